This is an optimization exercise on Yosys and OpenROAD, whose aim is small area, not a production implementation. RTL that was checked went through simulation tests only; none was proved equivalent to the original. Runs are listed by start time; runs that overlapped did not see each other's results, and the first one shown may already differ from the original design. Not every run is shown, and edits may drop behaviour that the tests do not exercise. The RTL of run 7 was laid out without a check of its function. Power and IR drop assume default switching activity. The flow treats the clock pin as an ideal source, which a real chip does not have.

--- config.mk ---
export PLATFORM = sky130hd
export DESIGN_NAME = dmem_wait_responder
export DESIGN_NICKNAME = dmem_wait_responder
export VERILOG_FILES = /design/flow/design.v
export SDC_FILE = /design/flow/constraint.sdc
export NUM_CORES = 4
export LEC_CHECK = 0
export CAP_MARGIN = 20
export CELL_PAD_IN_SITES_DETAIL_PLACEMENT = 0
export CELL_PAD_IN_SITES_GLOBAL_PLACEMENT = 1
export CORE_MARGIN = 2
export CORE_UTILIZATION = 65
export CTS_BUF_LIST = sky130_fd_sc_hd__clkbuf_8
export CTS_CLUSTER_SIZE = 40
export SLEW_MARGIN = 20
export SYNTH_HIERARCHICAL = 1
--- constraint.sdc ---
create_clock -name core_clock -period 7.0 [get_ports {clk_i}]
set_input_delay 1.4000 -clock core_clock [delete_from_list [all_inputs] [get_ports {clk_i}]]
set_output_delay 1.4000 -clock core_clock [all_outputs]
set_load 0.01 [all_outputs]
--- design.v ---
module dmem_wait_responder #(
    parameter int DEPTH   = 128,
    parameter int LATENCY = 2
) (
    input  logic        clk_i,
    input  logic        rst_i,
    input  logic        req_valid_i,
    output logic        req_ready_o,
    input  logic        req_write_i,
    input  logic [31:0] req_addr_i,
    input  logic [31:0] req_wdata_i,
    output logic        rsp_valid_o,
    output logic [31:0] rsp_rdata_o,
    output logic        rsp_err_o,
    output logic        busy_o
);
    localparam int NG = 32;         
    localparam int GW = 5;
    localparam int NA = 11;         
    logic [1:0]    r_state;
    logic [2:0]    r_cnt;           
    logic          r_clr_done;      
    logic          r_wr, r_rd, r_err;
    logic [GW-1:0] r_grp;
    logic [1:0]    r_lo;
    logic [31:0]   r_data;          
    logic [31:0]   r_ring [NG][4];
    logic          w_idle, w_acc, w_bad, w_first, w_clr, w_pol_nxt;
    logic [1:0]    w_need;
    logic          w_live_hit, w_reg_hit, w_rhit, w_rsel_any, w_whit;
    logic [NG-1:0] w_rsel, w_ins, w_g, w_gn;
    logic [31:0]   w_raw, w_y, w_b;
    always_comb begin
        w_idle     = (r_state == 2'd0);
        w_acc      = w_idle && req_valid_i;
        w_bad      = (|req_addr_i[1:0]) || (|req_addr_i[31:9]);
        w_first    = !r_clr_done && (r_cnt == 3'd7);
        w_clr      = !r_clr_done;
        w_need     = 2'd0 - r_cnt[1:0];
        w_live_hit = w_idle && !w_first && req_valid_i && !req_write_i &&
                     (req_addr_i[3:2] == w_need);
        w_reg_hit  = !w_idle && r_rd && (r_lo == w_need);
        w_rhit     = w_reg_hit || (w_idle && req_valid_i && !req_write_i &&
                                   (req_addr_i[3:2] == w_need));
        w_rsel_any = w_reg_hit || w_live_hit;
        w_whit     = r_wr && (r_lo == w_need - 2'd1);
        w_pol_nxt  = r_cnt[2] ^ (r_cnt[1:0] == 2'd3);
        w_b        = ~(r_data ^ {32{w_pol_nxt}});
        for (int g = 0; g < NG; g++) begin
            w_rsel[g] = (w_live_hit && (req_addr_i[8:4] == GW'(g))) ||
                        (w_reg_hit && (r_grp == GW'(g)));
            w_ins[g]  = w_whit && (r_grp == GW'(g));
            w_g[g]    = w_ins[g] || w_clr;
            w_gn[g]   = !w_ins[g];
        end
        w_y = ({32{w_rsel_any}} & (w_raw ^ {32{r_cnt[2]}})) | ({32{!w_rhit}} & r_data);
    end
    for (genvar b = 0; b < 32; b++) begin : g_rd
        logic [NA-1:0] w_n;
        for (genvar k = 0; k < NA; k++) begin : g_aoi
            if (3 * k + 2 < NG) begin : g_3
                dmem_aoi222 u_aoi (
                    .a0(r_ring[3*k][0][b]),   .s0(w_rsel[3*k]),
                    .a1(r_ring[3*k+1][0][b]), .s1(w_rsel[3*k+1]),
                    .a2(r_ring[3*k+2][0][b]), .s2(w_rsel[3*k+2]),
                    .y_n(w_n[k])
                );
            end else begin : g_2
                dmem_aoi22 u_aoi (
                    .a0(r_ring[3*k][0][b]),   .s0(w_rsel[3*k]),
                    .a1(r_ring[3*k+1][0][b]), .s1(w_rsel[3*k+1]),
                    .y_n(w_n[k])
                );
            end
        end
        assign w_raw[b] = ~&w_n;
    end
    always_ff @(posedge clk_i or negedge rst_i) begin
        if (!rst_i) begin
            r_state    <= 2'd0;
            r_cnt      <= 3'd7;
            r_clr_done <= 1'b0;
            r_wr       <= 1'b0;
            r_rd       <= 1'b0;
            r_err      <= 1'b0;
        end else begin
            r_state    <= (w_idle && !req_valid_i) ? 2'd0 : r_state + 2'd1;
            r_cnt      <= r_cnt + 3'd1;
            r_clr_done <= r_clr_done || (r_cnt == 3'd2);
            if (w_acc) begin
                r_wr  <= req_write_i && !w_bad;
                r_rd  <= !req_write_i && !w_bad;
                r_err <= w_bad;
            end
        end
    end
    always_ff @(posedge clk_i) begin
        if (w_acc) begin
            r_grp <= req_addr_i[8:4];
            r_lo  <= req_addr_i[3:2];
        end
        r_data <= (w_acc && req_write_i) ? req_wdata_i : w_y;
    end
    for (genvar g = 0; g < NG; g++) begin : g_grp
        logic [31:0] w_s0;
        for (genvar b = 0; b < 32; b++) begin : g_bit
            dmem_oai22 u_oai (
                .a0(r_ring[g][3][b]), .b0(w_g[g]),
                .a1(w_b[b]),          .b1(w_gn[g]),
                .y_n(w_s0[b])
            );
        end
        always_ff @(posedge clk_i) begin
            r_ring[g][0] <= w_s0;
            r_ring[g][1] <= r_ring[g][0];
            r_ring[g][2] <= r_ring[g][1];
            r_ring[g][3] <= r_ring[g][2];
        end
    end
    assign req_ready_o = w_idle;
    assign busy_o      = !w_idle;
    assign rsp_valid_o = (r_state == 2'd3);
    assign rsp_err_o   = (r_state == 2'd3) && r_err;
    assign rsp_rdata_o = (r_state == 2'd3 && r_rd) ? w_y : 32'd0;
endmodule
module dmem_aoi222 (
    input  logic a0, s0, a1, s1, a2, s2,
    output logic y_n
);
    assign y_n = ~((a0 & s0) | (a1 & s1) | (a2 & s2));
endmodule
module dmem_aoi22 (
    input  logic a0, s0, a1, s1,
    output logic y_n
);
    assign y_n = ~((a0 & s0) | (a1 & s1));
endmodule
module dmem_oai22 (
    input  logic a0, b0, a1, b1,
    output logic y_n
);
    assign y_n = ~((a0 | b0) & (a1 | b1));
endmodule
--- run.sh ---
#!/bin/bash
# synth_recipe.tcl (not shown) runs the flow's synth.tcl, then flattens the netlist and writes it again
# the make line also repeats each setting of config.mk as NAME=value (left out here)
make -C /OpenROAD-flow-scripts/flow DESIGN_CONFIG=/design/flow/config.mk WORK_HOME=/design/flow/orfs CLKGATE_MAP_FILE= SYNTH_SCRIPT=/design/flow/synth_recipe.tcl finish
==> results.txt, run 1 <==
The finished layout cell area came out at 116000 um2. The floorplan step set the die height to 390 um. The slew at the pin with the worst max-slew slack came out at 1.22 ns. The total area inside the core boundary comes to 148000 um2. For met3 alone, demand over resource in global routing was 7.25%.

Ranked by total cell area, the synthesized netlist is headed by dfxtp_1 (85%), o22ai_1 (6.8%), a222oi_1 (3.3%). The worst supply voltage drop on vdd is 271 uV. Counting along the longest clock path gives a buffer depth of 4. Summed over its instances, the top area cell type makes up 85.4% of the synthesized netlist area. The final route contains 56200 vias.

The reg-to-reg critical path startpoint is r_cnt[0]. Largest fanout on the critical path: 10. The logs give 382 mm for the first-pass GRT wire length and 0 for the count of nets left with antenna violations after detail routing. The number of enable flip-flop cells after synthesis was 7. The synthesized instance count is 6129.

The TritonCTS buffer count came out at 595. The startpoint-to-endpoint class of the critical path was in2out. The worst hold path passes through 0 cells. The via count of the first global-routing pass was 57600; the layout overhead on the synthesized area was 20.4%. The critical path required time was 5.60 ns.

In this run, the number of DRC markers left after iteration 0 of detailed routing was 5680. At the end of the flow, the number of nets in the layout was 7253. Input and output buffers added on the ports amount to 103. Measured against its own limit, the worst slew margin works out to 18.1%. Among all flip-flop cells after synthesis, the most frequent one is dfxtp_1. The sort of element at the end of the critical path is a primary output.

At the later pin of the worst-skew pair, clock insertion delay measures 1.04 ns. TritonCTS built the clock tree. After synthesis the cells add up to 96800 um2. After layout, the minimum clock period comes to 6.94 ns. The tools report the global routing met1 resource utilization as 47.7%. The number of placement rows is 141, and the total of flip-flops plus latches after synthesis is 4144.

Counting every net in the synthesized netlist gives 6202. The worst register-to-register path has a depth of 15. The logs give 0 for the count of pins over their slew limit and 65.5% for the starting density of the core. The worst hold path terminates at r_ring[98][11]. STA puts the critical path data arrival time at 5.54 ns.

The worst path meets setup with 0.0630 ns of slack. Dividing the detail-routed wire length by the instance count gives 27.7 um. The total cell area at the placement stage was 105000 um2.

The root buffer cell chosen for the clock tree is clkbuf_8. The run finished with no timing, DRC or antenna violations. Total instance count after detailed placement: 8496. The run gives 0 as the number of maximum-capacitance violations.

Kind of start point of the critical path: a primary input. In this run the static leakage power is 0.0469 uW. After synthesis, the mean cell area works out to 15.8 um2. The run gives 41 as the pin count of the biggest net entering global routing.

The tools report the startpoint of the lowest-slack hold path as r_ring[97][11]. The floorplan step defined a die boundary enclosing 152000 um2. Number of antenna violations at the first check in global routing: 9. The commonest cells after synthesis are dfxtp_1 (4128), o22ai_1 (1056), a222oi_1 (320), nand2_1 (80), nand4_1 (68). The global-route met2 utilization was 53.1%.

Of the synthesized area, sequential elements account for 85.8%. The logs give 9 for the Yosys warning count and 43 for the number of different library cells in the post-synthesis netlist. Of all cell types, the one taking the most synthesized area is dfxtp_1. For this design, the sink count on the clock tree is 4144.

In the routed design, unresolved DRC markers number 0. Global routing finished with a remaining overflow of 0. The clock-pin slew on the worst setup and hold paths is 0.06 ns, and the horizontal die dimension is 390 um. The wire-length estimate of the detail-placed layout is 149 mm. Number of top-level pins: 104. The depth of the CTS H-tree is 6. The finished layout holds 9518 standard cells, fillers aside. The worst setup slack after placement is -0.269 ns.

The endpoint of the worst-slack reg-to-reg timing path was r_data[31]. The total count of hold-check failures in the final report was 0; the fraction of final layout cells sized beyond drive strength 1 was 18.3%. The tools report the final number of setup-violating endpoints as 0. The routability-driven placement congestion ratio is 0.874, and the detailed-route vias per instance is 5.90. The sum of routed wire length over all layers came out at 264 mm. In this run the most used layer during global routing was met2. dfxtp_1 is the most common cell in the netlist. The hold-fix buffer count after cts was 0; the power density over the cells was 383 nW/um2. The tightest min-delay check is of the reg2reg type.

The fraction of registers with async set or reset after synthesis works out to 0.217%. For the detailed-router iteration count before antenna repair, the log shows 9. The logs give 0.0811 ns for the worst clock skew and 34.2% for the global-route usage over all layers. Dividing the final minimum period by the clock period gives 99.1%. The tools report the minimum setup slack among reg-to-reg paths as 2.88 ns.

The sum of negative setup slack came out at 0 ns. Timing would allow up to 144 MHz.
-- kinds of logic (layout without fill, tap and decap cells) --
| logic type | Yosys count | count (layout) | synth area share, % |
|---|---|---|---|
| mux | 1 | 1 | 0.0116 |
| compound gates | 1541 | 1542 | 11.6 |
| simple gates | 282 | 282 | 1.53 |
| xor+xnor | 67 | 67 | 0.606 |
| buf+inv | 89 | 1544 | 0.368 |
| fa+ha+maj | 5 | 5 | 0.0646 |
| other cells | 0 | 3 | 0 |
| flops | 4144 | 4144 | 85.8 |
-- layout make-up --
type | instances | area [um2]
clock inverters | 260 | 1350
fillers | 8592 | 31300
flip-flops and latches | 4144 | 83100
multi-input cells | 1897 | 14600
clock buffers | 742 | 10200
inverters | 38 | 143
well taps | 1930 | 2410
diodes | 3 | 7.51
repair buffers | 504 | 4680
-- power breakdown --
part | leakage, uW | internal, uW | switching [uW]
Clock | 0.00667 | 9810 | 8480
Combinational | 0.00634 | 672 | 1870
Sequential | 0.0338 | 23700 | 138
-- state kept, by name (all words and copies together), names as in the netlist --
name,cells
r_clr_done,1
r_cnt,3
r_data,32
r_err,1
r_grp,5
r_lo,2
r_rd,1
r_ring,4096
r_state,2
r_wr,1
-- placed cells by master, fill, tap and decap left out, types with 8 or more instances in the layout --
cell type	count
nand4_1	68
clkinv_2	41
clkdlybuf4s50_1	102
o22ai_1	1024
inv_1	227
o22ai_4	32
a22o_1	32
o21ai_4	32
nor3_1	29
clkbuf_8	742
nand3_1	38
dfxtp_1	4128
buf_4	349
xnor2_2	32
o41ai_1	31
xnor2_1	33
a22oi_2	32
clkinvlp_4	12
nand2_1	72
nor2_1	14
buf_12	49
a222oi_1	320
a21o_1	32
bufinv_16	8
nand2b_1	8
-- routing by layer --
| metal | up-vias | part of all wire (%) | wire length [um] |
|---|---|---|---|
| li1 | 25000 | - | - |
| met1 | 28300 | 44 | 115000 |
| met2 | 2385 | 45 | 120000 |
| met3 | 490 | 7.7 | 20300 |
| met4 | 8 | 3.4 | 9060 |
| met5 | - | 0.020 | 52 |
-- worst max path at each step --
stage | startpoint | to | slack, ns | cells past startpoint
floorplan | req_write_i | rsp_rdata_o[10] | 0.44 | 10
global placement | req_write_i | rsp_rdata_o[11] | -0.30 | 14
detailed placement | req_write_i | rsp_rdata_o[11] | -0.27 | 14
CTS | r_cnt[0] | rsp_rdata_o[11] | 0.03 | 14
global route | r_cnt[0] | rsp_rdata_o[31] | -0.03 | 17
finish | req_write_i | rsp_rdata_o[6] | 0.06 | 15
-- per-module statistics from Yosys, one instance, submodules excluded --
module               area (um2)  copies in the design
dmem_aoi22                 12.5                    32
dmem_aoi222                10.0                   320
dmem_oai22                 6.26                  1024
dmem_wait_responder       86800                     1
-- worst max-delay path: stages --
cell,delay [ns]
clkdlybuf4s50_1,0.46
and3b_2,0.28
and4_4,0.25
nand3b_1,0.14
buf_4,0.14
o22ai_4,0.13
buf_4,0.19
a222oi_1,0.87
nand4_1,0.23
buf_4,0.25
nor3_2,0.20
buf_4,0.14
xnor2_1,0.13
a22o_1,0.17
clkdlybuf4s50_1,0.54
-- stage by stage --
stage	power, uW	utilization [%]	hold WS, ns
after floorplan	25400	-	0.310
after global placement	26800	70.7	0.310
after detailed placement	26800	70.7	0.312
after CTS	44800	78.7	0.278
after global routing	45900	78.8	0.277
final	44700	78.8	0.273
-- timing repair --
| item | 4_1_cts | 5_1_grt |
|---|---|---|
| cloned | 0 | 2 |
| setup endpoints to repair | 32 | 23 |
| resized for setup | 25 | 10 |
| setup buffers | 13 | 2 |
| pin swaps | 10 | 12 |
==> run 2, diff against run 1 <==
==> flow/run.sh (new file) <==
#!/bin/bash
# Own flow: the standard layout (standard.sh), with two ORFS arguments changed:
#  - clock tree: larger sink clusters driven by clkbuf_16, no dummy loads;
#  - port buffers: buf_2 instead of the resizer's default choice.
# Every step's full output stays in the ORFS logs under orfs/logs, and make's
# own output in standard.log.
set -euo pipefail
export CTS_ARGS="-sink_clustering_enable -repair_clock_nets -buf_list sky130_fd_sc_hd__clkbuf_16 -sink_clustering_size 30 -sink_clustering_max_diameter 50 -dont_use_dummy_load"
export BUFFER_PORTS_ARGS="-buffer_cell sky130_fd_sc_hd__buf_2"
bash standard.sh > standard.log 2>&1
==> standard.sh (new file) <==
#!/bin/bash
# synth_recipe.tcl (not shown) runs the flow's synth.tcl, then flattens the netlist and writes it again
# the make line also repeats each setting of config.mk as NAME=value (left out here)
make -C /OpenROAD-flow-scripts/flow DESIGN_CONFIG=/design/flow/config.mk WORK_HOME=/design/flow/orfs CLKGATE_MAP_FILE= SYNTH_SCRIPT=/design/flow/synth_recipe.tcl "${@:-finish}"
--- a/config.mk
+++ b/config.mk
@@ -7,3 +7,3 @@
 export LEC_CHECK = 0
-export CAP_MARGIN = 20
+export CAP_MARGIN = 10
 export CELL_PAD_IN_SITES_DETAIL_PLACEMENT = 0
@@ -12,5 +12,3 @@
 export CORE_UTILIZATION = 65
-export CTS_BUF_LIST = sky130_fd_sc_hd__clkbuf_8
-export CTS_CLUSTER_SIZE = 40
-export SLEW_MARGIN = 20
+export SLEW_MARGIN = 10
 export SYNTH_HIERARCHICAL = 1
removed: run.sh
==> run 2 against run 1 <==
Fmax increased by 1.0%. First-iteration DRC count increased by 8.2%. Critical path type is now reg2out. Register-to-register slack got worse by 0.49 ns. Cell count down 11%. Still clean on timing, DRC and antenna. Area after synthesis unchanged. Worst hold slack worse by 0.026 ns. Via count shrank 5.9%. Clock skew increased by 0.039 ns. Highest routed layer unchanged. Wire length decreased by 2.3%. Worst setup slack improved by 0.071 ns. Sequential share of layout area is 6.1 points higher. Power decreased by 15%.
==> results.txt, run 2 <==
Setup repair after global routing left no endpoint under its margin. The synthesized area per cell is 15.8 um2 (unchanged), and the Yosys warning count is 9 (unchanged). For the count of pins over their slew limit, the log shows 0 (unchanged). The power density over the cells was 354 nW/um2 (-7.5%). The upper clock frequency limit was 146 MHz (+1.0%); the maximum clock insertion buffer count was 3 (-1). For the routability-driven placement congestion ratio, the log shows 0.850 (-2.8%). The fraction of final layout cells sized beyond drive strength 1 works out to 9.98% (-8.3 points). The half-perimeter wire length after placement is 151 mm (+1.1%). The die area was 152000 um2 (unchanged); the number of inserted filler cells in the final layout was 9628 (+12%). The terminating pin of the worst hold path was r_ring[118][11].

The tools report the sum of routed wire length over all layers as 258 mm (-2.3%). TritonCTS built the clock tree. The total number of vias came out at 52900 (-5.9%).

Via count of the first global-routing pass: 52200 (-9.3%). The logs give 0.86 ns (-0.18 ns) for the clock latency on the worst-skew pair and 8507 (-11%) for the final standard cell count with taps included and fillers excluded. The flip-flop count of the largest register after layout works out to 4096 (unchanged). The most common cell type on the critical path is buf_4. The per-cell routed wire length was 30.3 um (+9.3%); the total of flip-flops plus latches after synthesis was 4144 (unchanged).

The TritonCTS buffer count was 199 (-67%). The tools report the total cell area at the placement stage as 102000 um2 (-2.2%). The portion of the clock cycle consumed by the worst path in the final layout is 98.1% (-1.0 points), and the total number of clock tree sinks is 4144 (unchanged). The horizontal die dimension is 390 um (unchanged). Kind of start point of the critical path: a flop.

The cell family contributing the most delay on the critical path is simple AND/OR/NAND/NOR gates. The number of maximum-capacitance violations is 0 (unchanged). The violation count after the first detailed-routing iteration was 6144 (+8.2%); the number of buffer cells added on primary ports was 103 (unchanged). The final critical path time including I/O delays and setup was 6.87 ns (-0.0705 ns). The worst clock skew came out at 0.120 ns (+0.0390 ns). The tools report the pin count of the biggest net entering global routing as 39 (-4.9%). In the final layout, the registers with the most flip-flops are r_ring (4096), r_data (32), r_grp (5). The reg-to-reg critical path startpoint was r_state[0]. The number of antenna violations at the first check in global routing is 8 (-1). STA classifies the critical path endpoint as a primary output. The critical path goes through inv_1 > ha_1 > and3b_1 > and4_2 > nand3_1 > o22ai_4 > buf_4 > a222oi_1 > nand4_1 > nor3_1 > buf_4 > xnor2_1 > a22o_1 > buf_2. The mapped cell area was 96800 um2 (unchanged). The critical path in this run is classified as reg2out.

The logs give 6650 (-8.3%) for the count of nets after finishing and 148000 um2 (unchanged) for the core area. The number of top-level pins is 104 (unchanged). The final number of setup-violating endpoints came out at 0 (unchanged).

The tightest hold margin was 0.247 ns (-0.0261 ns). The fraction of registers with async set or reset after synthesis is 0.217% (unchanged), and the overflow left after global routing is 0 (unchanged). The clock-pin slew on the worst setup and hold paths came out at 0.11 ns (+0.05 ns). Most used flip-flop cell after synthesis: dfxtp_1. Sum of buffers and inverters on the critical path: 4 (-2). The slew at the pin with the worst max-slew slack was 1.29 ns (+0.0674 ns). Worst reg2reg path depth: 13 (-2). The depth of the CTS H-tree is 4 (-2), and the hold-fix buffer count after cts is 0 (unchanged). The sum of negative setup slack was 0 ns (unchanged); the critical path required time was 5.60 ns (about the same). Die height: 390 um (unchanged). In the layout the commonest cells are dfxtp_1 (4128), o22ai_1 (1024), a222oi_1 (320). The register with the most flip-flops was r_ring. The layout overhead on the synthesized area is 10.9%, and the static leakage is 0.0415 uW (-11%). The share of the synthesized area in the top cell type was 85.4% (unchanged).

The net count after synthesis is 6202 (unchanged), and the total instance count after detailed placement is 8301 (-2.3%). The cell accounting for the most synthesized area was dfxtp_1. The worst hold path belongs to the class reg2reg. The share of synthesized area occupied by flip-flops and latches was 85.8% (unchanged). The tools report the finished layout cell area as 107000 um2 (-7.8%). For the starting density of the core, the log shows 65.5% (unchanged).

In the post-synthesis netlist, the biggest area contributors are dfxtp_1 (85%), o22ai_1 (6.8%), a222oi_1 (3.3%). The leading cell type in the layout, fill and taps excluded is dfxtp_1. The delay contributed by the slowest stage of the critical path works out to 0.70 ns (-0.17 ns). The run gives 141 (unchanged) as the number of placement rows. The slowest cell on the critical path is o22ai_4. The total count of hold-check failures in the final report was 0 (unchanged); the global-route usage over all layers was 33.4% (-0.83 points).

The run finished with no timing, DRC or antenna violations. The run gives 43 (unchanged) as the number of different library cells in the post-synthesis netlist. The instance count along the most critical hold path is 0 (unchanged), and the first-pass GRT wire length is 367 mm (-3.8%). The run gives 386 uV (+42%) as the worst supply voltage drop on vdd. The minimum setup slack among reg-to-reg paths is 2.39 ns (-0.49 ns).

The largest fanout on the critical path came out at 16 (+6). The logs give 0 (unchanged) for the count of nets left with antenna violations after detail routing and 12 (+3) for the detailed-router iteration count before antenna repair. Ranked by instance count, the synthesized netlist is headed by dfxtp_1 (4128), o22ai_1 (1056), a222oi_1 (320), nand2_1 (80), nand4_1 (68). The normalized max-slew margin came out at 13.7% (-4.4 points). The number of enable flip-flop cells after synthesis is 7 (unchanged), and the arrival time at the worst endpoint is 5.47 ns (-0.07 ns).

Clock tree synthesis selected as its root buffer the cell clkbuf_16. The run gives 6129 (unchanged) as the synthesized instance count. The most common cell in the synthesized netlist is dfxtp_1. The detailed-route vias per instance is 6.21 (+5.3%). In this run the most critical hold path is launched from r_ring[117][11].

The endpoint identified for the worst register-to-register timing path is r_data[27]. The tools report the number of design rule violations left after detail routing as 0 (unchanged).
## run 2: cell types whose count changed in the layout (fill, tap and decap cells not counted), sizes merged
| cell | previous run | this run |
|---|---|---|
| o22ai | 1057 | 1056 |
| diode | 3 | 2 |
| buf | 400 | 298 |
| clkbuf | 743 | 199 |
| clkinv | 42 | 0 |
| bufinv | 8 | 0 |
| dlymetal6s2s | 1 | 0 |
| clkdlybuf4s50 | 102 | 0 |
| clkinvlp | 12 | 0 |
| inv | 236 | 38 |
## run 2: final cells by class
type	instances	area (um2)	area share [%]
Timing Repair Buffer	298	2280	2.12
Inverter	38	143	0.133
Antenna cell	2	5.00	0.00466
Tap cell	1930	2410	2.25
Sequential cell	4144	83100	77.4
Multi-Input combinational cell	1896	14500	13.5
Clock buffer	199	4980	4.64
## run 2: per-stage QoR
step	worst slack (ns)	util (%)	power, uW
after detailed placement	0.176	69.2	26700
final	0.134	72.6	38100
after floorplan	0.441	-	25400
after global placement	0.176	69.2	26700
after global routing	0.0192	72.6	39000
after CTS	0.0129	72.6	38100
## run 2: worst max path at each step
stage           startpoint              end  cells after the start
4_1_cts         r_state[0]   rsp_rdata_o[2]                     14
2_1_floorplan  req_write_i  rsp_rdata_o[10]                     10
5_1_grt           r_cnt[0]  rsp_rdata_o[16]                     14
6_report        r_state[0]   rsp_rdata_o[2]                     14
3_5_place_dp   req_valid_i  rsp_rdata_o[24]                     13
3_3_place_gp   req_valid_i  rsp_rdata_o[24]                     13
## run 2: where the power goes
part           internal, uW  switching [uW]
Sequential            23700             143
Clock                  5060            6780
Combinational           609            1800
Total                 29300            8730
## run 2: worst reg2reg max path, stage by stage (launching register included)
cell and delay [ns]:
dfrtp_1 0.37, inv_1 0.11, ha_1 0.36, and3b_1 0.36
and4_2 0.37, nand3b_1 0.44, o22ai_4 0.30, buf_12 0.26
a222oi_1 0.44, nand4_1 0.45, nor3_1 0.52, buf_4 0.21
xnor2_1 0.08, a21o_1 0.22
## run 2: logic make-up after synthesis
group                      share of synthesized area (%)
AOI/OAI and AO/OA                                   11.6
buffers and inverters                              0.368
adders and majority gates                         0.0646
DFF                                                 85.8
muxes                                             0.0116
and+or+nand+nor                                     1.53
xor gates and xnor gates                           0.606
## run 2: timing repair
action / 4_1_cts / 5_1_grt
pin swaps: 0 / 2
setup buffers: 0 / 5
endpoints found under the hold margin: 0 / 0
resized for setup: 2 / 1
setup endpoints to repair: 4 / 3
cloned: 0 / 0
## run 2: per-layer routing
metal	vias to the layer above	part of all wire, %	global-route usage [%]
met4	8	3.8	12.1
met3	461	8.7	7.27
met2	2269	43	49.0
met5	-	0.053	0.415
li1	23400	-	-
met1	26700	45	49.1
## run 2: modules after synthesis (local to each module, per instance)
module,flops+latches,cell area [um2],cells,times used
dmem_aoi222,0,10.0,1,320
dmem_wait_responder,4144,86800,4753,1
dmem_oai22,0,6.26,1,1024
dmem_aoi22,0,12.5,1,32
==> run 3, diff against run 2 <==
--- a/config.mk
+++ b/config.mk
@@ -9,5 +9,6 @@
 export CELL_PAD_IN_SITES_DETAIL_PLACEMENT = 0
-export CELL_PAD_IN_SITES_GLOBAL_PLACEMENT = 1
+export CELL_PAD_IN_SITES_GLOBAL_PLACEMENT = 0
 export CORE_MARGIN = 2
-export CORE_UTILIZATION = 65
+export CORE_UTILIZATION = 78
+export PLACE_DENSITY = 0.82
 export SLEW_MARGIN = 10
==> run 3 against run 2 <==
Now fails the layout checks on setup timing. Via count increased by 9.1%. Clock power about the same. Sequential share of layout area increased by 0.48 points. Wire length increased by 11%. Design area decreased by 0.62%. Die area decreased by 17%. Global-route usage increased by 11 points. Critical endpoint is now rsp_rdata_o[17]. Largest power group unchanged.
==> results.txt, run 3 <==
The run did not pass the layout checks because of setup timing. The area share of xor/xnor cells in the synthesized design is 0.606% (unchanged), and the overflow left after global routing is 0 (unchanged). The fraction of registers with async set or reset after synthesis was 0.217% (unchanged). The number of buffer cells added on primary ports was 103 (unchanged). The power density over the cells came out at 355 nW/um2 (+0.10%). The run gives 66 (+69%) as the pin count of the biggest net entering global routing.

The largest individual stage delay along the critical path comes from the cell o22ai_4. The number of maximum-capacitance violations was 0 (unchanged); the final standard cell count with taps included and fillers excluded was 8232 (-3.2%). The sum of routed wire length over all layers came out at 287 mm (+11%). The total count of hold-check failures in the final report is 0 (unchanged).

The portion of the clock cycle consumed by the worst path in the final layout was 100% (+2.3 points). By area the synthesized netlist is led by dfxtp_1 (85%), o22ai_1 (6.8%), a222oi_1 (3.3%). The flow ran to the end, but the layout failed its checks.

The register with the most flip-flops is r_ring. The tools report the share of synthesized area occupied by flip-flops and latches as 85.8% (unchanged). The run gives 0 (unchanged) as the count of nets left with antenna violations after detail routing. The tools report the die area as 127000 um2 (-17%). The signal on the critical path passes through inv_1 > ha_1 > and3b_1 > and4_2 > nand3b_1 > buf_4 > buf_4 > o22ai_4 > a222oi_1 > nand4_1 > nor3_1 > xnor2_1 > a22o_1 > buf_2. The total instance count after detailed placement was 8037 (-3.2%); the sum of buffers and inverters on the critical path was 4 (unchanged).

The tools report the via count of the first global-routing pass as 59000 (+13%). The sort of element at the end of the critical path is a primary output. The share of the synthesized area in the top cell type was 85.4% (unchanged). Leaving out fill and tap cells, the most frequent cell in the layout is dfxtp_1. The routability-driven placement congestion ratio is 0.941 (+11%). The critical path required time is 5.60 ns (about the same). Broken down by cell family, the worst path's largest delay share belongs to simple AND/OR/NAND/NOR gates. The synthesized-area fraction occupied by adder cells was 0.0646% (unchanged); the Yosys warning count was 9 (unchanged). Core area: 123000 um2 (-16%).

By instance count, the leading cell after synthesis is dfxtp_1. The final critical path time including I/O delays and setup is 7.03 ns (+0.159 ns). The largest fanout on the critical path works out to 21 (+5).

The number of antenna violations at the first check in global routing is 13 (+5), and the global-route usage over all layers is 44.7% (+11 points). The most numerous cell type found on the critical path is buf_4. The biggest area contributor in the post-synthesis netlist is dfxtp_1.

The maximum clock insertion buffer count is 3 (unchanged). Final number of setup-violating endpoints: 2 (+2). The synthesized-area fraction occupied by ao, oa, aoi and oai cells was 11.6% (unchanged).

The tools report the final worst-path setup slack as -0.0255 ns (-0.159 ns). First-pass GRT wire length: 407 mm (+11%). Clock root buffer: clkbuf_16. Setup repair after global routing left no endpoint under its margin. The worst hold path belongs to the class reg2reg.

The run gives 129 (-8.5%) as the number of placement rows. The fraction of final layout cells sized beyond drive strength 1 is 10.1% (+0.14 points), and the mapped cell area is 96800 um2 (unchanged). The number of top-level pins came out at 104 (unchanged).

Largest family of logic cells by synthesized area: compound AO/OA/AOI/OAI gates. Delay contributed by the slowest stage of the critical path: 0.75 ns (+0.05 ns). The slew at the pin with the worst max-slew slack works out to 1.34 ns (+0.0500 ns).

The critical path is of the reg2out type. In the layout the commonest cells are dfxtp_1 (4128), o22ai_1 (1024), a222oi_1 (320). TritonCTS buffer count: 185 (-7.0%). For the tightest hold margin, the log shows 0.263 ns (+0.0164 ns). The total of flip-flops plus latches after synthesis is 4144 (unchanged), and the depth of the CTS H-tree is 4 (unchanged).

The worst supply voltage drop on vdd came out at 356 uV (-7.8%). The logs give 43 (unchanged) for the number of different library cells in the post-synthesis netlist and 57700 (+9.1%) for the total number of vias. The net count after synthesis is 6202 (unchanged), and the horizontal die dimension is 356 um (-8.6%). The run gives 10.4% (-3.3 points) as the normalized max-slew margin. The proportion of synthesized area in mux cells was 0.0116% (unchanged). The total number of clock tree sinks is 4144 (unchanged), and the layout overhead on the synthesized area is 10.3%. The largest registers in the layout are r_ring (4096), r_data (32), r_grp (5). The detailed-route vias per instance is 7.01 (+13%), and the synthesized area per cell is 15.8 um2 (unchanged).

The starting density of the core was 78.4% (+13 points); the number of enable flip-flop cells after synthesis was 7 (unchanged). The synthesized-area fraction occupied by and/or/nand/nor cells was 1.53% (unchanged); the violation count after the first detailed-routing iteration was 9834 (+60%). The upper clock frequency limit is 142 MHz (-2.3%). The tools report the kind of start point of the critical path as a flop.

The flip-flop count of the largest register after layout is 4096 (unchanged). The static leakage came out at 0.0415 uW (about the same). In the synthesized netlist, the cells that appear most often are dfxtp_1 (4128), o22ai_1 (1056), a222oi_1 (320), nand2_1 (80), nand4_1 (68). The number of inserted filler cells in the final layout is 4951 (-49%). The clock-pin slew on the worst setup and hold paths was 0.11 ns (about the same); the number of design rule violations left after detail routing was 0 (unchanged). Arrival time at the worst endpoint: 5.63 ns (+0.16 ns). The run gives 0.88 ns (+0.02 ns) as the clock latency on the worst-skew pair. The run gives 0 (unchanged) as the count of pins over their slew limit.

TritonCTS built the clock tree. The worst clock skew was 0.0809 ns (-0.0392 ns); the synthesized instance count was 6129 (unchanged). The die height was 356 um (-8.6%). Most used flip-flop cell after synthesis: dfxtp_1. The per-cell routed wire length is 34.9 um (+15%), and the detailed-router iteration count before antenna repair is 10 (-2). The count of nets after finishing is 6665 (+0.23%), and the half-perimeter wire length after placement is 157 mm (+4.2%).
run 3: cell count changes in the layout (fill, tap and decap cells not counted), sizes merged:
cell / change
buf: +29
diode: +3
clkbuf: -14
run 3: final timing paths:
kind	from	end	slack, ns	cells after the start
hold reg to reg	r_ring[34][13]	r_ring[35][13]	0.26	0
max in group asynchronous	rst_i	r_cnt[1]	6.19	1
hold / removal	r_ring[34][13]	r_ring[35][13]	0.26	0
setup / recovery	r_state[0]	rsp_rdata_o[17]	-0.03	14
min in group asynchronous	rst_i	r_state[1]	0.44	1
setup reg to reg	r_cnt[0]	r_data[27]	2.27	12
run 3: cell type report:
class	instances	area (um2)	area share, %
repair buffers	327	2360	2.21
clock buffers	185	4630	4.34
well taps	1637	2050	1.92
inverters	38	143	0.134
multi-input cells	1896	14400	13.5
diodes	5	12.5	0.0117
flip-flops and latches	4144	83100	77.8
run 3: power by group:
group	total (uW)	switching, uW	leakage [uW]	internal [uW]
logic	2400	1790	0.00541	603
registers	23800	144	0.0338	23700
clock network	11700	6920	0.00228	4730
run 3: per-layer routing:
metal  part of all wire, %  vias to the layer above  global-route usage (%)
li1                      -                    23400                       -
met1                    36                    28300                    57.8
met2                    44                     4723                    66.8
met3                    13                     1246                    12.2
met4                   7.4                       12                    29.7
met5                 0.029                        -                       0
run 3: cell families (layout without fill, tap and decap cells):
logic type / Yosys count / count (layout)
flops: 4144 / 4144
compound gates: 1541 / 1541
simple gates: 282 / 282
buf+inv: 89 / 550
xor+xnor: 67 / 67
fa+ha+maj: 5 / 5
mux: 1 / 1
other cells: 0 / 5
run 3: what timing repair did:
item | 4_1_cts | 5_1_grt
endpoints found under the setup margin | 14 | 20
hold buffers | 0 | 0
gates resized for setup | 7 | 13
setup buffers | 0 | 5
pin swaps | 1 | 8
run 3: modules after synthesis, one instance, submodules excluded:
module | times used | flops+latches | cells
dmem_wait_responder | 1 | 4144 | 4753
dmem_oai22 | 1024 | 0 | 1
dmem_aoi222 | 320 | 0 | 1
dmem_aoi22 | 32 | 0 | 1
run 3: per-stage QoR:
step	utilization (%)	worst slack, ns	total power, uW	instance area, um2	TNS, ns
2_1_floorplan	-	0.441	25400	96800	0
3_3_place_gp	82.6	0.237	26500	102000	0
3_5_place_dp	82.6	0.229	26600	102000	0
4_1_cts	86.3	0.0587	37600	107000	0
5_1_grt	86.4	0.0244	38500	107000	0
6_report	86.4	-0.0255	37900	107000	-0.0367
run 3: worst register-to-register path: stages (launching register included):
cell	delay [ns]
dfstp_2	0.57
inv_1	0.07
ha_1	0.37
xor2_1	0.24
and4_2	0.32
nand4b_1	0.42
o22ai_4	0.23
buf_4	0.23
a222oi_1	0.57
nand4_1	0.70
nor3_1	0.49
xnor2_1	0.17
a21o_1	0.22
==> run 4, diff against run 3 <==
--- a/config.mk
+++ b/config.mk
@@ -9,6 +9,6 @@
 export CELL_PAD_IN_SITES_DETAIL_PLACEMENT = 0
-export CELL_PAD_IN_SITES_GLOBAL_PLACEMENT = 0
+export CELL_PAD_IN_SITES_GLOBAL_PLACEMENT = 1
 export CORE_MARGIN = 2
-export CORE_UTILIZATION = 78
-export PLACE_DENSITY = 0.82
+export CORE_UTILIZATION = 65
+export GPL_TIMING_DRIVEN = 0
 export SLEW_MARGIN = 10
==> run 4 against run 3 <==
Now clean on timing, DRC and antenna. Synthesized cell count did not move. Flip-flop and latch count unchanged. Clock skew grew 0.014 ns. Via count is 8.2% lower. Worst hold slack worse by 0.0033 ns. Power increased by 1.2%. Cell count is 4.5% higher. Area after synthesis did not move. Die area rose by 20%. Critical path type unchanged.
==> results.txt, run 4 <==
The worst hold-check path type is reg2reg. The Yosys warning count was 9 (unchanged). The tightest hold margin is 0.260 ns (-0.00328 ns). The sequential share of power was 62.1% (-0.8 points); the maximum clock insertion buffer count was 3 (unchanged). The TritonCTS buffer count came out at 201 (+8.6%).

The routability-driven placement congestion ratio is 0.913 (-3.0%), and the final critical path time including I/O delays and setup is 6.94 ns (-0.0861 ns). The number of buffer cells added on primary ports is 103 (unchanged). The tools report the total design power as 38300 uW (+1.2%).

The most frequent cell after synthesis was dfxtp_1. The finished layout cell area was 111000 um2 (+3.7%); the share of total power consumed by net switching was 22.6% (-0.82 points). The length of routed met2 wiring came out at 114 mm (-9.5%). The logs give 6129 (unchanged) for the synthesized instance count and 5549 (-44%) for the violation count after the first detailed-routing iteration. Half-perimeter wire length after placement: 165 mm (+5.5%). The run gives 6202 (unchanged) as the net count after synthesis.

The switching power came out at 8650 uW (-2.4%). The total number of clock tree sinks was 4144 (unchanged). The tree is rooted in a clkbuf_16. The share of the synthesized area in the top cell type came out at 85.4% (unchanged). The total instance count after detailed placement was 8371 (+4.2%). The final standard cell count with taps included and fillers excluded was 8602 (+4.5%); the internal power component was 29700 uW (+2.2%).

The critical path required time was 5.60 ns (about the same); the die height was 390 um (+9.4%). The flip-flop count of the largest register after layout was 4096 (unchanged). The critical path is of the reg2out type. The number of design rule violations left after detail routing was 0 (unchanged). The horizontal die dimension was 390 um (+9.4%); the number of top-level pins was 104 (unchanged). Ranked by flip-flop count, first place goes to r_ring. The depth of the CTS H-tree is 4 (unchanged).

The static leakage is 0.0429 uW (+3.3%), and the worst supply voltage drop on vdd is 262 uV (-26%). Starting density of the core: 65.5% (-13 points). The worst setup path is launched from a flop. Setup repair after global routing left no endpoint under its margin. The via count of the first global-routing pass is 53500 (-9.3%), and the layout overhead on the synthesized area is 14.4%.

Total met3 wirelength after detailed routing: 20.0 mm (-45%). The worst clock skew was 0.0946 ns (+0.0137 ns). Leaving out fill and tap cells, the most frequent cells in the layout are dfxtp_1 (4128), o22ai_1 (1024), a222oi_1 (320).

The tools report the share of synthesized area occupied by flip-flops and latches as 85.8% (unchanged). The clock-pin slew on the worst setup and hold paths was 0.11 ns (about the same); the first-pass GRT wire length was 366 mm (-10%). The total count of hold-check failures in the final report is 0 (unchanged), and the final number of setup-violating endpoints is 0 (-2). For the count of nets left with antenna violations after detail routing, the log shows 0 (unchanged).

The number of different library cells in the post-synthesis netlist is 43 (unchanged). The fraction of registers with async set or reset after synthesis works out to 0.217% (unchanged). For the arrival time at the worst endpoint, the log shows 5.54 ns (-0.09 ns). The cell accounting for the most synthesized area is dfxtp_1.

The library cell used most frequently in the layout, excluding fill and tap cells, is dfxtp_1. The sum of routed wire length over all layers is 254 mm (-11%), and the mapped cell area is 96800 um2 (unchanged). The overflow left after global routing is 0 (unchanged), and the part of the total power dissipated in combinational logic is 6.9% (+0.6 points). The detailed-route vias per instance was 6.15 (-12%); the pin count of the biggest net entering global routing was 31 (-53%).

The final core area utilization was 74.9% (-12 points). The die area was 152000 um2 (+20%). The power density over the cells is 346 nW/um2 (-2.5%), and the per-cell routed wire length is 29.6 um (-15%). STA classifies the critical path endpoint as a primary output. After synthesis, the cell types taking the most area are dfxtp_1 (85%), o22ai_1 (6.8%), a222oi_1 (3.3%).

The normalized max-slew margin came out at 12.9% (+2.5 points). The highest routing layer actually used was met5. The count of nets after finishing was 6741 (+1.1%); the upper clock frequency limit was 144 MHz (+1.2%). The logs give 30.9% (about the same) for the clock share of power and 141 (+9.3%) for the number of placement rows. The global-route usage over all layers came out at 33.0% (-12 points).

The wire length on met1 came out at 107 mm (+3.2%). Total of flip-flops plus latches after synthesis: 4144 (unchanged). The number of enable flip-flop cells after synthesis was 7 (unchanged). The synthesized area per cell was 15.8 um2 (unchanged).

The detailed-router iteration count before antenna repair came out at 9 (-1). The largest fanout on the critical path is 17 (-19%). The run gives 9172 (+85%) as the number of inserted filler cells in the final layout.

Clock latency on the worst-skew pair: 0.85 ns (-0.03 ns). Counting instances in the post-synthesis netlist gives the leading cell types as dfxtp_1 (4128), o22ai_1 (1056), a222oi_1 (320), nand2_1 (80), nand4_1 (68). The logs give 52900 (-8.2%) for the total number of vias and 148000 um2 (+20%) for the core area. The count of pins over their slew limit is 0 (unchanged).

The portion of the clock cycle consumed by the worst path in the final layout was 99.1% (-1.2 points). The fraction of final layout cells sized beyond drive strength 1 works out to 11.3% (+1.2 points). The number of maximum-capacitance violations was 0 (unchanged). The slew at the pin with the worst max-slew slack works out to 1.31 ns (-0.0344 ns). For this run, the leading register cell type out of synthesis is dfxtp_1. The largest registers in the layout are r_ring (4096), r_data (32), r_grp (5). Total cell area at the placement stage: 105000 um2 (+3.2%).

TritonCTS built the clock tree. The run finished with no timing, DRC or antenna violations. Number of antenna violations at the first check in global routing: 12 (-1).
## run 4: cell counts after synthesis
No cell type changed its count.
## run 4: modules after synthesis (local to each module, per instance)
module,copies in the design,flops+latches
dmem_oai22,1024,0
dmem_aoi22,32,0
dmem_wait_responder,1,4144
dmem_aoi222,320,0
## run 4: kinds of logic after synthesis
group	share of synthesized area, %
and+or+nand+nor	1.53
xor gates and xnor gates	0.606
buffers and inverters	0.368
AOI/OAI and AO/OA	11.6
adders and majority gates	0.0646
DFF	85.8
muxes	0.0116
## run 4: timing repair
| action | 4_1_cts | 5_1_grt |
|---|---|---|
| cloned | 1 | 0 |
| hold buffers | 0 | 0 |
| gates resized for setup | 34 | 10 |
| endpoints found under the setup margin | 33 | 30 |
| setup buffers | 25 | 1 |
| pin swaps | 26 | 10 |
## run 4: cell type report
class | count | area [um2] | share of cell area (%)
Inverter | 38 | 143 | 0.129
Sequential cell | 4144 | 83100 | 75.0
Clock buffer | 201 | 5030 | 4.54
Timing Repair Buffer | 339 | 5150 | 4.65
Multi-Input combinational cell | 1896 | 14600 | 13.2
Antenna cell | 6 | 15.0 | 0.0136
Tap cell | 1930 | 2410 | 2.18
Buffer | 48 | 239 | 0.216
## run 4: layer usage
layer | vias to the layer above | GRT usage [%]
met5 | - | 0
met1 | 26700 | 45.0
met4 | 14 | 15.3
li1 | 23600 | -
met2 | 2010 | 51.2
met3 | 608 | 6.77
## run 4: worst max-delay path, stage by stage (launching register included)
cell	delay [ns]
dfstp_2	0.59
inv_1	0.07
ha_2	0.32
xor2_1	0.19
nand4_1	0.33
or4b_4	0.33
o22ai_4	0.13
buf_12	0.20
buf_4	0.16
buf_12	0.16
a222oi_1	0.38
nand4_1	0.64
nor3_2	0.56
xnor2_1	0.18
a22o_1	0.27
buf_2	0.14
## run 4: power by group through the flow
stage                     clock network [uW]  logic, uW  registers [uW]
after floorplan                            0       1080           24300
after global placement                     0       2110           24300
after detailed placement                   0       2600           24300
after CTS                              12000       2610           23800
after global routing                   12800       2710           23800
final                                  11800       2650           23800
## run 4: worst paths after layout
kind	endpoint	slack, ns	cells past startpoint	start
worst max-delay path	rsp_rdata_o[4]	0.06	15	r_cnt[0]
worst min-delay path	r_ring[115][29]	0.26	0	r_ring[114][29]
worst max register to register	r_data[2]	2.31	14	r_cnt[0]
worst min register to register	r_ring[115][29]	0.26	0	r_ring[114][29]
max in group asynchronous	r_cnt[2]	6.29	1	rst_i
min in group asynchronous	r_state[0]	0.45	1	rst_i
## run 4: through the flow
step / setup slack [ns] / TNS (ns)
2_1_floorplan: 0.441 / 0
3_3_place_gp: -3.55 / -823.95
3_5_place_dp: -1.31 / -20.20
4_1_cts: -0.00937 / -0.00937
5_1_grt: 0.00571 / 0
6_report: 0.0606 / 0
==> run 5, diff against run 4 <==
--- a/design.v
+++ b/design.v
@@ -20,5 +20,9 @@
     logic [1:0]    r_state;
-    logic [2:0]    r_cnt;           
+    logic [3:0]    r_need;          
+    logic          r_pol;           
     logic          r_clr_done;      
     logic          r_wr, r_rd, r_err;
+    logic          r_rhit;          
+    logic          r_whit;          
+    logic          r_live_ok;       
     logic [GW-1:0] r_grp;
@@ -26,8 +30,11 @@
     logic [31:0]   r_data;          
+    logic          r_dpol;          
     logic [31:0]   r_ring [NG][4];
-    logic          w_idle, w_acc, w_bad, w_first, w_clr, w_pol_nxt;
-    logic [1:0]    w_need;
+    logic          w_idle, w_acc, w_bad, w_clr, w_pol_nxt;
+    logic [1:0]    w_need, w_need_nxt, w_lo_nxt;
+    logic          w_busy_nxt, w_wr_nxt, w_rd_nxt;
     logic          w_live_hit, w_reg_hit, w_rhit, w_rsel_any, w_whit;
     logic [NG-1:0] w_rsel, w_ins, w_g, w_gn;
-    logic [31:0]   w_raw, w_y, w_b;
+    logic [31:0]   w_yraw, w_y, w_b;
+    logic          w_ypol, w_opol, w_hold;
     always_comb begin
@@ -36,14 +43,17 @@
         w_bad      = (|req_addr_i[1:0]) || (|req_addr_i[31:9]);
-        w_first    = !r_clr_done && (r_cnt == 3'd7);
         w_clr      = !r_clr_done;
-        w_need     = 2'd0 - r_cnt[1:0];
-        w_live_hit = w_idle && !w_first && req_valid_i && !req_write_i &&
-                     (req_addr_i[3:2] == w_need);
-        w_reg_hit  = !w_idle && r_rd && (r_lo == w_need);
+        w_need     = {r_need[3] | r_need[2], r_need[3] | r_need[1]};
+        w_live_hit = r_live_ok && req_valid_i && !req_write_i && r_need[req_addr_i[3:2]];
+        w_reg_hit  = r_rhit;
         w_rhit     = w_reg_hit || (w_idle && req_valid_i && !req_write_i &&
-                                   (req_addr_i[3:2] == w_need));
+                                   r_need[req_addr_i[3:2]]);
         w_rsel_any = w_reg_hit || w_live_hit;
-        w_whit     = r_wr && (r_lo == w_need - 2'd1);
-        w_pol_nxt  = r_cnt[2] ^ (r_cnt[1:0] == 2'd3);
-        w_b        = ~(r_data ^ {32{w_pol_nxt}});
+        w_whit     = r_whit;
+        w_need_nxt = w_need - 2'd1;
+        w_busy_nxt = w_acc || (r_state == 2'd1) || (r_state == 2'd2);
+        w_wr_nxt   = w_acc ? (req_write_i && !w_bad)  : r_wr;
+        w_rd_nxt   = w_acc ? (!req_write_i && !w_bad) : r_rd;
+        w_lo_nxt   = w_acc ? req_addr_i[3:2] : r_lo;
+        w_pol_nxt  = r_pol ^ r_need[1];
+        w_b        = ~(r_data ^ {32{w_pol_nxt ^ r_dpol}});
         for (int g = 0; g < NG; g++) begin
@@ -55,3 +65,6 @@
         end
-        w_y = ({32{w_rsel_any}} & (w_raw ^ {32{r_cnt[2]}})) | ({32{!w_rhit}} & r_data);
+        w_hold = !w_rhit;
+        w_ypol = w_rhit ? (r_pol && w_rsel_any) : r_dpol;
+        w_opol = r_rhit ? r_pol : r_dpol;
+        w_y    = w_yraw ^ {32{w_opol}};
     end
@@ -68,5 +81,6 @@
             end else begin : g_2
-                dmem_aoi22 u_aoi (
+                dmem_aoi222 u_aoi (
                     .a0(r_ring[3*k][0][b]),   .s0(w_rsel[3*k]),
                     .a1(r_ring[3*k+1][0][b]), .s1(w_rsel[3*k+1]),
+                    .a2(r_data[b]),           .s2(w_hold),
                     .y_n(w_n[k])
@@ -75,3 +89,3 @@
         end
-        assign w_raw[b] = ~&w_n;
+        assign w_yraw[b] = ~&w_n;
     end
@@ -80,3 +94,4 @@
             r_state    <= 2'd0;
-            r_cnt      <= 3'd7;
+            r_need     <= 4'b0010;
+            r_pol      <= 1'b1;
             r_clr_done <= 1'b0;
@@ -85,6 +100,13 @@
             r_err      <= 1'b0;
+            r_rhit     <= 1'b0;
+            r_whit     <= 1'b0;
+            r_live_ok  <= 1'b0;
         end else begin
+            r_rhit     <= w_busy_nxt && w_rd_nxt && (w_lo_nxt == w_need_nxt);
+            r_whit     <= w_wr_nxt && (w_lo_nxt == w_need_nxt - 2'd1);
+            r_live_ok  <= (r_state == 2'd3) || (w_idle && !req_valid_i);
             r_state    <= (w_idle && !req_valid_i) ? 2'd0 : r_state + 2'd1;
-            r_cnt      <= r_cnt + 3'd1;
-            r_clr_done <= r_clr_done || (r_cnt == 3'd2);
+            r_need     <= {r_need[0], r_need[3:1]};
+            r_pol      <= r_pol ^ r_need[1];
+            r_clr_done <= r_clr_done || r_need[2];
             if (w_acc) begin
@@ -101,3 +123,4 @@
         end
-        r_data <= (w_acc && req_write_i) ? req_wdata_i : w_y;
+        r_data <= (w_acc && req_write_i) ? req_wdata_i : w_yraw;
+        r_dpol <= (w_acc && req_write_i) ? 1'b0 : w_ypol;
     end
@@ -131,8 +154,2 @@
 endmodule
-module dmem_aoi22 (
-    input  logic a0, s0, a1, s1,
-    output logic y_n
-);
-    assign y_n = ~((a0 & s0) | (a1 & s1));
-endmodule
 module dmem_oai22 (
--- a/config.mk
+++ b/config.mk
@@ -7,3 +7,3 @@
 export LEC_CHECK = 0
-export CAP_MARGIN = 10
+export CAP_MARGIN = 0
 export CELL_PAD_IN_SITES_DETAIL_PLACEMENT = 0
@@ -12,4 +12,3 @@
 export CORE_UTILIZATION = 65
-export GPL_TIMING_DRIVEN = 0
-export SLEW_MARGIN = 10
+export SLEW_MARGIN = 0
 export SYNTH_HIERARCHICAL = 1
==> run 5 against run 4 <==
Design area down 3.7%. Global-route usage down 0.41 points. Clock power about the same. Flip-flop and latch count up 6. Register-to-register slack better by 0.50 ns. Still clean on timing, DRC and antenna. Non-clock buffer count down 99.
==> results.txt, run 5 <==
The flow ran to the end and the layout has no timing, DRC or antenna violations. The slew at the pin with the worst max-slew slack came out at 1.36 ns (+0.0497 ns). The largest total area in the synthesized netlist belongs to dfxtp_1. The number of maximum-capacitance violations is 0 (unchanged). The logs give 0 (unchanged) for the number of design rule violations left after detail routing and 9 (unchanged) for the Yosys warning count.

The post-cts resize count is 0 (-100%). The arrival time at the worst endpoint was 5.42 ns (-0.12 ns); the via count of the first global-routing pass was 52000 (-2.9%). The static leakage is 0.0414 uW (-3.4%), and the layout overhead on the synthesized area is 10.9%.

The share of synthesized area occupied by flip-flops and latches is 86.5% (+0.71 points). The largest registers in the layout are r_ring (4096), r_data (32), r_grp (5). Setup repair after global routing left no endpoint under its margin.

The library cells used most frequently in the layout, excluding fill and tap cells, are dfxtp_1 (4131), o22ai_1 (1024), a222oi_1 (352). The run gives 0 (-100%) as the number of buffers inserted to repair setup after CTS. The leading cell type in the layout, fill and taps excluded was dfxtp_1.

Largest fanout on the critical path: 15 (-2). After synthesis, the most frequently instantiated cells are dfxtp_1 (4131), o22ai_1 (1056), a222oi_1 (352), nand2_1 (85), nor2_1 (80). The tools report the clock root buffer as clkbuf_16. Final critical path time including I/O delays and setup: 6.82 ns (-0.116 ns).

The tools report the total count of hold-check failures in the final report as 0 (unchanged). On the critical path the largest part of the delay comes from simple AND/OR/NAND/NOR gates. The detailed-router iteration count before antenna repair is 10 (+1). The startpoint-to-endpoint class of the critical path was in2out. The tools report the die area as 151000 um2 (-0.66%). The global-route usage over all layers came out at 32.6% (-0.41 points). The register with the most flip-flops was r_ring.

The portion of the clock cycle consumed by the worst path in the final layout was 97.5% (-1.7 points); the violation count after the first detailed-routing iteration was 5884 (+6.0%). The per-cell routed wire length was 29.6 um (about the same). The most frequent cell after synthesis is dfxtp_1. The synthesized area per cell came out at 15.8 um2 (+0.36%). The critical path goes through buf_2 > mux4_2 > and3_1 > nand2b_1 > o22ai_4 > buf_4 > a222oi_1 > nand4_1 > nor3_1 > buf_4 > xnor2_1 > nor2_1 > buf_2.

The number of placement rows was 141 (unchanged). The launching instance or port of the critical path is req_addr_i[3]. Mapped cell area: 96100 um2 (-0.67%). The count of nets after finishing is 6594 (-2.2%), and the synthesized-area fraction occupied by ao, oa, aoi and oai cells is 10.8% (-0.76 points). The pin count of the biggest net entering global routing was 41 (+32%).

The tools report the clock latency on the worst-skew pair as 0.85 ns (about the same). The tools report the number of antenna violations at the first check in global routing as 11 (-1). The critical path required time was 5.60 ns (about the same); the horizontal die dimension was 389 um (-0.33%). The synthesized instance count is 6066 (-1.0%).

The area share of xor/xnor cells in the synthesized design was 0.610% (+0.0041 points); the core area was 147000 um2 (-0.36%). By area, the combinational part of the netlist is dominated by compound AO/OA/AOI/OAI gates. The logs give 0 (unchanged) for the count of pins over their slew limit and 0 (unchanged) for the overflow left after global routing. The total of flip-flops plus latches after synthesis was 4150 (+0.14%). The share of the synthesized area in the top cell type is 86.0% (+0.64 points), and the starting density of the core is 65.3% (-0.20 points). The run gives 0 (unchanged) as the final number of setup-violating endpoints.

The finished layout cell area came out at 107000 um2 (-3.7%). The half-perimeter wire length after placement was 145 mm (-12%); the number of enable flip-flop cells after synthesis was 5 (-2). The tools report the depth of the CTS H-tree as 4 (unchanged). Destination of the critical timing path: rsp_rdata_o[3]. The path length in cells of the critical path is 13 (-2), and the worst clock skew is 0.103 ns (+0.00855 ns). The total cell area at the placement stage is 102000 um2 (-3.4%). The synthesized-area fraction occupied by and/or/nand/nor cells came out at 1.76% (+0.23 points). The largest individual stage delay along the critical path comes from the cell mux4_2. The logs give 0.883 (-3.3%) for the routability-driven placement congestion ratio and 285 uV (+8.6%) for the worst supply voltage drop on vdd. The kind of start point of the critical path is a primary input.

The total number of vias is 52200 (-1.4%), and the net count after synthesis is 6138 (-1.0%). Maximum clock insertion buffer count: 3 (unchanged). The TritonCTS buffer count was 198 (-1.5%); the synthesized-area fraction occupied by adder cells was 0.0521% (-0.013 points).

The die height was 389 um (-0.33%). The logs give 358 mm (-2.1%) for the first-pass GRT wire length and 147 MHz (+1.7%) for the upper clock frequency limit. For the sum of negative setup slack, the log shows 0 ns (unchanged). The run gives 9.40% (-3.5 points) as the normalized max-slew margin. The fraction of final layout cells sized beyond drive strength 1 came out at 9.48% (-1.9 points). Yosys attributes the largest share of cell area to dfxtp_1 (86%), o22ai_1 (6.9%), a222oi_1 (3.7%).

Number of buffer cells added on primary ports: 103 (unchanged). In this run the critical register-to-register path is launched from r_need[3]. Worst reg2reg path depth: 10 (-4). Among all flip-flop cells after synthesis, the most frequent one is dfxtp_1. The fraction of registers with async set or reset after synthesis works out to 0.337% (+0.12 points).

The tools report the sum of routed wire length over all layers as 250 mm (-1.7%). The worst setup path is captured at a primary output. Sum of buffers and inverters on the critical path: 4 (-1). The power density over the cells is 363 nW/um2 (+4.9%), and the total number of clock tree sinks is 4150 (+0.14%). The number of top-level pins was 104 (unchanged). The detailed-route vias per instance was 6.18 (+0.33%); the flip-flop count of the largest register after layout was 4096 (unchanged). The endpoint identified for the worst register-to-register timing path is r_data[3]. Minimum setup slack among reg-to-reg paths: 2.81 ns (+0.50 ns). The delay contributed by the slowest stage of the critical path is 0.66 ns (+0.02 ns), and the proportion of synthesized area in mux cells is 0.0495% (+0.038 points). The clock-pin slew on the worst setup and hold paths was 0.10 ns (about the same); the hold-fix buffer count after cts was 0 (unchanged). Worst hold-check path type: reg2reg.

The number of different library cells in the post-synthesis netlist is 47 (+9.3%). The run gives 0 (unchanged) as the count of nets left with antenna violations after detail routing. TritonCTS built the clock tree.
run 5: cell types whose count changed after synthesis, moves of 33 or more:
cell     before  now
a21oi_1       0   34
a22o_1       34    0
nor2_1       14   80
xnor2_1      66   33
xor2_1        1   34
run 5: how the worst min path moves through the flow:
stage / startpoint / to / slack, ns / depth (start not counted)
global route: r_ring[2][7] / r_ring[3][7] / 0.25 / 0
detailed placement: r_ring[125][5] / r_ring[126][5] / 0.31 / 0
global placement: r_ring[37][23] / r_ring[38][23] / 0.31 / 0
finish: r_ring[41][4] / r_ring[42][4] / 0.25 / 0
CTS: r_ring[41][4] / r_ring[42][4] / 0.25 / 0
floorplan: r_ring[101][0] / r_ring[102][0] / 0.31 / 0
run 5: area by class of cell:
| cell class | instances | area, um2 |
|---|---|---|
| fill | 9709 | 40700 |
| sequential | 4150 | 83200 |
| antenna | 3 | 7.51 |
| multi-input combinational | 1878 | 14000 |
| timing repair buffer | 288 | 1980 |
| clock buffer | 198 | 4950 |
| tap | 1930 | 2410 |
| inverter | 6 | 22.5 |
run 5: worst register-to-register path, delay by kind of cell (launching register included):
| family | cells | cell delay, ns |
|---|---|---|
| flip-flops | 1 | 0.44 |
| buffers and inverters | 2 | 0.59 |
| AND/OR/NAND/NOR | 4 | 1.58 |
| multiplexers | 1 | 0.67 |
| AO/OA/AOI/OAI | 3 | 0.81 |
run 5: metrics by stage:
step / utilization [%] / setup WS [ns] / power (uW) / hold slack, ns / std cells
floorplan: - / 1.56 / 25600 / 0.310 / 6066
global placement: 69.0 / 0.233 / 27400 / 0.309 / 8252
detailed placement: 69.0 / 0.229 / 27400 / 0.312 / 8252
CTS: 72.3 / 0.215 / 38700 / 0.246 / 8450
global route: 72.3 / 0.0497 / 39700 / 0.251 / 8451
finish: 72.4 / 0.177 / 38700 / 0.248 / 8453
run 5: cell families after synthesis:
group                      Yosys count
xor gates and xnor gates            67
muxes                                3
AOI/OAI and AO/OA                 1454
and+or+nand+nor                    350
buffers and inverters               38
adders and majority gates            4
DFF                               4150
run 5: power by group:
part / switching [uW] / internal, uW
clock network: 6730 / 5030
registers: 260 / 23700
logic: 2090 / 846
total: 9080 / 29600
run 5: per-module statistics from Yosys, one instance, submodules excluded:
module / area, um2 / copies in the design / cells inside
dmem_aoi222: 10.0 / 352 / 1
dmem_oai22: 6.26 / 1024 / 1
dmem_wait_responder: 86200 / 1 / 4690
run 5: per-layer routing:
layer  global-route usage (%)  part of all wire (%)  vias to the layer above
met5                        0                 0.016                        -
met4                     11.9                   3.7                        6
met3                     7.46                   9.0                      461
met2                     48.1                    43                     2287
met1                     47.5                    44                    26300
li1                         -                     -                    23100
==> run 6, diff against run 5 <==
--- a/config.mk
+++ b/config.mk
@@ -7,3 +7,3 @@
 export LEC_CHECK = 0
-export CAP_MARGIN = 0
+export CAP_MARGIN = 10
 export CELL_PAD_IN_SITES_DETAIL_PLACEMENT = 0
@@ -12,3 +12,3 @@
 export CORE_UTILIZATION = 65
-export SLEW_MARGIN = 0
+export SLEW_MARGIN = 10
 export SYNTH_HIERARCHICAL = 1
==> run 6 against run 5 <==
Still clean on timing, DRC and antenna. Synthesized cell count did not move. Via count fell by 0.17%. Count of clock-buffer cells in the layout did not move. Worst hold slack improved by 0.0071 ns. Critical path depth did not move. Die area did not move. Sequential power barely moved. Clock power barely moved. Worst setup slack improved by 0.028 ns. First-iteration DRC count rose by 2.6%. Largest power group unchanged. Highest routed layer unchanged.
==> results.txt, run 6 <==
The endpoint identified for the worst register-to-register timing path is r_data[18]. The first-pass GRT wire length is 358 mm (unchanged), and the number of different library cells in the post-synthesis netlist is 47 (unchanged). The starting density of the core came out at 65.3% (unchanged). The final core area utilization is 72.4% (about the same). Setup repair after global routing left no endpoint under its margin. The tools report the number of maximum-capacitance violations as 0 (unchanged).

The post-cts resize count is 0 (unchanged). The count of nets left with antenna violations after detail routing was 0 (unchanged); the mapped cell area was 96100 um2 (unchanged). The slew at the pin with the worst max-slew slack is 1.32 ns (-0.0340 ns), and the clock latency on the worst-skew pair is 0.85 ns (about the same). The number of enable flip-flop cells after synthesis works out to 5 (unchanged).

The half-perimeter wire length after placement came out at 145 mm (unchanged). Most used flip-flop cell after synthesis: dfxtp_1. The portion of the clock cycle consumed by the worst path in the final layout came out at 97.1% (-0.39 points). Ranked by total cell area, the synthesized netlist is headed by dfxtp_1 (86%), o22ai_1 (6.9%), a222oi_1 (3.7%). The flip-flop count of the largest register after layout was 4096 (unchanged).

The startpoint-to-endpoint class of the critical path is in2out. The register with the most flip-flops was r_ring. The run gives 83200 um2 (unchanged) as the total area of sequential cells. The worst reg2reg path depth is 9 (-1). Total number of vias: 52100 (-0.17%). The normalized max-slew margin is 11.5% (+2.1 points), and the detailed-route vias per instance is 6.16 (-0.19%). The flow ran to the end and the layout has no timing, DRC or antenna violations. The synthesized instance count came out at 6066 (unchanged). The horizontal die dimension is 389 um (unchanged). Detailed-router iteration count before antenna repair: 10 (unchanged).

In this run the clock root is driven by a clkbuf_16. For the sum of routed wire length over all layers, the log shows 250 mm (about the same). The pin count of the biggest net entering global routing is 41 (unchanged).

The largest fanout on the critical path was 15 (unchanged); the fraction of final layout cells sized beyond drive strength 1 was 9.49% (+0.014 points). The TritonCTS buffer count came out at 198 (unchanged). The via count of the first global-routing pass was 52000 (unchanged). The number of buffer cells added on primary ports works out to 103 (unchanged). TritonCTS built the clock tree. The die height works out to 389 um (unchanged). The number of top-level pins is 104 (unchanged), and the minimum setup slack among reg-to-reg paths is 2.80 ns (about the same).

The total count of hold-check failures in the final report was 0 (unchanged); the share of the synthesized area in the top cell type was 86.0% (unchanged). The arrival time at the worst endpoint was 5.40 ns (-0.02 ns); the power density over the cells was 363 nW/um2 (about the same). The worst clock skew was 0.106 ns (+0.00264 ns). The violation count after the first detailed-routing iteration is 6039 (+2.6%). STA classifies the critical path startpoint as a primary input. The largest registers in the layout are r_ring (4096), r_data (32), r_grp (5).

The synthesized area per cell is 15.8 um2 (unchanged), and the worst supply voltage drop on vdd is 285 uV (about the same). The top cell types in the final layout, fill and taps aside, are dfxtp_1 (4131), o22ai_1 (1024), a222oi_1 (352). The number of inserted filler cells in the final layout came out at 9708 (-0.010%). By count the netlist is led by dfxtp_1 (4131), o22ai_1 (1056), a222oi_1 (352), nand2_1 (85), nor2_1 (80). The die area was 151000 um2 (unchanged).

For the final number of setup-violating endpoints, the log shows 0 (unchanged). The terminating pin of the worst hold path was r_ring[42][4]. The per-cell routed wire length was 29.6 um (about the same); the number of placement rows was 141 (unchanged).

The maximum clock insertion buffer count is 3 (unchanged), and the final critical path time including I/O delays and setup is 6.80 ns (-0.0276 ns). The startpoint identified for the worst register-to-register timing path is r_need[1]. The run gives 0 (unchanged) as the hold-fix buffer count after cts.

Leading cell type in the layout, fill and taps excluded: dfxtp_1. The sum of negative setup slack was 0 ns (unchanged); the instance count along the most critical hold path was 0 (unchanged). The logs give 32.6% (unchanged) for the global-route usage over all layers and 0 (unchanged) for the count of pins over their slew limit. The logs give 0.0415 uW (about the same) for the static leakage and 5.60 ns (about the same) for the critical path required time. The layout overhead on the synthesized area is 10.9% (about the same). The clock-pin slew on the worst setup and hold paths came out at 0.10 ns (about the same). The number of design rule violations left after detail routing was 0 (unchanged).

In this run the most critical hold path is launched from r_ring[41][4]. The count of nets after finishing came out at 6595 (+0.015%). The total of flip-flops plus latches after synthesis came out at 4150 (unchanged). The run gives 147000 um2 (unchanged) as the core area. The share of synthesized area occupied by flip-flops and latches is 86.5% (unchanged).

Cell accounting for the most synthesized area: dfxtp_1. The total number of clock tree sinks is 4150 (unchanged), and the fraction of registers with async set or reset after synthesis is 0.337% (unchanged). For the overflow left after global routing, the log shows 0 (unchanged).

The net count after synthesis is 6138 (unchanged). The logs give 4 (unchanged) for the depth of the CTS H-tree and 0.883 (unchanged) for the routability-driven placement congestion ratio. The run gives 11 (unchanged) as the number of antenna violations at the first check in global routing. The worst setup path is captured at a primary output. The upper clock frequency limit came out at 147 MHz (+0.41%). The number of buffers inserted to repair setup after CTS was 0 (unchanged); the Yosys warning count was 9 (unchanged). The tools report the area used by multi-input combinational logic as 14000 um2 (unchanged). The worst hold-check path type was reg2reg. The most frequent cell after synthesis is dfxtp_1.
==> run 6: power breakdown <==
| part | internal (uW) | switching [uW] |
|---|---|---|
| combinational | 861 | 2100 |
| clock | 5030 | 6730 |
| sequential | 23700 | 257 |
| total | 29600 | 9080 |
==> run 6: logic make-up (layout without fill, tap and decap cells) <==
kind of cell	Yosys count	in the layout	share of synthesized area, %
flops	4150	4150	86.5
buf+inv	38	493	0.160
compound gates	1454	1454	10.8
fa+ha+maj	4	4	0.0521
xor+xnor	67	67	0.610
mux	3	3	0.0494
other cells	0	4	0
simple gates	350	350	1.76
==> run 6: metrics by stage <==
step                instance area, um2  power (uW)  cells  setup slack (ns)  hold WS, ns
global placement                102000       27400   8252             0.233        0.309
CTS                             107000       38700   8450             0.215        0.246
finish                          107000       38700   8455             0.205        0.255
floorplan                        96100       25600   6066              1.56        0.310
global route                    107000       39700   8452            0.0497        0.251
detailed placement              102000       27400   8252             0.229        0.312
==> run 6: metal layers <==
metal  GRT usage [%]  vias to the layer above  share of wire [%]
met2            48.1                     2263                 43
met4            11.9                        6                3.7
met1            47.5                    26300                 44
met3            7.46                      440                9.1
met5               0                        -              0.015
li1                -                    23100                  -
==> run 6: area by class of cell <==
cell class | count | area share (%)
antenna | 4 | 0.00939
clock buffer | 198 | 4.65
inverter | 6 | 0.0211
multi-input combinational | 1878 | 13.1
sequential | 4150 | 78.0
tap | 1930 | 2.27
timing repair buffer | 289 | 1.88
==> run 6: worst max path at each step <==
stage                       start               to  cells past startpoint
floorplan           req_addr_i[3]  rsp_rdata_o[30]                      9
global placement    req_addr_i[3]  rsp_rdata_o[21]                     13
detailed placement  req_addr_i[3]  rsp_rdata_o[21]                     13
CTS                 req_addr_i[3]  rsp_rdata_o[21]                     13
global route        req_addr_i[3]   rsp_rdata_o[6]                     13
finish              req_addr_i[3]   rsp_rdata_o[3]                     13
==> run 6: modules after synthesis (local to each module, per instance) <==
| module | times used | flip-flops and latches | area (um2) | cells |
|---|---|---|---|---|
| dmem_oai22 | 1024 | 0 | 6.26 | 1 |
| dmem_wait_responder | 1 | 4150 | 86200 | 4690 |
| dmem_aoi222 | 352 | 0 | 10.0 | 1 |
==> run 6: worst max-delay path, stage by stage <==
cell and delay, ns:
buf_2 0.10, mux4_2 0.66, and3_1 0.30, nand2b_1 0.36
o22ai_4 0.39, buf_4 0.38, a222oi_1 0.33, nand4_1 0.40
nor3_1 0.51, buf_4 0.20, xnor2_1 0.11, nor2_1 0.06
buf_2 0.17
==> run 7, diff against run 6 <==
--- a/design.v
+++ b/design.v
@@ -30,3 +30,2 @@
     logic [31:0]   r_data;          
-    logic          r_dpol;          
     logic [31:0]   r_ring [NG][4];
@@ -38,3 +37,5 @@
     logic [31:0]   w_yraw, w_y, w_b;
-    logic          w_ypol, w_opol, w_hold;
+    logic          w_ypol, w_opol, w_hold, w_dpol, w_dpol_nxt, w_src_pol;
+    logic          w_out_t, w_out_f;
+    logic [31:0]   w_src;
     always_comb begin
@@ -57,3 +58,5 @@
         w_pol_nxt  = r_pol ^ r_need[1];
-        w_b        = ~(r_data ^ {32{w_pol_nxt ^ r_dpol}});
+        w_dpol     = !w_pol_nxt;
+        w_dpol_nxt = !(w_pol_nxt ^ r_need[2]);
+        w_b        = r_data;
         for (int g = 0; g < NG; g++) begin
@@ -66,5 +69,9 @@
         w_hold = !w_rhit;
-        w_ypol = w_rhit ? (r_pol && w_rsel_any) : r_dpol;
-        w_opol = r_rhit ? r_pol : r_dpol;
-        w_y    = w_yraw ^ {32{w_opol}};
+        w_ypol = w_rhit ? (r_pol && w_rsel_any) : w_dpol;
+        w_opol = r_rhit ? r_pol : w_dpol;
+        w_out_t = (r_state == 2'd3) && r_rd && !w_opol;
+        w_out_f = (r_state == 2'd3) && r_rd && w_opol;
+        for (int b = 0; b < 32; b++) w_y[b] = w_yraw[b] ? w_out_t : w_out_f;
+        w_src     = (w_acc && req_write_i) ? req_wdata_i : w_yraw;
+        w_src_pol = (w_acc && req_write_i) ? 1'b0 : w_ypol;
     end
@@ -123,4 +130,3 @@
         end
-        r_data <= (w_acc && req_write_i) ? req_wdata_i : w_yraw;
-        r_dpol <= (w_acc && req_write_i) ? 1'b0 : w_ypol;
+        r_data <= w_src ^ {32{w_src_pol ^ w_dpol_nxt}};
     end
@@ -146,3 +152,3 @@
     assign rsp_err_o   = (r_state == 2'd3) && r_err;
-    assign rsp_rdata_o = (r_state == 2'd3 && r_rd) ? w_y : 32'd0;
+    assign rsp_rdata_o = w_y;
 endmodule
==> run 7 against run 6 <==
Now fails the layout checks on setup timing. Clock power is essentially flat. Flip-flop and latch count shrank 1. Critical path depth shrank 2. Via count grew 0.65%. Wire length shrank 0.42%. Fmax shrank 3.8%. Sequential power is essentially flat. Worst setup slack lost 0.27 ns. Die area grew 0.64%. Core utilization shrank 0.44 points. Clock skew shrank 0.031 ns.
==> results.txt, run 7 <==
In the post-synthesis netlist, the biggest area contributors are dfxtp_1 (85%), o22ai_1 (6.8%), a222oi_1 (3.6%). The clock-pin slew on the worst setup and hold paths came out at 0.10 ns (about the same). Upper clock frequency limit: 142 MHz (-3.8%). The worst supply voltage drop on vdd was 309 uV (+8.4%); the sum of negative setup slack was -0.117 ns (-0.117 ns). Total count of hold-check failures in the final report: 0 (unchanged). The share of the synthesized area in the top cell type is 85.4% (-0.57 points), and the critical path required time is 5.60 ns (about the same).

The number of buffer cells added on primary ports works out to 103 (unchanged). The synthesized area per cell is 15.8 um2 (about the same). The logs give 2.20 ns (-0.60 ns) for the minimum setup slack among reg-to-reg paths and 86.0% (-0.58 points) for the share of synthesized area occupied by flip-flops and latches. The run gives 152000 um2 (+0.64%) as the die area.

The horizontal die dimension is 390 um (+0.32%), and the first-pass GRT wire length is 356 mm (-0.48%). The leading cell type in the layout, fill and taps excluded is dfxtp_1. The overflow left after global routing is 0 (unchanged), and the starting density of the core is 65.5% (+0.19 points). The via count of the first global-routing pass is 51800 (-0.31%), and the total of flip-flops plus latches after synthesis is 4149 (-0.024%). The run gives 7.34% (-4.2 points) as the normalized max-slew margin.

Launching instance or port of the critical path: req_addr_i[3]. Of all cell types, the one taking the most synthesized area is dfxtp_1. The final critical path time including I/O delays and setup was 7.07 ns (+0.270 ns); the TritonCTS buffer count was 196 (-1.0%). The routability-driven placement congestion ratio was 0.901 (+2.1%). The worst hold path belongs to the class reg2reg.

TritonCTS built the clock tree. The fraction of registers with async set or reset after synthesis was 0.337% (about the same); the number of top-level pins was 104 (unchanged). Counting instances in the post-synthesis netlist gives the leading cell types as dfxtp_1 (4130), o22ai_1 (1056), a222oi_1 (352), nand2_1 (84), nand4_1 (66).

Number of enable flip-flop cells after synthesis: 5 (unchanged). The most used flip-flop cell after synthesis is dfxtp_1. The detailed-route vias per instance was 6.19 (+0.47%); the number of buffers inserted to repair setup after CTS was 0 (unchanged).

The portion of the clock cycle consumed by the worst path in the final layout is 101% (+3.9 points). Yosys warning count: 9 (unchanged). The worst setup path is of the in2out kind. Half-perimeter wire length after placement: 146 mm (+0.34%). The die height was 390 um (+0.32%); the maximum clock insertion buffer count was 3 (unchanged).

The slew at the pin with the worst max-slew slack is 1.39 ns (+0.0671 ns), and the fraction of final layout cells sized beyond drive strength 1 is 8.57% (-0.93 points). The largest fanout on the critical path came out at 23 (+8). The net count after synthesis came out at 6183 (+0.73%).

The final standard cell count with taps included and fillers excluded came out at 8470 (+0.18%). The tools report the global-route usage over all layers as 32.2% (-0.39 points). Sort of element at the end of the critical path: a primary output. For the count of nets after finishing, the log shows 6612 (+0.26%). The run gives 14 (+4) as the detailed-router iteration count before antenna repair. The worst register-to-register path ends at r_data[0]. Clock tree synthesis selected as its root buffer the cell clkbuf_16.

The final worst-path setup slack is -0.0653 ns (-0.270 ns). The logs give 148000 um2 (+0.36%) for the core area and 96800 um2 (+0.65%) for the mapped cell area. The run gives 6111 (+0.74%) as the synthesized instance count. For the static leakage, the log shows 0.0410 uW (-1.2%). The worst reg2reg path depth came out at 10 (+1). Ranked by flip-flop count, first place goes to r_ring. The total design power is 38400 uW (-0.81%), and the number of design rule violations left after detail routing is 0 (unchanged). The layout overhead on the synthesized area is 9.90%, and the arrival time at the worst endpoint is 5.67 ns (+0.27 ns). The number of antenna violations at the first check in global routing was 13 (+2). The per-cell routed wire length came out at 29.4 um (-0.59%).

The most critical setup path has its endpoint at rsp_rdata_o[22]. The tools report the final number of setup-violating endpoints as 2 (+2). The flow ran to the end, but the layout failed its checks.

The total instance count after detailed placement is 8272 (+0.24%). In this run the layout check failures are setup timing. The clock latency on the worst-skew pair was 0.84 ns (about the same). The logs give 0.0751 ns (-0.0308 ns) for the worst clock skew and 6411 (+6.2%) for the violation count after the first detailed-routing iteration. The power density over the cells is 361 nW/um2 (-0.56%).

In the layout the commonest cells are dfxtp_1 (4130), o22ai_1 (1024), a222oi_1 (352). The final core area utilization came out at 71.9% (-0.44 points). Setup repair after global routing could not meet its margin everywhere.

The largest registers in the layout are r_ring (4096), r_data (32), r_grp (5). Yosys instantiated no cell more often than dfxtp_1. STA classifies the critical path startpoint as a primary input. The count of nets left with antenna violations after detail routing came out at 0 (unchanged).

In this run the critical register-to-register path is launched from r_need[2]. The tools report the number of different library cells in the post-synthesis netlist as 47 (unchanged). The count of pins over their slew limit was 0 (unchanged). The run gives -0.148 ns (-0.376 ns) as the worst setup slack after placement. The pin count of the biggest net entering global routing was 42 (+2.4%). The flip-flop count of the largest register after layout is 4096 (unchanged), and the total number of clock tree sinks is 4149 (-0.024%). The tools report the total number of vias as 52500 (+0.65%). For the sum of routed wire length over all layers, the log shows 249 mm (-0.42%).

The tools report the number of maximum-capacitance violations as 0 (unchanged). The number of inserted filler cells in the final layout was 9759 (+0.53%); the number of placement rows was 141 (unchanged). The tools report the depth of the CTS H-tree as 4 (unchanged).
==> run 7: layout make-up <==
| type | count | area, um2 | area share [%] |
|---|---|---|---|
| Inverter | 7 | 26.3 | 0.0247 |
| Multi-Input combinational cell | 1912 | 13900 | 13.1 |
| Tap cell | 1930 | 2410 | 2.27 |
| Sequential cell | 4149 | 83200 | 78.2 |
| Antenna cell | 2 | 5.00 | 0.00471 |
| Clock buffer | 196 | 4900 | 4.61 |
| Timing Repair Buffer | 274 | 1860 | 1.75 |
==> run 7: cell families (layout without fill, tap and decap cells) <==
| family | count (synthesis) | count (layout) | share of synthesized area (%) |
|---|---|---|---|
| DFF | 4149 | 4149 | 86.0 |
| AOI/OAI and AO/OA | 1456 | 1456 | 10.9 |
| and+or+nand+nor | 351 | 351 | 1.91 |
| xor gates and xnor gates | 99 | 99 | 0.896 |
| buffers and inverters | 50 | 477 | 0.233 |
| adders and majority gates | 4 | 4 | 0.0517 |
| muxes | 2 | 2 | 0.0388 |
| other | 0 | 2 | 0 |
==> run 7: worst min-delay path by stage <==
stage                    startpoint         endpoint  slack (ns)  cells after the start
finish                r_ring[9][25]   r_ring[10][25]        0.26                      0
detailed placement  r_ring[105][15]  r_ring[106][15]        0.31                      0
CTS                   r_ring[9][25]   r_ring[10][25]        0.26                      0
global route         r_ring[53][21]   r_ring[54][21]        0.27                      0
global placement     r_ring[38][24]   r_ring[39][24]        0.31                      0
floorplan            r_ring[101][0]   r_ring[102][0]        0.31                      0
==> run 7: per-stage QoR <==
| stage | hold WS [ns] | cell area, um2 |
|---|---|---|
| 2_1_floorplan | 0.310 | 96800 |
| 3_3_place_gp | 0.310 | 101000 |
| 3_5_place_dp | 0.312 | 101000 |
| 4_1_cts | 0.259 | 106000 |
| 5_1_grt | 0.266 | 106000 |
| 6_report | 0.260 | 106000 |
==> run 7: timing repair <==
item / CTS / global route
endpoints found under the hold margin: 0 / 0
pin swaps: 0 / 1
cloned: 0 / 0
setup endpoints to repair: 1 / 3
resized for setup: 1 / 2
hold buffers: 0 / 0
==> run 7: where the power goes <==
| part | switching (uW) | total [uW] | internal, uW | leakage, uW |
|---|---|---|---|---|
| registers | 81.2 | 23800 | 23700 | 0.0335 |
| logic | 2040 | 2880 | 839 | 0.00506 |
| clock network | 6710 | 11700 | 4990 | 0.00242 |
==> run 7: routing by layer <==
metal	wire length [um]	global-route usage [%]	vias to the layer above
li1	-	-	23300
met1	112000	47.3	26500
met2	108000	48.3	2162
met3	18800	5.15	463
met4	10300	12.6	4
met5	21	0	-
==> run 7: critical path, cell delays in order <==
cell	delay [ns]
buf_2	0.11
mux4_2	0.57
nor2b_1	0.40
nand3_1	0.40
o22ai_4	1.12
a222oi_1	0.31
nand4_1	0.39
nor3_1	0.18
xnor2_1	0.47
nor2_1	0.11
buf_2	0.17
==> run 7: per-module statistics from Yosys, one instance, submodules excluded <==
module | cell area, um2 | flops+latches | cells inside
dmem_oai22 | 6.26 | 0 | 1
dmem_aoi222 | 10.0 | 0 | 1
dmem_wait_responder | 86800 | 4149 | 4735
==> run 8, diff against run 7 <==
--- a/design.v
+++ b/design.v
@@ -30,2 +30,3 @@
     logic [31:0]   r_data;          
+    logic          r_dpol;          
     logic [31:0]   r_ring [NG][4];
@@ -37,5 +38,3 @@
     logic [31:0]   w_yraw, w_y, w_b;
-    logic          w_ypol, w_opol, w_hold, w_dpol, w_dpol_nxt, w_src_pol;
-    logic          w_out_t, w_out_f;
-    logic [31:0]   w_src;
+    logic          w_ypol, w_opol, w_hold;
     always_comb begin
@@ -46,6 +45,5 @@
         w_need     = {r_need[3] | r_need[2], r_need[3] | r_need[1]};
-        w_live_hit = r_live_ok && req_valid_i && !req_write_i && r_need[req_addr_i[3:2]];
+        w_live_hit = r_live_ok && req_valid_i && !req_write_i;
         w_reg_hit  = r_rhit;
-        w_rhit     = w_reg_hit || (w_idle && req_valid_i && !req_write_i &&
-                                   r_need[req_addr_i[3:2]]);
+        w_rhit     = w_reg_hit || (w_idle && req_valid_i && !req_write_i);
         w_rsel_any = w_reg_hit || w_live_hit;
@@ -58,5 +56,3 @@
         w_pol_nxt  = r_pol ^ r_need[1];
-        w_dpol     = !w_pol_nxt;
-        w_dpol_nxt = !(w_pol_nxt ^ r_need[2]);
-        w_b        = r_data;
+        w_b        = ~(r_data ^ {32{w_pol_nxt ^ r_dpol}});
         for (int g = 0; g < NG; g++) begin
@@ -69,9 +65,5 @@
         w_hold = !w_rhit;
-        w_ypol = w_rhit ? (r_pol && w_rsel_any) : w_dpol;
-        w_opol = r_rhit ? r_pol : w_dpol;
-        w_out_t = (r_state == 2'd3) && r_rd && !w_opol;
-        w_out_f = (r_state == 2'd3) && r_rd && w_opol;
-        for (int b = 0; b < 32; b++) w_y[b] = w_yraw[b] ? w_out_t : w_out_f;
-        w_src     = (w_acc && req_write_i) ? req_wdata_i : w_yraw;
-        w_src_pol = (w_acc && req_write_i) ? 1'b0 : w_ypol;
+        w_ypol = w_rhit ? (r_pol && w_rsel_any) : r_dpol;
+        w_opol = r_rhit ? r_pol : r_dpol;
+        w_y    = w_yraw ^ {32{w_opol}};
     end
@@ -130,3 +122,4 @@
         end
-        r_data <= w_src ^ {32{w_src_pol ^ w_dpol_nxt}};
+        r_data <= (w_acc && req_write_i) ? req_wdata_i : w_yraw;
+        r_dpol <= (w_acc && req_write_i) ? 1'b0 : w_ypol;
     end
@@ -152,3 +145,3 @@
     assign rsp_err_o   = (r_state == 2'd3) && r_err;
-    assign rsp_rdata_o = w_y;
+    assign rsp_rdata_o = (r_state == 2'd3 && r_rd) ? w_y : 32'd0;
 endmodule
==> run 8 against run 7 <==
Fmax up 4.9%. Clock power about the same. Register-to-register slack better by 0.66 ns. Critical path type unchanged. Worst setup slack better by 0.33 ns. Core utilization up 0.24 points. First-iteration DRC count up 2.2%. Sequential share of layout area about the same. The run now finishes clean. Worst hold slack better by 0.013 ns. Global-route usage up 0.78 points.
==> results.txt, run 8 <==
The total number of clock tree sinks is 4150 (+0.024%). The tools report the number of inserted filler cells in the final layout as 9589 (-1.7%). Number of buffer cells added on primary ports: 103 (unchanged). For the total instance count after detailed placement, the log shows 8237 (-0.42%). The tools report the upper clock frequency limit as 148 MHz (+4.9%).

The run gives 6068 (-0.70%) as the synthesized instance count. For the mapped cell area, the log shows 96100 um2 (-0.69%). The share of the synthesized area in the top cell type was 86.1% (+0.62 points); the clock share of power was 30.5% (about the same). The hold-fix buffer count after cts is 0 (unchanged), and the delay contributed by the slowest stage of the critical path is 0.73 ns (-0.39 ns).

Number of enable flip-flop cells after synthesis: 5 (unchanged). The run finished with no timing, DRC or antenna violations. For this run, the leading register cell type out of synthesis is dfxtp_1.

The count of pins over their slew limit is 0 (unchanged). The worst setup path is launched from a primary input. Among all cell types in the netlist, the one instantiated most often is dfxtp_1. The total number of vias is 52400 (-0.074%), and the TritonCTS buffer count is 197 (+0.51%). The die height is 388 um (-0.35%).

The run gives 5.60 ns (about the same) as the critical path required time. The fraction of registers with async set or reset after synthesis works out to 0.337% (about the same). The first-pass GRT wire length was 360 mm (+1.1%).

The logs give 9070 uW (+2.7%) for the switching power and 0.0877 ns (+0.0126 ns) for the worst clock skew. The sequential share of power is 62.1% (about the same), and the post-cts resize count is 0 (-1). The slowest stage of the critical path is the nor3_1 cell. The maximum clock insertion buffer count is 3 (unchanged). The fraction of final layout cells sized beyond drive strength 1 came out at 8.63% (+0.060 points). The flip-flop count of the largest register after layout is 4096 (unchanged). The number of top-level pins is 104 (unchanged).

TritonCTS built the clock tree. The total of flip-flops plus latches after synthesis is 4150 (+0.024%), and the detailed-route vias per instance is 6.21 (+0.33%). The global-route usage over all layers was 33.0% (+0.78 points); the portion of the clock cycle consumed by the worst path in the final layout was 96.3% (-4.7 points).

The final core area utilization was 72.2% (+0.24 points); the count of nets after finishing was 6578 (-0.51%). The violation count after the first detailed-routing iteration is 6554 (+2.2%). The clock-pin slew on the worst setup and hold paths is 0.11 ns (about the same), and the via count of the first global-routing pass is 51300 (-0.87%). The number of antenna violations at the first check in global routing is 11 (-2), and the sum of routed wire length over all layers is 254 mm (+2.0%).

The final number of setup-violating endpoints is 0 (-2). The logs give 29500 uW (about the same) for the internal power component and 12 (-2) for the detailed-router iteration count before antenna repair. The critical path is of the in2out type. The per-cell routed wire length is 30.1 um (+2.4%), and the number of placement rows is 141 (unchanged).

The logs give 0 (unchanged) for the total count of hold-check failures in the final report and 0 (unchanged) for the number of maximum-capacitance violations. The area used by multi-input combinational logic was 13800 um2 (-0.82%); the worst supply voltage drop on vdd was 269 uV (-13%). The tools report the sum of negative setup slack as 0 ns (+0.117 ns). The logs give 0.0410 uW (+0.13%) for the static leakage and 8436 (-0.40%) for the final standard cell count with taps included and fillers excluded.

The horizontal die dimension was 388 um (-0.35%). In the post-synthesis netlist, the biggest area contributors are dfxtp_1 (86%), o22ai_1 (6.9%), a222oi_1 (3.7%). The total area of sequential cells came out at 83200 um2 (about the same). The run gives 151000 um2 (-0.69%) as the die area.

The tools report the core area as 147000 um2 (-0.36%). For the depth of the CTS H-tree, the log shows 4 (unchanged). The number of buffers inserted to repair setup after CTS came out at 0 (unchanged). The share of synthesized area occupied by flip-flops and latches was 86.6% (+0.62 points).

Routability-driven placement congestion ratio: 0.917 (+1.7%). The final critical path time including I/O delays and setup is 6.74 ns (-0.327 ns). The largest fanout on the critical path is 15 (-35%), and the net count after synthesis is 6140 (-0.70%). The Yosys warning count was 9 (unchanged).

The power density over the cells was 363 nW/um2 (+0.62%). Number of design rule violations left after detail routing: 0 (unchanged). The share of total power consumed by net switching was 23.5% (+0.47 points). The logs give 38600 uW (+0.59%) for the total design power and 0 (unchanged) for the overflow left after global routing.

The synthesized area per cell was 15.8 um2 (about the same); the slew at the pin with the worst max-slew slack was 1.18 ns (-0.209 ns). For the starting density of the core, the log shows 65.2% (-0.22 points). The tools report the arrival time at the worst endpoint as 5.34 ns (-0.33 ns).

The number of different library cells in the post-synthesis netlist was 41 (-13%); the clock latency on the worst-skew pair was 0.85 ns (about the same). Leading cell type in the layout, fill and taps excluded: dfxtp_1. Worst hold-check path type: reg2reg. By count the netlist is led by dfxtp_1 (4131), o22ai_1 (1056), a222oi_1 (352), nand2_1 (89), nor2_1 (81).

The register with the most flip-flops in the final layout is r_ring. For the pin count of the biggest net entering global routing, the log shows 67 (+60%). The run gives 150 mm (+2.8%) as the half-perimeter wire length after placement.

Setup repair after global routing left no endpoint under its margin. The library cells used most frequently in the layout, excluding fill and tap cells, are dfxtp_1 (4131), o22ai_1 (1024), a222oi_1 (352). The part of the total power dissipated in combinational logic was 7.4% (about the same); the normalized max-slew margin was 21.1% (+14 points). Walking the worst path, the cells encountered are buf_2 > nand3b_1 > nor2_1 > nand2_1 > o22ai_4 > a222oi_1 > nand4_1 > nor3_1 > buf_4 > xnor2_1 > nor2_1 > buf_2. The layout overhead on the synthesized area came out at 10.6%. For the tightest hold margin, the log shows 0.273 ns (+0.0132 ns). The largest registers in the layout are r_ring (4096), r_data (32), r_grp (5).

STA classifies the critical path endpoint as a primary output. Clock root buffer: clkbuf_16. dfxtp_1 takes more of the synthesized area than any other cell. The tools report the count of nets left with antenna violations after detail routing as 0 (unchanged).
## run 8: cell types whose count changed in the layout (fill, tap and decap cells not counted), moves of 4 or more
cell      delta
nand2_1     +33
nand4b_1    -33
nor2_1      +33
a21oi_1     +32
xnor2_1     -32
xor2_1      -32
xor2_4      +32
o41ai_1     -31
nand2_2     -29
nand2b_1     -4
## run 8: modules after synthesis, one instance, submodules excluded
module	cell area (um2)	cells inside	copies in the design
dmem_aoi222	10.0	1	352
dmem_oai22	6.26	1	1024
dmem_wait_responder	86200	4692	1
## run 8: cell families after synthesis
group                    Yosys count  synth area share (%)
AND/OR/NAND/NOR                  350                  1.74
AO/OA/AOI/OAI                   1454                  10.8
buffers and inverters             42                 0.173
XOR/XNOR                          67                 0.611
adder cells (fa/ha/maj)            4                0.0521
multiplexers                       1                0.0156
flip-flops                      4150                  86.6
## run 8: final cells by class
type,instances,area share (%)
clock buffers,197,4.64
repair buffers,274,1.79
inverters,7,0.0247
flip-flops and latches,4150,78.3
well taps,1930,2.27
diodes,2,0.00471
multi-input cells,1876,13.0
## run 8: stage by stage
stage	setup WS (ns)	cell area, um2
after detailed placement	0.505	101000
after CTS	0.500	106000
after global placement	0.492	101000
after floorplan	1.74	96100
after global routing	0.141	106000
final	0.262	106000
## run 8: power groups by stage
stage,Sequential [uW],Combinational (uW),Clock (uW)
finish,24000,2860,11800
global route,24000,2920,12700
CTS,24000,2810,11800
detailed placement,24500,2800,0
global placement,24500,2810,0
floorplan,24300,1320,0
## run 8: worst paths after layout
kind                                from         endpoint  slack, ns  depth (start not counted)
min                        r_ring[33][4]    r_ring[34][4]       0.27                          0
min reg2reg                r_ring[33][4]    r_ring[34][4]       0.27                          0
max                          req_valid_i  rsp_rdata_o[22]       0.26                         12
max in group asynchronous          rst_i           r_rhit       6.23                          1
min in group asynchronous          rst_i        r_need[0]       0.47                          1
max reg2reg                       r_rhit       r_data[17]       2.86                          8
## run 8: routing by layer
layer,global-route usage (%),vias up,part of all wire [%]
li1,-,23100,-
met1,48.4,26400,44
met2,48.7,2436,43
met3,6.74,472,9.0
met4,12.3,2,3.9
met5,0,-,0.0051
## run 8: worst max-delay path, delay by kind of cell
family | cells | cell delay (ns)
AND/OR/NAND/NOR | 6 | 2.43
AO/OA/AOI/OAI | 2 | 0.88
buffers and inverters | 3 | 0.56
XOR/XNOR | 1 | 0.06
==> run 9, diff against run 8 <==
--- a/design.v
+++ b/design.v
@@ -45,5 +45,6 @@
         w_need     = {r_need[3] | r_need[2], r_need[3] | r_need[1]};
-        w_live_hit = r_live_ok && req_valid_i && !req_write_i;
+        w_live_hit = r_live_ok && req_valid_i && !req_write_i && r_need[req_addr_i[3:2]];
         w_reg_hit  = r_rhit;
-        w_rhit     = w_reg_hit || (w_idle && req_valid_i && !req_write_i);
+        w_rhit     = w_reg_hit || (w_idle && req_valid_i && !req_write_i &&
+                                   r_need[req_addr_i[3:2]]);
         w_rsel_any = w_reg_hit || w_live_hit;
--- a/flow/run.sh
+++ b/flow/run.sh
@@ -7,3 +7,3 @@
 set -euo pipefail
-export CTS_ARGS="-sink_clustering_enable -repair_clock_nets -buf_list sky130_fd_sc_hd__clkbuf_16 -sink_clustering_size 30 -sink_clustering_max_diameter 50 -dont_use_dummy_load"
+export CTS_ARGS="-sink_clustering_enable -repair_clock_nets -buf_list sky130_fd_sc_hd__clkbuf_16 -sink_clustering_size 30 -sink_clustering_max_diameter 65 -dont_use_dummy_load"
 export BUFFER_PORTS_ARGS="-buffer_cell sky130_fd_sc_hd__buf_2"
==> run 9 against run 8 <==
Still clean on timing, DRC and antenna. Die area is essentially flat. Global-route usage shrank 0.50 points. Via count shrank 0.89%. Combinational power grew 3%. Core utilization shrank 0.40 points. Area after synthesis is essentially flat. Clock skew shrank 0.024 ns. Wire length shrank 2.0%. Non-clock buffer count grew 15. Fmax shrank 1.7%. Register-to-register slack lost 0.15 ns. Clock power shrank 8%. Largest cell class unchanged. Highest routed layer unchanged.
==> results.txt, run 9 <==
The logs give 0 (unchanged) for the hold-fix buffer count after cts and 12 (+1) for the number of antenna violations at the first check in global routing. The worst hold-check path type was reg2reg. The tools report the share of synthesized area occupied by flip-flops and latches as 86.5% (about the same).

Sorting the synthesized cells by area gives the leading types as dfxtp_1 (86%), o22ai_1 (6.9%), a222oi_1 (3.7%). The fraction of final layout cells sized beyond drive strength 1 is 9.00% (+0.38 points). Setup repair after global routing left no endpoint under its margin.

The total number of vias was 51900 (-0.89%); the portion of the clock cycle consumed by the worst path in the final layout was 97.9% (+1.6 points). The run gives 0 (unchanged) as the overflow left after global routing. The static leakage was 0.0410 uW (about the same). The number of enable flip-flop cells after synthesis works out to 5 (unchanged).

The count of pins over their slew limit was 0 (unchanged). The run gives 356 mm (-1.0%) as the first-pass GRT wire length. The number of maximum-capacitance violations is 0 (unchanged). Walking the worst path, the cells encountered are buf_2 > mux4_2 > and3_1 > nand2b_1 > o22ai_4 > buf_4 > a222oi_1 > nand4_1 > nor3_1 > xnor2_1 > nor2_1 > buf_2.

The clock share of power is 28.5% (-2.0 points). The arrival time at the worst endpoint was 5.45 ns (+0.11 ns). TritonCTS built the clock tree.

Power density over the cells: 357 nW/um2 (-1.8%). The family with the most delay on the worst path was simple AND/OR/NAND/NOR gates. For the routability-driven placement congestion ratio, the log shows 0.883 (-3.8%).

The fraction of registers with async set or reset after synthesis came out at 0.337% (unchanged). Largest fanout on the critical path: 15 (unchanged). The most used flip-flop cell after synthesis was dfxtp_1.

The total cell area at the placement stage is 102000 um2 (+0.24%), and the delay contributed by the slowest stage of the critical path is 0.68 ns (-0.05 ns). The sum of negative setup slack was 0 ns (unchanged). The clock latency on the worst-skew pair came out at 0.83 ns (-0.02 ns). CTS placed an instance of clkbuf_16 at the clock tree root. The detailed-route vias per instance was 6.17 (-0.66%); the finished layout cell area was 106000 um2 (-0.55%). The run gives 4 (unchanged) as the depth of the CTS H-tree. The slowest cell on the critical path was mux4_2. The worst supply voltage drop on vdd is 271 uV (+0.77%). The synthesized area per cell was 15.8 um2 (about the same). The library cell used most frequently in the layout, excluding fill and tap cells, is dfxtp_1. Number of buffers inserted to repair setup after CTS: 0 (unchanged).

In the layout the commonest cells are dfxtp_1 (4131), o22ai_1 (1024), a222oi_1 (352). The run gives 0.0640 ns (-0.0237 ns) as the worst clock skew. The run gives 37700 uW (-2.4%) as the total design power. The die height is 389 um (about the same). Maximum clock insertion buffer count: 3 (unchanged). Mapped cell area: 96100 um2 (about the same). The tools report the switching power as 8910 uW (-1.7%). The register with the most flip-flops was r_ring. The part of the total power dissipated in combinational logic was 7.8% (+0.4 points).

The count of nets after finishing came out at 6560 (-0.27%). For the final core area utilization, the log shows 71.8% (-0.40 points). The share of the synthesized area in the top cell type was 86.0% (about the same). Counting stages on the worst path, the most repeated cell is buf_2. The logs give 249 mm (-2.0%) for the sum of routed wire length over all layers and 47 (+15%) for the number of different library cells in the post-synthesis netlist.

For the count of nets left with antenna violations after detail routing, the log shows 0 (unchanged). The internal power component was 28800 uW (-2.5%); the number of buffer cells added on primary ports was 103 (unchanged). The run gives 0 (unchanged) as the post-cts resize count. The synthesized design spends more area on one cell type than any other, namely dfxtp_1.

For the number of inserted filler cells in the final layout, the log shows 9796 (+2.2%). The slew at the pin with the worst max-slew slack works out to 1.31 ns (+0.126 ns). The sequential share of power was 63.6% (+1.5 points); the sum of buffers and inverters on the critical path was 3 (unchanged). The share of total power consumed by net switching is 23.6% (+0.15 points), and the synthesized instance count is 6066 (-0.033%). The flow ran to the end and the layout has no timing, DRC or antenna violations. The run gives 146 MHz (-1.7%) as the upper clock frequency limit.

The starting density of the core is 65.3% (about the same), and the flip-flop count of the largest register after layout is 4096 (unchanged). The critical path is of the in2out type. The pin count of the biggest net entering global routing is 41 (-39%). The final critical path time including I/O delays and setup was 6.85 ns (+0.114 ns). The commonest cells after synthesis are dfxtp_1 (4131), o22ai_1 (1056), a222oi_1 (352), nand2_1 (85), nor2_1 (80). STA classifies the critical path endpoint as a primary output. The tools report the number of placement rows as 141 (unchanged). The half-perimeter wire length after placement was 145 mm (-3.1%); the total number of clock tree sinks was 4150 (unchanged). The detailed-router iteration count before antenna repair is 10 (-2), and the net count after synthesis is 6138 (-0.033%). The run gives 32.5% (-0.50 points) as the global-route usage over all layers. The area growth from synthesis to layout is 9.97%. The final number of setup-violating endpoints is 0 (unchanged), and the die area is 151000 um2 (about the same). The via count of the first global-routing pass was 51400 (+0.13%); the normalized max-slew margin was 12.6% (-8.5 points).

The most common cell in the synthesized netlist is dfxtp_1. The total count of hold-check failures in the final report was 0 (unchanged). Violation count after the first detailed-routing iteration: 6257 (-4.5%). The Yosys warning count is 9 (unchanged), and the number of top-level pins is 104 (unchanged). Clock-pin slew on the worst setup and hold paths: 0.10 ns (about the same).

The largest registers in the layout are r_ring (4096), r_data (32), r_grp (5). The horizontal die dimension is 389 um (about the same), and the total of flip-flops plus latches after synthesis is 4150 (unchanged). The tools report the number of design rule violations left after detail routing as 0 (unchanged). Critical path required time: 5.60 ns (about the same). The worst setup path is launched from a primary input. TritonCTS buffer count: 163 (-17%). Core area: 147000 um2 (unchanged). Per-cell routed wire length: 29.6 um (-1.7%).
==> run 9: cell count changes in the layout (fill, tap and decap cells not counted), sizes merged, moves of 2 or more <==
cell    before  now
nor2b        8    5
nand2b       7   13
nand2       90   86
nor3        41   39
buf        274  289
clkbuf     197  163
==> run 9: final timing paths <==
path                           startpoint              to  slack, ns  cells after the start
max                         req_addr_i[3]  rsp_rdata_o[1]       0.15                     12
min                        r_ring[14][31]  r_ring[15][31]       0.28                      0
max reg2reg                     r_need[3]       r_data[0]       2.71                      8
min reg2reg                r_ring[14][31]  r_ring[15][31]       0.28                      0
max in group asynchronous           rst_i       r_need[1]       6.19                      1
min in group asynchronous           rst_i      r_state[1]       0.49                      1
==> run 9: final cells by class <==
| cell class | instances | area (um2) | share of cell area (%) |
|---|---|---|---|
| clock buffers | 163 | 4080 | 3.86 |
| repair buffers | 289 | 2010 | 1.90 |
| inverters | 6 | 22.5 | 0.0213 |
| flip-flops and latches | 4150 | 83200 | 78.7 |
| diodes | 1 | 2.50 | 0.00237 |
| multi-input cells | 1878 | 14000 | 13.2 |
| well taps | 1930 | 2410 | 2.28 |
==> run 9: routing by layer <==
metal	vias up	global-route usage [%]	wire length [um]
met1	26300	47.6	111000
met4	4	10.8	8340
met3	383	7.15	21600
met2	2187	48.2	108000
met5	-	0	20
li1	23100	-	-
==> run 9: Yosys stat by module (local to each module, per instance) <==
module	cells inside	times used	flops+latches
dmem_aoi222	1	352	0
dmem_oai22	1	1024	0
dmem_wait_responder	4690	1	4150
==> run 9: cells by family (layout without fill, tap and decap cells) <==
logic type	after synthesis	count (layout)	share of synthesized area, %
xor gates and xnor gates	67	67	0.610
muxes	3	3	0.0494
buffers and inverters	38	458	0.160
DFF	4150	4150	86.5
and+or+nand+nor	350	350	1.76
adders and majority gates	4	4	0.0521
other	0	1	0
AOI/OAI and AO/OA	1454	1454	10.8
==> run 9: power by group through the flow <==
stage	logic [uW]	clock network, uW	registers (uW)
floorplan	1320	0	24300
global placement	2890	0	24500
detailed placement	2890	0	24500
CTS	2890	10800	24000
global route	3030	11600	24000
finish	2960	10800	24000
==> run 9: metrics by stage <==
step / hold WS, ns / setup slack, ns / instances
after global placement: 0.309 / 0.233 / 8252
after detailed placement: 0.312 / 0.229 / 8252
after CTS: 0.278 / 0.226 / 8415
after floorplan: 0.310 / 1.56 / 6066
after global routing: 0.275 / 0.0467 / 8416
final: 0.281 / 0.148 / 8417
==> run 10, diff against run 9 <==
--- a/design.v
+++ b/design.v
@@ -45,6 +45,5 @@
         w_need     = {r_need[3] | r_need[2], r_need[3] | r_need[1]};
-        w_live_hit = r_live_ok && req_valid_i && !req_write_i && r_need[req_addr_i[3:2]];
+        w_live_hit = r_live_ok && req_valid_i && !req_write_i;
         w_reg_hit  = r_rhit;
-        w_rhit     = w_reg_hit || (w_idle && req_valid_i && !req_write_i &&
-                                   r_need[req_addr_i[3:2]]);
+        w_rhit     = w_reg_hit || (w_idle && req_valid_i && !req_write_i);
         w_rsel_any = w_reg_hit || w_live_hit;
==> run 10 against run 9 <==
Critical endpoint is now rsp_rdata_o[6]. Core utilization is 0.18 points lower. Area after synthesis hardly changed. Still clean on timing, DRC and antenna. Sequential share of layout area is 0.20 points higher. Flip-flop and latch count stayed put.
==> results.txt, run 10 <==
Setup repair after global routing left no endpoint under its margin. The number of enable flip-flop cells after synthesis works out to 5 (unchanged). The number of different library cells in the post-synthesis netlist is 41 (-13%).

Number of maximum-capacitance violations: 0 (unchanged). The proportion of synthesized area in mux cells was 0.0156% (-0.034 points); the synthesized-area fraction occupied by and/or/nand/nor cells was 1.74% (-0.019 points). The TritonCTS buffer count is 163 (unchanged), and the upper clock frequency limit is 150 MHz (+2.7%).

The via count of the first global-routing pass came out at 50500 (-1.7%). Layout overhead on the synthesized area: 9.75%. The power density over the cells is 357 nW/um2 (about the same), and the largest fanout on the critical path is 19 (+4).

Clock tree synthesis selected as its root buffer the cell clkbuf_16. The logs give 5.60 ns (about the same) for the critical path required time and 96100 um2 (about the same) for the mapped cell area. For the number of buffers inserted to repair setup after CTS, the log shows 0 (unchanged). The horizontal die dimension is 388 um (about the same), and the depth of the CTS H-tree is 4 (unchanged). The synthesized area per cell is 15.8 um2 (about the same). The share of the synthesized area in the top cell type was 86.1% (about the same). The run gives 20.5% (+8.0 points) as the normalized max-slew margin. For the number of top-level pins, the log shows 104 (unchanged).

For this run, the leading register cell type out of synthesis is dfxtp_1. The tools report the synthesized instance count as 6068 (+0.033%). For the starting density of the core, the log shows 65.2% (about the same).

The flow ran to the end and the layout has no timing, DRC or antenna violations. The portion of the clock cycle consumed by the worst path in the final layout came out at 95.3% (-2.5 points). The first-pass GRT wire length was 357 mm (+0.25%). The final core area utilization is 71.6% (-0.18 points), and the die height is 388 um (about the same). Cell accounting for the most synthesized area: dfxtp_1. The hold-fix buffer count after cts is 0 (unchanged), and the clock-pin slew on the worst setup and hold paths is 0.11 ns (about the same). The run gives 6759 (+8.0%) as the violation count after the first detailed-routing iteration. The global-route usage over all layers came out at 32.8% (+0.26 points).

The most frequent cell after synthesis is dfxtp_1. The finished layout cell area is 105000 um2 (-0.25%), and the count of pins over their slew limit is 0 (unchanged). The Yosys warning count was 9 (unchanged).

The net count after synthesis is 6140 (+0.033%). The die area is 151000 um2 (about the same), and the arrival time at the worst endpoint is 5.27 ns (-0.18 ns). The total of flip-flops plus latches after synthesis was 4150 (unchanged).

The run gives 0 (unchanged) as the number of design rule violations left after detail routing. The logs give 0.0654 ns (+0.00141 ns) for the worst clock skew and 0 (unchanged) for the count of nets left with antenna violations after detail routing. TritonCTS built the clock tree. The area share of xor/xnor cells in the synthesized design is 0.611% (about the same). The tightest hold margin was 0.289 ns (+0.00801 ns). The number of antenna violations at the first check in global routing is 12 (unchanged), and the post-cts resize count is 0 (unchanged). The pin count of the biggest net entering global routing is 67 (+63%).

STA classifies the critical path startpoint as a primary input. The tools report the sum of routed wire length over all layers as 252 mm (+1.2%). The number of buffer cells added on primary ports is 103 (unchanged). The half-perimeter wire length after placement was 150 mm (+3.2%).

The tools report the worst supply voltage drop on vdd as 289 uV (+6.9%). The slew at the pin with the worst max-slew slack came out at 1.19 ns (-0.121 ns). The tightest min-delay check is of the reg2reg type. Flip-flop count of the largest register after layout: 4096 (unchanged). The clock latency on the worst-skew pair came out at 0.82 ns (about the same).

The total cell area at the placement stage is 101000 um2 (-0.24%). The tools report the sort of element at the end of the critical path as a primary output. The overflow left after global routing is 0 (unchanged), and the final number of setup-violating endpoints is 0 (unchanged). The detailed-route vias per instance works out to 6.22 (+0.76%).

The total design power was 37600 uW (-0.26%); the routability-driven placement congestion ratio was 0.917 (+3.9%). Sum of negative setup slack: 0 ns (unchanged). More flip-flops sit in one register than any other, and that register is r_ring. Leaving out fill and tap cells, the most frequent cells in the layout are dfxtp_1 (4131), o22ai_1 (1024), a222oi_1 (352).

The per-cell routed wire length is 30.0 um (+1.4%), and the final critical path time including I/O delays and setup is 6.67 ns (-0.178 ns). Detailed-router iteration count before antenna repair: 13 (+3). The fraction of final layout cells sized beyond drive strength 1 is 8.15% (-0.86 points), and the maximum clock insertion buffer count is 3 (unchanged). The synthesized-area fraction occupied by adder cells was 0.0521% (about the same).

The total number of vias is 52300 (+0.58%). The synthesized-area fraction occupied by ao, oa, aoi and oai cells was 10.8% (about the same); the core area was 147000 um2 (unchanged). The share of synthesized area occupied by flip-flops and latches was 86.6% (about the same). The total number of clock tree sinks was 4150 (unchanged); the count of nets after finishing was 6544 (-0.24%). The leading cell type in the layout, fill and taps excluded is dfxtp_1. The largest registers in the layout are r_ring (4096), r_data (32), r_grp (5). By area the synthesized netlist is led by dfxtp_1 (86%), o22ai_1 (6.9%), a222oi_1 (3.7%). By count the netlist is led by dfxtp_1 (4131), o22ai_1 (1056), a222oi_1 (352), nand2_1 (89), nor2_1 (81). By area, the combinational part of the netlist is dominated by compound AO/OA/AOI/OAI gates. The number of placement rows was 141 (unchanged). The static leakage is 0.0406 uW (-1.1%), and the total count of hold-check failures in the final report is 0 (unchanged). The fraction of registers with async set or reset after synthesis works out to 0.337% (unchanged). The startpoint-to-endpoint class of the critical path is in2out.
run 10: changes by cell type in the layout (fill, tap and decap cells not counted), sizes merged, moves of 2 or more:
cell	previous run	this run
nand2	86	90
nor3	39	41
nand2b	13	7
nor2b	5	8
buf	289	274
run 10: final timing paths:
check | cells after the start | from | to | slack [ns]
min | 0 | r_ring[85][1] | r_ring[86][1] | 0.29
max reg2reg | 8 | r_rhit | r_data[6] | 2.90
min reg2reg | 0 | r_ring[85][1] | r_ring[86][1] | 0.29
max | 11 | req_valid_i | rsp_rdata_o[6] | 0.33
min in group asynchronous | 1 | rst_i | r_need[0] | 0.49
max in group asynchronous | 1 | rst_i | r_pol | 6.20
run 10: per-layer routing:
metal	part of all wire (%)	wire length [um]	up-vias	track usage, %
met5	0	0	-	0
met4	3.9	9750	0	12.0
met3	8.7	21800	433	5.96
met2	43	108000	2364	48.2
met1	45	112000	26400	48.8
li1	-	-	23100	-
run 10: area by class of cell:
type                            instances  area, um2
Sequential cell                      4150      83200
Fill cell                            9737      41800
Multi-Input combinational cell       1876      13800
Clock buffer                          163       4080
Tap cell                             1930       2410
Timing Repair Buffer                  274       1900
Inverter                                7       26.3
Antenna cell                            2       5.00
run 10: where the power goes:
group	switching, uW	leakage [uW]	internal [uW]	total, uW
clock	6550	0.00201	4200	10800
sequential	251	0.0335	23700	24000
combinational	2060	0.00509	807	2870
total	8870	0.0406	28700	37600
run 10: worst max-delay path: stages:
cell and delay, ns:
buf_2 0.19, nand3b_1 0.45, nor2_1 0.39, nand3_1 0.40, o22ai_4 0.89, a222oi_1 0.23, nand3_1 0.56, nor3_1 0.28
xnor2_1 0.19, nor2_1 0.12, buf_2 0.14
run 10: through the flow:
step | cells | setup WS, ns
6_report | 8402 | 0.326
5_1_grt | 8400 | 0.178
4_1_cts | 8400 | 0.500
3_5_place_dp | 8237 | 0.505
3_3_place_gp | 8237 | 0.492
2_1_floorplan | 6068 | 1.74
run 10: logic make-up (layout without fill, tap and decap cells):
family | after synthesis | count (layout)
flip-flops | 4150 | 4150
AO/OA/AOI/OAI | 1454 | 1454
AND/OR/NAND/NOR | 350 | 350
XOR/XNOR | 67 | 67
buffers and inverters | 42 | 444
adder cells (fa/ha/maj) | 4 | 4
multiplexers | 1 | 1
other | 0 | 2
run 10: per-module statistics from Yosys (local to each module, per instance):
module,flip-flops and latches,cell area [um2]
dmem_oai22,0,6.26
dmem_wait_responder,4150,86200
dmem_aoi222,0,10.0
==> run 11, diff against run 10 <==
==> flow/run.sh (replaced) <==
#!/bin/bash
# Own flow: the standard layout (standard.sh), with two ORFS arguments changed:
#  - clock tree: larger sink clusters driven by clkbuf_16, no dummy loads;
#  - port buffers: buf_1 instead of the resizer's default choice.
# Every step's full output stays in the ORFS logs under orfs/logs, and make's
# own output in standard.log.
set -euo pipefail
export CTS_ARGS="-sink_clustering_enable -repair_clock_nets -buf_list sky130_fd_sc_hd__clkbuf_16 -sink_clustering_size 30 -sink_clustering_max_diameter 65 -dont_use_dummy_load"
export BUFFER_PORTS_ARGS="-buffer_cell sky130_fd_sc_hd__buf_1"
bash standard.sh > standard.log 2>&1
--- a/config.mk
+++ b/config.mk
@@ -11,3 +11,4 @@
 export CORE_MARGIN = 2
-export CORE_UTILIZATION = 65
+export CORE_UTILIZATION = 70
+export PLACE_DENSITY = 0.72
 export SLEW_MARGIN = 10
==> run 11 against run 10 <==
Design area shrank 0.51%. First-iteration DRC count grew 5.1%. Non-clock buffer count shrank 4. Highest routed layer is now met5. Global-route usage grew 1.8 points. Core utilization grew 5.7 points. Flip-flop and latch count is the same. Sequential share of layout area grew 0.40 points. Count of clock-buffer cells in the layout shrank 5. Critical path type unchanged. Cell count shrank 1.9%. Fmax shrank 2.2%. Wire length shrank 2.5%. Worst setup slack lost 0.15 ns.
==> results.txt, run 11 <==
The slew at the pin with the worst max-slew slack is 1.16 ns (-0.0270 ns). The power density over the cells came out at 356 nW/um2 (about the same). The tightest hold margin was 0.291 ns (+0.00211 ns). dfxtp_1 is the most common cell in the netlist. Half-perimeter wire length after placement: 149 mm (-0.55%).

The fraction of final layout cells sized beyond drive strength 1 came out at 6.33% (-1.8 points). Horizontal die dimension: 375 um (-3.6%). The logs give 6535 (-0.14%) for the count of nets after finishing and 0.0667 ns (+0.00128 ns) for the worst clock skew.

The total number of vias is 52400 (+0.32%). Sorting the synthesized cells by area gives the leading types as dfxtp_1 (86%), o22ai_1 (6.9%), a222oi_1 (3.7%). Flip-flop count of the largest register after layout: 4096 (unchanged). The count of pins over their slew limit came out at 0 (unchanged). The tools report the final core area utilization as 77.3% (+5.7 points). The register with the most flip-flops was r_ring. Total of flip-flops plus latches after synthesis: 4150 (unchanged). TritonCTS built the clock tree. The number of inserted filler cells in the final layout is 8025 (-18%), and the final number of setup-violating endpoints is 0 (unchanged). Die height: 375 um (-3.6%). The final worst-path setup slack was 0.174 ns (-0.151 ns).

The flow ran to the end and the layout has no timing, DRC or antenna violations. The worst supply voltage drop on vdd is 287 uV (-0.72%). The logs give 11 (-1) for the number of antenna violations at the first check in global routing and 9 (unchanged) for the Yosys warning count. The per-cell routed wire length was 29.8 um (-0.64%). The synthesized area per cell was 15.8 um2 (unchanged); the maximum clock insertion buffer count was 3 (unchanged). The logs give 96100 um2 (unchanged) for the mapped cell area and 64.1% (+0.3 points) for the sequential share of power. The share of synthesized area occupied by flip-flops and latches came out at 86.6% (unchanged). The count of nets left with antenna violations after detail routing is 0 (unchanged). The finished layout cell area came out at 105000 um2 (-0.51%).

The sum of routed wire length over all layers is 246 mm (-2.5%). The number of top-level pins was 104 (unchanged); the depth of the CTS H-tree was 4 (unchanged). Setup repair after global routing left no endpoint under its margin.

The synthesized instance count was 6068 (unchanged); the switching power was 8820 uW (-0.58%). In the layout the commonest cells are dfxtp_1 (4131), o22ai_1 (1024), a222oi_1 (352). The total number of clock tree sinks is 4150 (unchanged). The violation count after the first detailed-routing iteration was 7105 (+5.1%).

The worst setup path is captured at a primary output. The number of buffer cells added on primary ports is 103 (unchanged), and the total count of hold-check failures in the final report is 0 (unchanged). The layout overhead on the synthesized area was 9.19%; the internal power component was 28600 uW (-0.50%). The post-cts resize count was 0 (unchanged). The largest fanout on the critical path came out at 23 (+4).

The clock root buffer is clkbuf_16. Share of total power consumed by net switching: 23.6% (about the same). The via count of the first global-routing pass was 51700 (+2.3%); the number of buffers inserted to repair setup after CTS was 0 (unchanged).

Sorting the synthesized cells by how often they occur yields dfxtp_1 (4131), o22ai_1 (1056), a222oi_1 (352), nand2_1 (89), nor2_1 (81). Net count after synthesis: 6140 (unchanged). The tools report the total cell area at the placement stage as 101000 um2 (-0.41%).

The first-pass GRT wire length is 353 mm (-1.1%). The final critical path time including I/O delays and setup is 6.83 ns (+0.151 ns). For the TritonCTS buffer count, the log shows 158 (-3.1%). The detailed-router iteration count before antenna repair is 14 (+1). In the synthesized netlist the dominant register cell turns out to be dfxtp_1. For the sum of negative setup slack, the log shows 0 ns (unchanged). The part of the total power dissipated in combinational logic came out at 7.6% (about the same). For the critical path required time, the log shows 5.60 ns (about the same). The detailed-route vias per instance is 6.36 (+2.2%).

The cell accounting for the most synthesized area was dfxtp_1. Worst hold-check path type: reg2reg. The number of enable flip-flop cells after synthesis works out to 5 (unchanged). The fraction of registers with async set or reset after synthesis was 0.337% (unchanged). In the final layout, the registers with the most flip-flops are r_ring (4096), r_data (32), r_grp (5).

For the worst setup slack after placement, the log shows 0.453 ns (-0.0517 ns). The pin count of the biggest net entering global routing was 55 (-18%). The starting density of the core was 70.8% (+5.5 points); the die area was 140000 um2 (-7.1%).

The critical path is of the in2out type. Number of maximum-capacitance violations: 0 (unchanged). The kind of start point of the critical path is a primary input. The library cell used most frequently in the layout, excluding fill and tap cells, is dfxtp_1. The clock-pin slew on the worst setup and hold paths is 0.10 ns (about the same). The tools report the clock share of power as 28.3% (-0.3 points). The overflow left after global routing is 0 (unchanged), and the number of design rule violations left after detail routing is 0 (unchanged).

For the number of placement rows, the log shows 135 (-4.3%). The arrival time at the worst endpoint is 5.43 ns (+0.16 ns), and the normalized max-slew margin is 22.1% (+1.6 points). The upper clock frequency limit is 147 MHz (-2.2%), and the hold-fix buffer count after cts is 0 (unchanged). The portion of the clock cycle consumed by the worst path in the final layout is 97.5% (+2.2 points), and the core area is 136000 um2 (-7.8%).

The global-route usage over all layers was 34.5% (+1.8 points); the routability-driven placement congestion ratio was 0.924 (+0.81%). The share of the synthesized area in the top cell type was 86.1% (unchanged). The tools report the clock latency on the worst-skew pair as 0.82 ns (about the same).

Static leakage: 0.0402 uW (-1.1%). The run gives 41 (unchanged) as the number of different library cells in the post-synthesis netlist.
run 11: cell counts after synthesis:
No cell type changed its count.
run 11: layout make-up:
type	count	area (um2)	area share (%)
antenna	4	10.0	0.00954
clock buffer	158	3950	3.77
inverter	7	26.3	0.0250
multi-input combinational	1876	13800	13.2
sequential	4150	83200	79.3
tap	1781	2230	2.12
timing repair buffer	270	1700	1.62
run 11: kinds of logic after synthesis:
group                    count (synthesis)  share of synthesized area [%]
flip-flops                            4150                           86.6
AO/OA/AOI/OAI                         1454                           10.8
AND/OR/NAND/NOR                        350                           1.74
XOR/XNOR                                67                          0.611
buffers and inverters                   42                          0.173
adder cells (fa/ha/maj)                  4                         0.0521
multiplexers                             1                         0.0156
run 11: final timing paths:
check	slack [ns]	start	to	cells past startpoint
worst max-delay path	0.17	req_write_i	rsp_rdata_o[8]	12
worst min-delay path	0.29	r_ring[34][8]	r_ring[35][8]	0
worst max register to register	2.77	r_grp[0]	r_data[15]	8
worst min register to register	0.29	r_ring[34][8]	r_ring[35][8]	0
max in group asynchronous	5.83	rst_i	r_err	1
min in group asynchronous	0.65	rst_i	r_need[3]	1
run 11: per-module statistics from Yosys (local to each module, per instance):
module	cell area (um2)	cells inside	flops+latches	times used
dmem_aoi222	10.0	1	0	352
dmem_oai22	6.26	1	0	1024
dmem_wait_responder	86200	4692	4150	1
run 11: through the flow:
stage | std cells | power [uW]
floorplan | 6068 | 25600
global placement | 8084 | 27200
detailed placement | 8084 | 27200
CTS | 8242 | 37300
global route | 8242 | 38300
finish | 8246 | 37400
run 11: power by group through the flow:
| stage | clock, uW | sequential [uW] | combinational, uW |
|---|---|---|---|
| floorplan | 0 | 24300 | 1320 |
| global placement | 0 | 24500 | 2740 |
| detailed placement | 0 | 24500 | 2750 |
| CTS | 10600 | 24000 | 2770 |
| global route | 11400 | 24000 | 2890 |
| finish | 10600 | 24000 | 2850 |
run 11: critical path, stage by stage:
cell      delay [ns]
buf_1           0.16
nand3b_1        0.41
nor2_1          0.18
nand2_1         0.37
o22ai_4         0.38
a222oi_1        0.72
nand4_1         0.43
nor3_1          0.76
xnor2_1         0.16
nor2_1          0.12
buf_4           0.15
buf_1           0.16
run 11: metal layers:
metal,GRT usage [%],wire [um],up-vias
met3,8.04,23900,466
met2,50.9,105000,2562
met4,13.2,10100,2
met5,0,11,-
li1,-,-,23000
met1,50.2,107000,26400
==> run 12, diff against run 11 <==
--- a/design.v
+++ b/design.v
@@ -30,3 +30,2 @@
     logic [31:0]   r_data;          
-    logic          r_dpol;          
     logic [31:0]   r_ring [NG][4];
@@ -38,3 +37,4 @@
     logic [31:0]   w_yraw, w_y, w_b;
-    logic          w_ypol, w_opol, w_hold;
+    logic          w_ypol, w_opol, w_hold, w_dpol, w_dpol_nxt, w_src_pol;
+    logic [31:0]   w_src, w_dnxt;
     always_comb begin
@@ -56,3 +56,5 @@
         w_pol_nxt  = r_pol ^ r_need[1];
-        w_b        = ~(r_data ^ {32{w_pol_nxt ^ r_dpol}});
+        w_dpol     = !w_pol_nxt;
+        w_dpol_nxt = !(w_pol_nxt ^ r_need[2]);
+        w_b        = r_data;
         for (int g = 0; g < NG; g++) begin
@@ -65,5 +67,10 @@
         w_hold = !w_rhit;
-        w_ypol = w_rhit ? (r_pol && w_rsel_any) : r_dpol;
-        w_opol = r_rhit ? r_pol : r_dpol;
+        w_ypol = w_rhit ? (r_pol && w_rsel_any) : w_dpol;
+        w_opol = r_rhit ? r_pol : w_dpol;
         w_y    = w_yraw ^ {32{w_opol}};
+        w_src     = (w_acc && req_write_i) ? req_wdata_i : w_yraw;
+        w_src_pol = (w_acc && req_write_i) ? 1'b0 : w_ypol;
+    end
+    for (genvar b = 0; b < 32; b++) begin : g_dnxt
+        dmem_xor2 u_xor (.a(w_src[b]), .b(w_src_pol ^ w_dpol_nxt), .y(w_dnxt[b]));
     end
@@ -122,4 +129,3 @@
         end
-        r_data <= (w_acc && req_write_i) ? req_wdata_i : w_yraw;
-        r_dpol <= (w_acc && req_write_i) ? 1'b0 : w_ypol;
+        r_data <= w_dnxt;
     end
@@ -153,2 +159,8 @@
 endmodule
+module dmem_xor2 (
+    input  logic a, b,
+    output logic y
+);
+    assign y = a ^ b;
+endmodule
 module dmem_oai22 (
==> flow/run.sh (replaced) <==
#!/bin/bash
# Own flow: the standard layout (standard.sh), with two ORFS arguments changed:
#  - clock tree: larger sink clusters driven by clkbuf_16, no dummy loads;
#  - port buffers: buf_2 instead of the resizer's default choice.
# Every step's full output stays in the ORFS logs under orfs/logs, and make's
# own output in standard.log.
set -euo pipefail
export CTS_ARGS="-sink_clustering_enable -repair_clock_nets -buf_list sky130_fd_sc_hd__clkbuf_16 -sink_clustering_size 30 -sink_clustering_max_diameter 65 -dont_use_dummy_load"
export BUFFER_PORTS_ARGS="-buffer_cell sky130_fd_sc_hd__buf_2"
bash standard.sh > standard.log 2>&1
--- a/config.mk
+++ b/config.mk
@@ -11,4 +11,3 @@
 export CORE_MARGIN = 2
-export CORE_UTILIZATION = 70
-export PLACE_DENSITY = 0.72
+export CORE_UTILIZATION = 65
 export SLEW_MARGIN = 10
==> run 12 against run 11 <==
Sequential power is essentially flat. Critical path type unchanged. Cell count grew 2.4%. Register-to-register slack got worse by 0.10 ns. Area after synthesis about the same. Clock skew up 0.00092 ns. Still clean on timing, DRC and antenna. Die area up 7.6%. Non-clock buffer count up 46. Sequential share of layout area down 0.20 points. Count of clock-buffer cells in the layout rose by 5.
==> results.txt, run 12 <==
The worst clock skew was 0.0676 ns (+0.000923 ns). For the upper clock frequency limit, the log shows 147 MHz (+0.31%). The normalized max-slew margin was 19.4% (-2.7 points); the total number of vias was 52100 (-0.69%). The number of enable flip-flop cells after synthesis is 5 (unchanged). The run gives 6590 (+0.84%) as the count of nets after finishing. The number of buffer cells added on primary ports was 103 (unchanged). The largest registers in the layout are r_ring (4096), r_data (32), r_grp (5). The portion of the clock cycle consumed by the worst path in the final layout came out at 97.2% (-0.30 points). The overflow left after global routing was 0 (unchanged). The launching instance or port of the critical path is req_valid_i. In this run the most critical hold path is launched from r_ring[78][15]. The proportion of synthesized area in mux cells works out to 0.0156% (about the same). The largest family of logic cells by synthesized area was compound AO/OA/AOI/OAI gates.

The maximum clock insertion buffer count was 3 (unchanged); the fraction of registers with async set or reset after synthesis was 0.337% (about the same). Setup repair after global routing left no endpoint under its margin. After synthesis, the cell types taking the most area are dfxtp_1 (86%), o22ai_1 (6.9%), a222oi_1 (3.7%).

The synthesized design spends more area on one cell type than any other, namely dfxtp_1. The synthesized-area fraction occupied by ao, oa, aoi and oai cells is 10.8% (about the same), and the largest fanout on the critical path is 17 (-26%). The number of antenna violations at the first check in global routing is 8 (-3), and the pin count of the biggest net entering global routing is 48 (-13%). The tools report the starting density of the core as 65.2% (-5.5 points). Counting flops per register, the top entry is r_ring. The tools report the area used by multi-input combinational logic as 13300 um2 (-3.9%). The area share of xor/xnor cells in the synthesized design was 0.611% (about the same); the via count of the first global-routing pass was 50900 (-1.4%). The clock-pin slew on the worst setup and hold paths was 0.10 ns (about the same). For the core area, the log shows 147000 um2 (+8.5%). For the critical path required time, the log shows 5.60 ns (about the same). The total of flip-flops plus latches after synthesis came out at 4149 (-0.024%). The most frequent cell after synthesis is dfxtp_1.

The die height is 389 um (+3.7%), and the total design power is 38100 uW (+1.8%). The number of maximum-capacitance violations is 0 (unchanged). The logs give 101000 um2 (+0.17%) for the total cell area at the placement stage and 0.83 ns (about the same) for the clock latency on the worst-skew pair.

In the layout the commonest cells are dfxtp_1 (4098), o22ai_1 (1024), a222oi_1 (352). Clock root buffer: clkbuf_16. The mapped cell area is 96100 um2 (about the same), and the final critical path time including I/O delays and setup is 6.80 ns (-0.0210 ns). The total number of clock tree sinks was 4149 (-0.024%); the first-pass GRT wire length was 362 mm (+2.6%).

Compared with the post-synthesis result, the final layout area differs by 9.49%. For the total count of hold-check failures in the final report, the log shows 0 (unchanged). The half-perimeter wire length after placement is 150 mm (+0.71%), and the finished layout cell area is 105000 um2 (+0.28%). The tools report the violation count after the first detailed-routing iteration as 5686 (-20%).

The run gives 141 (+4.4%) as the number of placement rows. The number of buffers inserted to repair setup after CTS was 0 (unchanged). TritonCTS built the clock tree. STA classifies the critical path endpoint as a primary output. The hold-fix buffer count after cts is 0 (unchanged), and the share of synthesized area occupied by flip-flops and latches is 86.6% (about the same).

Number of design rule violations left after detail routing: 0 (unchanged). Sorting the synthesized cells by how often they occur yields dfxtp_1 (4130), o22ai_1 (1056), a222oi_1 (352), nand2_1 (88), nor2_1 (83). The fraction of final layout cells sized beyond drive strength 1 works out to 8.79% (+2.5 points).

The synthesized instance count is 6069 (+0.016%), and the count of pins over their slew limit is 0 (unchanged). The share of the synthesized area in the top cell type was 86.0% (about the same); the synthesized-area fraction occupied by and/or/nand/nor cells was 1.77% (+0.030 points). Final number of setup-violating endpoints: 0 (unchanged).

The slew at the pin with the worst max-slew slack was 1.21 ns (+0.0495 ns). For the depth of the CTS H-tree, the log shows 4 (unchanged). The tools report the kind of start point of the critical path as a primary input. The run gives 151000 um2 (+7.6%) as the die area. The per-cell routed wire length is 30.1 um (+1.0%), and the synthesized area per cell is 15.8 um2 (about the same). The logs give 0 ns (unchanged) for the sum of negative setup slack and 104 (unchanged) for the number of top-level pins.

The post-cts resize count was 0 (unchanged); the detailed-route vias per instance was 6.16 (-3.1%). The tools report the routability-driven placement congestion ratio as 0.859 (-7.1%). The run gives 5.40 ns (-0.03 ns) as the arrival time at the worst endpoint. The TritonCTS buffer count was 163 (+3.2%); the number of inserted filler cells in the final layout was 9866 (+23%). The flip-flop count of the largest register after layout was 4096 (unchanged).

The final core area utilization was 71.4% (-5.8 points). For this run, the leading register cell type out of synthesis is dfxtp_1. The worst supply voltage drop on vdd is 316 uV (+10%), and the count of nets left with antenna violations after detail routing is 0 (unchanged). The number of different library cells in the post-synthesis netlist was 42 (+2.4%). The horizontal die dimension works out to 389 um (+3.7%). Leaving out fill and tap cells, the most frequent cell in the layout is dfxtp_1. For the sum of routed wire length over all layers, the log shows 254 mm (+3.5%).

The run finished with no timing, DRC or antenna violations. The global-route usage over all layers is 33.2% (-1.3 points), and the detailed-router iteration count before antenna repair is 10 (-4). The total area of sequential cells was 83200 um2 (about the same). The power density over the cells works out to 362 nW/um2 (+1.5%).

The static leakage is 0.0410 uW (+2.1%). The tools report the Yosys warning count as 9 (unchanged). The synthesized-area fraction occupied by adder cells came out at 0.0521% (about the same). The worst hold-check path type is reg2reg. The worst register-to-register path begins at r_rhit. Net count after synthesis: 6141 (+0.016%).

Startpoint-to-endpoint class of the critical path: in2out.
-- run 12: metal layers --
metal | global-route usage [%] | routed length, um | vias up
met5 | 0 | 38 | -
met4 | 12.8 | 10600 | 6
met3 | 7.12 | 21200 | 435
met2 | 50.2 | 112000 | 2104
met1 | 47.3 | 110000 | 26400
li1 | - | - | 23100
-- run 12: modules after synthesis, one instance, submodules excluded --
module               copies in the design  cells inside
dmem_xor2                              32             1
dmem_aoi222                           352             1
dmem_wait_responder                     1          4661
dmem_oai22                           1024             1
-- run 12: report_power, final --
group / internal, uW / total, uW / switching (uW) / leakage, uW
Sequential: 23700 / 24200 / 413 / 0.0335
Clock: 4200 / 10800 / 6570 / 0.00201
Combinational: 818 / 3160 / 2340 / 0.00550
-- run 12: cells by family after synthesis --
group	count (synthesis)
compound gates	1454
mux	1
fa+ha+maj	4
simple gates	354
buf+inv	40
flops	4149
xor+xnor	67
-- run 12: final timing paths --
path | cells after the start | endpoint | slack [ns]
hold reg to reg | 0 | r_ring[79][15] | 0.29
max in group asynchronous | 1 | r_need[1] | 6.22
setup reg to reg | 8 | r_data[2] | 2.67
setup / recovery | 14 | rsp_rdata_o[27] | 0.20
min in group asynchronous | 1 | r_err | 0.47
hold / removal | 0 | r_ring[79][15] | 0.29
-- run 12: cell type report --
type	instances	area share, %
Sequential cell	4149	79.1
Multi-Input combinational cell	1880	12.6
Clock buffer	163	3.88
Tap cell	1930	2.30
Timing Repair Buffer	316	2.09
Inverter	8	0.0285
Antenna cell	1	0.00238
-- run 12: through the flow --
stage | hold WS [ns] | std cells | setup WS (ns)
4_1_cts | 0.277 | 8446 | 0.300
2_1_floorplan | 0.310 | 6069 | 1.71
6_report | 0.288 | 8447 | 0.195
5_1_grt | 0.276 | 8446 | 0.117
3_3_place_gp | 0.310 | 8283 | 0.365
3_5_place_dp | 0.312 | 8283 | 0.301
-- run 12: worst max-delay path, cell delays in order --
cell	delay (ns)
buf_2	0.17
nand3b_1	0.36
nor2_1	0.19
nand2_1	0.34
o22ai_4	0.10
buf_4	0.27
buf_4	0.28
a222oi_1	0.66
nand4_1	0.48
nor3_1	0.53
buf_4	0.20
xnor2_1	0.12
nor2_1	0.07
buf_2	0.19
==> run 13, diff against run 12 <==
==> flow/run.sh (replaced) <==
#!/bin/bash
# Own flow: the standard layout (standard.sh), with two ORFS arguments changed:
#  - clock tree: larger sink clusters driven by clkbuf_16, no dummy loads;
#  - port buffers: buf_1 instead of the resizer's default choice.
# Every step's full output stays in the ORFS logs under orfs/logs, and make's
# own output in standard.log.
set -euo pipefail
export CTS_ARGS="-sink_clustering_enable -repair_clock_nets -buf_list sky130_fd_sc_hd__clkbuf_16 -sink_clustering_size 30 -sink_clustering_max_diameter 65 -dont_use_dummy_load"
export BUFFER_PORTS_ARGS="-buffer_cell sky130_fd_sc_hd__buf_1"
bash standard.sh > standard.log 2>&1
--- a/config.mk
+++ b/config.mk
@@ -11,3 +11,4 @@
 export CORE_MARGIN = 2
-export CORE_UTILIZATION = 65
+export CORE_UTILIZATION = 70
+export PLACE_DENSITY = 0.72
 export SLEW_MARGIN = 10
==> run 13 against run 12 <==
Largest cell class unchanged. Wire length fell by 0.67%. Critical path depth fell by 1. Fmax fell by 0.12%. Worst setup slack got worse by 0.0079 ns. Combinational power rose by 4%. Area after synthesis did not move. Cell count fell by 2.1%. Worst hold slack improved by 0.0073 ns. Register-to-register slack improved by 0.12 ns.
==> results.txt, run 13 <==
The largest fanout on the critical path is 21 (+4), and the overflow left after global routing is 0 (unchanged). The half-perimeter wire length after placement was 151 mm (+0.65%); the detailed-router iteration count before antenna repair was 15 (+5). The count of pins over their slew limit was 0 (unchanged); the number of buffer cells added on primary ports was 103 (unchanged). The tools report the die area as 140000 um2 (-7.1%).

The normalized max-slew margin is 15.2% (-4.2 points). Setup repair after global routing left no endpoint under its margin. For the number of placement rows, the log shows 135 (-4.3%). The synthesized area per cell came out at 15.8 um2 (unchanged). The clock-pin slew on the worst setup and hold paths is 0.10 ns (about the same).

The endpoint of the worst-slack reg-to-reg timing path was r_data[2]. The starting density of the core is 70.8% (+5.5 points). The largest registers in the layout are r_ring (4096), r_data (32), r_grp (5).

The per-cell routed wire length works out to 30.5 um (+1.5%). TritonCTS built the clock tree. The flip-flop count of the largest register after layout was 4096 (unchanged).

The terminating pin of the worst hold path is r_ring[62][0]. Startpoint of the lowest-slack hold path: r_ring[61][0]. The critical path is of the in2out type. Yosys warning count: 9 (unchanged).

In the layout the commonest cells are dfxtp_1 (4099), o22ai_1 (1024), a222oi_1 (352). The tools report the total count of hold-check failures in the final report as 0 (unchanged). The slew at the pin with the worst max-slew slack was 1.27 ns (+0.0584 ns); the worst clock skew was 0.0740 ns (+0.00643 ns). The detailed-route vias per instance works out to 6.40 (+3.9%). Arrival time at the worst endpoint: 5.41 ns (about the same).

The maximum clock insertion buffer count came out at 3 (unchanged). For the final number of setup-violating endpoints, the log shows 0 (unchanged). The worst reg2reg path depth was 9 (+1).

The minimum setup slack among reg-to-reg paths was 2.79 ns (+0.12 ns). For the static leakage, the log shows 0.0405 uW (-1.1%). The number of design rule violations left after detail routing is 0 (unchanged). The mapped cell area is 96100 um2 (unchanged), and the count of nets left with antenna violations after detail routing is 0 (unchanged). For the sum of routed wire length over all layers, the log shows 252 mm (-0.67%). The tools report the number of maximum-capacitance violations as 0 (unchanged).

Worst supply voltage drop on vdd: 321 uV (+1.6%). In the post-synthesis netlist, the biggest area contributors are dfxtp_1 (86%), o22ai_1 (6.9%), a222oi_1 (3.7%). The via count of the first global-routing pass came out at 51900 (+1.9%). The flow ran to the end and the layout has no timing, DRC or antenna violations. The post-cts resize count came out at 0 (unchanged). The number of enable flip-flop cells after synthesis is 5 (unchanged).

The horizontal die dimension came out at 375 um (-3.6%). The run gives 6562 (-0.42%) as the count of nets after finishing. For the worst setup slack after placement, the log shows 0.401 ns (+0.100 ns). The power density over the cells is 363 nW/um2 (+0.29%).

The clock latency on the worst-skew pair came out at 0.83 ns (about the same). In this run the clock root is driven by a clkbuf_16. The total number of vias is 52900 (+1.7%), and the final critical path time including I/O delays and setup is 6.81 ns (+0.00791 ns). The share of the synthesized area in the top cell type works out to 86.0% (unchanged). The run gives 0 (unchanged) as the hold-fix buffer count after cts. For this run, the leading register cell type out of synthesis is dfxtp_1. By instance count, the leading cell after synthesis is dfxtp_1. The sum of negative setup slack came out at 0 ns (unchanged).

The sort of element at the end of the critical path was a primary output. Leaving out fill and tap cells, the most frequent cell in the layout is dfxtp_1. The number of buffers inserted to repair setup after CTS came out at 0 (unchanged). The instance count along the most critical hold path is 0 (unchanged). The startpoint identified for the worst register-to-register timing path is r_rhit. The tools report the diode insertion count for antenna repair as 0 (-1). The routability-driven placement congestion ratio is 0.910 (+6.0%), and the fraction of registers with async set or reset after synthesis is 0.337% (unchanged). The fraction of final layout cells sized beyond drive strength 1 is 6.78% (-2.0 points), and the total number of clock tree sinks is 4149 (unchanged). The logs give 4 (unchanged) for the depth of the CTS H-tree and 104 (unchanged) for the number of top-level pins. The tools report the final worst-path setup slack as 0.187 ns (-0.00791 ns).

The violation count after the first detailed-routing iteration is 7292 (+28%). The logs give 35.3% (+2.1 points) for the global-route usage over all layers and 58 (+21%) for the pin count of the biggest net entering global routing. The total of flip-flops plus latches after synthesis was 4149 (unchanged). For the number of antenna violations at the first check in global routing, the log shows 12 (+4). The share of synthesized area occupied by flip-flops and latches was 86.6% (unchanged); the number of different library cells in the post-synthesis netlist was 42 (unchanged).

The min-delay analysis places its worst path in the category reg2reg. The portion of the clock cycle consumed by the worst path in the final layout is 97.3% (+0.11 points), and the core area is 136000 um2 (-7.8%). The TritonCTS buffer count was 160 (-1.8%); the layout overhead on the synthesized area was 9.04%. Of all cell types, the one taking the most synthesized area is dfxtp_1. Counting flops per register, the top entry is r_ring.

By count the netlist is led by dfxtp_1 (4130), o22ai_1 (1056), a222oi_1 (352), nand2_1 (88), nor2_1 (83). The logs give 147 MHz (-0.12%) for the upper clock frequency limit and 5.60 ns (about the same) for the critical path required time. The die height was 375 um (-3.6%); the first-pass GRT wire length was 361 mm (-0.46%).

The synthesized instance count was 6069 (unchanged); the net count after synthesis was 6141 (unchanged). STA classifies the critical path startpoint as a primary input.
-- run 13: cell counts after synthesis --
Identical to the previous run, type by type.
-- run 13: area by class of cell --
| type | count | area, um2 |
|---|---|---|
| clock buffers | 160 | 4000 |
| fillers | 8119 | 31000 |
| inverters | 8 | 30.0 |
| multi-input cells | 1880 | 13300 |
| flip-flops and latches | 4149 | 83200 |
| well taps | 1781 | 2230 |
| repair buffers | 291 | 2040 |
-- run 13: metal layers --
layer	share of wire, %	vias to the layer above	routed length [um]	track usage, %
met5	0.019	-	47	0
met4	4.7	8	11900	15.3
met3	9.3	470	23500	7.02
met2	43	2738	109000	52.3
met1	43	26700	108000	51.1
li1	-	23100	-	-
-- run 13: worst max path at each step --
stage,cells past startpoint,endpoint,from
finish,13,rsp_rdata_o[21],req_valid_i
global route,14,rsp_rdata_o[24],req_valid_i
CTS,13,rsp_rdata_o[21],req_valid_i
detailed placement,13,rsp_rdata_o[21],req_valid_i
global placement,13,rsp_rdata_o[21],req_valid_i
floorplan,9,rsp_rdata_o[0],req_write_i
-- run 13: critical path, cell delays in order --
cell	delay, ns
buf_1	0.30
nand3b_1	0.39
nor2_1	0.38
nand3_1	0.45
o22ai_4	0.65
buf_12	0.27
a222oi_1	0.12
nand4_1	0.35
nor3_1	0.14
xnor2_1	0.56
nor2_1	0.08
buf_4	0.17
buf_1	0.12
-- run 13: power breakdown --
part / internal, uW / switching, uW
Combinational: 804 / 2490
Sequential: 23700 / 323
Clock: 4130 / 6550
Total: 28700 / 9360
-- run 13: stage by stage --
step | cell area, um2 | instances | hold slack, ns | power (uW) | util, %
6_report | 105000 | 8269 | 0.296 | 38000 | 77.2
5_1_grt | 105000 | 8269 | 0.297 | 38900 | 77.2
4_1_cts | 105000 | 8269 | 0.299 | 38000 | 77.2
3_5_place_dp | 101000 | 8109 | 0.312 | 27800 | 74.2
3_3_place_gp | 101000 | 8109 | 0.310 | 27800 | 74.2
2_1_floorplan | 96100 | 6069 | 0.310 | 25800 | -
-- run 13: logic make-up (layout without fill, tap and decap cells) --
| group | count (synthesis) | count (layout) | synth area share [%] |
|---|---|---|---|
| buf+inv | 40 | 459 | 0.161 |
| mux | 1 | 1 | 0.0156 |
| flops | 4149 | 4149 | 86.6 |
| xor+xnor | 67 | 67 | 0.611 |
| simple gates | 354 | 354 | 1.77 |
| compound gates | 1454 | 1454 | 10.8 |
| fa+ha+maj | 4 | 4 | 0.0521 |
-- run 13: modules after synthesis, one instance, submodules excluded --
module | cells inside | cell area, um2
dmem_aoi222 | 1 | 10.0
dmem_oai22 | 1 | 6.26
dmem_xor2 | 1 | 8.76
dmem_wait_responder | 4661 | 85900
==> run 14, diff against run 13 <==
--- a/flow/run.sh
+++ b/flow/run.sh
@@ -7,3 +7,3 @@
 set -euo pipefail
-export CTS_ARGS="-sink_clustering_enable -repair_clock_nets -buf_list sky130_fd_sc_hd__clkbuf_16 -sink_clustering_size 30 -sink_clustering_max_diameter 65 -dont_use_dummy_load"
+export CTS_ARGS="-sink_clustering_enable -repair_clock_nets -buf_list sky130_fd_sc_hd__clkbuf_16 -sink_clustering_size 32 -sink_clustering_max_diameter 70 -dont_use_dummy_load"
 export BUFFER_PORTS_ARGS="-buffer_cell sky130_fd_sc_hd__buf_1"
==> run 14 against run 13 <==
Clock skew down 0.00070 ns. Largest cell class unchanged. Cell count about the same. Sequential power about the same. Combinational power about the same. Worst hold slack worse by 0.0078 ns. Non-clock buffer count unchanged.
==> results.txt, run 14 <==
For the number of design rule violations left after detail routing, the log shows 0 (unchanged). Most frequent cell after synthesis: dfxtp_1. The share of synthesized area occupied by flip-flops and latches was 86.6% (unchanged); the number of buffer cells added on primary ports was 103 (unchanged).

Overflow left after global routing: 0 (unchanged). The logs give 5.40 ns (about the same) for the arrival time at the worst endpoint and 9280 uW (-0.83%) for the switching power. The run gives 14 (-1) as the detailed-router iteration count before antenna repair.

The pin count of the biggest net entering global routing came out at 58 (unchanged). The routability-driven placement congestion ratio is 0.910 (unchanged). After synthesis, the most frequently instantiated cells are dfxtp_1 (4130), o22ai_1 (1056), a222oi_1 (352), nand2_1 (88), nor2_1 (83). The sort of element at the end of the critical path is a primary output. The core area is 136000 um2 (unchanged), and the clock-pin slew on the worst setup and hold paths is 0.11 ns (about the same).

Count of nets after finishing: 6552 (-0.15%). The run finished with no timing, DRC or antenna violations. The via count of the first global-routing pass was 51700 (-0.47%); the final number of setup-violating endpoints was 0 (unchanged). The flip-flop count of the largest register after layout was 4096 (unchanged). Power density over the cells: 361 nW/um2 (-0.60%). The part of the total power dissipated in combinational logic was 8.7% (about the same); the total of flip-flops plus latches after synthesis was 4149 (unchanged). The logs give 9 (unchanged) for the Yosys warning count and 0 (unchanged) for the hold-fix buffer count after cts. In the synthesized netlist the dominant register cell turns out to be dfxtp_1.

The detailed-route vias per instance came out at 6.37 (-0.54%). The mapped cell area was 96100 um2 (unchanged). The synthesized area per cell came out at 15.8 um2 (unchanged). The tools report the worst clock skew as 0.0733 ns (-0.000697 ns). Relative to the synthesized area, the layout overhead comes to 8.79%. The TritonCTS buffer count was 150 (-6.3%); the clock share of power was 27.5% (-0.6 points). For the starting density of the core, the log shows 70.8% (unchanged). The run gives 0 (unchanged) as the post-cts resize count.

The tightest min-delay check is of the reg2reg type. The run gives 251 mm (-0.56%) as the sum of routed wire length over all layers. The critical path required time came out at 5.60 ns (about the same). The signal on the critical path passes through buf_1 > nand3b_1 > nor2_1 > nand3_1 > o22ai_4 > buf_12 > a222oi_1 > nand4_1 > nor3_1 > xnor2_1 > nor2_1 > buf_4 > buf_1. TritonCTS built the clock tree.

The run gives 42 (unchanged) as the number of different library cells in the post-synthesis netlist. For the violation count after the first detailed-routing iteration, the log shows 6994 (-4.1%). Among all stages on the critical path, the largest delay is contributed by o22ai_4. The tools report the total number of clock tree sinks as 4149 (unchanged). Depth of the CTS H-tree: 4 (unchanged). Counting flops per register, the top entry is r_ring. The die area is 140000 um2 (unchanged). The number of maximum-capacitance violations was 0 (unchanged).

Per-cell routed wire length: 30.4 um (-0.49%). The logs give 52600 (-0.62%) for the total number of vias and 6141 (unchanged) for the net count after synthesis. Slew at the pin with the worst max-slew slack: 1.26 ns (-0.0111 ns). For the total design power, the log shows 37700 uW (-0.83%).

Setup repair after global routing left no endpoint under its margin. Fraction of final layout cells sized beyond drive strength 1: 6.64% (-0.14 points). The logs give 0 (unchanged) for the count of pins over their slew limit and 3 (unchanged) for the maximum clock insertion buffer count.

The sequential share of power is 63.8% (+0.5 points). The upper clock frequency limit was 147 MHz (+0.17%). The number of enable flip-flop cells after synthesis works out to 5 (unchanged).

Share of the synthesized area in the top cell type: 86.0% (unchanged). For the static leakage, the log shows 0.0404 uW (-0.30%). The horizontal die dimension is 375 um (unchanged), and the count of nets left with antenna violations after detail routing is 0 (unchanged). The largest registers in the layout are r_ring (4096), r_data (32), r_grp (5). Leaving out fill and tap cells, the most frequent cell in the layout is dfxtp_1. Clock root buffer: clkbuf_16. The clock latency on the worst-skew pair was 0.83 ns (about the same); the first-pass GRT wire length was 358 mm (-0.63%). Number of top-level pins: 104 (unchanged).

The portion of the clock cycle consumed by the worst path in the final layout came out at 97.2% (-0.17 points). STA classifies the critical path startpoint as a primary input. The sum of negative setup slack was 0 ns (unchanged); the largest fanout on the critical path was 21 (unchanged). The number of buffers inserted to repair setup after CTS was 0 (unchanged).

The internal power component is 28400 uW (-0.82%). The tools report the minimum setup slack among reg-to-reg paths as 2.82 ns (+0.03 ns). The startpoint-to-endpoint class of the critical path is in2out. The tools report the number of placement rows as 135 (unchanged). The delay contributed by the slowest stage of the critical path is 0.63 ns (-0.02 ns).

The logs give 0 (unchanged) for the total count of hold-check failures in the final report and 16.0% (+0.75 points) for the normalized max-slew margin. Worst supply voltage drop on vdd: 295 uV (-8.1%). Synthesized instance count: 6069 (unchanged). In the post-synthesis netlist, the biggest area contributors are dfxtp_1 (86%), o22ai_1 (6.9%), a222oi_1 (3.7%). The fraction of registers with async set or reset after synthesis came out at 0.337% (unchanged). The tools report the final core area utilization as 77.0% (-0.18 points). The die height works out to 375 um (unchanged).

The tools report the global-route usage over all layers as 35.1% (-0.18 points). The half-perimeter wire length after placement came out at 151 mm (unchanged). The final critical path time including I/O delays and setup is 6.80 ns (-0.0116 ns). dfxtp_1 takes more of the synthesized area than any other cell.

The top cell types in the final layout, fill and taps aside, are dfxtp_1 (4099), o22ai_1 (1024), a222oi_1 (352). The number of antenna violations at the first check in global routing was 12 (unchanged). Share of total power consumed by net switching: 24.6% (about the same).
run 14: cell counts after synthesis:
Identical to the previous run, type by type.
run 14: final cells by class:
class                      instances  area, um2
antenna                            4       10.0
clock buffer                     150       3750
fill                            8205      31300
inverter                           8       30.0
multi-input combinational       1880      13300
sequential                      4149      83200
tap                             1781       2230
timing repair buffer             291       2040
run 14: modules after synthesis (local to each module, per instance):
module / cells inside / flops+latches / cell area [um2] / times used
dmem_oai22: 1 / 0 / 6.26 / 1024
dmem_wait_responder: 4661 / 4149 / 85900 / 1
dmem_xor2: 1 / 0 / 8.76 / 32
dmem_aoi222: 1 / 0 / 10.0 / 352
run 14: final timing paths:
path / cells after the start / end / from
setup / recovery: 13 / rsp_rdata_o[21] / req_valid_i
hold / removal: 0 / r_ring[62][0] / r_ring[61][0]
setup reg to reg: 9 / r_data[2] / r_rhit
hold reg to reg: 0 / r_ring[62][0] / r_ring[61][0]
max in group asynchronous: 1 / r_clr_done / rst_i
min in group asynchronous: 1 / r_live_ok / rst_i
run 14: logic make-up after synthesis:
group	after synthesis	synth area share, %
flip-flops	4149	86.6
AO/OA/AOI/OAI	1454	10.8
AND/OR/NAND/NOR	354	1.77
XOR/XNOR	67	0.611
buffers and inverters	40	0.161
adder cells (fa/ha/maj)	4	0.0521
multiplexers	1	0.0156
run 14: metal layers:
layer  wire [um]  global-route usage (%)  share of wire (%)  vias to the layer above
met1      108000                    50.6                 43                    26600
met5          45                   0.172              0.018                        -
met3       23200                    7.53                9.2                      471
met4       11700                    14.8                4.7                        8
li1            -                       -                  -                    23100
met2      108000                    52.1                 43                     2499
run 14: worst max-delay path: cells and delay by family:
| family | cells | cell delay [ns] |
|---|---|---|
| and+or+nand+nor | 6 | 1.84 |
| buffers and inverters | 4 | 0.87 |
| AOI/OAI and AO/OA | 2 | 0.75 |
| xor gates and xnor gates | 1 | 0.51 |
run 14: power groups by stage:
stage / Clock, uW / Combinational, uW / Sequential, uW
2_1_floorplan: 0 / 880 / 24900
3_3_place_gp: 0 / 3180 / 24600
3_5_place_dp: 0 / 3180 / 24600
4_1_cts: 10400 / 3180 / 24100
5_1_grt: 11200 / 3280 / 24100
6_report: 10400 / 3270 / 24100
run 14: per-stage QoR:
| step | hold slack (ns) | area [um2] | setup WS [ns] | cells |
|---|---|---|---|---|
| 2_1_floorplan | 0.310 | 96100 | 1.71 | 6069 |
| 3_3_place_gp | 0.310 | 101000 | 0.414 | 8109 |
| 3_5_place_dp | 0.312 | 101000 | 0.401 | 8109 |
| 4_1_cts | 0.286 | 105000 | 0.361 | 8259 |
| 5_1_grt | 0.289 | 105000 | 0.249 | 8259 |
| 6_report | 0.288 | 105000 | 0.199 | 8263 |
==> run 15, diff against run 14 <==
--- a/config.mk
+++ b/config.mk
@@ -11,4 +11,4 @@
 export CORE_MARGIN = 2
-export CORE_UTILIZATION = 70
-export PLACE_DENSITY = 0.72
+export CORE_UTILIZATION = 75
+export PLACE_DENSITY = 0.77
 export SLEW_MARGIN = 10
==> run 15 against run 14 <==
Worst setup slack gained 0.016 ns. Combinational power is essentially flat. Power grew 0.18%. Critical endpoint is now rsp_rdata_o[11].
==> results.txt, run 15 <==
The number of antenna violations at the first check in global routing came out at 11 (-1). The horizontal die dimension is 362 um (-3.4%). The tightest hold margin is 0.277 ns (-0.0104 ns), and the detailed-route vias per instance is 6.57 (+3.2%). The slew at the pin with the worst max-slew slack was 1.14 ns (-0.112 ns); the layout overhead on the synthesized area was 8.45%.

The die height is 362 um (-3.4%), and the TritonCTS buffer count is 150 (unchanged). For the total number of vias, the log shows 53500 (+1.7%). The tools report the sum of routed wire length over all layers as 256 mm (+2.0%). Routability-driven placement congestion ratio: 0.920 (+1.1%). The number of placement rows is 131 (-3.0%).

The run finished with no timing, DRC or antenna violations. The portion of the clock cycle consumed by the worst path in the final layout was 96.9% (-0.23 points); the clock-pin slew on the worst setup and hold paths was 0.12 ns (about the same). The share of total power consumed by net switching was 24.8% (+0.16 points).

The number of different library cells in the post-synthesis netlist is 42 (unchanged). By area the synthesized netlist is led by dfxtp_1 (86%), o22ai_1 (6.9%), a222oi_1 (3.7%). The first-pass GRT wire length was 362 mm (+1.1%); the detailed-router iteration count before antenna repair was 15 (+1). The instance count along the most critical hold path was 0 (unchanged); the net count after synthesis was 6141 (unchanged). The violation count after the first detailed-routing iteration is 7808 (+12%).

The share of synthesized area occupied by flip-flops and latches is 86.6% (unchanged). The hold-fix buffer count after cts is 0 (unchanged), and the worst reg2reg path depth is 9 (unchanged). The number of buffer cells added on primary ports was 103 (unchanged). Share of the synthesized area in the top cell type: 86.0% (unchanged). The depth of the CTS H-tree is 4 (unchanged), and the part of the total power dissipated in combinational logic is 8.7% (about the same). The arrival time at the worst endpoint came out at 5.39 ns (about the same). The area used by multi-input combinational logic was 13200 um2 (-0.23%).

For the via count of the first global-routing pass, the log shows 52300 (+1.2%). The minimum setup slack among reg-to-reg paths was 2.40 ns (-0.42 ns); the fraction of final layout cells sized beyond drive strength 1 was 6.27% (-0.37 points). Most used flip-flop cell after synthesis: dfxtp_1. Synthesized instance count: 6069 (unchanged). The run gives 0.0404 uW (-0.12%) as the static leakage.

The half-perimeter wire length after placement was 155 mm (+2.4%). Worst hold-check path type: reg2reg. The sort of element at the end of the critical path was a primary output.

The number of maximum-capacitance violations is 0 (unchanged), and the maximum clock insertion buffer count is 3 (unchanged). The final critical path time including I/O delays and setup is 6.79 ns (-0.0160 ns), and the per-cell routed wire length is 31.4 um (+3.5%). The count of pins over their slew limit was 0 (unchanged); the upper clock frequency limit was 147 MHz (+0.24%).

TritonCTS built the clock tree. The total count of hold-check failures in the final report came out at 0 (unchanged). Critical path required time: 5.60 ns (about the same).

The worst clock skew was 0.0765 ns (+0.00313 ns). Setup repair after global routing left no endpoint under its margin. The fraction of registers with async set or reset after synthesis was 0.337% (unchanged). In the post-synthesis netlist, the cell with the most instances is dfxtp_1. Sum of negative setup slack: 0 ns (unchanged). The run gives 0 (unchanged) as the overflow left after global routing. The worst register-to-register path begins at r_rhit. The total of flip-flops plus latches after synthesis was 4149 (unchanged). The path with the worst hold slack has its endpoint at r_ring[27][26]. Global-route usage over all layers: 38.5% (+3.3 points).

The final core area utilization is 81.8% (+4.9 points), and the pin count of the biggest net entering global routing is 54 (-6.9%). The run gives 0.215 ns (+0.0160 ns) as the final worst-path setup slack. The cell accounting for the most synthesized area was dfxtp_1. The tools report the mapped cell area as 96100 um2 (unchanged). The count of nets left with antenna violations after detail routing was 0 (unchanged). The tools report the final number of setup-violating endpoints as 0 (unchanged). Startpoint of the lowest-slack hold path: r_ring[26][26]. The tools report the worst setup slack after placement as 0.456 ns (+0.0545 ns). Ranked by flip-flop count, first place goes to r_ring. The total cell area at the placement stage came out at 100000 um2 (-0.32%). The commonest cells after synthesis are dfxtp_1 (4130), o22ai_1 (1056), a222oi_1 (352), nand2_1 (88), nor2_1 (83). The run gives 0 (unchanged) as the number of buffers inserted to repair setup after CTS.

Starting density of the core: 75.5% (+4.7 points). The library cells used most frequently in the layout, excluding fill and tap cells, are dfxtp_1 (4107), o22ai_1 (1024), a222oi_1 (352). Leading cell type in the layout, fill and taps excluded: dfxtp_1. The sequential share of power came out at 63.9% (about the same). By startpoint and endpoint, the worst setup path is classified as in2out.

The worst setup path is launched from a primary input. The tools report the total area of sequential cells as 83200 um2 (about the same). The tools report the post-cts resize count as 0 (unchanged). The core area came out at 127000 um2 (-6.2%). For the count of nets after finishing, the log shows 6549 (-0.046%). The run gives 4149 (unchanged) as the total number of clock tree sinks.

The switching power is 9360 uW (+0.82%). The tools report the normalized max-slew margin as 23.2% (+7.2 points). The clock share of power was 27.5% (about the same); the worst supply voltage drop on vdd was 334 uV (+13%). For the finished layout cell area, the log shows 104000 um2 (-0.31%).

The flip-flop count of the largest register after layout was 4096 (unchanged); the power density over the cells was 363 nW/um2 (+0.49%). The synthesized area per cell came out at 15.8 um2 (unchanged). The endpoint of the worst-slack reg-to-reg timing path was r_data[11]. The largest fanout on the critical path was 22 (+4.8%); the Yosys warning count was 9 (unchanged).

The number of enable flip-flop cells after synthesis works out to 5 (unchanged). The number of top-level pins is 104 (unchanged). For the number of inserted filler cells in the final layout, the log shows 6767 (-18%). The clock latency on the worst-skew pair came out at 0.84 ns (about the same). For the number of design rule violations left after detail routing, the log shows 0 (unchanged).

Internal power component: 28400 uW (about the same). Clock root buffer: clkbuf_16. The tools report the die area as 131000 um2 (-6.6%). In the final layout, the registers with the most flip-flops are r_ring (4096), r_data (32), r_grp (5).
## run 15: cell types whose count changed in the layout (fill, tap and decap cells not counted)
cell | previous run | this run
nand2_2 | 13 | 1
dfrtp_2 | 1 | 0
dfrtp_1 | 11 | 12
buf_4 | 169 | 175
dfxtp_2 | 31 | 23
nand2_1 | 75 | 87
buf_12 | 19 | 10
dfxtp_1 | 4099 | 4107
diode_2 | 4 | 5
## run 15: layer usage
metal | part of all wire [%] | vias up | wire length, um | track usage, %
met1 | 41 | 26700 | 105000 | 55.1
met5 | 0.060 | - | 154 | 0
met3 | 10 | 597 | 26700 | 7.73
met2 | 43 | 3162 | 110000 | 56.9
li1 | - | 23000 | - | -
met4 | 5.5 | 10 | 14200 | 18.5
## run 15: worst max-delay path, cell delays in order
cell,delay (ns)
buf_1,0.19
nand3b_1,0.39
nor2_1,0.18
nand2_1,0.39
o22ai_4,0.37
buf_4,0.32
a222oi_1,0.28
nand3_1,0.31
nor3_1,0.83
xnor2_1,0.29
nor2_1,0.18
buf_1,0.21
## run 15: per-stage QoR
step	power, uW	instances
finish	37800	8142
global placement	27800	7987
CTS	37600	8137
detailed placement	27800	7987
global route	38500	8137
floorplan	25800	6069
## run 15: kinds of logic (layout without fill, tap and decap cells)
group | count (synthesis) | in the layout | synth area share [%]
buf+inv | 40 | 446 | 0.161
mux | 1 | 1 | 0.0156
other cells | 0 | 5 | 0
flops | 4149 | 4149 | 86.6
simple gates | 354 | 354 | 1.77
compound gates | 1454 | 1454 | 10.8
xor+xnor | 67 | 67 | 0.611
fa+ha+maj | 4 | 4 | 0.0521
## run 15: worst max-delay path by stage
stage | startpoint | to | slack (ns) | depth (start not counted)
2_1_floorplan | req_write_i | rsp_rdata_o[0] | 1.71 | 9
3_3_place_gp | req_write_i | rsp_rdata_o[21] | 0.44 | 12
3_5_place_dp | req_write_i | rsp_rdata_o[21] | 0.46 | 12
4_1_cts | req_write_i | rsp_rdata_o[21] | 0.44 | 12
5_1_grt | req_write_i | rsp_rdata_o[22] | 0.25 | 12
6_report | req_write_i | rsp_rdata_o[11] | 0.21 | 12
## run 15: power groups by stage
stage	sequential (uW)	clock [uW]	combinational (uW)
floorplan	24900	0	880
CTS	24100	10400	3150
detailed placement	24600	0	3140
global placement	24600	0	3130
finish	24100	10400	3270
global route	24100	11100	3240
## run 15: Yosys stat by module (local to each module, per instance)
module | cells inside | area (um2) | copies in the design | flops+latches
dmem_xor2 | 1 | 8.76 | 32 | 0
dmem_aoi222 | 1 | 10.0 | 352 | 0
dmem_oai22 | 1 | 6.26 | 1024 | 0
dmem_wait_responder | 4661 | 85900 | 1 | 4149
## run 15: area by class of cell
class | instances | share of cell area [%]
Timing Repair Buffer | 288 | 1.82
Tap cell | 1662 | 2.00
Multi-Input combinational cell | 1880 | 12.7
Antenna cell | 5 | 0.0120
Inverter | 8 | 0.0288
Clock buffer | 150 | 3.60
Sequential cell | 4149 | 79.8
==> run 16, diff against run 15 <==
--- a/flow/run.sh
+++ b/flow/run.sh
@@ -7,3 +7,3 @@
 set -euo pipefail
-export CTS_ARGS="-sink_clustering_enable -repair_clock_nets -buf_list sky130_fd_sc_hd__clkbuf_16 -sink_clustering_size 32 -sink_clustering_max_diameter 70 -dont_use_dummy_load"
+export CTS_ARGS="-sink_clustering_enable -repair_clock_nets -buf_list sky130_fd_sc_hd__clkbuf_16 -sink_clustering_size 28 -sink_clustering_max_diameter 60 -dont_use_dummy_load"
 export BUFFER_PORTS_ARGS="-buffer_cell sky130_fd_sc_hd__buf_1"
--- a/config.mk
+++ b/config.mk
@@ -9,6 +9,6 @@
 export CELL_PAD_IN_SITES_DETAIL_PLACEMENT = 0
-export CELL_PAD_IN_SITES_GLOBAL_PLACEMENT = 1
+export CELL_PAD_IN_SITES_GLOBAL_PLACEMENT = 0
 export CORE_MARGIN = 2
-export CORE_UTILIZATION = 75
-export PLACE_DENSITY = 0.77
+export CORE_UTILIZATION = 78
+export PLACE_DENSITY = 0.8
 export SLEW_MARGIN = 10
==> run 16 against run 15 <==
Still clean on timing, DRC and antenna. Synthesized cell count unchanged. Area after synthesis unchanged. Cell count down 0.65%. Critical path type unchanged. Largest cell class unchanged. Highest routed layer unchanged.
==> results.txt, run 16 <==
The commonest cells after synthesis are dfxtp_1 (4130), o22ai_1 (1056), a222oi_1 (352), nand2_1 (88), nor2_1 (83). The top cell types in the final layout, fill and taps aside, are dfxtp_1 (4098), o22ai_1 (1024), a222oi_1 (352). The global-route usage over all layers came out at 43.4% (+4.9 points). Sum of routed wire length over all layers: 277 mm (+8.1%). The tools report the number of top-level pins as 104 (unchanged).

The total number of vias is 55900 (+4.5%). The number of antenna violations at the first check in global routing was 17 (+6); the arrival time at the worst endpoint was 5.43 ns (+0.04 ns). The logs give 0 (unchanged) for the overflow left after global routing and 4 (unchanged) for the depth of the CTS H-tree. The per-cell routed wire length came out at 34.2 um (+8.8%). Worst hold-check path type: reg2reg. The number of placement rows was 128 (-2.3%).

The critical path starts at req_valid_i. The number of maximum-capacitance violations came out at 0 (unchanged). The total count of hold-check failures in the final report is 0 (unchanged), and the worst supply voltage drop on vdd is 404 uV (+21%). The leading cell type in the layout, fill and taps excluded was dfxtp_1. The run gives 0 ns (unchanged) as the sum of negative setup slack.

The slowest stage of the critical path is the nor3_1 cell. The starting density of the core is 78.7% (+3.3 points). The share of the synthesized area in the top cell type is 86.0% (unchanged). The number of design rule violations left after detail routing is 0 (unchanged). The count of pins over their slew limit was 0 (unchanged). The tools report the count of nets after finishing as 6535 (-0.21%).

Mapped cell area: 96100 um2 (unchanged). TritonCTS buffer count: 169 (+13%). The fraction of registers with async set or reset after synthesis was 0.337% (unchanged); the slew at the pin with the worst max-slew slack was 1.36 ns (+0.218 ns). Static leakage: 0.0404 uW (+0.14%).

The logs give 5.60 ns (about the same) for the critical path required time and 42 (unchanged) for the number of different library cells in the post-synthesis netlist. The fraction of final layout cells sized beyond drive strength 1 was 6.31% (+0.045 points); the Yosys warning count was 9 (unchanged). The violation count after the first detailed-routing iteration is 9413 (+21%), and the delay contributed by the slowest stage of the critical path is 0.78 ns (-0.05 ns). Setup repair after global routing left no endpoint under its margin. The net count after synthesis was 6141 (unchanged). The flip-flop count of the largest register after layout is 4096 (unchanged). The finished layout cell area is 104000 um2 (about the same). The synthesized instance count is 6069 (unchanged), and the horizontal die dimension is 355 um (-1.9%). The count of nets left with antenna violations after detail routing is 0 (unchanged), and the total cell area at the placement stage is 100000 um2 (-0.37%). The worst setup path is launched from a primary input. The number of buffers inserted to repair setup after CTS was 0 (unchanged); the first-pass GRT wire length was 393 mm (+8.4%). The final number of setup-violating endpoints was 0 (unchanged); the pin count of the biggest net entering global routing was 66 (+22%). The clock latency on the worst-skew pair was 0.84 ns (about the same); the largest fanout on the critical path was 17 (-23%). Die height: 355 um (-1.9%). The synthesized area per cell is 15.8 um2 (unchanged), and the routability-driven placement congestion ratio is 0.980 (+6.6%). The power density over the cells came out at 369 nW/um2 (+1.9%). Walking the worst path, the cells encountered are buf_1 > nand3b_1 > nor2_1 > nand2_1 > o22ai_4 > a222oi_1 > nand4_1 > nor3_1 > xnor2_1 > nor2_1 > buf_1. In the final layout, the registers with the most flip-flops are r_ring (4096), r_data (32), r_grp (5). The synthesized design spends more area on one cell type than any other, namely dfxtp_1.

The sort of element at the end of the critical path was a primary output. The worst setup path is of the in2out kind. The worst register-to-register path begins at r_rhit.

Yosys attributes the largest share of cell area to dfxtp_1 (86%), o22ai_1 (6.9%), a222oi_1 (3.7%). Maximum clock insertion buffer count: 3 (unchanged). The most used flip-flop cell after synthesis is dfxtp_1. For the half-perimeter wire length after placement, the log shows 158 mm (+2.3%). For the normalized max-slew margin, the log shows 9.22% (-14 points). The detailed-route vias per instance is 6.91 (+5.1%), and the total number of clock tree sinks is 4149 (unchanged). The post-cts resize count came out at 0 (unchanged).

The flow ran to the end and the layout has no timing, DRC or antenna violations. The hold-fix buffer count after cts is 0 (unchanged). The most frequent cell after synthesis is dfxtp_1. The layout overhead on the synthesized area was 8.56% (about the same); the share of synthesized area occupied by flip-flops and latches was 86.6% (unchanged). The die area is 126000 um2 (-3.8%). Detailed-router iteration count before antenna repair: 14 (-1). TritonCTS built the clock tree.

The core area came out at 122000 um2 (-4.2%). The final critical path time including I/O delays and setup works out to 6.83 ns (+0.0485 ns). The number of buffer cells added on primary ports is 103 (unchanged), and the worst clock skew is 0.0680 ns (-0.00851 ns). The cell sitting at the root of the clock tree is a clkbuf_16.

The via count of the first global-routing pass was 56000 (+7.2%); the total of flip-flops plus latches after synthesis was 4149 (unchanged). The upper clock frequency limit was 146 MHz (-0.71%). The clock-pin slew on the worst setup and hold paths is 0.10 ns (-0.02 ns). Register with the most flip-flops: r_ring.

The number of enable flip-flop cells after synthesis works out to 5 (unchanged). The portion of the clock cycle consumed by the worst path in the final layout is 97.6% (+0.69 points). The startpoint identified for the worst hold timing path is r_ring[50][30].
[run 16: cell counts after synthesis]
Identical to the previous run, type by type.
[run 16: power by group]
group | total [uW] | switching (uW) | internal [uW]
combinational | 3340 | 2590 | 745
sequential | 24100 | 349 | 23700
clock | 11100 | 6750 | 4350
[run 16: metrics by stage]
stage / setup WS [ns] / total power (uW) / instances / hold WS (ns) / utilization, %
2_1_floorplan: 1.71 / 25800 / 6069 / 0.310 / -
3_3_place_gp: 0.675 / 27700 / 7915 / 0.310 / 82.0
3_5_place_dp: 0.526 / 27700 / 7917 / 0.312 / 82.0
4_1_cts: 0.566 / 38200 / 8086 / 0.287 / 85.5
5_1_grt: 0.337 / 39100 / 8086 / 0.291 / 85.5
6_report: 0.166 / 38500 / 8089 / 0.288 / 85.5
[run 16: final timing paths]
| kind | to | slack, ns | cells past startpoint |
|---|---|---|---|
| setup / recovery | rsp_rdata_o[18] | 0.17 | 11 |
| hold / removal | r_ring[51][30] | 0.29 | 0 |
| setup reg to reg | r_data[24] | 2.29 | 7 |
| hold reg to reg | r_ring[51][30] | 0.29 | 0 |
| max in group asynchronous | r_whit | 5.48 | 1 |
| min in group asynchronous | r_need[2] | 0.76 | 1 |
[run 16: layer usage]
layer / wire length [um] / track usage, %
met3: 33900 / 11.1
met5: 92 / 0
met4: 19400 / 25.7
met1: 103000 / 58.0
met2: 121000 / 64.7
[run 16: critical path: cells and delay by family]
kind / cells / cell delay (ns)
xor+xnor: 1 / 0.20
buf+inv: 2 / 0.40
compound gates: 2 / 0.98
simple gates: 6 / 2.40
[run 16: cell type report]
| cell class | count | area, um2 |
|---|---|---|
| inverters | 8 | 30.0 |
| well taps | 1625 | 2030 |
| diodes | 3 | 7.51 |
| repair buffers | 255 | 1540 |
| flip-flops and latches | 4149 | 83200 |
| multi-input cells | 1880 | 13300 |
| clock buffers | 169 | 4230 |
| fillers | 5320 | 17700 |
[run 16: cells by family (layout without fill, tap and decap cells)]
group / count (synthesis) / count (layout) / share of synthesized area [%]
AOI/OAI and AO/OA: 1454 / 1454 / 10.8
xor gates and xnor gates: 67 / 67 / 0.611
adders and majority gates: 4 / 4 / 0.0521
buffers and inverters: 40 / 432 / 0.161
DFF: 4149 / 4149 / 86.6
muxes: 1 / 1 / 0.0156
other: 0 / 3 / 0
and+or+nand+nor: 354 / 354 / 1.77
[run 16: modules after synthesis, one instance, submodules excluded]
module	area (um2)	copies in the design	cells inside	flops+latches
dmem_aoi222	10.0	352	1	0
dmem_oai22	6.26	1024	1	0
dmem_wait_responder	85900	1	4661	4149
dmem_xor2	8.76	32	1	0

-- re-timing with driven ports --
In the flow no input, the clock included, has a driving cell. The finished layouts below were timed again as built, in two steps.
Step 1 (the two cells are an assumption about what drives the block):
set clk [get_ports {clk_i}]
set_driving_cell -lib_cell sky130_fd_sc_hd__clkbuf_16 $clk
set_driving_cell -lib_cell sky130_fd_sc_hd__buf_2 [delete_from_list [all_inputs] $clk]
Step 2, shift: input delay + t, output delay - t, t = (earliest + latest rising clock arrival at the registers) / 2. This alone moves slack from input paths to output paths.
Three values: no drivers, after step 1, after step 2; two values: the first two.
run | t, ns | slack for setup (ns) | worst setup path at the end | clock arrival spread, ns
run 1 | 1.071 | 0.063 / 0.007 / 0.038 | input to output | 0.083 / 0.083
run 2 | 0.890 | 0.134 / 0.043 / 0.290 | input to output | 0.120 / 0.120
run 3 | 0.931 | -0.025 / -0.109 / 0.058 | input to output | 0.094 / 0.093
run 4 | 0.885 | 0.061 / -0.122 / -0.122 | input to output | 0.095 / 0.095
run 5 | 0.886 | 0.177 / 0.147 / 0.147 | input to output | 0.103 / 0.103
run 6 | 0.889 | 0.205 / 0.175 / 0.175 | input to output | 0.106 / 0.105
run 7 | 0.881 | -0.065 / -0.095 / -0.095 | input to output | 0.095 / 0.095
run 8 | 0.895 | 0.262 / 0.236 / 0.236 | input to output | 0.088 / 0.089
run 9 | 0.884 | 0.148 / 0.118 / 0.118 | input to output | 0.066 / 0.066
run 10 | 0.865 | 0.326 / 0.295 / 0.295 | input to output | 0.066 / 0.065
run 11 | 0.869 | 0.174 / 0.147 / 0.147 | input to output | 0.067 / 0.067
run 12 | 0.882 | 0.195 / 0.171 / 0.171 | input to output | 0.068 / 0.068
run 13 | 0.873 | 0.187 / 0.162 / 0.162 | input to output | 0.075 / 0.074
run 14 | 0.881 | 0.199 / 0.175 / 0.175 | input to output | 0.082 / 0.083
run 15 | 0.883 | 0.215 / 0.189 / 0.189 | input to output | 0.077 / 0.077
run 16 | 0.890 | 0.166 / 0.002 / 0.002 | input to output | 0.078 / 0.078
Met with ideal ports but missed after step 2: setup timing in run 4. For run 4, which loses most, drivers alone change the setup slack by -0.183 ns; drivers and shift together by -0.183 ns.
